This design comes from an exercise in tuning for small area on the open sky130 flow, not from production work. Function was checked by simulation only, so behaviour that the tests miss may differ from the original. Order is by start time. A run may have started before the one above it ended, and the first run may already hold edits. Not every run is shown, and edits may drop behaviour that the tests do not exercise.

[run.sh]
#!/bin/bash
# synth_recipe.tcl (not shown) runs the flow's synth.tcl, then flattens the netlist and writes it again
# the make line also repeats each setting of config.mk as NAME=value (left out here)
make -C /OpenROAD-flow-scripts/flow DESIGN_CONFIG=/design/flow/config.mk WORK_HOME=/design/flow/orfs CLKGATE_MAP_FILE= SYNTH_SCRIPT=/design/flow/synth_recipe.tcl finish
[config.mk]
export PLATFORM = sky130hd
export DESIGN_NAME = multi_pattern_blinker
export DESIGN_NICKNAME = multi_pattern_blinker
export VERILOG_FILES = /design/flow/design.v
export SDC_FILE = /design/flow/constraint.sdc
export NUM_CORES = 4
export LEC_CHECK = 0
export CAP_MARGIN = 20
export CORE_MARGIN = 2
export CORE_UTILIZATION = 40
export SLEW_MARGIN = 20
[constraint.sdc]
create_clock -name core_clock -period 10.0 [get_ports {i_clk}]
set_input_delay 2.0000 -clock core_clock [delete_from_list [all_inputs] [get_ports {i_clk}]]
set_output_delay 2.0000 -clock core_clock [all_outputs]
set_load 0.01 [all_outputs]
[design.v]
package blinker_pkg;
  typedef enum logic [0:0] {
    IDLE = 1'b0,
    RUN  = 1'b1
  } ch_state_e;
  function automatic integer len_w(input integer pat_w);
    len_w = $clog2(pat_w) + 1;
  endfunction
endpackage
module blink_channel
#(
  parameter int PAT_W   = 32,
  parameter int PRESC_W = 20,
  parameter int LEN_W   = blinker_pkg::len_w(PAT_W)
) (
  input  logic               clk_i,
  input  logic               rst_i,
  input  logic               en_i,
  input  logic               cfg_we_i,
  input  logic [PAT_W-1:0]   cfg_pattern_i,
  input  logic [LEN_W-1:0]   cfg_len_i,
  input  logic [PRESC_W-1:0] cfg_prescale_i,
  input  logic               cfg_oneshot_i,
  output logic               out_o,
  output logic               done_o,
  output logic               pending_o
);
  blinker_pkg::ch_state_e          state_q;
  logic               armed_q;
  logic               oneshot_q;
  logic               out_q;
  logic               done_q;
  logic [PAT_W-1:0]   pat_q;
  logic [LEN_W-1:0]   len_q;
  logic [LEN_W-1:0]   idx_q;
  logic [PRESC_W-1:0] presc_q;
  logic [PRESC_W-1:0] cnt_q;
  logic               sh_v_q;
  logic               sh_oneshot_q;
  logic [PAT_W-1:0]   sh_pat_q;
  logic [LEN_W-1:0]   sh_len_q;
  logic [PRESC_W-1:0] sh_presc_q;
  logic [LEN_W-1:0]   cfg_len_cl;
  logic               nxt_v_d;
  logic               nxt_oneshot_d;
  logic [PAT_W-1:0]   nxt_pat_d;
  logic [LEN_W-1:0]   nxt_len_d;
  logic [PRESC_W-1:0] nxt_presc_d;
  logic               bit_last;
  logic               pat_last;
  logic [LEN_W-1:0]   idx_inc;
  logic [PAT_W-1:0]   pat_shift;
  assign cfg_len_cl = (cfg_len_i > LEN_W'(PAT_W)) ? LEN_W'(PAT_W) : cfg_len_i;
  assign nxt_v_d       = cfg_we_i | sh_v_q;
  assign nxt_pat_d     = cfg_we_i ? cfg_pattern_i  : sh_pat_q;
  assign nxt_len_d     = cfg_we_i ? cfg_len_cl     : sh_len_q;
  assign nxt_presc_d   = cfg_we_i ? cfg_prescale_i : sh_presc_q;
  assign nxt_oneshot_d = cfg_we_i ? cfg_oneshot_i  : sh_oneshot_q;
  assign bit_last  = (presc_q <= PRESC_W'(1)) || (cnt_q == presc_q - PRESC_W'(1));
  assign pat_last  = (idx_q == len_q - LEN_W'(1));
  assign idx_inc   = idx_q + LEN_W'(1);
  assign pat_shift = pat_q >> idx_inc;
  always_ff @(posedge clk_i or posedge rst_i) begin
    if (rst_i) begin
      state_q      <= blinker_pkg::IDLE;
      armed_q      <= 1'b1;
      oneshot_q    <= 1'b0;
      out_q        <= 1'b0;
      done_q       <= 1'b0;
      pat_q        <= '0;
      len_q        <= '0;
      idx_q        <= '0;
      presc_q      <= '0;
      cnt_q        <= '0;
      sh_v_q       <= 1'b0;
      sh_oneshot_q <= 1'b0;
      sh_pat_q     <= '0;
      sh_len_q     <= '0;
      sh_presc_q   <= '0;
    end else begin
      done_q <= 1'b0;
      if (!en_i) begin
        armed_q <= 1'b1;
      end
      case (state_q)
        blinker_pkg::IDLE: begin
          out_q <= 1'b0;
          if (cfg_we_i) begin
            pat_q     <= cfg_pattern_i;
            len_q     <= cfg_len_cl;
            presc_q   <= cfg_prescale_i;
            oneshot_q <= cfg_oneshot_i;
          end else if (en_i && armed_q && (len_q != '0)) begin
            state_q <= blinker_pkg::RUN;
            idx_q   <= '0;
            cnt_q   <= '0;
            out_q   <= pat_q[0];
          end
        end
        blinker_pkg::RUN: begin
          if (!en_i || (bit_last && pat_last)) begin
            sh_v_q <= 1'b0;
            idx_q  <= '0;
            cnt_q  <= '0;
            if (nxt_v_d) begin
              pat_q     <= nxt_pat_d;
              len_q     <= nxt_len_d;
              presc_q   <= nxt_presc_d;
              oneshot_q <= nxt_oneshot_d;
            end
            if (!en_i) begin
              state_q <= blinker_pkg::IDLE;
              out_q   <= 1'b0;
            end else if (oneshot_q) begin
              state_q <= blinker_pkg::IDLE;
              out_q   <= 1'b0;
              done_q  <= 1'b1;
              armed_q <= 1'b0;
            end else if (nxt_v_d && (nxt_len_d == '0)) begin
              state_q <= blinker_pkg::IDLE;
              out_q   <= 1'b0;
            end else begin
              out_q <= nxt_v_d ? nxt_pat_d[0] : pat_q[0];
            end
          end else begin
            if (cfg_we_i) begin
              sh_v_q       <= 1'b1;
              sh_pat_q     <= cfg_pattern_i;
              sh_len_q     <= cfg_len_cl;
              sh_presc_q   <= cfg_prescale_i;
              sh_oneshot_q <= cfg_oneshot_i;
            end
            if (bit_last) begin
              idx_q <= idx_inc;
              cnt_q <= '0;
              out_q <= pat_shift[0];
            end else begin
              cnt_q <= cnt_q + PRESC_W'(1);
            end
          end
        end
        default: state_q <= blinker_pkg::IDLE;
      endcase
    end
  end
  assign out_o     = out_q;
  assign done_o    = done_q;
  assign pending_o = sh_v_q;
endmodule
module multi_pattern_blinker
#(
  parameter  int CHANNELS = 4,
  parameter  int PAT_W    = 32,
  parameter  int PRESC_W  = 20,
  localparam int CH_W     = (CHANNELS > 1) ? $clog2(CHANNELS) : 1,
  localparam int LEN_W    = blinker_pkg::len_w(PAT_W)
) (
  input  logic                i_clk,
  input  logic                i_rst,
  input  logic                i_cfg_valid,
  output logic                o_cfg_ready,
  input  logic [CH_W-1:0]     i_cfg_ch,
  input  logic [PAT_W-1:0]    i_cfg_pattern,
  input  logic [LEN_W-1:0]    i_cfg_len,
  input  logic [PRESC_W-1:0]  i_cfg_prescale,
  input  logic                i_cfg_oneshot,
  input  logic [CHANNELS-1:0] i_en,
  output logic [CHANNELS-1:0] o_out,
  output logic [CHANNELS-1:0] o_done
);
  logic [CHANNELS-1:0] cfg_we;
  logic [CHANNELS-1:0] pending;
  logic [CHANNELS-1:0] ch_out;
  always_comb begin
    o_cfg_ready = 1'b1;
    for (int c = 0; c < CHANNELS; c++) begin
      if ((i_cfg_ch == CH_W'(c)) && pending[c]) begin
        o_cfg_ready = 1'b0;
      end
    end
  end
  for (genvar c = 0; c < CHANNELS; c++) begin : g_ch
    assign cfg_we[c] = i_cfg_valid & o_cfg_ready & (i_cfg_ch == CH_W'(c));
    blink_channel #(
      .PAT_W   (PAT_W),
      .PRESC_W (PRESC_W),
      .LEN_W   (LEN_W)
    ) u_ch (
      .clk_i          (i_clk),
      .rst_i          (i_rst),
      .en_i           (i_en[c]),
      .cfg_we_i       (cfg_we[c]),
      .cfg_pattern_i  (i_cfg_pattern),
      .cfg_len_i      (i_cfg_len),
      .cfg_prescale_i (i_cfg_prescale),
      .cfg_oneshot_i  (i_cfg_oneshot),
      .out_o          (ch_out[c]),
      .done_o         (o_done[c]),
      .pending_o      (pending[c])
    );
  end
  assign o_out = ch_out;
endmodule
==> results of run 1 <==
-- state kept, by name, summed over array words and instances (netlist names) --
signal	flops
g_ch.u_ch.armed_q	4
g_ch.u_ch.cnt_q	80
g_ch.u_ch.done_q	4
g_ch.u_ch.idx_q	24
g_ch.u_ch.len_q	24
g_ch.u_ch.oneshot_q	4
g_ch.u_ch.out_q	4
g_ch.u_ch.pat_q	128
g_ch.u_ch.presc_q	80
g_ch.u_ch.sh_len_q	24
g_ch.u_ch.sh_oneshot_q	4
g_ch.u_ch.sh_pat_q	128
g_ch.u_ch.sh_presc_q	80
g_ch.u_ch.sh_v_q	4
g_ch.u_ch.state_q	4
-- layout by cell type, fill, tap and decap left out, drive strengths merged, types with 34 or more instances in the layout --
| cell type | count |
|---|---|
| dfrtp | 592 |
| nand2b | 41 |
| a41oi | 62 |
| mux4 | 34 |
| nand3 | 70 |
| nor4 | 35 |
| a21oi | 112 |
| and3 | 36 |
| inv | 53 |
| a31oi | 50 |
| xnor2 | 100 |
| nor2 | 95 |
| clkbuf | 100 |
| nand2 | 364 |
| xor2 | 61 |
| o21ai | 89 |
| nor3 | 45 |
| mux2i | 59 |
| clkdlybuf4s50 | 76 |
| mux2 | 511 |
-- synth_stat cells, types with 45 or more instances --
cell type | count | area (sq um)
o21ai_0 | 87 | 435
dfrtp_1 | 592 | 14800
inv_1 | 53 | 199
xnor2_1 | 100 | 876
mux2i_1 | 59 | 591
nor2_1 | 95 | 357
a21oi_1 | 111 | 556
a31oi_1 | 50 | 313
mux2_2 | 483 | 5440
nand2_1 | 364 | 1370
nor3_1 | 45 | 225
a41oi_1 | 62 | 543
xor2_1 | 61 | 534
nand3_1 | 70 | 350
clkbuf_1 | 119 | 447
-- area by class of cell --
| class | count | area share |
|---|---|---|
| multi-input combinational | 2088 | 0.448 |
| sequential | 596 | 0.413 |
| clock buffer | 100 | 0.0558 |
| tap | 1050 | 0.0364 |
| timing repair buffer | 106 | 0.0282 |
| clock inverter | 26 | 0.0129 |
| inverter | 53 | 0.00561 |
| antenna | 3 | 0.000208 |
-- metrics by stage --
step	hold WS, ns	TNS (ns)	std cells
final	0.454	0	4022
after global routing	0.477	0	4020
after CTS	0.456	0	4019
after detailed placement	0.446	0	3893
after global placement	0.446	0	3892
after floorplan	0.434	-73.42	2920
-- critical path: stages --
cell and delay (ns):
clkdlybuf4s50_1 0.57, nor2b_1 0.32, o21ai_0 0.16, o21ai_0 0.14, clkdlybuf4s50_1 0.59
-- worst paths after layout --
kind,from,end,slack (ns),cells after the start
hold reg to reg,g_ch[2].u_ch.armed_q$_DFF_PP1_,g_ch[2].u_ch.armed_q$_DFF_PP1_,0.45,2
max in group asynchronous,i_rst,g_ch[2].u_ch.cnt_q[19]$_DFFE_PP0P_,6.04,5
setup reg to reg,g_ch[0].u_ch.presc_q[0]$_DFFE_PP0P_,g_ch[0].u_ch.len_q[3]$_DFFE_PP0P_,4.91,11
hold / removal,g_ch[2].u_ch.armed_q$_DFF_PP1_,g_ch[2].u_ch.armed_q$_DFF_PP1_,0.45,2
min in group asynchronous,i_rst,g_ch[0].u_ch.pat_q[17]$_DFFE_PP0P_,1.97,3
setup / recovery,i_cfg_ch[0],o_cfg_ready,4.22,5
-- kinds of logic (layout without fill, tap and decap cells) --
family	count (synthesis)	after routing	synth area share
simple gates	841	841	0.130
xor+xnor	163	163	0.0455
mux	604	604	0.222
compound gates	460	460	0.0964
flops	596	596	0.466
other cells	0	3	0
buf+inv	236	285	0.0321
fa+ha+maj	20	20	0.00782
-- per-layer routing --
metal | vias to the layer above | track usage | wire, um | share of wire
met3 | 115 | 0.0302 | 4210 | 0.050
met5 | - | 0 | 0 | 0
met4 | 0 | 0.0633 | 1960 | 0.023
met2 | 544 | 0.324 | 38800 | 0.46
met1 | 11700 | 0.291 | 39100 | 0.47
li1 | 10600 | - | - | -
==> flow_summary.yaml, run 1 <==
cells_and_area:
  final-seq-area_sq_mm: 0.0149
  fin_nets: 3003
  drive_gt1_frac: 0.239
  fin_area_sq_mm: 0.0361
  fin_util: 0.456
  fillers: 7254
  syn2layout_area_growth_pct: 12.8
  multiInputGateArea_sq_mm: 0.0162
clock_tree:
  cts_resized: 0
  cts_buffers: 70
  clk_latency_ns: 0.63
  clk_pin_slew_worst_paths_ns: 0.06
  cts_max_path_buffers: 3
  hold_buffers: 0
  cts_setup_buffers: 0
  cts_tree: "done"
  cts_htree_levels: 3
  root_buffer: "clkbuf_16"
  clock-sinks: 596
sta:
  rsz0062_at_grt: "no"
  period_minus_slack_ns: 5.78
  tightest_slew_ns: 1.10
  max-slew-margin-rel: 0.258
  fin_worst_skew_ns: 0.0243
  setup_viol: 0
  finalHoldViolCount: 0
  min_period_over_period: 0.578
  final.setup.worst_slack_ns: 4.22
  max_freq_ghz: 0.173
  slew_viol_final: 0
logic_synthesis:
  synth-seq-cells: 596
  synth_area_sq_mm: 0.0320
  ys_seq_area_frac: 0.466
  syn-num-nets: 3008
  async_flop_share: 1.00
  synth-edff-count: 0
  ys_warn_count: 2
  syn_inst: 2920
  syn_avg_cell_area_sq_um: 11.0
  synth-main-ff-cell: "dfrtp_1"
  ys_types: 84
grt:
  grt_pass1_vias: 23100
  grt_max_degree: 157
  grt_pass1_wl_mm: 134
  antenna_found_initial: 4
  grtUsageTotal: 0.205
  grt-ovfl-total: 0
floorplanning:
  dieArea_sq_mm: 0.0823
  ios: 77
  die_w_um: 287
  core_area_sq_mm: 0.0791
  rows: 103
  start_util: 0.405
  die_y_um: 287
routing:
  vias: 23000
  avgRoutedWirePerCell_um: 20.9
  vias_per_cell: 5.72
  drt_iter0_drc: 1639
  route.detailed.drc: 0
  ant_nets: 0
  wl_mm: 84.1
  drt_first_pass_iters: 5
placed_design:
  gp_congestion: 0.876
  numPortBuffers: 76
  hpwl_mm: 58.2
  dpl_cell_area_sq_mm: 0.0336
  dpl_worst_slack_ns: 4.26
critical_path:
  cp_max_fo: 6
  cp-start-kind: "primary input"
  arrival_ns: 3.78
  worstSetupPathType: "in2out"
  worstPathRequired_ns: 8.00
  critPathCaptureType: "primary output"
job:
  maxCapViolCount: 0
run_status:
  status: "no timing/DRC/antenna violations"
worst_hold_path:
  hold_path_class: "reg2reg"
Power of run 1 is not shown: the default activity estimate is doubtful for this run.
==> run 2: changes to the inputs <==
==> design.v (replaced) <==
package blinker_pkg;
  function automatic integer len_w(input integer pat_w);
    len_w = $clog2(pat_w) + 1;
  endfunction
endpackage
module blink_channel
#(
  parameter int PAT_W   = 32,
  parameter int PRESC_W = 20,
  parameter int IDX_W   = $clog2(PAT_W)
) (
  input  logic               clk_i,
  input  logic               rst_i,
  input  logic               en_i,
  input  logic               cfg_we_i,
  input  logic [PAT_W-1:0]   cfg_pattern_i,
  input  logic               cfg_lnz_i,
  input  logic [IDX_W-1:0]   cfg_lm1_i,
  input  logic [PRESC_W-1:0] cfg_presc_i,
  input  logic               cfg_oneshot_i,
  output logic               out_o,
  output logic               done_o,
  output logic               pending_o
);
  logic               run_q;
  logic               armed_q;
  logic               out_q;
  logic               done_q;
  logic               sh_v_q;
  logic               lnz_q;
  logic [PAT_W-1:0]   pat_q;
  logic [IDX_W-1:0]   lm1_q;
  logic [PRESC_W-1:0] presc_q;
  logic               os_q;
  logic [PAT_W-1:0]   sh_pat_q;
  logic               sh_lnz_q;
  logic [IDX_W-1:0]   sh_lm1_q;
  logic [PRESC_W-1:0] sh_presc_q;
  logic               sh_os_q;
  logic [PRESC_W-1:0] cnt_q;
  logic [IDX_W-1:0]   idx_q;
  logic [PRESC_W-1:0] cnt_inc;
  logic               bit_last;
  logic               pat_last;
  logic               wrap;
  logic               apply;
  logic               start;
  logic               cont;
  logic [PAT_W-1:0]   pat_d;
  logic               lnz_d;
  logic               run_d;
  logic [IDX_W-1:0]   idx_d;
  assign cnt_inc  = cnt_q + PRESC_W'(1);
  assign bit_last = (cnt_inc == presc_q);
  assign pat_last = (idx_q == lm1_q);
  assign wrap  = run_q & (~en_i | (bit_last & pat_last));
  assign apply = run_q ? (wrap & (cfg_we_i | sh_v_q)) : cfg_we_i;
  assign start = ~run_q & ~cfg_we_i & en_i & armed_q & lnz_q;
  assign lnz_d = apply ? (sh_v_q ? sh_lnz_q : cfg_lnz_i) : lnz_q;
  assign cont  = en_i & ~os_q & lnz_d;
  assign run_d = run_q ? (~wrap | cont) : start;
  assign pat_d = apply ? (sh_v_q ? sh_pat_q : cfg_pattern_i) : pat_q;
  assign idx_d = (~run_q | wrap) ? '0 : (bit_last ? idx_q + IDX_W'(1) : idx_q);
  always_ff @(posedge clk_i or posedge rst_i) begin
    if (rst_i) begin
      run_q   <= 1'b0;
      armed_q <= 1'b1;
      out_q   <= 1'b0;
      done_q  <= 1'b0;
      sh_v_q  <= 1'b0;
      lnz_q   <= 1'b0;
    end else begin
      run_q   <= run_d;
      out_q   <= run_d & pat_d[idx_d];
      done_q  <= wrap & en_i & os_q;
      armed_q <= ~en_i | (armed_q & ~(wrap & os_q));
      sh_v_q  <= run_q & ~wrap & (sh_v_q | cfg_we_i);
      lnz_q   <= lnz_d;
    end
  end
  always_ff @(posedge clk_i) begin
    if (apply) begin
      pat_q   <= pat_d;
      lm1_q   <= sh_v_q ? sh_lm1_q   : cfg_lm1_i;
      presc_q <= sh_v_q ? sh_presc_q : cfg_presc_i;
      os_q    <= sh_v_q ? sh_os_q    : cfg_oneshot_i;
    end
    if (cfg_we_i) begin
      sh_pat_q   <= cfg_pattern_i;
      sh_lnz_q   <= cfg_lnz_i;
      sh_lm1_q   <= cfg_lm1_i;
      sh_presc_q <= cfg_presc_i;
      sh_os_q    <= cfg_oneshot_i;
    end
    cnt_q <= (~run_q | ~en_i | bit_last) ? '0 : cnt_inc;
    idx_q <= idx_d;
  end
  assign out_o     = out_q;
  assign done_o    = done_q;
  assign pending_o = sh_v_q;
endmodule
module multi_pattern_blinker
#(
  parameter  int CHANNELS = 4,
  parameter  int PAT_W    = 32,
  parameter  int PRESC_W  = 20,
  localparam int CH_W     = (CHANNELS > 1) ? $clog2(CHANNELS) : 1,
  localparam int LEN_W    = blinker_pkg::len_w(PAT_W),
  localparam int IDX_W    = $clog2(PAT_W)
) (
  input  logic                i_clk,
  input  logic                i_rst,
  input  logic                i_cfg_valid,
  output logic                o_cfg_ready,
  input  logic [CH_W-1:0]     i_cfg_ch,
  input  logic [PAT_W-1:0]    i_cfg_pattern,
  input  logic [LEN_W-1:0]    i_cfg_len,
  input  logic [PRESC_W-1:0]  i_cfg_prescale,
  input  logic                i_cfg_oneshot,
  input  logic [CHANNELS-1:0] i_en,
  output logic [CHANNELS-1:0] o_out,
  output logic [CHANNELS-1:0] o_done
);
  logic [CHANNELS-1:0] cfg_we;
  logic [CHANNELS-1:0] pending;
  logic                cfg_lnz;
  logic [IDX_W-1:0]    cfg_lm1;
  logic [PRESC_W-1:0]  cfg_presc;
  always_comb begin
    o_cfg_ready = 1'b1;
    for (int c = 0; c < CHANNELS; c++) begin
      if ((i_cfg_ch == CH_W'(c)) && pending[c]) begin
        o_cfg_ready = 1'b0;
      end
    end
  end
  assign cfg_lnz   = (i_cfg_len != '0);
  assign cfg_lm1   = (i_cfg_len >= LEN_W'(PAT_W)) ? IDX_W'(PAT_W - 1) : IDX_W'(i_cfg_len - LEN_W'(1));
  assign cfg_presc = {i_cfg_prescale[PRESC_W-1:1], i_cfg_prescale[0] | (i_cfg_prescale == '0)};
  for (genvar c = 0; c < CHANNELS; c++) begin : g_ch
    assign cfg_we[c] = i_cfg_valid & o_cfg_ready & (i_cfg_ch == CH_W'(c));
    blink_channel #(
      .PAT_W   (PAT_W),
      .PRESC_W (PRESC_W),
      .IDX_W   (IDX_W)
    ) u_ch (
      .clk_i          (i_clk),
      .rst_i          (i_rst),
      .en_i           (i_en[c]),
      .cfg_we_i       (cfg_we[c]),
      .cfg_pattern_i  (i_cfg_pattern),
      .cfg_lnz_i      (cfg_lnz),
      .cfg_lm1_i      (cfg_lm1),
      .cfg_presc_i    (cfg_presc),
      .cfg_oneshot_i  (i_cfg_oneshot),
      .out_o          (o_out[c]),
      .done_o         (o_done[c]),
      .pending_o      (pending[c])
    );
  end
endmodule
==> run 2 against run 1 <==
Still clean on timing, DRC and antenna. Setup slack got worse by 0.53 ns. Cell count decreased by 14%. Synthesized cell count decreased by 18%. Synthesized area decreased by 8.4%. Via count decreased by 13%. Hold slack improved by 0.013 ns. Highest routed layer unchanged. Die area decreased by 8.3%. Critical path depth increased by 9. First-iteration DRC count increased by 21%. Sequential cell count decreased by 4.
==> flow_summary.yaml, run 2 <==
logic_synthesis:
  synth_comb_area_leader: "simple AND/OR/NAND/NOR gates"
  syn-num-nets: 2479
  ys_seq_area_frac: 0.568
  yosysMostFrequentCell: "edfxtp_1"
  syn_inst: 2402
  synth_top_cell_by_area: "edfxtp_1"
  synthAdderAreaFrac: 0.00384
  syn_avg_cell_area_sq_um: 12.2
  synthTopCellsByCount: "468 x edfxtp_1, 209 x nor2_1, 166 x mux2i_1, 149 x mux2_2, 127 x nand2_1"
  synth-compound-area-share: 0.0913
  ys_types: 108
  synth-seq-cells: 592
  synth_area_sq_mm: 0.0293
  synth-simple-area-share: 0.131
  synth-main-ff-cell: "edfxtp_1"
  synth-edff-count: 468
  async_flop_share: 0.0405
  synth_xor_area_frac: 0.0588
  ys_warn_count: 2
  synth_mux_area_frac: 0.116
  synth_top_area_frac: 0.479
  netlist_top_cells_area: "edfxtp_1 48%, dfxtp_1 6.8%, mux2_2 5.7%"
floorplanning:
  start_util: 0.403
  dieArea_sq_mm: 0.0755
  die_y_um: 275
  rows: 99
  die_w_um: 275
  ios: 77
  core_area_sq_mm: 0.0727
job:
  maxCapViolCount: 0
clock_tree:
  cts_tree: "done"
  cts_buffers: 69
  clk_pin_slew_worst_paths_ns: 0.06
  root_buffer: "clkbuf_16"
  clock-sinks: 592
  cts_htree_levels: 3
  cts_setup_buffers: 0
  clk_latency_ns: 0.61
  cts_resized: 0
  cts_max_path_buffers: 3
  hold_buffers: 0
critical_path:
  r2r-start: "g_ch[3].u_ch.cnt_q[0]$_SDFF_PP0_"
  cp-start-kind: "primary input"
  cp_max_fo: 88
  arrival_ns: 6.80
  crit_chain: "clkdlybuf4s50_1, nor2b_1, nand3_1, inv_2, a21oi_1, nor2b_1, nand4_1, o21ai_4, buf_4, a22o_1, mux2i_1, mux2_2, a2111o_1, and4b_1"
  reg2reg_slack_ns: 3.87
  critPathCaptureType: "register"
  ff2ff_path_depth: 14
  slowest_stage: "buf_4"
  cpPeakStageDelay_ns: 0.85
  crit_top_cell: "nor2b_1"
  regToRegEndpoint: "g_ch[3].u_ch.out_q$_DFF_PP0_"
  worstSetupPathType: "in2reg"
  worstPathRequired_ns: 10.50
cells_and_area:
  diodes: 0
  final_cell_mix: "468 x edfxtp_1, 209 x nor2_1, 166 x mux2i_1"
  final_common_cell: "edfxtp_1"
  fillers: 6523
  multiInputGateArea_sq_mm: 0.0118
  syn2layout_area_growth_pct: 13.7
  final-seq-area_sq_mm: 0.0167
  fin_nets: 2541
  drive_gt1_frac: 0.144
  reg_top3: "g_ch.u_ch.pat_q x128, g_ch.u_ch.sh_pat_q x128"
placed_design:
  hpwl_mm: 53.4
  numPortBuffers: 76
  gp_congestion: 0.893
grt:
  grt-ovfl-total: 0
  grt_pass1_vias: 19200
  grtUsageTotal: 0.208
  grt_pass1_wl_mm: 119
  grt_max_degree: 89
  antenna_found_initial: 2
worst_hold_path:
  hold_start: "g_ch[1].u_ch.armed_q$_DFF_PP1_"
  min_to: "g_ch[1].u_ch.armed_q$_DFF_PP1_"
  hold_depth: 2
  hold_path_class: "reg2reg"
sta:
  max-slew-margin-rel: 0.291
  period_minus_slack_ns: 6.31
  fin_worst_skew_ns: 0.0218
  rsz0062_at_grt: "no"
  min_period_over_period: 0.631
  setup_viol: 0
  tightest_slew_ns: 1.06
  finalHoldViolCount: 0
  setup_tns_ns: 0
  slew_viol_final: 0
  max_freq_ghz: 0.159
routing:
  wl_mm: 78.9
  route.detailed.drc: 0
  drt_iter0_drc: 1976
  ant_nets: 0
  vias: 19900
  vias_per_cell: 5.72
  drt_first_pass_iters: 5
  avgRoutedWirePerCell_um: 22.7
run_status:
  status: "no timing/DRC/antenna violations"
-- run 2: changes by cell type after synthesis, sizes merged, moves of 47 or more --
cell,previous run,this run
nand2,364,128
nor2,95,209
dfrtp,592,20
mux2,511,150
a41oi,62,0
edfxtp,0,468
dfxtp,0,100
mux2i,59,167
clkbuf,119,72
-- run 2: cell type report --
type / instances / share of cell area
Clock buffer: 94 / 0.0571
Inverter: 83 / 0.00953
Timing Repair Buffer: 122 / 0.0332
Multi-Input combinational cell: 1596 / 0.354
Sequential cell: 592 / 0.500
Tap cell: 959 / 0.0360
Clock inverter: 33 / 0.0100
-- run 2: how the worst max path moves through the flow --
| stage | start | to | slack, ns | cells past startpoint |
|---|---|---|---|---|
| 6_report | i_cfg_ch[1] | g_ch[3].u_ch.out_q$_DFF_PP0_ | 3.69 | 14 |
| 5_1_grt | i_cfg_ch[1] | g_ch[3].u_ch.out_q$_DFF_PP0_ | 3.33 | 14 |
| 4_1_cts | i_cfg_ch[1] | g_ch[3].u_ch.out_q$_DFF_PP0_ | 3.70 | 14 |
| 3_5_place_dp | i_cfg_ch[1] | g_ch[3].u_ch.out_q$_DFF_PP0_ | 3.04 | 14 |
| 3_3_place_gp | i_cfg_ch[1] | g_ch[3].u_ch.out_q$_DFF_PP0_ | 3.22 | 14 |
| 2_1_floorplan | i_cfg_ch[1] | g_ch[1].u_ch.out_q$_DFF_PP0_ | 0.62 | 9 |
-- run 2: per-stage QoR --
stage | std cells | utilization | hold slack, ns | worst slack, ns | instance area [sq um]
floorplan | 2402 | - | 0.444 | 0.618 | 29300
global placement | 3352 | 0.428 | 0.455 | 3.22 | 31100
detailed placement | 3352 | 0.428 | 0.462 | 3.04 | 31100
CTS | 3479 | 0.459 | 0.469 | 3.70 | 33300
global route | 3479 | 0.459 | 0.489 | 3.33 | 33300
finish | 3479 | 0.459 | 0.467 | 3.69 | 33300
-- run 2: worst max-delay path: cells and delay by family --
kind,cells,cell delay [ns]
AOI/OAI and AO/OA,4,1.47
buffers and inverters,3,1.58
muxes,2,0.36
and+or+nand+nor,5,1.37
-- run 2: kinds of logic (layout without fill, tap and decap cells) --
| kind of cell | after synthesis | after routing |
|---|---|---|
| compound gates | 373 | 373 |
| simple gates | 728 | 728 |
| flops | 592 | 592 |
| fa+ha+maj | 9 | 9 |
| buf+inv | 214 | 332 |
| xor+xnor | 168 | 168 |
| mux | 318 | 318 |
-- run 2: per-layer routing --
metal	global-route usage	wire length, um
met5	0	0
met3	0.0355	4830
met1	0.300	36400
met4	0.0717	2610
met2	0.318	35000
Power of run 2 is not shown: the default activity estimate is doubtful for this run.
==> run 3: changes to the inputs <==
--- a/config.mk
+++ b/config.mk
@@ -10,2 +10,4 @@
 export CORE_UTILIZATION = 40
+export CTS_BUF_LIST = sky130_fd_sc_hd__clkbuf_4
+export CTS_CLUSTER_SIZE = 30
 export SLEW_MARGIN = 20
==> run 3 against run 2 <==
Via count is 2.7% higher. Highest routed layer unchanged. Sequential cell count is the same. Largest cell class unchanged. Global-route usage is 0.38 points higher. Setup slack improved by 0.18 ns. Maximum frequency rose by 3.0%. Clock skew rose by 0.032 ns. Synthesized area unchanged.
==> flow_summary.yaml, run 3 <==
grt:
  grt_pass1_wl_mm: 121
  grt_pass1_vias: 20000
  grt_max_degree: 89
  grtUsageTotal: 0.212
  antenna_found_initial: 3
  grt-ovfl-total: 0
logic_synthesis:
  syn-num-nets: 2479
  syn_inst: 2402
  syn_avg_cell_area_sq_um: 12.2
  async_flop_share: 0.0405
  synth_area_sq_mm: 0.0293
  netlist_top_cells_area: "edfxtp_1 48%, dfxtp_1 6.8%, mux2_2 5.7%"
  synth-edff-count: 468
  ys_warn_count: 2
  ys_seq_area_frac: 0.568
  synth-seq-cells: 592
  synth_top_cell_by_area: "edfxtp_1"
  synth-main-ff-cell: "edfxtp_1"
  synth_top_area_frac: 0.479
  synthTopCellsByCount: "468 x edfxtp_1, 209 x nor2_1, 166 x mux2i_1, 149 x mux2_2, 127 x nand2_1"
  yosysMostFrequentCell: "edfxtp_1"
  ys_types: 108
routing:
  met1_length_mm: 37.0
  avgRoutedWirePerCell_um: 21.8
  wl_mm: 79.7
  wl_met2_mm: 35.9
  drt_iter0_drc: 1887
  vias: 20400
  ant_nets: 0
  drt_first_pass_iters: 6
  top_layer_used: "met4"
  route.detailed.drc: 0
  vias_per_cell: 5.60
  wl_met3_mm: 4.68
floorplanning:
  ios: 77
  die_y_um: 275
  dieArea_sq_mm: 0.0755
  core_area_sq_mm: 0.0727
  rows: 99
  die_w_um: 275
  start_util: 0.403
cells_and_area:
  final_common_cell: "edfxtp_1"
  syn2layout_area_growth_pct: 13.3
  reg_top3: "g_ch.u_ch.pat_q x128, g_ch.u_ch.sh_pat_q x128"
  fin_nets: 2635
  drive_gt1_frac: 0.193
  final_cell_mix: "468 x edfxtp_1, 234 x clkbuf_4, 209 x nor2_1"
critical_path:
  critPathCaptureType: "register"
  worstPathRequired_ns: 10.88
  cpPeakStageDelay_ns: 0.83
  slowest_stage: "buf_4"
  cp-start-kind: "register"
  worstSetupPathType: "reg2reg"
  cp_max_fo: 88
  crit_chain: "nand4_2, nor4_2, xor2_1, a2111oi_0, o2111a_1, nand4_1, o21ai_4, buf_4, a22o_1, mux2i_1, mux2_2, a2111o_1, and4b_1"
  arrival_ns: 7.01
clock_tree:
  cts_resized: 0
  clock-sinks: 592
  root_buffer: "clkbuf_4"
  cts_htree_levels: 4
  cts_max_path_buffers: 3
  cts_tree: "done"
  hold_buffers: 0
  cts_setup_buffers: 0
  cts_buffers: 163
  clk_pin_slew_worst_paths_ns: 0.06
  clk_latency_ns: 1.00
placed_design:
  dpl_worst_slack_ns: 3.04
  hpwl_mm: 53.4
  numPortBuffers: 76
  gp_congestion: 0.893
sta:
  max-slew-margin-rel: 0.307
  fin_worst_skew_ns: 0.0535
  finalHoldViolCount: 0
  slew_viol_final: 0
  setup_tns_ns: 0
  final.setup.worst_slack_ns: 3.88
  tightest_slew_ns: 1.04
  period_minus_slack_ns: 6.12
  max_freq_ghz: 0.163
  rsz0062_at_grt: "no"
  min_period_over_period: 0.612
  setup_viol: 0
job:
  maxCapViolCount: 0
worst_hold_path:
  hold_path_class: "reg2reg"
run_status:
  status: "no timing/DRC/antenna violations"
## run 3: cell counts after synthesis
No cell type changed its count.
## run 3: final cells by class
type                            instances  area, sq um
Fill cell                            6611        39500
Sequential cell                       592        16700
Multi-Input combinational cell       1596        11800
Clock buffer                          234         1760
Tap cell                              959         1200
Timing Repair Buffer                  122         1110
Clock inverter                         60          364
Inverter                               83          318
Antenna cell                            4         10.0
## run 3: per-layer routing
metal / global-route usage / vias up
li1: - / 9494
met1: 0.301 / 10200
met2: 0.323 / 678
met3: 0.0414 / 112
met4: 0.0781 / 0
met5: 0 / -
## run 3: stage by stage
stage	cell area, sq um	hold WS [ns]	instances	util
floorplan	29300	0.444	2402	-
global placement	31100	0.455	3352	0.428
detailed placement	31100	0.462	3352	0.428
CTS	33200	0.472	3646	0.457
global route	33200	0.491	3650	0.457
finish	33200	0.468	3650	0.457
## run 3: worst max-delay path: cells and delay by family, from the launching register on
| family | cells | cell delay [ns] |
|---|---|---|
| AOI/OAI and AO/OA | 5 | 2.34 |
| DFF | 1 | 0.47 |
| and+or+nand+nor | 4 | 1.84 |
| buffers and inverters | 1 | 0.83 |
| xor gates and xnor gates | 1 | 0.15 |
| muxes | 2 | 0.35 |
## run 3: worst paths after layout
| kind | slack [ns] | startpoint | end | depth (start not counted) |
|---|---|---|---|---|
| setup / recovery | 3.88 | g_ch[3].u_ch.cnt_q[3]$_SDFF_PP0_ | g_ch[3].u_ch.out_q$_DFF_PP0_ | 13 |
| hold reg to reg | 0.47 | g_ch[1].u_ch.armed_q$_DFF_PP1_ | g_ch[1].u_ch.armed_q$_DFF_PP1_ | 2 |
| setup reg to reg | 3.88 | g_ch[3].u_ch.cnt_q[3]$_SDFF_PP0_ | g_ch[3].u_ch.out_q$_DFF_PP0_ | 13 |
| hold / removal | 0.47 | g_ch[1].u_ch.armed_q$_DFF_PP1_ | g_ch[1].u_ch.armed_q$_DFF_PP1_ | 2 |
| min in group asynchronous | 1.48 | i_rst | g_ch[3].u_ch.sh_v_q$_DFF_PP0_ | 3 |
| max in group asynchronous | 8.11 | i_rst | g_ch[0].u_ch.sh_v_q$_DFF_PP0_ | 3 |
## run 3: kinds of logic (layout without fill, tap and decap cells)
family	after synthesis	count (layout)	synth area share
adder cells (fa/ha/maj)	9	9	0.00384
flip-flops	592	592	0.568
XOR/XNOR	168	168	0.0588
buffers and inverters	214	499	0.0313
multiplexers	318	318	0.116
AND/OR/NAND/NOR	728	728	0.131
other	0	4	0
AO/OA/AOI/OAI	373	373	0.0913
Power of run 3 is not shown: the default activity estimate is doubtful for this run.
==> run 4: changes to the inputs <==
--- a/config.mk
+++ b/config.mk
@@ -9,5 +9,5 @@
 export CORE_MARGIN = 2
-export CORE_UTILIZATION = 40
-export CTS_BUF_LIST = sky130_fd_sc_hd__clkbuf_4
-export CTS_CLUSTER_SIZE = 30
+export CORE_UTILIZATION = 60
+export CTS_BUF_LIST = sky130_fd_sc_hd__clkbuf_8
+export CTS_CLUSTER_SIZE = 40
 export SLEW_MARGIN = 20
==> run 4 against run 3 <==
Register-to-register slack worse by 0.02 ns. Still clean on timing, DRC and antenna. Synthesized cell count unchanged. Setup slack worse by 0.60 ns. Sequential cell count did not move. Largest cell class unchanged. Critical endpoint unchanged. Highest routed layer unchanged.
==> flow_summary.yaml, run 4 <==
clock_tree:
  cts_buffers: 99
  cts_max_path_buffers: 3
  clk_pin_slew_worst_paths_ns: 0.06
  clk_latency_ns: 0.71
  cts_htree_levels: 3
  root_buffer: "clkbuf_8"
  cts_resized: 0
  cts_setup_buffers: 0
  clock-sinks: 592
  cts_tree: "done"
  hold_buffers: 0
floorplanning:
  ios: 77
  start_util: 0.604
  rows: 81
  die_w_um: 225
  die_y_um: 225
  core_area_sq_mm: 0.0485
  dieArea_sq_mm: 0.0507
routing:
  ant_nets: 0
  avgRoutedWirePerCell_um: 23.2
  route.detailed.drc: 0
  wl_mm: 74.2
  vias: 20000
  drt_iter0_drc: 1909
  drt_first_pass_iters: 5
  vias_per_cell: 6.25
logic_synthesis:
  synth-main-ff-cell: "edfxtp_1"
  async_flop_share: 0.0405
  ys_types: 108
  synthAdderAreaFrac: 0.00384
  synth_top_area_frac: 0.479
  synth_xor_area_frac: 0.0588
  synth-compound-area-share: 0.0913
  syn-num-nets: 2479
  synth-edff-count: 468
  synth_area_sq_mm: 0.0293
  syn_inst: 2402
  ys_warn_count: 2
  synth_top_cell_by_area: "edfxtp_1"
  synth-simple-area-share: 0.131
  synthTopCellsByCount: "468 x edfxtp_1, 209 x nor2_1, 166 x mux2i_1, 149 x mux2_2, 127 x nand2_1"
  synth_comb_area_leader: "simple AND/OR/NAND/NOR gates"
  netlist_top_cells_area: "edfxtp_1 48%, dfxtp_1 6.8%, mux2_2 5.7%"
  synth-seq-cells: 592
  synth_mux_area_frac: 0.116
  syn_avg_cell_area_sq_um: 12.2
  ys_seq_area_frac: 0.568
  yosysMostFrequentCell: "edfxtp_1"
sta:
  tightest_slew_ns: 1.08
  max-slew-margin-rel: 0.275
  setup_viol: 0
  max_freq_ghz: 0.149
  setup_tns_ns: 0
  slew_viol_final: 0
  rsz0062_at_grt: "no"
  fin_worst_skew_ns: 0.0305
  min_period_over_period: 0.673
  finalHoldViolCount: 0
  period_minus_slack_ns: 6.73
placed_design:
  gp_congestion: 0.894
  hpwl_mm: 50.3
  numPortBuffers: 76
critical_path:
  cp_max_fo: 70
  cpPeakStageDelay_ns: 0.74
  worstSetupPathType: "in2reg"
  crit_chain: "clkdlybuf4s50_1, nor2b_1, nand3_1, inv_2, buf_4, a21oi_1, nor2b_1, nand4_1, o21ai_4, buf_4, a22oi_1, and2_1, a211o_1, a31oi_1, and4b_1"
  cp-start-kind: "primary input"
  worstPathRequired_ns: 10.60
  critPathCaptureType: "register"
  slowest_stage: "buf_4"
  crit_buf_inv: 4
  arrival_ns: 7.33
  crit_family: "buffers and inverters"
job:
  maxCapViolCount: 0
grt:
  grt_pass1_wl_mm: 112
  grt_pass1_vias: 19100
  grt_max_degree: 75
  grtUsageTotal: 0.292
  grt-ovfl-total: 0
  antenna_found_initial: 0
cells_and_area:
  multiInputGateArea_sq_mm: 0.0118
  reg_top3: "g_ch.u_ch.pat_q x128, g_ch.u_ch.sh_pat_q x128"
  syn2layout_area_growth_pct: 11.5
  fin_nets: 2562
  final-seq-area_sq_mm: 0.0167
  drive_gt1_frac: 0.150
  fin_util: 0.674
  fillers: 3625
  final_cell_mix: "468 x edfxtp_1, 209 x nor2_1, 166 x mux2i_1"
  final_common_cell: "edfxtp_1"
worst_hold_path:
  hold_path_class: "reg2reg"
run_status:
  status: "no timing/DRC/antenna violations"
## run 4: changes by cell type in the layout (fill, tap and decap cells not counted), moves of 2 or more
cell / before / now
dfrtp_2: 1 / 3
clkinv_1: 39 / 21
clkbuf_4: 234 / 0
bufinv_16: 4 / 8
inv_2: 9 / 4
clkinv_8: 0 / 2
dfrtp_4: 3 / 1
clkinv_4: 4 / 1
inv_1: 75 / 110
buf_4: 46 / 36
clkbuf_8: 0 / 111
diode_2: 4 / 1
## run 4: cells by family after synthesis
group                      Yosys count
muxes                              318
buffers and inverters              214
xor gates and xnor gates           168
DFF                                592
AOI/OAI and AO/OA                  373
adders and majority gates            9
and+or+nand+nor                    728
## run 4: path summary, 6_finish.rpt
path / from / end / slack, ns / cells after the start
setup / recovery: i_cfg_ch[1] / g_ch[3].u_ch.out_q$_DFF_PP0_ / 3.27 / 15
hold / removal: g_ch[2].u_ch.armed_q$_DFF_PP1_ / g_ch[2].u_ch.armed_q$_DFF_PP1_ / 0.47 / 2
setup reg to reg: g_ch[2].u_ch.cnt_q[0]$_SDFF_PP0_ / g_ch[2].u_ch.out_q$_DFF_PP0_ / 3.86 / 15
hold reg to reg: g_ch[2].u_ch.armed_q$_DFF_PP1_ / g_ch[2].u_ch.armed_q$_DFF_PP1_ / 0.47 / 2
max in group asynchronous: i_rst / g_ch[0].u_ch.sh_v_q$_DFF_PP0_ / 7.87 / 3
min in group asynchronous: i_rst / g_ch[3].u_ch.out_q$_DFF_PP0_ / 1.74 / 3
## run 4: metal layers
layer  GRT usage  vias to the layer above  share of wire
met5           0                        -              0
met3      0.0497                      177          0.064
met1       0.416                     9784           0.44
li1            -                     9259              -
met4       0.131                        0          0.045
met2       0.444                      753           0.45
## run 4: worst min-delay path: stages (launching register included)
cell and delay, ns:
dfstp_2 0.37, inv_1 0.04, a21oi_1 0.06
## run 4: area by class of cell
| cell class | count | share of cell area |
|---|---|---|
| multi-input cells | 1596 | 0.361 |
| diodes | 1 | 0.0000765 |
| clock inverters | 77 | 0.0170 |
| inverters | 83 | 0.00972 |
| repair buffers | 113 | 0.0324 |
| flip-flops and latches | 592 | 0.510 |
| clock buffers | 111 | 0.0467 |
| well taps | 622 | 0.0238 |
## run 4: per-stage QoR
| step | instance area (sq um) | hold WS [ns] | worst slack [ns] | std cells |
|---|---|---|---|---|
| 6_report | 32700 | 0.470 | 3.27 | 3195 |
| 5_1_grt | 32700 | 0.490 | 2.92 | 3194 |
| 4_1_cts | 32700 | 0.472 | 3.07 | 3193 |
| 3_5_place_dp | 30600 | 0.462 | 2.33 | 3005 |
| 3_3_place_gp | 30600 | 0.453 | 2.72 | 3005 |
| 2_1_floorplan | 29300 | 0.444 | 0.618 | 2402 |
Power of run 4 is not shown: the default activity estimate is doubtful for this run.
==> run 5: changes to the inputs <==
--- a/design.v
+++ b/design.v
@@ -26,17 +26,20 @@
   logic               armed_q;
-  logic               out_q;
   logic               done_q;
   logic               sh_v_q;
-  logic               lnz_q;
-  logic [PAT_W-1:0]   pat_q;
-  logic [IDX_W-1:0]   lm1_q;
+  logic               nx_lnz_q;
+  logic               out_q;
+  logic [PAT_W-1:0]   nx_pat_q;
+  logic [IDX_W-1:0]   nx_lm1_q;
+  logic [PRESC_W-1:0] nx_presc_q;
+  logic               nx_os_q;
+  logic [PAT_W-1:1]   pat_q;
+  logic [IDX_W-1:0]   rem_q;
   logic [PRESC_W-1:0] presc_q;
   logic               os_q;
-  logic [PAT_W-1:0]   sh_pat_q;
-  logic               sh_lnz_q;
-  logic [IDX_W-1:0]   sh_lm1_q;
-  logic [PRESC_W-1:0] sh_presc_q;
-  logic               sh_os_q;
   logic [PRESC_W-1:0] cnt_q;
-  logic [IDX_W-1:0]   idx_q;
+  logic [PAT_W-1:0]   nx_pat_d;
+  logic [IDX_W-1:0]   nx_lm1_d;
+  logic [PRESC_W-1:0] nx_presc_d;
+  logic               nx_os_d;
+  logic               nx_lnz_d;
   logic [PRESC_W-1:0] cnt_inc;
@@ -45,35 +48,33 @@
   logic               wrap;
-  logic               apply;
-  logic               start;
-  logic               cont;
+  logic               load;
+  logic               run_d;
   logic [PAT_W-1:0]   pat_d;
-  logic               lnz_d;
-  logic               run_d;
-  logic [IDX_W-1:0]   idx_d;
+  assign nx_pat_d   = (cfg_pattern_i & {PAT_W{cfg_we_i}})   | (nx_pat_q   & {PAT_W{~cfg_we_i}});
+  assign nx_lm1_d   = (cfg_lm1_i     & {IDX_W{cfg_we_i}})   | (nx_lm1_q   & {IDX_W{~cfg_we_i}});
+  assign nx_presc_d = (cfg_presc_i   & {PRESC_W{cfg_we_i}}) | (nx_presc_q & {PRESC_W{~cfg_we_i}});
+  assign nx_os_d    = (cfg_oneshot_i & cfg_we_i)            | (nx_os_q    & ~cfg_we_i);
+  assign nx_lnz_d   = (cfg_lnz_i     & cfg_we_i)            | (nx_lnz_q   & ~cfg_we_i);
   assign cnt_inc  = cnt_q + PRESC_W'(1);
   assign bit_last = (cnt_inc == presc_q);
-  assign pat_last = (idx_q == lm1_q);
+  assign pat_last = (rem_q == '0);
   assign wrap  = run_q & (~en_i | (bit_last & pat_last));
-  assign apply = run_q ? (wrap & (cfg_we_i | sh_v_q)) : cfg_we_i;
-  assign start = ~run_q & ~cfg_we_i & en_i & armed_q & lnz_q;
-  assign lnz_d = apply ? (sh_v_q ? sh_lnz_q : cfg_lnz_i) : lnz_q;
-  assign cont  = en_i & ~os_q & lnz_d;
-  assign run_d = run_q ? (~wrap | cont) : start;
-  assign pat_d = apply ? (sh_v_q ? sh_pat_q : cfg_pattern_i) : pat_q;
-  assign idx_d = (~run_q | wrap) ? '0 : (bit_last ? idx_q + IDX_W'(1) : idx_q);
+  assign load  = ~run_q | wrap;
+  assign run_d = run_q ? (~wrap | (en_i & ~os_q & nx_lnz_d))
+                       : (en_i & armed_q & ~cfg_we_i & nx_lnz_d);
+  assign pat_d = load ? nx_pat_d : (bit_last ? {1'b0, pat_q[PAT_W-1:1]} : {pat_q, out_q});
   always_ff @(posedge clk_i or posedge rst_i) begin
     if (rst_i) begin
-      run_q   <= 1'b0;
-      armed_q <= 1'b1;
-      out_q   <= 1'b0;
-      done_q  <= 1'b0;
-      sh_v_q  <= 1'b0;
-      lnz_q   <= 1'b0;
+      run_q    <= 1'b0;
+      armed_q  <= 1'b1;
+      out_q    <= 1'b0;
+      done_q   <= 1'b0;
+      sh_v_q   <= 1'b0;
+      nx_lnz_q <= 1'b0;
     end else begin
-      run_q   <= run_d;
-      out_q   <= run_d & pat_d[idx_d];
-      done_q  <= wrap & en_i & os_q;
-      armed_q <= ~en_i | (armed_q & ~(wrap & os_q));
-      sh_v_q  <= run_q & ~wrap & (sh_v_q | cfg_we_i);
-      lnz_q   <= lnz_d;
+      run_q    <= run_d;
+      out_q    <= run_d & pat_d[0];
+      done_q   <= wrap & en_i & os_q;
+      armed_q  <= ~en_i | (armed_q & ~(wrap & os_q));
+      sh_v_q   <= run_q & ~wrap & (sh_v_q | cfg_we_i);
+      nx_lnz_q <= nx_lnz_d;
     end
@@ -81,17 +82,15 @@
   always_ff @(posedge clk_i) begin
-    if (apply) begin
-      pat_q   <= pat_d;
-      lm1_q   <= sh_v_q ? sh_lm1_q   : cfg_lm1_i;
-      presc_q <= sh_v_q ? sh_presc_q : cfg_presc_i;
-      os_q    <= sh_v_q ? sh_os_q    : cfg_oneshot_i;
-    end
-    if (cfg_we_i) begin
-      sh_pat_q   <= cfg_pattern_i;
-      sh_lnz_q   <= cfg_lnz_i;
-      sh_lm1_q   <= cfg_lm1_i;
-      sh_presc_q <= cfg_presc_i;
-      sh_os_q    <= cfg_oneshot_i;
+    nx_pat_q   <= nx_pat_d;
+    nx_lm1_q   <= nx_lm1_d;
+    nx_presc_q <= nx_presc_d;
+    nx_os_q    <= nx_os_d;
+    pat_q      <= pat_d[PAT_W-1:1];
+    if (load) begin
+      rem_q   <= nx_lm1_d;
+      presc_q <= nx_presc_d;
+      os_q    <= nx_os_d;
+    end else if (bit_last) begin
+      rem_q   <= rem_q - IDX_W'(1);
     end
     cnt_q <= (~run_q | ~en_i | bit_last) ? '0 : cnt_inc;
-    idx_q <= idx_d;
   end
--- a/config.mk
+++ b/config.mk
@@ -11,3 +11,4 @@
 export CTS_BUF_LIST = sky130_fd_sc_hd__clkbuf_8
-export CTS_CLUSTER_SIZE = 40
+export CTS_CLUSTER_DIAMETER = 100
+export CTS_CLUSTER_SIZE = 18
 export SLEW_MARGIN = 20
==> run 5 against run 4 <==
Still clean on timing, DRC and antenna. Synthesized area shrank 20%. Design area down 23%. Setup slack better by 0.97 ns. Utilization shrank 2.2 points. Critical path type is now in2out. Critical endpoint is now o_cfg_ready.
==> flow_summary.yaml, run 5 <==
run_status:
  status: "no timing/DRC/antenna violations"
routing:
  vias: 14500
  drt_iter0_drc: 850
  drt_first_pass_iters: 5
  ant_nets: 0
  vias_per_cell: 5.81
  wl_mm: 49.4
  route.detailed.drc: 0
  avgRoutedWirePerCell_um: 19.8
critical_path:
  arrival_ns: 3.75
  critPathCaptureType: "primary output"
  cp_max_fo: 5
  crit_buf_inv: 3
  slowest_stage: "clkdlybuf4s50_1"
  crit_family: "buffers and inverters"
  worstPathRequired_ns: 8.00
  crit_chain: "clkdlybuf4s50_1, mux4_2, inv_1, clkdlybuf4s50_1"
  cpPeakStageDelay_ns: 0.62
  worstSetupPathType: "in2out"
  crit_top_cell: "clkdlybuf4s50_1"
  cp-start-kind: "primary input"
grt:
  grt_pass1_vias: 14700
  grt_pass1_wl_mm: 79.1
  grt-ovfl-total: 0
  grt_max_degree: 70
  grtUsageTotal: 0.248
  antenna_found_initial: 2
clock_tree:
  cts_max_path_buffers: 3
  cts_resized: 0
  cts_setup_buffers: 0
  cts_tree: "done"
  clock-sinks: 564
  cts_htree_levels: 2
  clk_latency_ns: 0.63
  hold_buffers: 0
  root_buffer: "clkbuf_8"
  clk_pin_slew_worst_paths_ns: 0.10
  cts_buffers: 37
cells_and_area:
  reg_top3: "g_ch.u_ch.nx_pat_q x128, g_ch.u_ch.pat_q x124"
  final_common_cell: "dfxtp_1"
  fin_area_sq_mm: 0.0252
  final_cell_mix: "312 x dfxtp_1, 244 x mux2_2, 228 x edfxtp_1"
  largest_register_ffs: 128
  fin_util: 0.652
  drive_gt1_frac: 0.175
  syn2layout_area_growth_pct: 7.59
  fin_nets: 2022
  top_register: "g_ch.u_ch.nx_pat_q"
  fillers: 3068
logic_synthesis:
  synth_top_cell_by_area: "edfxtp_1"
  synth_top_area_frac: 0.293
  syn_inst: 1908
  synth_area_sq_mm: 0.0234
  ys_warn_count: 2
  syn-num-nets: 1986
  synth-seq-cells: 564
  async_flop_share: 0.0426
  ys_seq_area_frac: 0.586
  synth-main-ff-cell: "dfxtp_1"
  ys_types: 81
  synth-edff-count: 228
  syn_avg_cell_area_sq_um: 12.3
  netlist_top_cells_area: "edfxtp_1 29%, dfxtp_1 27%, mux2_2 12%"
  yosysMostFrequentCell: "dfxtp_1"
  synthTopCellsByCount: "312 x dfxtp_1, 244 x mux2_2, 228 x edfxtp_1, 182 x nor2_1, 91 x a22o_1"
sta:
  max_freq_ghz: 0.174
  tightest_slew_ns: 1.11
  fin_worst_skew_ns: 0.0309
  max-slew-margin-rel: 0.261
  rsz0062_at_grt: "no"
  slew_viol_final: 0
  period_minus_slack_ns: 5.75
  setup_tns_ns: 0
  finalHoldViolCount: 0
  min_period_over_period: 0.575
  setup_viol: 0
worst_hold_path:
  hold_path_class: "reg2reg"
floorplanning:
  die_y_um: 201
  die_w_um: 201
  dieArea_sq_mm: 0.0406
  start_util: 0.606
  rows: 72
  ios: 77
  core_area_sq_mm: 0.0386
placed_design:
  numPortBuffers: 76
  dpl_cell_area_sq_mm: 0.0245
  hpwl_mm: 32.5
  gp_congestion: 0.872
job:
  maxCapViolCount: 0
run 5: cell types whose count changed after synthesis, moves of 20 or more:
cell | previous run | this run
a21oi_1 | 76 | 36
a22o_1 | 8 | 91
clkbuf_1 | 70 | 45
dfxtp_1 | 100 | 312
edfxtp_1 | 468 | 228
mux2_2 | 149 | 244
mux2i_1 | 166 | 11
nand2_1 | 127 | 75
nand3_1 | 68 | 42
nor2_1 | 209 | 182
o211ai_1 | 23 | 3
o21ai_0 | 68 | 40
run 5: cells by family (layout without fill, tap and decap cells):
family / after synthesis / after routing / synth area share
AOI/OAI and AO/OA: 250 / 250 / 0.0793
xor gates and xnor gates: 154 / 154 / 0.0620
adders and majority gates: 10 / 10 / 0.00535
buffers and inverters: 174 / 237 / 0.0334
DFF: 564 / 564 / 0.586
muxes: 260 / 260 / 0.125
other: 0 / 1 / 0
and+or+nand+nor: 496 / 496 / 0.109
run 5: path summary, 6_finish.rpt:
kind	cells past startpoint	start	endpoint	slack [ns]
min in group asynchronous	3	i_rst	g_ch[2].u_ch.out_q$_DFF_PP0_	1.76
setup / recovery	4	i_cfg_ch[0]	o_cfg_ready	4.25
max in group asynchronous	3	i_rst	g_ch[3].u_ch.armed_q$_DFF_PP1_	7.90
setup reg to reg	12	g_ch[3].u_ch.cnt_q[0]$_SDFF_PP0_	g_ch[3].u_ch.presc_q[6]$_DFFE_PP_	5.26
hold reg to reg	2	g_ch[2].u_ch.nx_pat_q[0]$_DFF_P_	g_ch[2].u_ch.nx_pat_q[0]$_DFF_P_	0.47
hold / removal	2	g_ch[2].u_ch.nx_pat_q[0]$_DFF_P_	g_ch[2].u_ch.nx_pat_q[0]$_DFF_P_	0.47
run 5: worst min-delay path: cells and delay by family (launching register included):
kind,cells,cell delay (ns)
mux,1,0.07
buf+inv,1,0.05
flops,1,0.32
run 5: final cells by class:
type | count | area, sq um | area share
Timing Repair Buffer | 98 | 926 | 0.0368
Tap cell | 518 | 648 | 0.0258
Antenna cell | 1 | 2.50 | 0.0000995
Multi-Input combinational cell | 1170 | 8950 | 0.356
Inverter | 73 | 274 | 0.0109
Clock buffer | 39 | 537 | 0.0213
Sequential cell | 564 | 13700 | 0.545
Clock inverter | 27 | 118 | 0.00468
run 5: per-stage QoR:
stage                     std cells  setup slack (ns)  hold slack [ns]
after floorplan                1908              5.44            0.410
after global placement         2423              4.23            0.441
after detailed placement       2423              4.25            0.445
after CTS                      2489              4.23            0.474
after global routing           2489              4.20            0.488
final                          2490              4.25            0.470
run 5: metal layers:
layer	up-vias	GRT usage	part of all wire
li1	6935	-	-
met1	7185	0.327	0.45
met2	287	0.420	0.48
met3	68	0.0402	0.047
met4	2	0.0790	0.023
met5	-	0	0.00020
Power of run 5 is not shown: the default activity estimate is doubtful for this run.
==> run 6: changes to the inputs <==
--- a/config.mk
+++ b/config.mk
@@ -10,5 +10,5 @@
 export CORE_UTILIZATION = 60
-export CTS_BUF_LIST = sky130_fd_sc_hd__clkbuf_8
-export CTS_CLUSTER_DIAMETER = 100
-export CTS_CLUSTER_SIZE = 18
+export CTS_BUF_LIST = sky130_fd_sc_hd__clkbuf_16
+export CTS_CLUSTER_DIAMETER = 150
+export CTS_CLUSTER_SIZE = 30
 export SLEW_MARGIN = 20
==> run 6 against run 5 <==
Setup slack barely moved. Hold slack better by 0.0014 ns. Via count is 0.86% lower. Global-route usage is 0.48 points lower. Die area unchanged. Register-to-register slack got worse by 0.04 ns. Design area about the same. Synthesized cell count unchanged. Non-clock buffer count unchanged. Maximum frequency about the same. Cell count decreased by 1.0%. Still clean.
==> flow_summary.yaml, run 6 <==
run_status:
  status: "no timing/DRC/antenna violations"
logic_synthesis:
  synthTopCellsByCount: "312 x dfxtp_1, 244 x mux2_2, 228 x edfxtp_1, 182 x nor2_1, 91 x a22o_1"
  synth_top_cell_by_area: "edfxtp_1"
  async_flop_share: 0.0426
  syn_avg_cell_area_sq_um: 12.3
  synth-seq-cells: 564
  yosysMostFrequentCell: "dfxtp_1"
  synth-simple-area-share: 0.109
  synth_area_sq_mm: 0.0234
  synth-main-ff-cell: "dfxtp_1"
  synth-compound-area-share: 0.0793
  ys_seq_area_frac: 0.586
  ys_warn_count: 2
  synth_top_area_frac: 0.293
  synth_comb_area_leader: "multiplexers"
  syn-num-nets: 1986
  syn_inst: 1908
  netlist_top_cells_area: "edfxtp_1 29%, dfxtp_1 27%, mux2_2 12%"
  ys_types: 81
  synth-edff-count: 228
  synth_xor_area_frac: 0.0620
  synthAdderAreaFrac: 0.00535
  synth_mux_area_frac: 0.125
cells_and_area:
  top_register: "g_ch.u_ch.nx_pat_q"
  fin_util: 0.652
  final_cell_mix: "312 x dfxtp_1, 244 x mux2_2, 228 x edfxtp_1"
  fillers: 3058
  multiInputGateArea_sq_mm: 0.00895
  final_common_cell: "dfxtp_1"
  drive_gt1_frac: 0.169
  reg_top3: "g_ch.u_ch.nx_pat_q x128, g_ch.u_ch.pat_q x124"
  largest_register_ffs: 128
  fin_nets: 2007
  syn2layout_area_growth_pct: 7.55
  final-seq-area_sq_mm: 0.0137
worst_hold_path:
  min_to: "g_ch[1].u_ch.armed_q$_DFF_PP1_"
  hold_path_class: "reg2reg"
  hold_depth: 2
  hold_start: "g_ch[1].u_ch.armed_q$_DFF_PP1_"
sta:
  finalHoldViolCount: 0
  final.setup.worst_slack_ns: 4.25
  setup_viol: 0
  slew_viol_final: 0
  setup_tns_ns: 0
  fin_worst_skew_ns: 0.0258
  period_minus_slack_ns: 5.75
  max_freq_ghz: 0.174
  min_period_over_period: 0.575
  max-slew-margin-rel: 0.236
  rsz0062_at_grt: "no"
  tightest_slew_ns: 1.15
floorplanning:
  rows: 72
  ios: 77
  start_util: 0.606
  core_area_sq_mm: 0.0386
  dieArea_sq_mm: 0.0406
  die_w_um: 201
  die_y_um: 201
clock_tree:
  clk_pin_slew_worst_paths_ns: 0.12
  cts_max_path_buffers: 3
  root_buffer: "clkbuf_16"
  cts_buffers: 22
  hold_buffers: 0
  cts_resized: 0
  cts_tree: "done"
  clock-sinks: 564
  cts_setup_buffers: 0
  clk_latency_ns: 0.57
  cts_htree_levels: 1
critical_path:
  worstPathRequired_ns: 8.00
  arrival_ns: 3.75
  worstSetupPathType: "in2out"
  r2r-start: "g_ch[1].u_ch.cnt_q[0]$_SDFF_PP0_"
  critPathCaptureType: "primary output"
  cp_max_fo: 5
  ff2ff_path_depth: 10
  cp-start-kind: "primary input"
  regToRegEndpoint: "g_ch[1].u_ch.presc_q[7]$_DFFE_PP_"
  reg2reg_slack_ns: 5.22
grt:
  grt_max_degree: 70
  grt_pass1_vias: 14500
  grt-ovfl-total: 0
  grt_pass1_wl_mm: 78.5
  antenna_found_initial: 2
  grtUsageTotal: 0.243
routing:
  wl_mm: 49.1
  ant_nets: 0
  avgRoutedWirePerCell_um: 19.9
  route.detailed.drc: 0
  drt_iter0_drc: 904
  vias_per_cell: 5.83
  drt_first_pass_iters: 5
  vias: 14400
job:
  maxCapViolCount: 0
placed_design:
  dpl_worst_slack_ns: 4.25
  hpwl_mm: 32.5
  gp_congestion: 0.872
  numPortBuffers: 76
[run 6: cell counts after synthesis]
No cell type changed its count.
[run 6: logic make-up after synthesis]
family	Yosys count
adder cells (fa/ha/maj)	10
AND/OR/NAND/NOR	496
buffers and inverters	174
flip-flops	564
XOR/XNOR	154
AO/OA/AOI/OAI	250
multiplexers	260
[run 6: how the worst max path moves through the flow]
stage,startpoint,end,slack [ns]
3_3_place_gp,i_cfg_ch[0],o_cfg_ready,4.23
2_1_floorplan,i_cfg_ch[0],o_cfg_ready,5.44
5_1_grt,i_cfg_ch[0],o_cfg_ready,4.20
4_1_cts,i_cfg_ch[0],o_cfg_ready,4.23
6_report,i_cfg_ch[0],o_cfg_ready,4.25
3_5_place_dp,i_cfg_ch[0],o_cfg_ready,4.25
[run 6: final cells by class]
cell class / count / area share
Sequential cell: 564 / 0.545
Multi-Input combinational cell: 1170 / 0.356
Timing Repair Buffer: 98 / 0.0368
Tap cell: 518 / 0.0258
Clock buffer: 23 / 0.0229
Inverter: 73 / 0.0109
Clock inverter: 17 / 0.00274
Antenna cell: 1 / 0.0000995
[run 6: layer usage]
metal	up-vias	share of wire	GRT usage
met5	-	0.00033	0
met4	2	0.020	0.0528
met3	58	0.038	0.0316
met2	236	0.48	0.421
met1	7158	0.46	0.327
li1	6899	-	-
[run 6: per-stage QoR]
step | instance area [sq um] | instances | hold WS, ns
2_1_floorplan | 23400 | 1908 | 0.410
3_3_place_gp | 24500 | 2423 | 0.441
3_5_place_dp | 24500 | 2423 | 0.445
4_1_cts | 25100 | 2463 | 0.473
5_1_grt | 25100 | 2463 | 0.496
6_report | 25100 | 2464 | 0.472
[run 6: critical path, cell delays in order]
cell             delay (ns)
clkdlybuf4s50_1        0.62
mux4_2                 0.54
inv_1                  0.07
clkdlybuf4s50_1        0.53
Power of run 6 is not shown: the default activity estimate is doubtful for this run.
==> run 7: changes to the inputs <==
==> flow/run.sh (new file) <==
#!/bin/bash
# Own flow: the standard layout, except that Yosys's abc maps the combinational logic
# with an area-oriented script (flow/abc_amap.script) instead of ORFS's default one.
# Registers, their names and cell types are untouched: dfflibmap and every other synthesis
# step are the standard ones (synth_recipe.tcl is sourced unchanged).
set -euo pipefail
W=$(pwd)

cat > "$W/flow_synth.tcl" <<EOT
proc abc {args} {
  set i [lsearch -exact \$args -script]
  if { \$i >= 0 } { lset args [expr { \$i + 1 }] $W/flow/abc_amap.script }
  yosys abc {*}\$args
}
source $W/synth_recipe.tcl
EOT

sed "s#SYNTH_SCRIPT=[^ ]*#SYNTH_SCRIPT=$W/flow_synth.tcl#" standard.sh > "$W/flow_standard.sh"
grep -q "SYNTH_SCRIPT=$W/flow_synth.tcl" "$W/flow_standard.sh"

bash "$W/flow_standard.sh" finish > "$W/flow_make.log" 2>&1
==> flow/abc_amap.script (new file) <==
strash
dch -f
amap
topo
stime -c
==> standard.sh (new file) <==
#!/bin/bash
# synth_recipe.tcl (not shown) runs the flow's synth.tcl, then flattens the netlist and writes it again
# the make line also repeats each setting of config.mk as NAME=value (left out here)
make -C /OpenROAD-flow-scripts/flow DESIGN_CONFIG=/design/flow/config.mk WORK_HOME=/design/flow/orfs CLKGATE_MAP_FILE= SYNTH_SCRIPT=/design/flow/synth_recipe.tcl "${@:-finish}"
removed: run.sh
==> run 7 against run 6 <==
Critical path depth grew 21. Maximum frequency decreased by 5.1%. Synthesized cell count grew 2.5%. Setup slack lost 0.31 ns. Still clean on timing, DRC and antenna. Largest cell class unchanged. Sequential share of layout area rose by 4.5 points.
==> flow_summary.yaml, run 7 <==
run_status:
  status: "no timing/DRC/antenna violations"
sta:
  fin_worst_skew_ns: 0.0139
  min_period_over_period: 0.606
  setup_viol: 0
  period_minus_slack_ns: 6.06
  rsz0062_at_grt: "no"
  slew_viol_final: 0
  finalHoldViolCount: 0
  max-slew-margin-rel: 0.235
  max_freq_ghz: 0.165
  setup_tns_ns: 0
  tightest_slew_ns: 1.14
clock_tree:
  cts_buffers: 22
  clk_pin_slew_worst_paths_ns: 0.11
  cts_setup_buffers: 0
  cts_resized: 0
  cts_max_path_buffers: 3
  cts_htree_levels: 1
  clock-sinks: 564
  root_buffer: "clkbuf_16"
  clk_latency_ns: 0.56
  cts_tree: "done"
  hold_buffers: 0
critical_path:
  worstPathRequired_ns: 10.45
  worstSetupPathType: "reg2reg"
  cp_max_fo: 76
  arrival_ns: 6.51
  critPathCaptureType: "register"
  slowest_stage: "clkinv_1"
  cpPeakStageDelay_ns: 0.62
  cp-start-kind: "register"
cells_and_area:
  diodes: 0
  reg_top3: "g_ch.u_ch.nx_pat_q x128, g_ch.u_ch.pat_q x124"
  top_register: "g_ch.u_ch.nx_pat_q"
  fin_nets: 2146
  final_cell_mix: "312 x dfxtp_1, 228 x edfxtp_1, 215 x clkinv_1"
  syn2layout_area_growth_pct: 10.3
  final_common_cell: "dfxtp_1"
  largest_register_ffs: 128
  drive_gt1_frac: 0.0331
logic_synthesis:
  ys_types: 42
  synth_area_sq_mm: 0.0211
  synthTopCellsByCount: "312 x dfxtp_1, 228 x edfxtp_1, 220 x clkinv_1, 186 x nor2_1, 185 x o21ai_0"
  syn_inst: 1956
  yosysMostFrequentCell: "dfxtp_1"
  ys_warn_count: 2
  synth_top_area_frac: 0.325
  ys_seq_area_frac: 0.651
  synth-main-ff-cell: "dfxtp_1"
  synth_top_cell_by_area: "edfxtp_1"
  async_flop_share: 0.0426
  syn-num-nets: 2034
  netlist_top_cells_area: "edfxtp_1 33%, dfxtp_1 30%, o22a_1 5.0%"
  syn_avg_cell_area_sq_um: 10.8
  synth-edff-count: 228
  synth-seq-cells: 564
grt:
  grt_pass1_wl_mm: 76.2
  grt_max_degree: 77
  grt_pass1_vias: 14600
  grtUsageTotal: 0.265
  antenna_found_initial: 0
  grt-ovfl-total: 0
routing:
  route.detailed.drc: 0
  drt_iter0_drc: 946
  vias_per_cell: 5.97
  drt_first_pass_iters: 7
  avgRoutedWirePerCell_um: 19.0
  vias: 15200
  wl_mm: 48.1
  ant_nets: 0
floorplanning:
  rows: 68
  die_w_um: 191
  ios: 77
  die_y_um: 191
  core_area_sq_mm: 0.0345
  dieArea_sq_mm: 0.0366
  start_util: 0.610
placed_design:
  numPortBuffers: 76
  hpwl_mm: 31.0
  gp_congestion: 0.901
job:
  maxCapViolCount: 0
worst_hold_path:
  hold_path_class: "reg2reg"
run 7: changes by cell type in the layout (fill, tap and decap cells not counted), sizes merged, moves of 96 or more:
cell,previous run,this run
o22ai,5,137
nand3,43,139
mux2,248,0
o21ai,41,185
clkinv,1,216
o22a,2,120
run 7: cells by family (layout without fill, tap and decap cells):
kind of cell / count (synthesis) / after routing / synth area share
and+or+nand+nor: 584 / 584 / 0.130
DFF: 564 / 564 / 0.651
AOI/OAI and AO/OA: 558 / 558 / 0.166
buffers and inverters: 228 / 355 / 0.0421
xor gates and xnor gates: 12 / 12 / 0.00499
adders and majority gates: 10 / 10 / 0.00594
run 7: area by class of cell:
cell class                 instances  area [sq um]
clock inverter                    16          65.1
fill                            2771         11300
tap                              455           569
sequential                       564         13700
clock buffer                      23           576
inverter                         220           826
multi-input combinational       1164          6560
timing repair buffer              96           931
run 7: critical path: cells and delay by family (launching register included):
kind	cells	cell delay, ns
simple gates	13	2.36
buf+inv	7	2.03
compound gates	4	0.92
flops	1	0.41
fa+ha+maj	1	0.19
run 7: routing by layer:
layer | up-vias | routed length, um | track usage
met5 | - | 0 | 0
met2 | 324 | 23900 | 0.473
li1 | 7382 | - | -
met3 | 66 | 1890 | 0.0217
met4 | 0 | 985 | 0.0657
met1 | 7381 | 21300 | 0.349
run 7: worst paths after layout:
| path | to | from | slack, ns | cells past startpoint |
|---|---|---|---|---|
| worst max-delay path | g_ch[3].u_ch.out_q$_DFF_PP0_ | g_ch[3].u_ch.cnt_q[0]$_SDFF_PP0_ | 3.94 | 25 |
| worst max register to register | g_ch[3].u_ch.out_q$_DFF_PP0_ | g_ch[3].u_ch.cnt_q[0]$_SDFF_PP0_ | 3.94 | 25 |
| min in group asynchronous | g_ch[2].u_ch.nx_lnz_q$_DFF_PP0_ | i_rst | 1.84 | 2 |
| worst min-delay path | g_ch[0].u_ch.armed_q$_DFF_PP1_ | g_ch[0].u_ch.armed_q$_DFF_PP1_ | 0.47 | 2 |
| worst min register to register | g_ch[0].u_ch.armed_q$_DFF_PP1_ | g_ch[0].u_ch.armed_q$_DFF_PP1_ | 0.47 | 2 |
| max in group asynchronous | g_ch[3].u_ch.run_q$_DFF_PP0_ | i_rst | 7.72 | 2 |
run 7: through the flow:
| stage | setup WS [ns] | cells | cell area (sq um) | utilization | hold slack (ns) |
|---|---|---|---|---|---|
| floorplan | 0.336 | 1956 | 21100 | - | 0.442 |
| global placement | 4.03 | 2498 | 22600 | 0.653 | 0.449 |
| detailed placement | 3.87 | 2498 | 22600 | 0.653 | 0.454 |
| CTS | 3.73 | 2537 | 23200 | 0.671 | 0.473 |
| global route | 3.27 | 2538 | 23200 | 0.672 | 0.492 |
| finish | 3.94 | 2538 | 23200 | 0.672 | 0.474 |
Power of run 7 is not shown: the default activity estimate is doubtful for this run.
==> run 8: changes to the inputs <==
--- a/design.v
+++ b/design.v
@@ -8,4 +8,3 @@
   parameter int PAT_W   = 32,
-  parameter int PRESC_W = 20,
-  parameter int IDX_W   = $clog2(PAT_W)
+  parameter int PRESC_W = 20
 ) (
@@ -15,5 +14,4 @@
   input  logic               cfg_we_i,
-  input  logic [PAT_W-1:0]   cfg_pattern_i,
+  input  logic [PAT_W:0]     cfg_spat_i,
   input  logic               cfg_lnz_i,
-  input  logic [IDX_W-1:0]   cfg_lm1_i,
   input  logic [PRESC_W-1:0] cfg_presc_i,
@@ -30,8 +28,6 @@
   logic               out_q;
-  logic [PAT_W-1:0]   nx_pat_q;
-  logic [IDX_W-1:0]   nx_lm1_q;
+  logic [PAT_W:0]     nx_pat_q;
   logic [PRESC_W-1:0] nx_presc_q;
   logic               nx_os_q;
-  logic [PAT_W-1:1]   pat_q;
-  logic [IDX_W-1:0]   rem_q;
+  logic [PAT_W:1]     pat_q;
   logic [PRESC_W-1:0] presc_q;
@@ -39,4 +35,3 @@
   logic [PRESC_W-1:0] cnt_q;
-  logic [PAT_W-1:0]   nx_pat_d;
-  logic [IDX_W-1:0]   nx_lm1_d;
+  logic [PAT_W:0]     nx_pat_d;
   logic [PRESC_W-1:0] nx_presc_d;
@@ -50,11 +45,10 @@
   logic               run_d;
-  logic [PAT_W-1:0]   pat_d;
-  assign nx_pat_d   = (cfg_pattern_i & {PAT_W{cfg_we_i}})   | (nx_pat_q   & {PAT_W{~cfg_we_i}});
-  assign nx_lm1_d   = (cfg_lm1_i     & {IDX_W{cfg_we_i}})   | (nx_lm1_q   & {IDX_W{~cfg_we_i}});
-  assign nx_presc_d = (cfg_presc_i   & {PRESC_W{cfg_we_i}}) | (nx_presc_q & {PRESC_W{~cfg_we_i}});
-  assign nx_os_d    = (cfg_oneshot_i & cfg_we_i)            | (nx_os_q    & ~cfg_we_i);
-  assign nx_lnz_d   = (cfg_lnz_i     & cfg_we_i)            | (nx_lnz_q   & ~cfg_we_i);
+  logic [PAT_W:0]     pat_d;
+  assign nx_pat_d   = (cfg_spat_i    & {(PAT_W+1){cfg_we_i}}) | (nx_pat_q   & {(PAT_W+1){~cfg_we_i}});
+  assign nx_presc_d = (cfg_presc_i   & {PRESC_W{cfg_we_i}})   | (nx_presc_q & {PRESC_W{~cfg_we_i}});
+  assign nx_os_d    = (cfg_oneshot_i & cfg_we_i)              | (nx_os_q    & ~cfg_we_i);
+  assign nx_lnz_d   = (cfg_lnz_i     & cfg_we_i)              | (nx_lnz_q   & ~cfg_we_i);
   assign cnt_inc  = cnt_q + PRESC_W'(1);
   assign bit_last = (cnt_inc == presc_q);
-  assign pat_last = (rem_q == '0);
+  assign pat_last = (pat_q[PAT_W:2] == '0);
   assign wrap  = run_q & (~en_i | (bit_last & pat_last));
@@ -63,3 +57,3 @@
                        : (en_i & armed_q & ~cfg_we_i & nx_lnz_d);
-  assign pat_d = load ? nx_pat_d : (bit_last ? {1'b0, pat_q[PAT_W-1:1]} : {pat_q, out_q});
+  assign pat_d = load ? nx_pat_d : (bit_last ? {1'b0, pat_q} : {pat_q, out_q});
   always_ff @(posedge clk_i or posedge rst_i) begin
@@ -83,12 +77,8 @@
     nx_pat_q   <= nx_pat_d;
-    nx_lm1_q   <= nx_lm1_d;
     nx_presc_q <= nx_presc_d;
     nx_os_q    <= nx_os_d;
-    pat_q      <= pat_d[PAT_W-1:1];
+    pat_q      <= pat_d[PAT_W:1];
     if (load) begin
-      rem_q   <= nx_lm1_d;
       presc_q <= nx_presc_d;
       os_q    <= nx_os_d;
-    end else if (bit_last) begin
-      rem_q   <= rem_q - IDX_W'(1);
     end
@@ -106,4 +96,3 @@
   localparam int CH_W     = (CHANNELS > 1) ? $clog2(CHANNELS) : 1,
-  localparam int LEN_W    = blinker_pkg::len_w(PAT_W),
-  localparam int IDX_W    = $clog2(PAT_W)
+  localparam int LEN_W    = blinker_pkg::len_w(PAT_W)
 ) (
@@ -124,4 +113,5 @@
   logic [CHANNELS-1:0] pending;
+  logic [LEN_W-1:0]    cfg_len_cl;
   logic                cfg_lnz;
-  logic [IDX_W-1:0]    cfg_lm1;
+  logic [PAT_W:0]      cfg_spat;
   logic [PRESC_W-1:0]  cfg_presc;
@@ -135,5 +125,11 @@
   end
-  assign cfg_lnz   = (i_cfg_len != '0);
-  assign cfg_lm1   = (i_cfg_len >= LEN_W'(PAT_W)) ? IDX_W'(PAT_W - 1) : IDX_W'(i_cfg_len - LEN_W'(1));
-  assign cfg_presc = {i_cfg_prescale[PRESC_W-1:1], i_cfg_prescale[0] | (i_cfg_prescale == '0)};
+  assign cfg_len_cl = (i_cfg_len > LEN_W'(PAT_W)) ? LEN_W'(PAT_W) : i_cfg_len;
+  assign cfg_lnz    = (i_cfg_len != '0);
+  always_comb begin
+    for (int i = 0; i <= PAT_W; i++) begin
+      if (i < PAT_W && LEN_W'(i) < cfg_len_cl) cfg_spat[i] = i_cfg_pattern[i];
+      else                                     cfg_spat[i] = (cfg_len_cl == LEN_W'(i));
+    end
+  end
+  assign cfg_presc  = {i_cfg_prescale[PRESC_W-1:1], i_cfg_prescale[0] | (i_cfg_prescale == '0)};
   for (genvar c = 0; c < CHANNELS; c++) begin : g_ch
@@ -142,4 +138,3 @@
       .PAT_W   (PAT_W),
-      .PRESC_W (PRESC_W),
-      .IDX_W   (IDX_W)
+      .PRESC_W (PRESC_W)
     ) u_ch (
@@ -149,5 +144,4 @@
       .cfg_we_i       (cfg_we[c]),
-      .cfg_pattern_i  (i_cfg_pattern),
+      .cfg_spat_i     (cfg_spat),
       .cfg_lnz_i      (cfg_lnz),
-      .cfg_lm1_i      (cfg_lm1),
       .cfg_presc_i    (cfg_presc),
==> flow/abc_amap.script (replaced) <==
strash
dch -f
amap
strash
dch -f
amap
topo
stime -c
--- a/config.mk
+++ b/config.mk
@@ -7,3 +7,3 @@
 export LEC_CHECK = 0
-export CAP_MARGIN = 20
+export CAP_MARGIN = 0
 export CORE_MARGIN = 2
@@ -13,2 +13,2 @@
 export CTS_CLUSTER_SIZE = 30
-export SLEW_MARGIN = 20
+export SLEW_MARGIN = 0
==> run 8 against run 7 <==
Design area decreased by 4.2%. Setup slack improved by 0.14 ns. Highest routed layer unchanged. Non-clock buffer count is 1 higher. Synthesized cell count decreased by 0.82%. Via count fell by 1.4%. Clock-buffer cell count shrank 2. Global-route usage increased by 1.3 points. First-iteration DRC count rose by 52%. Critical endpoint is now g_ch[0].u_ch.pat_q[1]$_DFFE_PP_. Still clean on timing, DRC and antenna. Clock skew is 0.0036 ns higher. Sequential cell count decreased by 32. Maximum frequency increased by 2.3%.
==> flow_summary.yaml, run 8 <==
run_status:
  status: "no timing/DRC/antenna violations"
sta:
  setup_tns_ns: 0
  setup_viol: 0
  final.setup.worst_slack_ns: 4.07
  rsz0062_at_grt: "no"
  fin_worst_skew_ns: 0.0175
  max_freq_ghz: 0.169
  max-slew-margin-rel: 0.0647
  period_minus_slack_ns: 5.93
  min_period_over_period: 0.593
  slew_viol_final: 0
  tightest_slew_ns: 1.39
  finalHoldViolCount: 0
clock_tree:
  cts_resized: 0
  clock-sinks: 532
  clk_pin_slew_worst_paths_ns: 0.12
  cts_setup_buffers: 0
  cts_buffers: 21
  hold_buffers: 0
  root_buffer: "clkbuf_16"
  clk_latency_ns: 0.55
  cts_htree_levels: 1
  cts_tree: "done"
  cts_max_path_buffers: 3
floorplanning:
  die_w_um: 188
  rows: 67
  core_area_sq_mm: 0.0334
  dieArea_sq_mm: 0.0352
  ios: 77
  start_util: 0.606
  die_y_um: 188
critical_path:
  worstSetupPathType: "reg2reg"
  arrival_ns: 6.23
  critPathCaptureType: "register"
  cp-start-kind: "register"
  cp_max_fo: 33
  worstPathRequired_ns: 10.31
logic_synthesis:
  syn_inst: 1940
  synth-main-ff-cell: "dfxtp_1"
  synth_top_cell_by_area: "edfxtp_1"
  synthTopCellsByCount: "296 x dfxtp_1, 291 x nand2_1, 266 x o21ai_0, 239 x nor2_1, 212 x edfxtp_1"
  syn_avg_cell_area_sq_um: 10.4
  ys_types: 48
  netlist_top_cells_area: "edfxtp_1 32%, dfxtp_1 29%, o21ai_0 6.6%"
  syn-num-nets: 2012
  ys_seq_area_frac: 0.638
  synth-edff-count: 212
  synth_area_sq_mm: 0.0202
  synth_top_area_frac: 0.315
  ys_warn_count: 3
  async_flop_share: 0.0451
  yosysMostFrequentCell: "dfxtp_1"
  synth-seq-cells: 532
job:
  maxCapViolCount: 0
routing:
  wl_mm: 49.7
  drt_iter0_drc: 1436
  vias_per_cell: 5.94
  drt_first_pass_iters: 5
  ant_nets: 0
  route.detailed.drc: 0
  avgRoutedWirePerCell_um: 19.7
  vias: 14900
worst_hold_path:
  hold_path_class: "reg2reg"
cells_and_area:
  final_common_cell: "dfxtp_1"
  multiInputGateArea_sq_mm: 0.00679
  reg_top3: "g_ch.u_ch.nx_pat_q x132, g_ch.u_ch.pat_q x128"
  top_register: "g_ch.u_ch.nx_pat_q"
  fillers: 2688
  largest_register_ffs: 132
  final_cell_mix: "296 x dfxtp_1, 288 x nand2_1, 266 x o21ai_0"
  drive_gt1_frac: 0.0300
  final-seq-area_sq_mm: 0.0129
  diodes: 0
  stdcell_count: 2514
  fin_nets: 2124
  syn2layout_area_growth_pct: 10.1
grt:
  antenna_found_initial: 0
  grt-ovfl-total: 0
  grt_pass1_vias: 14100
  grt_pass1_wl_mm: 76.6
  grt_max_degree: 110
  grtUsageTotal: 0.278
placed_design:
  dpl_worst_slack_ns: 4.07
  dp.cells: 2477
  numPortBuffers: 76
  gp_congestion: 0.970
  hpwl_mm: 32.4
==> run 8: final timing paths <==
kind / start / end / slack (ns) / cells after the start
worst min-delay path: g_ch[2].u_ch.nx_presc_q[18]$_DFF_P_ / g_ch[2].u_ch.nx_presc_q[18]$_DFF_P_ / 0.47 / 2
worst min register to register: g_ch[2].u_ch.nx_presc_q[18]$_DFF_P_ / g_ch[2].u_ch.nx_presc_q[18]$_DFF_P_ / 0.47 / 2
min in group asynchronous: i_rst / g_ch[1].u_ch.done_q$_DFF_PP0_ / 1.83 / 3
worst max register to register: g_ch[0].u_ch.cnt_q[0]$_SDFF_PP0_ / g_ch[0].u_ch.pat_q[1]$_DFFE_PP_ / 4.07 / 23
max in group asynchronous: i_rst / g_ch[3].u_ch.armed_q$_DFF_PP1_ / 7.81 / 3
worst max-delay path: g_ch[0].u_ch.cnt_q[0]$_SDFF_PP0_ / g_ch[0].u_ch.pat_q[1]$_DFFE_PP_ / 4.07 / 23
==> run 8: cells by family (layout without fill, tap and decap cells) <==
family / Yosys count / in the layout / synth area share
compound gates: 543 / 543 / 0.175
xor+xnor: 13 / 13 / 0.00564
fa+ha+maj: 4 / 4 / 0.00248
buf+inv: 142 / 268 / 0.0279
flops: 532 / 532 / 0.638
simple gates: 706 / 706 / 0.151
==> run 8: critical path, cell delays in order, from the launching register on <==
cell and delay (ns):
dfxtp_1 0.41, nand3_1 0.12, nor2_1 0.13, nand2_1 0.10
nor3_1 0.24, clkinv_1 0.20, nor2_1 0.18, clkinv_1 0.11
nor4_1 0.29, clkinv_1 0.14, nor3_1 0.27, nor2_1 0.07
a21oi_1 0.19, a21oi_1 0.10, nor3_1 0.22, o211ai_1 0.15
nor3_2 0.12, buf_4 0.39, clkinv_1 0.24, nor4_1 0.42
nor2_1 0.10, nand2_2 0.10, clkinv_1 0.75, a32o_1 0.60
==> run 8: per-stage QoR <==
step	hold slack, ns	util	area [sq um]
final	0.472	0.667	22300
after CTS	0.477	0.667	22300
after global placement	0.436	0.649	21700
after floorplan	0.427	-	20200
after detailed placement	0.451	0.649	21700
after global routing	0.496	0.667	22300
==> run 8: area by class of cell <==
cell class / count / share of cell area
Clock inverter: 16 / 0.00292
Clock buffer: 21 / 0.0236
Sequential cell: 532 / 0.580
Multi-Input combinational cell: 1266 / 0.305
Inverter: 134 / 0.0226
Tap cell: 448 / 0.0252
Timing Repair Buffer: 97 / 0.0413
==> run 8: layer usage <==
metal  routed length, um  part of all wire  GRT usage  vias to the layer above
met5                   0                 0          0                        -
met4                1860             0.038     0.0915                        0
met3                3100             0.062     0.0361                       94
met2               22500              0.45      0.457                      517
met1               22200              0.45      0.386                     7016
li1                    -                 -          -                     7317
Power of run 8 is not shown: the default activity estimate is doubtful for this run.
==> run 9: changes to the inputs <==
--- a/flow/run.sh
+++ b/flow/run.sh
@@ -20,2 +20,2 @@
 
-bash "$W/flow_standard.sh" finish > "$W/flow_make.log" 2>&1
+bash "$W/flow_standard.sh" BUFFER_PORTS_ARGS="-buffer_cell sky130_fd_sc_hd__buf_1" finish > "$W/flow_make.log" 2>&1
==> run 9 against run 8 <==
Sequential share of layout area is 1.3 points higher. Sequential cell count is the same. Design area decreased by 2.2%. Synthesized area unchanged. Hold slack hardly changed. Maximum frequency grew 2.4%. Via count about the same. Critical path depth unchanged. Register-to-register slack better by 0.14 ns. Clock-buffer cell count is the same. Largest cell class unchanged.
==> flow_summary.yaml, run 9 <==
run_status:
  status: "no timing/DRC/antenna violations"
sta:
  setup_tns_ns: 0
  finalHoldViolCount: 0
  max-slew-margin-rel: 0.0989
  setup_viol: 0
  tightest_slew_ns: 1.34
  rsz0062_at_grt: "no"
  period_minus_slack_ns: 5.79
  fin_worst_skew_ns: 0.0239
  slew_viol_final: 0
  min_period_over_period: 0.579
  max_freq_ghz: 0.173
clock_tree:
  cts_resized: 0
  clk_pin_slew_worst_paths_ns: 0.11
  root_buffer: "clkbuf_16"
  cts_max_path_buffers: 3
  cts_buffers: 21
  cts_setup_buffers: 0
  cts_htree_levels: 1
  clk_latency_ns: 0.55
  cts_tree: "done"
  clock-sinks: 532
  hold_buffers: 0
logic_synthesis:
  synth_mux_area_frac: 0
  yosysMostFrequentCell: "dfxtp_1"
  synthTopCellsByCount: "296 x dfxtp_1, 291 x nand2_1, 266 x o21ai_0, 239 x nor2_1, 212 x edfxtp_1"
  ys_seq_area_frac: 0.638
  ys_types: 48
  ys_warn_count: 3
  synth-compound-area-share: 0.175
  synth-main-ff-cell: "dfxtp_1"
  synth_top_cell_by_area: "edfxtp_1"
  syn-num-nets: 2012
  synth-edff-count: 212
  synthAdderAreaFrac: 0.00248
  synth_top_area_frac: 0.315
  syn_inst: 1940
  netlist_top_cells_area: "edfxtp_1 32%, dfxtp_1 29%, o21ai_0 6.6%"
  synth-seq-cells: 532
  synth_area_sq_mm: 0.0202
  synth_comb_area_leader: "compound AO/OA/AOI/OAI gates"
  synth_xor_area_frac: 0.00564
  synth-simple-area-share: 0.151
  async_flop_share: 0.0451
  syn_avg_cell_area_sq_um: 10.4
floorplanning:
  core_area_sq_mm: 0.0334
  rows: 67
  dieArea_sq_mm: 0.0352
  die_y_um: 188
  die_w_um: 188
  start_util: 0.606
  ios: 77
routing:
  vias: 14900
  vias_per_cell: 5.94
  drt_first_pass_iters: 5
  route.detailed.drc: 0
  avgRoutedWirePerCell_um: 19.3
  wl_mm: 48.4
  ant_nets: 0
  drt_iter0_drc: 1360
critical_path:
  cp_max_fo: 33
  cp-start-kind: "register"
  cpPeakStageDelay_ns: 0.72
  arrival_ns: 6.10
  worstSetupPathType: "reg2reg"
  slowest_stage: "clkinv_1"
  critPathCaptureType: "register"
  worstPathRequired_ns: 10.31
  crit_chain: "nand3_1, nor2_1, nand2_1, nor3_1, clkinv_1, nor2_1, clkinv_1, nor4_1, clkinv_1, nor3_1, nor2_1, a21oi_1, a21oi_1, nor3_1, o211ai_1, nor3_2, buf_4, clkinv_1, nor4_1, nor2_1, nand2_2, clkinv_1, a32o_1"
  crit_top_cell: "clkinv_1"
grt:
  grt-ovfl-total: 0
  grtUsageTotal: 0.274
  grt_max_degree: 110
  antenna_found_initial: 0
  grt_pass1_vias: 13900
  grt_pass1_wl_mm: 75.9
worst_hold_path:
  hold_path_class: "reg2reg"
cells_and_area:
  fillers: 2749
  final_common_cell: "dfxtp_1"
  top_register: "g_ch.u_ch.nx_pat_q"
  final_cell_mix: "296 x dfxtp_1, 288 x nand2_1, 266 x o21ai_0"
  syn2layout_area_growth_pct: 7.77
  reg_top3: "g_ch.u_ch.nx_pat_q x132, g_ch.u_ch.pat_q x128"
  drive_gt1_frac: 0.0295
  fin_nets: 2123
  largest_register_ffs: 132
placed_design:
  numPortBuffers: 76
  gp_congestion: 0.923
  hpwl_mm: 32.1
job:
  maxCapViolCount: 0
==> run 9: cell counts after synthesis <==
Identical to the previous run, type by type.
==> run 9: final timing paths <==
| path | from | end | slack (ns) | cells past startpoint |
|---|---|---|---|---|
| max | g_ch[0].u_ch.cnt_q[0]$_SDFF_PP0_ | g_ch[0].u_ch.pat_q[14]$_DFFE_PP_ | 4.21 | 23 |
| min | g_ch[2].u_ch.nx_presc_q[14]$_DFF_P_ | g_ch[2].u_ch.nx_presc_q[14]$_DFF_P_ | 0.47 | 2 |
| max reg2reg | g_ch[0].u_ch.cnt_q[0]$_SDFF_PP0_ | g_ch[0].u_ch.pat_q[14]$_DFFE_PP_ | 4.21 | 23 |
| min reg2reg | g_ch[2].u_ch.nx_presc_q[14]$_DFF_P_ | g_ch[2].u_ch.nx_presc_q[14]$_DFF_P_ | 0.47 | 2 |
| max in group asynchronous | i_rst | g_ch[3].u_ch.run_q$_DFF_PP0_ | 7.94 | 2 |
| min in group asynchronous | i_rst | g_ch[0].u_ch.run_q$_DFF_PP0_ | 1.54 | 2 |
==> run 9: per-stage QoR <==
step | setup slack, ns | instance area, sq um | hold slack (ns) | util | instances
CTS | 4.22 | 21800 | 0.478 | 0.653 | 2513
global route | 3.62 | 21800 | 0.500 | 0.653 | 2513
global placement | 4.36 | 21200 | 0.437 | 0.635 | 2476
floorplan | 2.43 | 20200 | 0.427 | - | 1940
detailed placement | 4.25 | 21200 | 0.451 | 0.635 | 2476
finish | 4.21 | 21800 | 0.471 | 0.653 | 2514
==> run 9: layer usage <==
layer  GRT usage  vias to the layer above  share of wire
met5           0                        -              0
met4      0.0809                        0          0.032
met3      0.0281                       73          0.061
met2       0.442                      476           0.45
met1       0.397                     7043           0.45
li1            -                     7342              -
==> run 9: layout make-up <==
cell class              instances  area, sq um  share of cell area
multi-input cells            1266         6790               0.312
flip-flops and latches        532        12900               0.592
inverters                     134          503              0.0231
clock buffers                  21          526              0.0241
diodes                          1         2.50            0.000115
clock inverters                16         65.1             0.00299
repair buffers                 96          435              0.0200
well taps                     448          561              0.0257
==> run 9: kinds of logic after synthesis <==
kind of cell / count (synthesis)
and+or+nand+nor: 706
AOI/OAI and AO/OA: 543
DFF: 532
buffers and inverters: 142
xor gates and xnor gates: 13
adders and majority gates: 4
==> run 9: worst max-delay path: cells and delay by family, from the launching register on <==
family / cells / cell delay [ns]
DFF: 1 / 0.42
AOI/OAI and AO/OA: 4 / 0.98
buffers and inverters: 6 / 1.81
and+or+nand+nor: 13 / 2.28
Power of run 9 is not shown: the default activity estimate is doubtful for this run.
==> run 10: changes to the inputs <==
--- a/config.mk
+++ b/config.mk
@@ -9,3 +9,3 @@
 export CORE_MARGIN = 2
-export CORE_UTILIZATION = 60
+export CORE_UTILIZATION = 75
 export CTS_BUF_LIST = sky130_fd_sc_hd__clkbuf_16
==> run 10 against run 9 <==
Maximum frequency down 12%. Clock-buffer cell count unchanged. Critical path depth up 1. Cell count down 4.3%.
==> flow_summary.yaml, run 10 <==
run_status:
  status: "no timing/DRC/antenna violations"
clock_tree:
  root_buffer: "clkbuf_16"
  cts_buffers: 21
  cts_resized: 0
  cts_max_path_buffers: 3
  clk_latency_ns: 0.56
  hold_buffers: 0
  clk_pin_slew_worst_paths_ns: 0.11
  cts_setup_buffers: 0
  cts_tree: "done"
  clock-sinks: 532
  cts_htree_levels: 1
routing:
  route.detailed.drc: 0
  vias: 15400
  ant_nets: 0
  drt_iter0_drc: 1769
  wl_mm: 47.7
  vias_per_cell: 6.39
  avgRoutedWirePerCell_um: 19.8
  drt_first_pass_iters: 6
sta:
  fin_worst_skew_ns: 0.0206
  rsz0062_at_grt: "no"
  period_minus_slack_ns: 6.61
  final.setup.worst_slack_ns: 3.39
  max_freq_ghz: 0.151
  setup_viol: 0
  max-slew-margin-rel: 0.153
  setup_tns_ns: 0
  min_period_over_period: 0.661
  slew_viol_final: 0
  tightest_slew_ns: 1.26
  finalHoldViolCount: 0
placed_design:
  numPortBuffers: 76
  dp.cells: 2368
  hpwl_mm: 31.4
  gp_congestion: 0.987
  dpl_worst_slack_ns: 3.55
grt:
  antenna_found_initial: 1
  grtUsageTotal: 0.336
  grt_pass1_vias: 14400
  grt-ovfl-total: 0
  grt_pass1_wl_mm: 74.7
  grt_max_degree: 110
logic_synthesis:
  synth-simple-area-share: 0.151
  synth_comb_area_leader: "compound AO/OA/AOI/OAI gates"
  synthTopCellsByCount: "296 x dfxtp_1, 291 x nand2_1, 266 x o21ai_0, 239 x nor2_1, 212 x edfxtp_1"
  synth_top_area_frac: 0.315
  synth_top_cell_by_area: "edfxtp_1"
  synth-main-ff-cell: "dfxtp_1"
  synth_area_sq_mm: 0.0202
  syn_inst: 1940
  ys_types: 48
  ys_seq_area_frac: 0.638
  synth-edff-count: 212
  synth-seq-cells: 532
  syn-num-nets: 2012
  netlist_top_cells_area: "edfxtp_1 32%, dfxtp_1 29%, o21ai_0 6.6%"
  syn_avg_cell_area_sq_um: 10.4
  async_flop_share: 0.0451
  synth-compound-area-share: 0.175
  synth_xor_area_frac: 0.00564
  synthAdderAreaFrac: 0.00248
  ys_warn_count: 3
  yosysMostFrequentCell: "dfxtp_1"
  synth_mux_area_frac: 0
critical_path:
  reg2reg_slack_ns: 3.39
  regToRegEndpoint: "g_ch[0].u_ch.pat_q[23]$_DFFE_PP_"
  cp-start-kind: "register"
  crit_top_cell: "clkinv_1"
  arrival_ns: 6.91
  crit_start: "g_ch[0].u_ch.cnt_q[0]$_SDFF_PP0_"
  cpPeakStageDelay_ns: 0.93
  cp_max_fo: 56
  slowest_stage: "clkinv_1"
  r2r-start: "g_ch[0].u_ch.cnt_q[0]$_SDFF_PP0_"
  worstPathRequired_ns: 10.30
  ff2ff_path_depth: 24
  crit_chain: "nand3_1, nor2_1, nand2_1, nor3_1, clkinv_1, nor2_1, clkinv_1, nor4_1, clkinv_1, nor3_1, nor2_1, a21oi_1, a21oi_1, nor3_1, o211ai_1, nor3_2, buf_4, clkinv_1, nor4_1, nor2_1, nand2_2, buf_4, clkinv_1, a32o_1"
  critPathCaptureType: "register"
  worstSetupPathType: "reg2reg"
  crit_end: "g_ch[0].u_ch.pat_q[23]$_DFFE_PP_"
cells_and_area:
  largest_register_ffs: 132
  final_cell_mix: "296 x dfxtp_1, 288 x nand2_1, 266 x o21ai_0"
  fin_nets: 2122
  syn2layout_area_growth_pct: 7.12
  stdcell_count: 2407
  reg_top3: "g_ch.u_ch.nx_pat_q x132, g_ch.u_ch.pat_q x128"
  final_common_cell: "dfxtp_1"
  fillers: 1746
  fin_util: 0.810
  drive_gt1_frac: 0.0295
  top_register: "g_ch.u_ch.nx_pat_q"
floorplanning:
  start_util: 0.756
  die_y_um: 168
  die_w_um: 168
  rows: 60
  dieArea_sq_mm: 0.0283
  ios: 77
  core_area_sq_mm: 0.0267
job:
  maxCapViolCount: 0
worst_hold_path:
  hold_path_class: "reg2reg"
## run 10: changes by cell type in the layout (fill, tap and decap cells not counted)
cell   change
buf_4      -1
inv_6      +1
## run 10: routing by layer
| layer | GRT usage | routed length (um) | vias up |
|---|---|---|---|
| met5 | 0 | 0 | - |
| met4 | 0.136 | 2000 | 0 |
| met2 | 0.548 | 22400 | 710 |
| met1 | 0.470 | 19200 | 7216 |
| li1 | - | - | 7332 |
| met3 | 0.0393 | 4050 | 118 |
## run 10: how the worst min path moves through the flow
stage,endpoint,startpoint,depth (start not counted)
global route,g_ch[1].u_ch.nx_os_q$_DFF_P_,g_ch[1].u_ch.nx_os_q$_DFF_P_,2
floorplan,g_ch[0].u_ch.nx_os_q$_DFF_P_,g_ch[0].u_ch.nx_os_q$_DFF_P_,2
finish,g_ch[3].u_ch.nx_presc_q[13]$_DFF_P_,g_ch[3].u_ch.nx_presc_q[13]$_DFF_P_,2
detailed placement,g_ch[0].u_ch.nx_pat_q[32]$_DFF_P_,g_ch[0].u_ch.nx_pat_q[32]$_DFF_P_,2
CTS,g_ch[0].u_ch.nx_presc_q[17]$_DFF_P_,g_ch[0].u_ch.nx_presc_q[17]$_DFF_P_,2
global placement,g_ch[3].u_ch.nx_presc_q[17]$_DFF_P_,g_ch[3].u_ch.nx_presc_q[17]$_DFF_P_,2
## run 10: logic make-up after synthesis
kind of cell             after synthesis
AO/OA/AOI/OAI                        543
flip-flops                           532
adder cells (fa/ha/maj)                4
XOR/XNOR                              13
buffers and inverters                142
AND/OR/NAND/NOR                      706
## run 10: worst max-delay path: cells and delay by family (launching register included)
family                 cells  cell delay (ns)
AND/OR/NAND/NOR           13             2.37
buffers and inverters      7             2.53
flip-flops                 1             0.42
AO/OA/AOI/OAI              4             1.00
## run 10: layout make-up
type	count	area (sq um)	area share
timing repair buffer	95	428	0.0198
antenna	1	2.50	0.000116
clock inverter	17	73.8	0.00341
inverter	134	503	0.0232
clock buffer	21	526	0.0243
tap	341	427	0.0197
multi-input combinational	1266	6790	0.314
sequential	532	12900	0.596
## run 10: per-stage QoR
step	instance area (sq um)	hold slack (ns)
after CTS	21600	0.476
after global routing	21600	0.502
after floorplan	20200	0.427
after global placement	21000	0.436
final	21600	0.471
after detailed placement	21000	0.451
Power of run 10 is not shown: the default activity estimate is doubtful for this run.
==> run 11: changes to the inputs <==
--- a/design.v
+++ b/design.v
@@ -128,6 +128,6 @@
   always_comb begin
-    for (int i = 0; i <= PAT_W; i++) begin
-      if (i < PAT_W && LEN_W'(i) < cfg_len_cl) cfg_spat[i] = i_cfg_pattern[i];
-      else                                     cfg_spat[i] = (cfg_len_cl == LEN_W'(i));
+    for (int i = 0; i < PAT_W; i++) begin
+      cfg_spat[i] = (LEN_W'(i) < cfg_len_cl) ? i_cfg_pattern[i] : (cfg_len_cl == LEN_W'(i));
     end
+    cfg_spat[PAT_W] = (cfg_len_cl == LEN_W'(PAT_W));
   end
--- a/flow/run.sh
+++ b/flow/run.sh
@@ -1,6 +1,11 @@
 #!/bin/bash
-# Own flow: the standard layout, except that Yosys's abc maps the combinational logic
-# with an area-oriented script (flow/abc_amap.script) instead of ORFS's default one.
+# Own flow: the standard layout (standard.sh) with these changes:
+#  - Yosys's abc maps the combinational logic with an area-oriented script
+#    (flow/abc_amap.script) instead of ORFS's default one;
+#  - ORFS's adder extraction/mapping step is skipped (ADDER_MAP_FILE empty), so abc sees
+#    the counters as plain logic;
+#  - the port buffers are buf_1 cells.
 # Registers, their names and cell types are untouched: dfflibmap and every other synthesis
 # step are the standard ones (synth_recipe.tcl is sourced unchanged).
+# Logs: flow_make.log (make's output) and ORFS's per-step logs under orfs/logs/.
 set -euo pipefail
@@ -20,2 +25,3 @@
 
-bash "$W/flow_standard.sh" BUFFER_PORTS_ARGS="-buffer_cell sky130_fd_sc_hd__buf_1" finish > "$W/flow_make.log" 2>&1
+bash "$W/flow_standard.sh" BUFFER_PORTS_ARGS="-buffer_cell sky130_fd_sc_hd__buf_1" ADDER_MAP_FILE= finish \
+  > "$W/flow_make.log" 2>&1
==> flow/abc_amap.script (replaced) <==
strash
dc2
strash
dch -f
amap
strash
dch -f
amap
topo
stime -c
--- a/config.mk
+++ b/config.mk
@@ -9,3 +9,3 @@
 export CORE_MARGIN = 2
-export CORE_UTILIZATION = 75
+export CORE_UTILIZATION = 60
 export CTS_BUF_LIST = sky130_fd_sc_hd__clkbuf_16
==> run 11 against run 10 <==
Setup slack worse by 1.3 ns. Synthesized cell count hardly changed. Critical path depth is 21 higher. Global-route usage is 8.1 points lower. Hold slack worse by 0.0051 ns. Critical path type unchanged. Clock skew is 0.0049 ns lower. First-iteration DRC count is 53% lower. Register-to-register slack worse by 1.3 ns. Still clean on timing, DRC and antenna. Via count is 6.7% lower. Clock-buffer cell count stayed put. Sequential share of layout area is 0.20 points higher. Non-clock buffer count is 3 lower.
==> flow_summary.yaml, run 11 <==
grt:
  grt_pass1_vias: 13900
  antenna_found_initial: 0
  grtUsageTotal: 0.255
  grt_pass1_wl_mm: 71.4
  grt-ovfl-total: 0
  grt_max_degree: 60
sta:
  setup_viol: 0
  max-slew-margin-rel: 0.207
  min_period_over_period: 0.789
  rsz0062_at_grt: "no"
  max_freq_ghz: 0.127
  tightest_slew_ns: 1.19
  setup_tns_ns: 0
  fin_worst_skew_ns: 0.0157
  finalHoldViolCount: 0
  slew_viol_final: 0
  period_minus_slack_ns: 7.89
  final.setup.worst_slack_ns: 2.11
clock_tree:
  clk_latency_ns: 0.55
  cts_htree_levels: 1
  clock-sinks: 532
  cts_resized: 0
  cts_max_path_buffers: 3
  hold_buffers: 0
  cts_tree: "done"
  cts_setup_buffers: 0
  root_buffer: "clkbuf_16"
  clk_pin_slew_worst_paths_ns: 0.11
  cts_buffers: 21
logic_synthesis:
  synth-compound-area-share: 0.181
  syn_avg_cell_area_sq_um: 10.3
  synth_xor_area_frac: 0.000875
  ys_seq_area_frac: 0.644
  ys_warn_count: 2
  synth-edff-count: 212
  synth-seq-cells: 532
  synthAdderAreaFrac: 0
  synth_area_sq_mm: 0.0200
  yosysMostFrequentCell: "clkinv_1"
  async_flop_share: 0.0451
  synth_comb_area_leader: "compound AO/OA/AOI/OAI gates"
  netlist_top_cells_area: "edfxtp_1 32%, dfxtp_1 30%, o22ai_1 8.3%"
  synth_top_area_frac: 0.318
  synth-simple-area-share: 0.0988
  ys_types: 46
  syn-num-nets: 2007
  syn_inst: 1939
  synthTopCellsByCount: "384 x clkinv_1, 296 x dfxtp_1, 265 x o22ai_1, 212 x edfxtp_1, 212 x nor2_1"
  synth_mux_area_frac: 0
  synth_top_cell_by_area: "edfxtp_1"
  synth-main-ff-cell: "dfxtp_1"
critical_path:
  crit_start: "g_ch[0].u_ch.cnt_q[0]$_SDFF_PP0_"
  arrival_ns: 8.14
  worstPathRequired_ns: 10.25
  crit_buf_inv: 18
  crit_family: "simple AND/OR/NAND/NOR gates"
  cpPeakStageDelay_ns: 1.23
  cp_max_fo: 33
  slowest_stage: "nand2_1"
  worstSetupPathType: "reg2reg"
  critPathCaptureType: "register"
  r2r-start: "g_ch[0].u_ch.cnt_q[0]$_SDFF_PP0_"
  crit_top_cell: "nand2_1"
  cp-start-kind: "register"
floorplanning:
  die_w_um: 187
  core_area_sq_mm: 0.0327
  dieArea_sq_mm: 0.0348
  start_util: 0.612
  die_y_um: 187
  ios: 77
  rows: 66
worst_hold_path:
  hold_start: "g_ch[2].u_ch.armed_q$_DFF_PP1_"
  hold_path_class: "reg2reg"
cells_and_area:
  largest_register_ffs: 132
  fin_nets: 2114
  fillers: 2651
  syn2layout_area_growth_pct: 7.74
  drive_gt1_frac: 0.0252
  diodes: 0
  final_cell_mix: "384 x clkinv_1, 296 x dfxtp_1, 265 x o22ai_1"
  final_common_cell: "clkinv_1"
  top_register: "g_ch.u_ch.nx_pat_q"
  fin_util: 0.660
  reg_top3: "g_ch.u_ch.nx_pat_q x132, g_ch.u_ch.pat_q x128"
placed_design:
  numPortBuffers: 76
  dpl_worst_slack_ns: 2.28
  hpwl_mm: 30.5
  gp_congestion: 0.932
routing:
  drt_iter0_drc: 826
  wl_mm: 44.6
  route.detailed.drc: 0
  vias: 14300
  ant_nets: 0
  vias_per_cell: 5.73
  drt_first_pass_iters: 5
  avgRoutedWirePerCell_um: 17.8
job:
  maxCapViolCount: 0
run_status:
  status: "no timing/DRC/antenna violations"
-- run 11: changes by cell type after synthesis, sizes merged, moves of 18 or more --
| cell | change |
|---|---|
| o22a | +75 |
| nor2 | -27 |
| o22ai | +236 |
| o21ai | -161 |
| nand2 | -157 |
| nor3 | -20 |
| clkinv | +250 |
| nand4 | +18 |
| a21oi | -35 |
| a32o | -124 |
| or4 | -19 |
-- run 11: final timing paths --
check | to | slack, ns | cells past startpoint
worst max-delay path | g_ch[0].u_ch.pat_q[3]$_DFFE_PP_ | 2.11 | 45
worst min-delay path | g_ch[2].u_ch.armed_q$_DFF_PP1_ | 0.47 | 2
worst max register to register | g_ch[0].u_ch.pat_q[3]$_DFFE_PP_ | 2.11 | 45
worst min register to register | g_ch[2].u_ch.armed_q$_DFF_PP1_ | 0.47 | 2
max in group asynchronous | g_ch[1].u_ch.out_q$_DFF_PP0_ | 7.91 | 2
min in group asynchronous | g_ch[2].u_ch.sh_v_q$_DFF_PP0_ | 1.57 | 2
-- run 11: cell type report --
type,count,area (sq um),share of cell area
multi-input combinational,1015,5670,0.263
clock buffer,21,526,0.0244
clock inverter,16,65.1,0.00302
tap,442,553,0.0256
sequential,532,12900,0.598
inverter,384,1440,0.0668
timing repair buffer,92,418,0.0194
-- run 11: cells by family after synthesis --
family                    after synthesis
and+or+nand+nor                       459
AOI/OAI and AO/OA                     554
xor gates and xnor gates                2
buffers and inverters                 392
DFF                                   532
-- run 11: routing by layer --
| layer | part of all wire | wire length (um) | global-route usage | vias to the layer above |
|---|---|---|---|---|
| met1 | 0.43 | 19200 | 0.326 | 6821 |
| met5 | 0 | 0 | 0 | - |
| met2 | 0.49 | 22000 | 0.450 | 319 |
| met4 | 0.039 | 1720 | 0.0931 | 0 |
| li1 | - | - | - | 7108 |
| met3 | 0.038 | 1690 | 0.0275 | 93 |
-- run 11: worst min-delay path, cell delays in order (launching register included) --
cell and delay, ns:
dfstp_2 0.39, clkinv_1 0.04, a21oi_1 0.05
-- run 11: through the flow --
step | cell area, sq um | instances | hold WS [ns]
after detailed placement | 21000 | 2464 | 0.449
after floorplan | 20000 | 1939 | 0.434
after global routing | 21600 | 2502 | 0.489
after CTS | 21500 | 2501 | 0.466
final | 21600 | 2502 | 0.465
after global placement | 21000 | 2464 | 0.444
Power of run 11 is not shown: the default activity estimate is doubtful for this run.
==> run 12: changes to the inputs <==
--- a/design.v
+++ b/design.v
@@ -22,2 +22,4 @@
 );
+  localparam logic [PAT_W:0] NX_INV  = {((PAT_W+2)/2){2'b01}} & {(PAT_W+1){1'b1}};
+  localparam logic [PAT_W:0] PAT_INV = {((PAT_W+2)/2){2'b10}} & {(PAT_W+1){1'b1}};
   logic               run_q;
@@ -35,2 +37,4 @@
   logic [PRESC_W-1:0] cnt_q;
+  logic [PAT_W:0]     nx_pat;
+  logic [PAT_W:1]     pat;
   logic [PAT_W:0]     nx_pat_d;
@@ -46,3 +50,5 @@
   logic [PAT_W:0]     pat_d;
-  assign nx_pat_d   = (cfg_spat_i    & {(PAT_W+1){cfg_we_i}}) | (nx_pat_q   & {(PAT_W+1){~cfg_we_i}});
+  assign nx_pat     = nx_pat_q ^ NX_INV;
+  assign pat        = pat_q ^ PAT_INV[PAT_W:1];
+  assign nx_pat_d   = (cfg_spat_i    & {(PAT_W+1){cfg_we_i}}) | (nx_pat     & {(PAT_W+1){~cfg_we_i}});
   assign nx_presc_d = (cfg_presc_i   & {PRESC_W{cfg_we_i}})   | (nx_presc_q & {PRESC_W{~cfg_we_i}});
@@ -52,3 +58,3 @@
   assign bit_last = (cnt_inc == presc_q);
-  assign pat_last = (pat_q[PAT_W:2] == '0);
+  assign pat_last = (pat[PAT_W:2] == '0);
   assign wrap  = run_q & (~en_i | (bit_last & pat_last));
@@ -57,3 +63,3 @@
                        : (en_i & armed_q & ~cfg_we_i & nx_lnz_d);
-  assign pat_d = load ? nx_pat_d : (bit_last ? {1'b0, pat_q} : {pat_q, out_q});
+  assign pat_d = load ? nx_pat_d : {1'b0, pat};
   always_ff @(posedge clk_i or posedge rst_i) begin
@@ -68,3 +74,3 @@
       run_q    <= run_d;
-      out_q    <= run_d & pat_d[0];
+      out_q    <= run_d & ((load | bit_last) ? pat_d[0] : out_q);
       done_q   <= wrap & en_i & os_q;
@@ -76,6 +82,8 @@
   always_ff @(posedge clk_i) begin
-    nx_pat_q   <= nx_pat_d;
+    nx_pat_q   <= nx_pat_d ^ NX_INV;
     nx_presc_q <= nx_presc_d;
     nx_os_q    <= nx_os_d;
-    pat_q      <= pat_d[PAT_W:1];
+    if (load | bit_last) begin
+      pat_q <= pat_d[PAT_W:1] ^ PAT_INV[PAT_W:1];
+    end
     if (load) begin
==> run 12 against run 11 <==
Design area fell by 4.1%. Via count fell by 6.4%. Cell count fell by 11%. Synthesized area fell by 4.2%. Utilization fell by 0.42 points. Setup slack improved by 1.5 ns. Die area fell by 4.1%. Clock-buffer cell count did not move. Synthesized cell count fell by 12%. Global-route usage rose by 1.3 points. Critical path depth fell by 13. First-iteration DRC count rose by 17%. Critical path type unchanged.
==> flow_summary.yaml, run 12 <==
run_status:
  status: "no timing/DRC/antenna violations"
routing:
  vias: 13400
  avgRoutedWirePerCell_um: 19.9
  drt_first_pass_iters: 6
  drt_iter0_drc: 966
  wl_mm: 44.4
  route.detailed.drc: 0
  ant_nets: 0
  vias_per_cell: 6.03
logic_synthesis:
  netlist_top_cells_area: "edfxtp_1 33%, dfxtp_1 31%, o22a_1 6.8%"
  syn_avg_cell_area_sq_um: 11.3
  yosysMostFrequentCell: "dfxtp_1"
  synth_top_cell_by_area: "edfxtp_1"
  synthAdderAreaFrac: 0
  syn-num-nets: 1767
  async_flop_share: 0.0451
  synth-edff-count: 212
  synth-compound-area-share: 0.197
  synth_top_area_frac: 0.332
  ys_types: 43
  synth_xor_area_frac: 0.000457
  synth_mux_area_frac: 0
  syn_inst: 1699
  ys_warn_count: 2
  ys_seq_area_frac: 0.672
  synth-seq-cells: 532
  synth_comb_area_leader: "compound AO/OA/AOI/OAI gates"
  synth-simple-area-share: 0.103
  synth-main-ff-cell: "dfxtp_1"
  synth_area_sq_mm: 0.0192
  synthTopCellsByCount: "296 x dfxtp_1, 215 x nor2_1, 212 x edfxtp_1, 190 x nand2_1, 154 x o21ai_0"
grt:
  grt-ovfl-total: 0
  grt_pass1_vias: 12800
  antenna_found_initial: 0
  grt_max_degree: 56
  grtUsageTotal: 0.268
  grt_pass1_wl_mm: 69.4
floorplanning:
  start_util: 0.608
  core_area_sq_mm: 0.0316
  ios: 77
  die_y_um: 183
  die_w_um: 183
  dieArea_sq_mm: 0.0334
  rows: 65
sta:
  max_freq_ghz: 0.157
  rsz0062_at_grt: "no"
  period_minus_slack_ns: 6.36
  setup_tns_ns: 0
  fin_worst_skew_ns: 0.0159
  slew_viol_final: 0
  min_period_over_period: 0.636
  setup_viol: 0
  finalHoldViolCount: 0
  max-slew-margin-rel: 0.186
  tightest_slew_ns: 1.22
cells_and_area:
  reg_top3: "g_ch.u_ch.nx_pat_q x132, g_ch.u_ch.pat_q x128"
  largest_register_ffs: 132
  final_cell_mix: "296 x dfxtp_1, 213 x nor2_1, 212 x edfxtp_1"
  top_register: "g_ch.u_ch.nx_pat_q"
  fin_nets: 1877
  fillers: 2565
  drive_gt1_frac: 0.0351
  syn2layout_area_growth_pct: 7.81
  diodes: 0
  final_common_cell: "dfxtp_1"
clock_tree:
  clock-sinks: 532
  clk_latency_ns: 0.55
  cts_htree_levels: 1
  cts_setup_buffers: 0
  clk_pin_slew_worst_paths_ns: 0.11
  root_buffer: "clkbuf_16"
  cts_resized: 0
  cts_tree: "done"
  cts_buffers: 21
  cts_max_path_buffers: 3
  hold_buffers: 0
job:
  maxCapViolCount: 0
placed_design:
  gp_congestion: 0.895
  hpwl_mm: 28.7
  numPortBuffers: 76
critical_path:
  arrival_ns: 6.64
  cp_max_fo: 34
  slowest_stage: "buf_4"
  crit_start: "g_ch[2].u_ch.cnt_q[0]$_SDFF_PP0_"
  critPathCaptureType: "register"
  cp-start-kind: "register"
  cpPeakStageDelay_ns: 0.51
  r2r-start: "g_ch[2].u_ch.cnt_q[0]$_SDFF_PP0_"
  worstSetupPathType: "reg2reg"
  worstPathRequired_ns: 10.29
worst_hold_path:
  hold_path_class: "reg2reg"
  hold_start: "g_ch[0].u_ch.armed_q$_DFF_PP1_"
==> run 12: cell count changes after synthesis, sizes merged, moves of 14 or more <==
cell,before,now
o22ai,265,132
o21ai,105,154
a211oi,17,31
clkinv,384,120
o22a,76,148
nand2,134,190
nand4,28,4
nor3,23,8
o211ai,11,26
==> run 12: routing by layer <==
layer,share of wire,global-route usage
met5,0,0
met4,0.032,0.0810
met1,0.43,0.360
met3,0.054,0.0256
met2,0.49,0.467
==> run 12: path summary, 6_finish.rpt <==
kind | endpoint | slack [ns] | cells after the start
max | g_ch[2].u_ch.pat_q[7]$_DFFE_PP_ | 3.64 | 32
min | g_ch[0].u_ch.armed_q$_DFF_PP1_ | 0.46 | 2
max reg2reg | g_ch[2].u_ch.pat_q[7]$_DFFE_PP_ | 3.64 | 32
min reg2reg | g_ch[0].u_ch.armed_q$_DFF_PP1_ | 0.46 | 2
max in group asynchronous | g_ch[1].u_ch.out_q$_DFF_PP0_ | 8.11 | 2
min in group asynchronous | g_ch[1].u_ch.sh_v_q$_DFF_PP0_ | 1.48 | 2
==> run 12: cell type report <==
| cell class | count | area, sq um | share of cell area |
|---|---|---|---|
| Clock buffer | 21 | 526 | 0.0254 |
| Clock inverter | 16 | 65.1 | 0.00315 |
| Inverter | 120 | 450 | 0.0218 |
| Multi-Input combinational cell | 1039 | 5810 | 0.281 |
| Sequential cell | 532 | 12900 | 0.624 |
| Tap cell | 402 | 503 | 0.0243 |
| Timing Repair Buffer | 95 | 428 | 0.0207 |
==> run 12: cell families after synthesis <==
| group | Yosys count |
|---|---|
| compound gates | 560 |
| xor+xnor | 1 |
| buf+inv | 128 |
| simple gates | 478 |
| flops | 532 |
==> run 12: critical path: cells and delay by family, from the launching register on <==
family / cells / cell delay [ns]
and+or+nand+nor: 6 / 0.78
buffers and inverters: 7 / 1.56
AOI/OAI and AO/OA: 19 / 3.34
DFF: 1 / 0.36
==> run 12: metrics by stage <==
step / utilization / cells / area, sq um / setup slack [ns] / hold WS [ns]
3_3_place_gp: 0.637 / 2188 / 20100 / 3.68 / 0.444
3_5_place_dp: 0.637 / 2188 / 20100 / 3.62 / 0.449
2_1_floorplan: - / 1699 / 19200 / 1.45 / 0.431
4_1_cts: 0.655 / 2225 / 20700 / 3.52 / 0.465
6_report: 0.655 / 2225 / 20700 / 3.64 / 0.465
5_1_grt: 0.655 / 2225 / 20700 / 2.78 / 0.473
Power of run 12 is not shown: the default activity estimate is doubtful for this run.
==> run 13: changes to the inputs <==
--- a/config.mk
+++ b/config.mk
@@ -9,6 +9,6 @@
 export CORE_MARGIN = 2
-export CORE_UTILIZATION = 60
+export CORE_UTILIZATION = 70
 export CTS_BUF_LIST = sky130_fd_sc_hd__clkbuf_16
-export CTS_CLUSTER_DIAMETER = 150
-export CTS_CLUSTER_SIZE = 30
+export CTS_CLUSTER_DIAMETER = 120
+export CTS_CLUSTER_SIZE = 32
 export SLEW_MARGIN = 0
==> run 13 against run 12 <==
Hold slack better by 0.0070 ns. Routed wire length is 3.4% lower. Maximum frequency fell by 5.3%. Critical path type unchanged. First-iteration DRC count grew 31%. Still clean on timing, DRC and antenna. Highest routed layer is now met5. Via count rose by 1.8%.
==> flow_summary.yaml, run 13 <==
critical_path:
  crit_buf_inv: 5
  r2r-start: "g_ch[1].u_ch.cnt_q[0]$_SDFF_PP0_"
  cpPeakStageDelay_ns: 0.81
  worstSetupPathType: "reg2reg"
  crit_family: "compound AO/OA/AOI/OAI gates"
  ff2ff_path_depth: 31
  crit_top_cell: "a211oi_1"
  cp_max_fo: 33
  worstPathRequired_ns: 10.34
  arrival_ns: 7.05
  critPathCaptureType: "register"
  reg2reg_slack_ns: 3.29
  regToRegEndpoint: "g_ch[1].u_ch.pat_q[5]$_DFFE_PP_"
  slowest_stage: "clkinv_1"
  cp-start-kind: "register"
cells_and_area:
  final_cell_mix: "296 x dfxtp_1, 213 x nor2_1, 212 x edfxtp_1"
  drive_gt1_frac: 0.0357
  syn2layout_area_growth_pct: 7.48
  diodes: 0
  final_common_cell: "dfxtp_1"
  reg_top3: "g_ch.u_ch.nx_pat_q x132, g_ch.u_ch.pat_q x128"
  largest_register_ffs: 132
  fin_nets: 1877
  top_register: "g_ch.u_ch.nx_pat_q"
job:
  maxCapViolCount: 0
clock_tree:
  cts_htree_levels: 1
  cts_buffers: 20
  clk_latency_ns: 0.55
  cts_setup_buffers: 0
  root_buffer: "clkbuf_16"
  cts_max_path_buffers: 3
  cts_tree: "done"
  cts_resized: 0
  clock-sinks: 532
  hold_buffers: 0
  clk_pin_slew_worst_paths_ns: 0.11
logic_synthesis:
  synth-seq-cells: 532
  ys_types: 43
  synth_top_cell_by_area: "edfxtp_1"
  synth-edff-count: 212
  syn-num-nets: 1767
  synth-main-ff-cell: "dfxtp_1"
  syn_inst: 1699
  synth_top_area_frac: 0.332
  async_flop_share: 0.0451
  netlist_top_cells_area: "edfxtp_1 33%, dfxtp_1 31%, o22a_1 6.8%"
  syn_avg_cell_area_sq_um: 11.3
  yosysMostFrequentCell: "dfxtp_1"
  synth_area_sq_mm: 0.0192
  ys_warn_count: 2
  synthTopCellsByCount: "296 x dfxtp_1, 215 x nor2_1, 212 x edfxtp_1, 190 x nand2_1, 154 x o21ai_0"
  ys_seq_area_frac: 0.672
placed_design:
  gp_congestion: 0.876
  hpwl_mm: 27.7
  numPortBuffers: 76
sta:
  slew_viol_final: 0
  rsz0062_at_grt: "no"
  setup_viol: 0
  min_period_over_period: 0.671
  tightest_slew_ns: 1.18
  max-slew-margin-rel: 0.211
  period_minus_slack_ns: 6.71
  finalHoldViolCount: 0
  max_freq_ghz: 0.149
  fin_worst_skew_ns: 0.0209
  setup_tns_ns: 0
routing:
  vias: 13700
  drt_first_pass_iters: 5
  route.detailed.drc: 0
  drt_iter0_drc: 1267
  avgRoutedWirePerCell_um: 19.8
  vias_per_cell: 6.32
  ant_nets: 0
  wl_mm: 42.9
floorplanning:
  dieArea_sq_mm: 0.0287
  start_util: 0.712
  die_w_um: 170
  ios: 77
  core_area_sq_mm: 0.0270
  rows: 60
  die_y_um: 170
grt:
  grt_pass1_vias: 13100
  grt_max_degree: 68
  grt-ovfl-total: 0
  grt_pass1_wl_mm: 67.7
  grtUsageTotal: 0.302
  antenna_found_initial: 1
worst_hold_path:
  hold_depth: 2
  hold_start: "g_ch[0].u_ch.armed_q$_DFF_PP1_"
  min_to: "g_ch[0].u_ch.armed_q$_DFF_PP1_"
  hold_path_class: "reg2reg"
run_status:
  status: "no timing/DRC/antenna violations"
## run 13: cell counts after synthesis
Identical to the previous run, type by type.
## run 13: worst max path at each step
stage                                      from                                to  depth (start not counted)
3_3_place_gp   g_ch[1].u_ch.cnt_q[0]$_SDFF_PP0_   g_ch[1].u_ch.pat_q[1]$_DFFE_PP_                         33
4_1_cts        g_ch[1].u_ch.cnt_q[0]$_SDFF_PP0_  g_ch[1].u_ch.pat_q[27]$_DFFE_PP_                         31
2_1_floorplan                       i_cfg_ch[0]      g_ch[0].u_ch.out_q$_DFF_PP0_                         11
5_1_grt        g_ch[1].u_ch.cnt_q[0]$_SDFF_PP0_   g_ch[1].u_ch.pat_q[1]$_DFFE_PP_                         31
3_5_place_dp   g_ch[1].u_ch.cnt_q[0]$_SDFF_PP0_   g_ch[1].u_ch.pat_q[3]$_DFFE_PP_                         31
6_report       g_ch[1].u_ch.cnt_q[0]$_SDFF_PP0_   g_ch[1].u_ch.pat_q[5]$_DFFE_PP_                         31
## run 13: layout make-up
class | instances | area [sq um]
flip-flops and latches | 532 | 12900
fillers | 1865 | 6340
multi-input cells | 1039 | 5810
clock buffers | 21 | 526
inverters | 120 | 450
repair buffers | 96 | 435
well taps | 341 | 427
clock inverters | 15 | 68.8
## run 13: kinds of logic (layout without fill, tap and decap cells)
| logic type | count (synthesis) | in the layout | synth area share |
|---|---|---|---|
| compound gates | 560 | 560 | 0.197 |
| flops | 532 | 532 | 0.672 |
| simple gates | 478 | 478 | 0.103 |
| buf+inv | 128 | 252 | 0.0266 |
| xor+xnor | 1 | 1 | 0.000457 |
## run 13: routing by layer
layer / GRT usage / share of wire
met1: 0.394 / 0.41
met2: 0.530 / 0.49
met3: 0.0380 / 0.063
met4: 0.0955 / 0.031
met5: 0 / 0.00030
## run 13: through the flow
step                cell area [sq um]  hold slack [ns]  setup slack, ns  instances   util
finish                          20600            0.472             3.29       2164  0.765
global route                    20600            0.480             2.49       2164  0.765
CTS                             20600            0.473             3.42       2164  0.765
detailed placement              20000            0.455             3.49       2128  0.743
global placement                20000            0.445             3.86       2128  0.743
floorplan                       19200            0.431             1.45       1699      -
## run 13: worst min-delay path, delay by kind of cell (launching register included)
| family | cells | cell delay, ns |
|---|---|---|
| AO/OA/AOI/OAI | 1 | 0.06 |
| buffers and inverters | 1 | 0.03 |
| flip-flops | 1 | 0.39 |
Power of run 13 is not shown: the default activity estimate is doubtful for this run.
==> run 14: changes to the inputs <==
--- a/flow/run.sh
+++ b/flow/run.sh
@@ -25,3 +25,3 @@
 
-bash "$W/flow_standard.sh" BUFFER_PORTS_ARGS="-buffer_cell sky130_fd_sc_hd__buf_1" ADDER_MAP_FILE= finish \
+bash "$W/flow_standard.sh" BUFFER_PORTS_ARGS="-buffer_cell sky130_fd_sc_hd__buf_2" ADDER_MAP_FILE= finish \
   > "$W/flow_make.log" 2>&1
--- a/config.mk
+++ b/config.mk
@@ -9,6 +9,6 @@
 export CORE_MARGIN = 2
-export CORE_UTILIZATION = 70
+export CORE_UTILIZATION = 60
 export CTS_BUF_LIST = sky130_fd_sc_hd__clkbuf_16
-export CTS_CLUSTER_DIAMETER = 120
-export CTS_CLUSTER_SIZE = 32
+export CTS_CLUSTER_DIAMETER = 150
+export CTS_CLUSTER_SIZE = 30
 export SLEW_MARGIN = 0
==> run 14 against run 13 <==
Highest routed layer is now met4. Register-to-register slack gained 0.35 ns. Routed wire length grew 3.9%. Non-clock buffer count is the same. Critical path depth grew 4. Via count is 1.5% lower.
==> flow_summary.yaml, run 14 <==
cells_and_area:
  final_cell_mix: "296 x dfxtp_1, 213 x nor2_1, 212 x edfxtp_1"
  fin_nets: 1878
  top_register: "g_ch.u_ch.nx_pat_q"
  syn2layout_area_growth_pct: 8.33
  fillers: 2494
  drive_gt1_frac: 0.0773
  final_common_cell: "dfxtp_1"
  largest_register_ffs: 132
  reg_top3: "g_ch.u_ch.nx_pat_q x132, g_ch.u_ch.pat_q x128"
  diodes: 0
clock_tree:
  clk_pin_slew_worst_paths_ns: 0.11
  cts_htree_levels: 1
  cts_buffers: 21
  cts_setup_buffers: 0
  cts_max_path_buffers: 3
  root_buffer: "clkbuf_16"
  clk_latency_ns: 0.55
  hold_buffers: 0
  clock-sinks: 532
  cts_tree: "done"
  cts_resized: 0
critical_path:
  cp-start-kind: "register"
  cp_max_fo: 55
  cpPeakStageDelay_ns: 0.83
  critPathCaptureType: "register"
  worstSetupPathType: "reg2reg"
  worstPathRequired_ns: 10.41
  arrival_ns: 6.78
  slowest_stage: "inv_2"
  crit_start: "g_ch[0].u_ch.cnt_q[0]$_SDFF_PP0_"
  r2r-start: "g_ch[0].u_ch.cnt_q[0]$_SDFF_PP0_"
  crit_top_cell: "a211oi_1"
logic_synthesis:
  synth-seq-cells: 532
  ys_types: 43
  syn_inst: 1699
  synth-edff-count: 212
  synth_top_cell_by_area: "edfxtp_1"
  ys_warn_count: 2
  yosysMostFrequentCell: "dfxtp_1"
  synth-main-ff-cell: "dfxtp_1"
  ys_seq_area_frac: 0.672
  netlist_top_cells_area: "edfxtp_1 33%, dfxtp_1 31%, o22a_1 6.8%"
  synth_area_sq_mm: 0.0192
  async_flop_share: 0.0451
  synthTopCellsByCount: "296 x dfxtp_1, 215 x nor2_1, 212 x edfxtp_1, 190 x nand2_1, 154 x o21ai_0"
  syn_avg_cell_area_sq_um: 11.3
  synth_top_area_frac: 0.332
  syn-num-nets: 1767
sta:
  max-slew-margin-rel: 0.167
  max_freq_ghz: 0.157
  rsz0062_at_grt: "no"
  slew_viol_final: 0
  min_period_over_period: 0.637
  setup_viol: 0
  setup_tns_ns: 0
  finalHoldViolCount: 0
  period_minus_slack_ns: 6.37
  fin_worst_skew_ns: 0.0229
  tightest_slew_ns: 1.25
routing:
  vias_per_cell: 6.05
  vias: 13500
  drt_iter0_drc: 896
  route.detailed.drc: 0
  ant_nets: 0
  drt_first_pass_iters: 6
  wl_mm: 44.5
  avgRoutedWirePerCell_um: 20.0
floorplanning:
  ios: 77
  core_area_sq_mm: 0.0316
  start_util: 0.608
  die_y_um: 183
  dieArea_sq_mm: 0.0334
  die_w_um: 183
  rows: 65
job:
  maxCapViolCount: 0
grt:
  grt_pass1_vias: 12800
  grt-ovfl-total: 0
  grt_pass1_wl_mm: 69.6
  grtUsageTotal: 0.269
  grt_max_degree: 65
  antenna_found_initial: 0
placed_design:
  numPortBuffers: 76
  hpwl_mm: 28.7
  gp_congestion: 0.888
worst_hold_path:
  hold_path_class: "reg2reg"
  hold_start: "g_ch[0].u_ch.armed_q$_DFF_PP1_"
run_status:
  status: "no timing/DRC/antenna violations"
[run 14: cell counts after synthesis]
Identical to the previous run, type by type.
[run 14: cells by family after synthesis]
family / after synthesis / share of synthesized area
AOI/OAI and AO/OA: 560 / 0.197
and+or+nand+nor: 478 / 0.103
DFF: 532 / 0.672
buffers and inverters: 128 / 0.0266
xor gates and xnor gates: 1 / 0.000457
[run 14: through the flow]
| step | hold slack [ns] | std cells | utilization | worst slack (ns) | area (sq um) |
|---|---|---|---|---|---|
| 2_1_floorplan | 0.431 | 1699 | - | 1.45 | 19200 |
| 3_3_place_gp | 0.442 | 2189 | 0.640 | 3.71 | 20200 |
| 3_5_place_dp | 0.451 | 2189 | 0.640 | 3.57 | 20200 |
| 4_1_cts | 0.467 | 2225 | 0.658 | 3.52 | 20800 |
| 5_1_grt | 0.491 | 2225 | 0.658 | 2.67 | 20800 |
| 6_report | 0.464 | 2225 | 0.658 | 3.63 | 20800 |
[run 14: path summary, 6_finish.rpt]
check | to | slack, ns | cells past startpoint
worst min-delay path | g_ch[0].u_ch.armed_q$_DFF_PP1_ | 0.46 | 2
worst min register to register | g_ch[0].u_ch.armed_q$_DFF_PP1_ | 0.46 | 2
min in group asynchronous | g_ch[0].u_ch.done_q$_DFF_PP0_ | 1.51 | 2
worst max register to register | g_ch[0].u_ch.out_q$_DFF_PP0_ | 3.63 | 35
worst max-delay path | g_ch[0].u_ch.out_q$_DFF_PP0_ | 3.63 | 35
max in group asynchronous | g_ch[1].u_ch.out_q$_DFF_PP0_ | 8.07 | 2
[run 14: area by class of cell]
type                    instances  area (sq um)  area share
clock buffers                  21           526      0.0253
inverters                     120           450      0.0217
flip-flops and latches        532         12900       0.621
repair buffers                 96           531      0.0255
multi-input cells            1039          5810       0.280
well taps                     402           503      0.0242
clock inverters                15          61.3     0.00295
[run 14: per-layer routing]
layer  global-route usage  wire (um)
met1                0.361      19400
met2                0.473      21900
met3               0.0256       2090
met4               0.0682       1130
met5                    0          0
[run 14: worst max-delay path: cells and delay by family (launching register included)]
kind            cells  cell delay (ns)
simple gates        8             0.89
compound gates     19             3.45
flops               1             0.36
buf+inv             8             1.52
Power of run 14 is not shown: the default activity estimate is doubtful for this run.
==> run 15: changes to the inputs <==
--- a/flow/run.sh
+++ b/flow/run.sh
@@ -25,3 +25,3 @@
 
-bash "$W/flow_standard.sh" BUFFER_PORTS_ARGS="-buffer_cell sky130_fd_sc_hd__buf_2" ADDER_MAP_FILE= finish \
+bash "$W/flow_standard.sh" BUFFER_PORTS_ARGS="-buffer_cell sky130_fd_sc_hd__buf_1" ADDER_MAP_FILE= finish \
   > "$W/flow_make.log" 2>&1
--- a/config.mk
+++ b/config.mk
@@ -13,2 +13,3 @@
 export CTS_CLUSTER_SIZE = 30
+export PLACE_DENSITY = 0.85
 export SLEW_MARGIN = 0
==> run 15 against run 14 <==
The layout now fails its checks (capacitance limit). Maximum frequency shrank 1.6%. Non-clock buffer count fell by 3. Setup slack lost 0.10 ns. Design area is 0.49% lower.
==> flow_summary.yaml, run 15 <==
clock_tree:
  hold_buffers: 0
  cts_buffers: 21
  cts_resized: 0
  cts_max_path_buffers: 3
  clk_latency_ns: 0.57
  root_buffer: "clkbuf_16"
  cts_tree: "done"
  clk_pin_slew_worst_paths_ns: 0.11
  cts_setup_buffers: 0
  clock-sinks: 532
  cts_htree_levels: 1
routing:
  avgRoutedWirePerCell_um: 19.6
  drt_iter0_drc: 1314
  wl_mm: 43.7
  vias_per_cell: 6.18
  vias: 13700
  route.detailed.drc: 0
  drt_first_pass_iters: 6
  ant_nets: 0
critical_path:
  ff2ff_path_depth: 36
  cpPeakStageDelay_ns: 0.56
  critPathCaptureType: "register"
  worstPathRequired_ns: 10.43
  cp_max_fo: 34
  arrival_ns: 6.90
  slowest_stage: "inv_2"
  regToRegEndpoint: "g_ch[0].u_ch.out_q$_DFF_PP0_"
  worstSetupPathType: "reg2reg"
  cp-start-kind: "register"
  crit_top_cell: "a211oi_1"
  reg2reg_slack_ns: 3.53
  r2r-start: "g_ch[0].u_ch.cnt_q[0]$_SDFF_PP0_"
sta:
  setup_viol: 0
  fin_worst_skew_ns: 0.0365
  max_freq_ghz: 0.154
  period_minus_slack_ns: 6.47
  finalHoldViolCount: 0
  max-slew-margin-rel: 0.00989
  setup_tns_ns: 0
  min_period_over_period: 0.647
  tightest_slew_ns: 1.48
  rsz0062_at_grt: "no"
  slew_viol_final: 0
floorplanning:
  dieArea_sq_mm: 0.0334
  die_y_um: 183
  core_area_sq_mm: 0.0316
  start_util: 0.608
  die_w_um: 183
  ios: 77
  rows: 65
cells_and_area:
  reg_top3: "g_ch.u_ch.nx_pat_q x132, g_ch.u_ch.pat_q x128"
  largest_register_ffs: 132
  top_register: "g_ch.u_ch.nx_pat_q"
  drive_gt1_frac: 0.0346
  syn2layout_area_growth_pct: 7.80
  final_common_cell: "dfxtp_1"
  final_cell_mix: "296 x dfxtp_1, 213 x nor2_1, 212 x edfxtp_1"
  fillers: 2419
  fin_nets: 1875
logic_synthesis:
  async_flop_share: 0.0451
  ys_warn_count: 2
  synth-main-ff-cell: "dfxtp_1"
  synth_top_area_frac: 0.332
  netlist_top_cells_area: "edfxtp_1 33%, dfxtp_1 31%, o22a_1 6.8%"
  syn_inst: 1699
  synthTopCellsByCount: "296 x dfxtp_1, 215 x nor2_1, 212 x edfxtp_1, 190 x nand2_1, 154 x o21ai_0"
  ys_types: 43
  syn_avg_cell_area_sq_um: 11.3
  ys_seq_area_frac: 0.672
  syn-num-nets: 1767
  synth_area_sq_mm: 0.0192
  yosysMostFrequentCell: "dfxtp_1"
  synth_top_cell_by_area: "edfxtp_1"
  synth-edff-count: 212
  synth-seq-cells: 532
run_status:
  check.faults: "capacitance limit"
  status: "failed layout checks"
placed_design:
  hpwl_mm: 28.9
  numPortBuffers: 76
  gp_congestion: 0.879
grt:
  grt_max_degree: 67
  grt-ovfl-total: 0
  grt_pass1_wl_mm: 69.0
  grtUsageTotal: 0.261
  grt_pass1_vias: 13600
  antenna_found_initial: 2
job:
  maxCapViolCount: 1
worst_hold_path:
  min_to: "g_ch[0].u_ch.armed_q$_DFF_PP1_"
  hold_depth: 2
  hold_start: "g_ch[0].u_ch.armed_q$_DFF_PP1_"
  hold_path_class: "reg2reg"
==> run 15: cell types whose count changed in the layout (fill, tap and decap cells not counted), sizes merged <==
cell	previous run	this run
buf	96	93
diode	0	1
inv	22	24
==> run 15: area by class of cell <==
type / instances / area, sq um / share of cell area
clock buffers: 21 / 526 / 0.0254
clock inverters: 17 / 73.8 / 0.00357
multi-input cells: 1039 / 5810 / 0.281
inverters: 120 / 450 / 0.0218
well taps: 402 / 503 / 0.0243
flip-flops and latches: 532 / 12900 / 0.624
repair buffers: 93 / 413 / 0.0200
diodes: 1 / 2.50 / 0.000121
==> run 15: kinds of logic (layout without fill, tap and decap cells) <==
group / count (synthesis) / count (layout) / share of synthesized area
xor gates and xnor gates: 1 / 1 / 0.000457
buffers and inverters: 128 / 251 / 0.0266
other: 0 / 1 / 0
DFF: 532 / 532 / 0.672
AOI/OAI and AO/OA: 560 / 560 / 0.197
and+or+nand+nor: 478 / 478 / 0.103
==> run 15: worst max-delay path: cells and delay by family, from the launching register on <==
kind	cells	cell delay, ns
AOI/OAI and AO/OA	19	3.35
buffers and inverters	9	1.71
and+or+nand+nor	8	0.89
DFF	1	0.35
==> run 15: how the worst max path moves through the flow <==
stage | start | endpoint | slack, ns | cells after the start
final | g_ch[0].u_ch.cnt_q[0]$_SDFF_PP0_ | g_ch[0].u_ch.out_q$_DFF_PP0_ | 3.53 | 36
after CTS | g_ch[0].u_ch.cnt_q[0]$_SDFF_PP0_ | g_ch[0].u_ch.out_q$_DFF_PP0_ | 3.58 | 38
after floorplan | i_cfg_ch[0] | g_ch[0].u_ch.out_q$_DFF_PP0_ | 1.45 | 11
after global placement | g_ch[0].u_ch.cnt_q[0]$_SDFF_PP0_ | g_ch[0].u_ch.out_q$_DFF_PP0_ | 3.93 | 38
after global routing | g_ch[0].u_ch.cnt_q[0]$_SDFF_PP0_ | g_ch[0].u_ch.out_q$_DFF_PP0_ | 2.82 | 38
after detailed placement | g_ch[0].u_ch.cnt_q[0]$_SDFF_PP0_ | g_ch[0].u_ch.out_q$_DFF_PP0_ | 3.64 | 38
==> run 15: stage by stage <==
stage	hold WS (ns)	instances	instance area (sq um)	setup WS, ns	util
6_report	0.467	2225	20700	3.53	0.655
5_1_grt	0.481	2225	20700	2.82	0.655
4_1_cts	0.468	2224	20700	3.58	0.655
3_5_place_dp	0.451	2186	20100	3.64	0.636
3_3_place_gp	0.444	2186	20100	3.93	0.636
2_1_floorplan	0.431	1699	19200	1.45	-
==> run 15: per-layer routing <==
metal | up-vias | wire length (um) | track usage
met5 | - | 0 | 0
met4 | 0 | 1610 | 0.0886
met3 | 108 | 2970 | 0.0355
met2 | 521 | 21400 | 0.464
met1 | 6571 | 17700 | 0.331
li1 | 6547 | - | -
Power of run 15 is not shown: the default activity estimate is doubtful for this run.
==> run 16: changes to the inputs <==
--- a/config.mk
+++ b/config.mk
@@ -11,5 +11,4 @@
 export CTS_BUF_LIST = sky130_fd_sc_hd__clkbuf_16
-export CTS_CLUSTER_DIAMETER = 150
-export CTS_CLUSTER_SIZE = 30
-export PLACE_DENSITY = 0.85
+export CTS_CLUSTER_DIAMETER = 60
+export CTS_CLUSTER_SIZE = 32
 export SLEW_MARGIN = 0
==> run 16 against run 15 <==
Now clean on timing, DRC and antenna. Critical path type unchanged. Non-clock buffer count is 2 higher. Global-route usage is 1.2 points higher. Routed wire length is 3.1% higher. Hold slack worse by 0.0036 ns. Largest cell class unchanged. Maximum frequency is 2.2% higher.
==> flow_summary.yaml, run 16 <==
run_status:
  status: "no timing/DRC/antenna violations"
grt:
  grt_pass1_vias: 13100
  grt_max_degree: 56
  antenna_found_initial: 0
  grtUsageTotal: 0.273
  grt_pass1_wl_mm: 70.6
  grt-ovfl-total: 0
logic_synthesis:
  syn_avg_cell_area_sq_um: 11.3
  netlist_top_cells_area: "edfxtp_1 33%, dfxtp_1 31%, o22a_1 6.8%"
  synth-seq-cells: 532
  syn_inst: 1699
  async_flop_share: 0.0451
  yosysMostFrequentCell: "dfxtp_1"
  synth-main-ff-cell: "dfxtp_1"
  syn-num-nets: 1767
  synth-edff-count: 212
  synth_top_area_frac: 0.332
  ys_seq_area_frac: 0.672
  synthTopCellsByCount: "296 x dfxtp_1, 215 x nor2_1, 212 x edfxtp_1, 190 x nand2_1, 154 x o21ai_0"
  synth_top_cell_by_area: "edfxtp_1"
  synth_area_sq_mm: 0.0192
  ys_types: 43
  ys_warn_count: 2
critical_path:
  worstPathRequired_ns: 10.41
  crit_start: "g_ch[3].u_ch.cnt_q[0]$_SDFF_PP0_"
  ff2ff_path_depth: 35
  reg2reg_slack_ns: 3.66
  r2r-start: "g_ch[3].u_ch.cnt_q[0]$_SDFF_PP0_"
  cp_max_fo: 54
  cpPeakStageDelay_ns: 0.89
  cp-start-kind: "register"
  crit_top_cell: "nand2_1"
  regToRegEndpoint: "g_ch[3].u_ch.out_q$_DFF_PP0_"
  worstSetupPathType: "reg2reg"
  crit_end: "g_ch[3].u_ch.out_q$_DFF_PP0_"
  critPathCaptureType: "register"
  arrival_ns: 6.74
  slowest_stage: "inv_2"
sta:
  tightest_slew_ns: 1.24
  rsz0062_at_grt: "no"
  setup_viol: 0
  finalHoldViolCount: 0
  period_minus_slack_ns: 6.34
  min_period_over_period: 0.634
  fin_worst_skew_ns: 0.0203
  max_freq_ghz: 0.158
  setup_tns_ns: 0
  whs_ns: 0.464
  max-slew-margin-rel: 0.172
  slew_viol_final: 0
routing:
  vias_per_cell: 6.02
  vias: 13600
  ant_nets: 0
  drt_first_pass_iters: 5
  wl_mm: 45.0
  drt_iter0_drc: 953
  avgRoutedWirePerCell_um: 20.0
  route.detailed.drc: 0
clock_tree:
  hold_buffers: 0
  cts_buffers: 35
  cts_max_path_buffers: 3
  root_buffer: "clkbuf_16"
  cts_resized: 0
  clock-sinks: 532
  clk_pin_slew_worst_paths_ns: 0.09
  cts_setup_buffers: 0
  cts_htree_levels: 2
  clk_latency_ns: 0.53
  cts_tree: "done"
floorplanning:
  ios: 77
  die_y_um: 183
  core_area_sq_mm: 0.0316
  die_w_um: 183
  dieArea_sq_mm: 0.0334
  rows: 65
  start_util: 0.608
worst_hold_path:
  hold_path_class: "reg2reg"
placed_design:
  hpwl_mm: 28.7
  gp_congestion: 0.895
  numPortBuffers: 76
cells_and_area:
  drive_gt1_frac: 0.0546
  fillers: 2484
  top_register: "g_ch.u_ch.nx_pat_q"
  final_cell_mix: "296 x dfxtp_1, 213 x nor2_1, 212 x edfxtp_1"
  fin_nets: 1891
  largest_register_ffs: 132
  reg_top3: "g_ch.u_ch.nx_pat_q x132, g_ch.u_ch.pat_q x128"
  final_common_cell: "dfxtp_1"
  syn2layout_area_growth_pct: 11.2
  diodes: 0
job:
  maxCapViolCount: 0
==> run 16: cell counts after synthesis <==
No cell type changed its count.
==> run 16: cell type report <==
class	count	area [sq um]	area share
repair buffers	95	428	0.0201
clock inverters	26	314	0.0147
well taps	402	503	0.0236
inverters	120	450	0.0211
clock buffers	37	926	0.0434
multi-input cells	1039	5810	0.272
flip-flops and latches	532	12900	0.605
==> run 16: per-layer routing <==
metal	up-vias	track usage	routed length (um)	part of all wire
met3	72	0.0326	2170	0.048
met5	-	0	0	0
met2	334	0.480	22300	0.50
met1	6545	0.359	19300	0.43
li1	6600	-	-	-
met4	0	0.0822	1220	0.027
==> run 16: metrics by stage <==
stage | area, sq um | cells | util | worst slack (ns)
2_1_floorplan | 19200 | 1699 | - | 1.45
3_3_place_gp | 20100 | 2188 | 0.637 | 3.68
3_5_place_dp | 20100 | 2188 | 0.637 | 3.62
4_1_cts | 21300 | 2251 | 0.676 | 3.57
5_1_grt | 21300 | 2251 | 0.676 | 2.77
6_report | 21300 | 2251 | 0.676 | 3.66
==> run 16: critical path: cells and delay by family (launching register included) <==
family / cells / cell delay [ns]
AO/OA/AOI/OAI: 19 / 3.54
buffers and inverters: 6 / 1.43
flip-flops: 1 / 0.35
AND/OR/NAND/NOR: 10 / 0.87
==> run 16: how the worst min path moves through the flow <==
stage,start,cells after the start,endpoint
after floorplan,g_ch[0].u_ch.cnt_q[0]$_SDFF_PP0_,1,g_ch[0].u_ch.cnt_q[0]$_SDFF_PP0_
after global placement,g_ch[0].u_ch.cnt_q[0]$_SDFF_PP0_,1,g_ch[0].u_ch.cnt_q[0]$_SDFF_PP0_
after detailed placement,g_ch[0].u_ch.armed_q$_DFF_PP1_,2,g_ch[0].u_ch.armed_q$_DFF_PP1_
after CTS,g_ch[0].u_ch.armed_q$_DFF_PP1_,2,g_ch[0].u_ch.armed_q$_DFF_PP1_
after global routing,g_ch[0].u_ch.armed_q$_DFF_PP1_,2,g_ch[0].u_ch.armed_q$_DFF_PP1_
final,g_ch[0].u_ch.armed_q$_DFF_PP1_,2,g_ch[0].u_ch.armed_q$_DFF_PP1_
==> run 16: kinds of logic after synthesis <==
logic type             count (synthesis)  share of synthesized area
AO/OA/AOI/OAI                        560                      0.197
AND/OR/NAND/NOR                      478                      0.103
buffers and inverters                128                     0.0266
XOR/XNOR                               1                   0.000457
flip-flops                           532                      0.672
Power of run 16 is not shown: the default activity estimate is doubtful for this run.

## port drivers added, routing unchanged
How much do the figures lean on ideal ports? The routed layouts below were timed once more, with nothing changed but the port constraints.
Step 1 assumes that a clkbuf_16 drives the clock port and a buf_2 every other input.
Step 2 adds t to the input delays and takes it off the output delays; t is the mean of the earliest and latest rising clock arrival at the registers after step 1. Input paths then give back, and output paths get back, about the clock's delay inside the block.
Slacks: ideal ports / drivers / drivers and shift; pairs: ideal ports / drivers.
| run | t, ns | setup WS [ns] | worst setup path at the end | latest minus earliest clock arrival (ns) | worst slew at a driven data input, ns |
|---|---|---|---|---|---|
| run 1 | 0.679 | 4.221 / 4.191 / 4.191 | input to output | 0.027 / 0.027 | 0.11 |
| run 2 | 0.667 | 3.694 / 3.709 / 3.042 | input to register | 0.022 / 0.021 | 0.09 |
| run 3 | 1.024 | 3.876 / 3.876 / 3.074 | input to register | 0.059 / 0.059 | 0.08 |
| run 4 | 0.751 | 3.274 / 3.308 / 2.557 | input to register | 0.031 / 0.032 | 0.10 |
| run 5 | 0.665 | 4.246 / 4.222 / 4.222 | input to output | 0.036 / 0.037 | 0.08 |
| run 6 | 0.607 | 4.246 / 4.222 / 4.222 | input to output | 0.027 / 0.027 | 0.08 |
| run 7 | 0.609 | 3.937 / 3.937 / 3.937 | register to register | 0.014 / 0.015 | 0.06 |
| run 8 | 0.597 | 4.074 / 4.074 / 4.074 | register to register | 0.018 / 0.019 | 0.04 |
| run 9 | 0.597 | 4.213 / 4.213 / 4.213 | register to register | 0.025 / 0.025 | 0.06 |
| run 10 | 0.601 | 3.390 / 3.390 / 3.390 | register to register | 0.023 / 0.023 | 0.06 |
| run 11 | 0.594 | 2.114 / 2.114 / 2.114 | register to register | 0.016 / 0.016 | 0.06 |
| run 12 | 0.601 | 3.641 / 3.641 / 3.641 | register to register | 0.016 / 0.016 | 0.06 |
| run 13 | 0.591 | 3.285 / 3.285 / 3.285 | register to register | 0.022 / 0.022 | 0.08 |
| run 14 | 0.596 | 3.630 / 3.630 / 3.630 | register to register | 0.023 / 0.024 | 0.07 |
| run 15 | 0.603 | 3.527 / 3.527 / 3.527 | register to register | 0.036 / 0.037 | 0.08 |
| run 16 | 0.577 | 3.663 / 3.663 / 3.663 | register to register | 0.021 / 0.021 | 0.07 |
For run 3, which loses most, drivers alone change the setup slack by 0.000 ns; drivers and shift together by -0.802 ns.
